Context: an optimization exercise on an open-source flow, tuned for small area, a short achievable clock period and few clock cycles per item. The choices shown serve that exercise and are no tape-out recipe.
The RTL was checked by simulation tests, not by an equivalence proof against the original design.
Order is by start time. A run may have started before the one above it ended, and the first run may already hold edits.
Not every run is shown, and edits may drop behaviour that the tests do not exercise.
The clock port is modelled as an ideal driver; clocking choices that lean on that would not hold on a real chip.
Power and IR drop assume default switching activity.

==> design.v <==
`default_nettype none
package nsab_pkg;
  localparam int unsigned ADDR_VAL_W      = 16;
  localparam int unsigned SYM_NUM_W       = 6;
  localparam int unsigned ENTRY_W         = ADDR_VAL_W + SYM_NUM_W;
  localparam int unsigned TABLE_DEPTH_DEF = 64;
  localparam int unsigned IN_DATA_W  = 32;
  localparam int unsigned IN_USER_W  = 2;
  localparam int unsigned OUT_DATA_W = 24;
  typedef enum logic [1:0] {
    OP_INSERT = 2'd0,
    OP_LOOKUP = 2'd1,
    OP_CLEAR  = 2'd2,
    OP_NOP    = 2'd3
  } op_t;
  typedef enum logic [1:0] {
    RD_MID    = 2'd0,
    RD_POS_M1 = 2'd1,
    RD_POS_M2 = 2'd2
  } rd_sel_t;
  typedef struct packed {
    logic    take_item;
    logic    clear_count;
    logic    set_full;
    rd_sel_t rd_sel;
    logic    shift_wr;
    logic    put_wr;
    logic    lk_step;
    logic    load_out;
  } cmd_t;
  typedef struct packed {
    op_t  op;
    logic full;
    logic pos_zero;
    logic pos_one;
    logic rd_gt_sym;
    logic lo_lt_hi;
    logic out_free;
  } stat_t;
endpackage
`default_nettype wire
`default_nettype none
module nsab_ram #(
  parameter int unsigned WIDTH = 8,
  parameter int unsigned DEPTH = 64
) (
  input  wire logic                     clk,
  input  wire logic                     we,
  input  wire logic [$clog2(DEPTH)-1:0] waddr,
  input  wire logic [WIDTH-1:0]         wdata,
  input  wire logic [$clog2(DEPTH)-1:0] raddr,
  output logic      [WIDTH-1:0]         rdata
);
  logic [WIDTH-1:0] mem [DEPTH];
  always_ff @(posedge clk) begin
    if (we) begin
      mem[waddr] <= wdata;
    end
    rdata <= mem[raddr];
  end
endmodule
`default_nettype wire
`default_nettype none
module nsab_ctrl (
  input  wire logic           clk,
  input  wire logic           rst,
  input  wire logic           s_tvalid,
  output logic                s_tready,
  input  wire nsab_pkg::stat_t stat,
  output nsab_pkg::cmd_t      cmd
);
  typedef enum logic [6:0] {
    ST_IDLE    = 7'b0000001,
    ST_DECODE  = 7'b0000010,
    ST_INS_CMP = 7'b0000100,
    ST_INS_PUT = 7'b0001000,
    ST_LK_RD   = 7'b0010000,
    ST_LK_CMP  = 7'b0100000,
    ST_OUT     = 7'b1000000
  } state_t;
  state_t state, state_next;
  always_ff @(posedge clk) begin
    if (rst) begin
      state <= ST_IDLE;
    end else begin
      state <= state_next;
    end
  end
  assign s_tready = (state == ST_IDLE);
  always_comb begin
    state_next = state;
    cmd        = '0;
    cmd.rd_sel = nsab_pkg::RD_MID;
    unique case (state)
      ST_IDLE: begin
        if (s_tvalid) begin
          cmd.take_item = 1'b1;
          state_next    = ST_DECODE;
        end
      end
      ST_DECODE: begin
        unique case (stat.op)
          nsab_pkg::OP_INSERT: begin
            if (stat.full) begin
              cmd.set_full = 1'b1;
              state_next   = ST_OUT;
            end else if (stat.pos_zero) begin
              state_next = ST_INS_PUT;
            end else begin
              cmd.rd_sel = nsab_pkg::RD_POS_M1;
              state_next = ST_INS_CMP;
            end
          end
          nsab_pkg::OP_LOOKUP: state_next = ST_LK_RD;
          nsab_pkg::OP_CLEAR: begin
            cmd.clear_count = 1'b1;
            state_next      = ST_OUT;
          end
          nsab_pkg::OP_NOP: state_next = ST_OUT;
          default: state_next = ST_OUT;
        endcase
      end
      ST_INS_CMP: begin
        if (stat.rd_gt_sym) begin
          cmd.shift_wr = 1'b1;
          if (stat.pos_one) begin
            state_next = ST_INS_PUT;
          end else begin
            cmd.rd_sel = nsab_pkg::RD_POS_M2;
          end
        end else begin
          cmd.put_wr = 1'b1;
          state_next = ST_OUT;
        end
      end
      ST_INS_PUT: begin
        cmd.put_wr = 1'b1;
        state_next = ST_OUT;
      end
      ST_LK_RD: begin
        if (stat.lo_lt_hi) begin
          cmd.rd_sel = nsab_pkg::RD_MID;
          state_next = ST_LK_CMP;
        end else begin
          state_next = ST_OUT;
        end
      end
      ST_LK_CMP: begin
        cmd.lk_step = 1'b1;
        state_next  = ST_LK_RD;
      end
      ST_OUT: begin
        if (stat.out_free) begin
          cmd.load_out = 1'b1;
          state_next   = ST_IDLE;
        end
      end
      default: state_next = ST_IDLE;
    endcase
  end
endmodule
`default_nettype wire
`default_nettype none
module nsab_dp #(
  parameter int unsigned TABLE_DEPTH = nsab_pkg::TABLE_DEPTH_DEF
) (
  input  wire logic                            clk,
  input  wire logic                            rst,
  input  wire logic [nsab_pkg::IN_DATA_W-1:0]  s_tdata,
  input  wire logic [nsab_pkg::IN_USER_W-1:0]  s_tuser,
  input  wire nsab_pkg::cmd_t                  cmd,
  output nsab_pkg::stat_t                      stat,
  output logic                                 m_tvalid,
  input  wire logic                            m_tready,
  output logic      [nsab_pkg::OUT_DATA_W-1:0] m_tdata
);
  localparam int unsigned ADDR_W = $clog2(TABLE_DEPTH);
  localparam int unsigned CNT_W  = $clog2(TABLE_DEPTH + 1);
  localparam int unsigned VAL_W  = nsab_pkg::ADDR_VAL_W;
  localparam int unsigned NUM_W  = nsab_pkg::SYM_NUM_W;
  nsab_pkg::op_t    op;
  logic [VAL_W-1:0] sym;
  logic [VAL_W-1:0] qry;
  logic [CNT_W-1:0] count;
  logic [CNT_W-1:0] pos;
  logic [CNT_W-1:0] lo;
  logic [CNT_W-1:0] hi;
  logic [CNT_W:0]   lo_hi_sum;
  logic [ADDR_W-1:0] mid;
  logic             res_found;
  logic [NUM_W-1:0] res_num;
  logic [VAL_W-1:0] res_val;
  logic             res_full;
  logic                              ram_we;
  logic [ADDR_W-1:0]                 ram_waddr;
  logic [nsab_pkg::ENTRY_W-1:0]      ram_wdata;
  logic [ADDR_W-1:0]                 ram_raddr;
  logic [nsab_pkg::ENTRY_W-1:0]      ram_rdata;
  logic [VAL_W-1:0]                  rd_val;
  logic [NUM_W-1:0]                  new_num;
  assign lo_hi_sum = {1'b0, lo} + {1'b0, hi};
  assign mid       = ADDR_W'(lo_hi_sum >> 1);
  assign rd_val    = ram_rdata[VAL_W-1:0];
  assign new_num   = NUM_W'(count);
  always_comb begin
    unique case (cmd.rd_sel)
      nsab_pkg::RD_POS_M1: ram_raddr = ADDR_W'(pos - CNT_W'(1));
      nsab_pkg::RD_POS_M2: ram_raddr = ADDR_W'(pos - CNT_W'(2));
      nsab_pkg::RD_MID:    ram_raddr = mid;
      default:             ram_raddr = mid;
    endcase
  end
  assign ram_we    = cmd.shift_wr | cmd.put_wr;
  assign ram_waddr = ADDR_W'(pos);
  assign ram_wdata = cmd.shift_wr ? ram_rdata : {new_num, sym};
  nsab_ram #(
    .WIDTH (nsab_pkg::ENTRY_W),
    .DEPTH (TABLE_DEPTH)
  ) u_ram (
    .clk   (clk),
    .we    (ram_we),
    .waddr (ram_waddr),
    .wdata (ram_wdata),
    .raddr (ram_raddr),
    .rdata (ram_rdata)
  );
  always_ff @(posedge clk) begin
    if (rst) begin
      count <= '0;
    end else if (cmd.clear_count) begin
      count <= '0;
    end else if (cmd.put_wr) begin
      count <= count + CNT_W'(1);
    end
  end
  always_ff @(posedge clk) begin
    if (cmd.take_item) begin
      op        <= nsab_pkg::op_t'(s_tuser);
      sym       <= s_tdata[VAL_W-1:0];
      qry       <= s_tdata[2*VAL_W-1:VAL_W];
      pos       <= count;
      lo        <= '0;
      hi        <= count;
      res_found <= 1'b0;
      res_num   <= '0;
      res_val   <= '0;
      res_full  <= 1'b0;
    end else begin
      if (cmd.set_full) begin
        res_full <= 1'b1;
      end
      if (cmd.shift_wr) begin
        pos <= pos - CNT_W'(1);
      end
      if (cmd.lk_step) begin
        if (rd_val <= qry) begin
          lo        <= CNT_W'(mid) + CNT_W'(1);
          res_found <= 1'b1;
          res_num   <= ram_rdata[nsab_pkg::ENTRY_W-1:VAL_W];
          res_val   <= rd_val;
        end else begin
          hi <= CNT_W'(mid);
        end
      end
    end
  end
  always_ff @(posedge clk) begin
    if (rst) begin
      m_tvalid <= 1'b0;
    end else if (cmd.load_out) begin
      m_tvalid <= 1'b1;
    end else if (m_tready) begin
      m_tvalid <= 1'b0;
    end
  end
  always_ff @(posedge clk) begin
    if (cmd.load_out) begin
      m_tdata <= {res_full, res_val, res_num, res_found};
    end
  end
  assign stat.op        = op;
  assign stat.full      = (count == CNT_W'(TABLE_DEPTH));
  assign stat.pos_zero  = (pos == '0);
  assign stat.pos_one   = (pos == CNT_W'(1));
  assign stat.rd_gt_sym = (rd_val > sym);
  assign stat.lo_lt_hi  = (lo < hi);
  assign stat.out_free  = ~m_tvalid | m_tready;
endmodule
`default_nettype wire
`default_nettype none
module nearest_symbol_at_or_below #(
  parameter int unsigned TABLE_DEPTH = nsab_pkg::TABLE_DEPTH_DEF
) (
  input  wire logic                            clk,
  input  wire logic                            rst,
  input  wire logic                            s_tvalid,
  output logic                                 s_tready,
  input  wire logic [nsab_pkg::IN_DATA_W-1:0]  s_tdata,
  input  wire logic [nsab_pkg::IN_USER_W-1:0]  s_tuser,
  output logic                                 m_tvalid,
  input  wire logic                            m_tready,
  output logic      [nsab_pkg::OUT_DATA_W-1:0] m_tdata
);
  nsab_pkg::cmd_t  cmd;
  nsab_pkg::stat_t stat;
  nsab_ctrl u_ctrl (
    .clk      (clk),
    .rst      (rst),
    .s_tvalid (s_tvalid),
    .s_tready (s_tready),
    .stat     (stat),
    .cmd      (cmd)
  );
  nsab_dp #(
    .TABLE_DEPTH (TABLE_DEPTH)
  ) u_dp (
    .clk      (clk),
    .rst      (rst),
    .s_tdata  (s_tdata),
    .s_tuser  (s_tuser),
    .cmd      (cmd),
    .stat     (stat),
    .m_tvalid (m_tvalid),
    .m_tready (m_tready),
    .m_tdata  (m_tdata)
  );
endmodule
`default_nettype wire
==> run.sh <==
#!/bin/bash
# synth_recipe.tcl (not shown) runs the flow's synth.tcl, then flattens the netlist and writes it again
# the make line also repeats each setting of config.mk as NAME=value (left out here)
make -C /OpenROAD-flow-scripts/flow DESIGN_CONFIG=/design/flow/config.mk WORK_HOME=/design/flow/orfs CLKGATE_MAP_FILE= SYNTH_SCRIPT=/design/flow/synth_recipe.tcl finish
==> config.mk <==
export PLATFORM = sky130hd
export DESIGN_NAME = nearest_symbol_at_or_below
export DESIGN_NICKNAME = nearest_symbol_at_or_below
export VERILOG_FILES = /design/flow/design.v
export SDC_FILE = /design/flow/constraint.sdc
export NUM_CORES = 4
export LEC_CHECK = 0
export CAP_MARGIN = 20
export CORE_MARGIN = 2
export CORE_UTILIZATION = 25
export SLEW_MARGIN = 20
==> constraint.sdc <==
create_clock -name core_clock -period 10.0 [get_ports {clk}]
set_input_delay 2.0000 -clock core_clock [delete_from_list [all_inputs] [get_ports {clk}]]
set_output_delay 2.0000 -clock core_clock [all_outputs]
set_load 0.01 [all_outputs]
==> metrics.md, run 1 <==
| Metric | Value |
|---|---|
| Synth warnings | 3 |
| Crit path from | u_dp.u_ram.rdata[10] |
| Biggest cell delay along the critical path | between 0.9 and 1 ns |
| Sequential area share after synthesis | between 70% and 80% |
| Async S/R FF share, synth | 0% |
| Crit Path Class | reg2reg |
| Nets | 4795 |
| Routed Antenna Nets | 0 |
| CP Launch Type | flop |
| Final worst path period share | between 60 and 70% |
| CTS H-tree depth | 4 |
| Starting DRC count in detailed routing | 4853 |
| Most common cell after layout, fill and taps aside | edfxtp_1 |
| Avg Cell Area, Syn | between 10 and 15 um^2 |
| Sink Count | 1548 |
| Pin count of the biggest net entering global routing | 170 |
| Static leakage | 24.0 nW |
| Synthesized instance count | approximately 4600 |
| Complex-gate fraction of the synthesized area | 4.97% |
| Pre-CTS setup slack | 3.24 ns |
| Max-cap violation count | 0 |
| Xor/xnor share of the synthesized area | less than 1% |
| Routability congestion estimate | about 0.84 |
| Synth-to-Final Area Change | 16.8% |
| Hold_buf cts | 0 |
| Die extent in x | approximately 500 um |
| DP HPWL | roughly 99000 um |
| Die Y | between 500 and 600 um |
| CTS root buf | clkbuf_16 |
| Final TNS setup | 0 ns |
| Power Density | around 210 nW/um^2 |
| Fin. Hold Viols | 0 |
| Peak supply drop | 0.190 mV |
| CTS tree | done |
| Maximum clock path buffer count | 3 |
| Slew Viols, Final | 0 |
| Max Clock Skew | between 0.04 and 0.05 ns |
| Actual slew at the worst max-slew pin | around 1.2 ns |
| Top_reg_cell synth | edfxtp_1 |
| Clock transition at the registers of the reported paths | about 0.060 ns |
| #FFs+latches synth | approximately 1500 |
| Fmax | between 0.1 and 0.15 GHz |
| Largest family of logic cells by synthesized area | simple AND/OR/NAND/NOR gates |
| RSZ-0062 raised after global routing | false |
| EDFF count, synth | around 1500 |
| Slew HR | 17.9% |
| Die area | around 250000 um^2 |
| Worst hold margin | 0.434 ns |
| Mapped Area | 62000 um^2 |
| CP Cell Sequence | ha_1, nand4_1, or2_2, a21o_1, a211oi_4, buf_4, nand2_1, ha_1, o21ai_4, buf_4, nand2_1, and3_1, a31oi_1, a221oi_1, o21ai_0, and4_1 |
| Min-Delay Path Class | reg2reg |
| Routed wire length | roughly 180000 um |
| Simple-Gate Fraction of Synth Area | 15.0% |
| Worst Path Max Fanout | 70 |
| GR Util All Layers | between 10 and 15% |
| CP endpoint kind | flop |
| Total number of vias | ~39000 |
| Ports | 64 |
| Most frequent cells in the layout | 1480 x edfxtp_1, 1266 x nand2_1, 388 x nand3_1 |
| Clock Latency Late Sink | 0.81 ns |
| Initial Util | between 20% and 30% |
| Status | timing/DRC/antenna clean |
| R2r setup slk | 3.13 ns |
| Crit path arrival time | roughly 7.6 ns |
| FP Rows | around 180 |
| Reg2reg start | u_dp.u_ram.rdata[10] |
| Final min period | 6.87 ns |
| Fin util | around 29% |
| Post-synthesis mux area share | between 2 and 3% |
| Vias in the first global route | about 37000 |
| Pre-Repair DR Iteration Count | 6 |
| Core area | about 250000 um^2 |
| Fraction of layout cells with a size suffix above 1 | between 10 and 15% |
| R2R Path End | u_dp.u_ram.rdata[14] |
| CTS buffer count | around 160 |
| Reg2reg path depth | 16 |
| Final setup fails | 0 |
| Worst Path Required | between 10 and 15 ns |
| Initial antenna violation count | 10 |
| CP max stage cell | o21ai_4 |
| WL/cell | 21.5 um |
| Post_cts resized | 0 |
| # DRC | 0 |
| Via/cell ratio | 4.78 |
| Adder-Cell Fraction of Synth Area | 1.14% |
| Crit path to | u_dp.u_ram.rdata[14] |
| First-pass GRT wire length | ~260000 um |
| PortBufs | 63 |
| PnR worst setup slack | ~3.1 ns |
| Count of cell types in the netlist | between 70 and 80 |
| Setup bufs post-CTS | 0 |
| Grt total ovfl | 0 |
==> logic make-up (layout without fill, tap and decap cells) <==
kind of cell	count (synthesis)	in the layout
AOI/OAI and AO/OA	460	460
xor gates and xnor gates	13	13
adders and majority gates	56	56
buffers and inverters	334	539
DFF	1548	1548
muxes	105	105
other	0	11
and+or+nand+nor	2113	2113
==> worst min-delay path by stage <==
| stage | start | endpoint | cells after the start |
|---|---|---|---|
| floorplan | u_dp.res_val[3] | u_dp.m_tdata[10] | 0 |
| global placement | u_dp.res_num[2] | u_dp.m_tdata[3] | 0 |
| detailed placement | u_dp.res_num[1] | u_dp.m_tdata[2] | 0 |
| CTS | u_dp.res_num[1] | u_dp.m_tdata[2] | 0 |
| global route | u_dp.res_num[1] | u_dp.m_tdata[2] | 0 |
| finish | u_dp.res_num[0] | u_dp.m_tdata[1] | 0 |
==> critical path, delay by kind of cell, from the launching register on <==
kind,cells,cell delay (ns)
buf+inv,2,1.36
simple gates,6,1.46
fa+ha+maj,2,1.01
flops,1,0.41
compound gates,6,2.38
==> cell type report <==
cell class	instances	area, um^2
tap	3312	4140
multi-input combinational	2747	15400
inverter	52	195
clock inverter	77	714
timing repair buffer	190	1690
sequential	1548	45800
clock buffer	220	4460
fill	24536	174000
antenna	11	27.5
==> cells in the mapped netlist (9+ instances only) <==
| cell type | count | area share, % |
|---|---|---|
| edfxtp_1 | 1480 | 72 |
| nand2_1 | 1271 | 7.7 |
| nand3_1 | 389 | 3.1 |
| clkbuf_1 | 168 | 1.0 |
| nor2_1 | 143 | 0.87 |
| a21oi_1 | 131 | 1.1 |
| and3_1 | 109 | 1.1 |
| a31oi_1 | 84 | 0.85 |
| dfxtp_1 | 68 | 2.2 |
| buf_2 | 62 | 0.50 |
| mux2i_1 | 57 | 0.92 |
| ha_1 | 55 | 1.1 |
| nand4_1 | 53 | 0.53 |
| o21ai_0 | 53 | 0.43 |
| inv_1 | 50 | 0.30 |
| mux4_2 | 46 | 1.7 |
| buf_1 | 44 | 0.27 |
| a311oi_1 | 43 | 0.61 |
| a221oi_1 | 42 | 0.59 |
| a32oi_1 | 42 | 0.59 |
| nor3_1 | 32 | 0.26 |
| nor4_1 | 26 | 0.26 |
| and4_1 | 23 | 0.32 |
| a21o_1 | 14 | 0.17 |
| nand2b_1 | 10 | 0.10 |
| nor2b_1 | 10 | 0.10 |
| o21a_1 | 9 | 0.11 |
| or4_1 | 9 | 0.11 |
| xnor2_1 | 9 | 0.13 |
==> per-layer routing <==
metal	part of all wire (%)	vias up	global-route usage, %
li1	-	17283	-
met5	0	-	0
met3	8.9	307	2.66
met1	41	19606	18.2
met2	46	1779	21.3
met4	4.5	0	6.14
==> registers in the layout, indices dropped and copies added, names as in the netlist, 16 cells and up <==
| name | count |
|---|---|
| u_dp.res_val | 16 |
| u_dp.m_tdata | 24 |
| u_dp.sym | 16 |
| u_dp.u_ram.rdata | 22 |
| u_dp.qry | 16 |
| u_dp.u_ram.mem | 1408 |
==> where the power goes <==
part | total (mW) | switching (mW) | leakage (nW) | internal [mW]
registers | 7.29 | 0.116 | 14.1 | 7.18
clock network | 5.86 | 2.53 | 2.53 | 3.33
logic | 1.80 | 1.28 | 7.35 | 0.522
total | 15.0 | 3.93 | 24.0 | 11.0
==> per-stage QoR <==
stage	power (mW)	instances	cell area, um^2
3_5_place_dp	9.21	7849	67200
6_report	15.0	8157	72400
4_1_cts	15.0	8146	72400
2_1_floorplan	8.47	4629	62000
3_3_place_gp	9.20	7847	67200
5_1_grt	15.4	8152	72400
Testbench counts, summed over its fixed seeds: cycles 93,894, items 7,200.
==> run 2: changes to the inputs <==
==> design.v (replaced) <==
`default_nettype none
package nsab_pkg;
  localparam int unsigned ADDR_VAL_W      = 16;
  localparam int unsigned SYM_NUM_W       = 6;
  localparam int unsigned ENTRY_W         = ADDR_VAL_W + SYM_NUM_W;
  localparam int unsigned TABLE_DEPTH_DEF = 64;
  localparam int unsigned IN_DATA_W  = 32;
  localparam int unsigned IN_USER_W  = 2;
  localparam int unsigned OUT_DATA_W = 24;
  localparam logic [1:0] OP_INSERT = 2'd0;
  localparam logic [1:0] OP_LOOKUP = 2'd1;
  localparam logic [1:0] OP_CLEAR  = 2'd2;
  localparam logic [1:0] OP_NOP    = 2'd3;
  localparam int unsigned MAX_INFLIGHT = 4;
endpackage
`default_nettype wire
`default_nettype none
module nsab_ram #(
  parameter int unsigned DEPTH = 64
) (
  input  wire logic                              clk,
  input  wire logic                              rst,
  input  wire logic                              ins,       
  input  wire logic                              clr,       
  input  wire logic [nsab_pkg::ADDR_VAL_W-1:0]   x,         
  output logic                                   full,
  output logic [DEPTH-1:0]                       hit,
  output logic                                   found,
  input  wire logic [DEPTH-1:0]                  rd_sel,
  output logic [nsab_pkg::ENTRY_W-1:0]           rd_data
);
  localparam int unsigned VAL_W = nsab_pkg::ADDR_VAL_W;
  localparam int unsigned NUM_W = nsab_pkg::SYM_NUM_W;
  localparam int unsigned ENT_W = nsab_pkg::ENTRY_W;
  logic [VAL_W-1:0] val [DEPTH];
  logic [NUM_W-1:0] num [DEPTH];
  logic [DEPTH-1:0] valid;
  logic [NUM_W-1:0] count;
  logic [DEPTH:0]   gt;
  assign full = valid[DEPTH-1];
  always_comb begin
    for (int i = 0; i < DEPTH; i++) begin
      gt[i] = ~valid[i] | (val[i] > x);
    end
    gt[DEPTH] = 1'b1;
    for (int i = 0; i < DEPTH; i++) begin
      hit[i] = ~gt[i] & gt[i+1];
    end
  end
  assign found = ~gt[0];
  always_ff @(posedge clk) begin
    for (int i = 0; i < DEPTH; i++) begin
      if (ins && gt[i]) begin
        if (i > 0 && gt[(i > 0) ? i-1 : 0]) begin
          val[i] <= val[(i > 0) ? i-1 : 0];
          num[i] <= num[(i > 0) ? i-1 : 0];
        end else begin
          val[i] <= x;
          num[i] <= count;
        end
      end
    end
  end
  always_ff @(posedge clk) begin
    if (rst || clr) begin
      valid <= '0;
      count <= '0;
    end else if (ins) begin
      valid <= {valid[DEPTH-2:0], 1'b1};
      count <= count + NUM_W'(1);
    end
  end
  always_comb begin
    rd_data = '0;
    for (int i = 0; i < DEPTH; i++) begin
      rd_data = rd_data | ({ENT_W{rd_sel[i]}} & {val[i], num[i]});
    end
  end
endmodule
`default_nettype wire
`default_nettype none
module nsab_ctrl (
  input  wire logic                              clk,
  input  wire logic                              rst,
  input  wire logic                              s_tvalid,
  output logic                                   s_tready,
  input  wire logic [nsab_pkg::IN_DATA_W-1:0]    s_tdata,
  input  wire logic [nsab_pkg::IN_USER_W-1:0]    s_tuser,
  input  wire logic                              out_fire,
  output logic                                   a_v,
  output logic                                   a_ins,
  output logic                                   a_lk,
  output logic                                   a_clr,
  output logic [nsab_pkg::ADDR_VAL_W-1:0]        a_x
);
  localparam int unsigned VAL_W = nsab_pkg::ADDR_VAL_W;
  logic [2:0] inflight;
  logic       in_fire;
  assign in_fire  = s_tvalid & s_tready;
  assign s_tready = ~inflight[2];
  always_ff @(posedge clk) begin
    if (rst) begin
      inflight <= '0;
    end else begin
      inflight <= inflight + 3'(in_fire) - 3'(out_fire);
    end
  end
  always_ff @(posedge clk) begin
    if (rst) begin
      a_v <= 1'b0;
    end else begin
      a_v <= in_fire;
    end
  end
  always_ff @(posedge clk) begin
    a_ins <= (s_tuser == nsab_pkg::OP_INSERT);
    a_lk  <= (s_tuser == nsab_pkg::OP_LOOKUP);
    a_clr <= (s_tuser == nsab_pkg::OP_CLEAR);
    a_x   <= (s_tuser == nsab_pkg::OP_INSERT) ? s_tdata[VAL_W-1:0] : s_tdata[2*VAL_W-1:VAL_W];
  end
endmodule
`default_nettype wire
`default_nettype none
module nsab_dp #(
  parameter int unsigned TABLE_DEPTH = nsab_pkg::TABLE_DEPTH_DEF
) (
  input  wire logic                              clk,
  input  wire logic                              rst,
  input  wire logic                              a_v,
  input  wire logic                              a_ins,
  input  wire logic                              a_lk,
  input  wire logic                              a_clr,
  input  wire logic [nsab_pkg::ADDR_VAL_W-1:0]   a_x,
  output logic                                   m_tvalid,
  input  wire logic                              m_tready,
  output logic      [nsab_pkg::OUT_DATA_W-1:0]   m_tdata,
  output logic                                   out_fire
);
  localparam int unsigned OUT_W = nsab_pkg::OUT_DATA_W;
  localparam int unsigned ENT_W = nsab_pkg::ENTRY_W;
  localparam int unsigned QD    = nsab_pkg::MAX_INFLIGHT - 1;
  logic                   full;
  logic [TABLE_DEPTH-1:0] hit;
  logic                   found;
  logic [ENT_W-1:0]       rd_data;
  logic                   b_v;
  logic                   b_lk;
  logic                   b_full;
  logic                   b_found;
  logic [TABLE_DEPTH-1:0] b_sel;
  nsab_ram #(
    .DEPTH (TABLE_DEPTH)
  ) u_table (
    .clk     (clk),
    .rst     (rst),
    .ins     (a_v & a_ins & ~full),
    .clr     (a_v & a_clr),
    .x       (a_x),
    .full    (full),
    .hit     (hit),
    .found   (found),
    .rd_sel  (b_sel),
    .rd_data (rd_data)
  );
  always_ff @(posedge clk) begin
    if (rst) begin
      b_v <= 1'b0;
    end else begin
      b_v <= a_v;
    end
  end
  always_ff @(posedge clk) begin
    b_lk    <= a_lk;
    b_full  <= a_ins & full;
    b_found <= found;
    b_sel   <= hit;
  end
  logic [OUT_W-1:0] res;
  assign res = {b_full, {ENT_W{b_lk}} & rd_data, b_lk & b_found};
  logic [OUT_W-1:0] q [QD];
  logic [1:0]       q_rd;
  logic [1:0]       q_wr;
  logic [1:0]       q_n;
  logic             head_free;
  logic             q_pop;
  logic             q_push;
  assign out_fire  = m_tvalid & m_tready;
  assign head_free = ~m_tvalid | m_tready;
  assign q_pop     = head_free & (q_n != '0);
  assign q_push    = b_v & ~(head_free & (q_n == '0));
  always_ff @(posedge clk) begin
    if (rst) begin
      m_tvalid <= 1'b0;
    end else if (head_free) begin
      m_tvalid <= (q_n != '0) | b_v;
    end
  end
  always_ff @(posedge clk) begin
    if (head_free) begin
      m_tdata <= (q_n != '0) ? q[q_rd] : res;
    end
  end
  always_ff @(posedge clk) begin
    if (rst) begin
      q_rd <= '0;
      q_wr <= '0;
      q_n  <= '0;
    end else begin
      if (q_pop) begin
        q_rd <= (q_rd == 2'(QD - 1)) ? '0 : q_rd + 2'd1;
      end
      if (q_push) begin
        q_wr <= (q_wr == 2'(QD - 1)) ? '0 : q_wr + 2'd1;
      end
      q_n <= q_n + 2'(q_push) - 2'(q_pop);
    end
  end
  always_ff @(posedge clk) begin
    if (q_push) begin
      q[q_wr] <= res;
    end
  end
endmodule
`default_nettype wire
`default_nettype none
module nearest_symbol_at_or_below #(
  parameter int unsigned TABLE_DEPTH = nsab_pkg::TABLE_DEPTH_DEF
) (
  input  wire logic                            clk,
  input  wire logic                            rst,
  input  wire logic                            s_tvalid,
  output logic                                 s_tready,
  input  wire logic [nsab_pkg::IN_DATA_W-1:0]  s_tdata,
  input  wire logic [nsab_pkg::IN_USER_W-1:0]  s_tuser,
  output logic                                 m_tvalid,
  input  wire logic                            m_tready,
  output logic      [nsab_pkg::OUT_DATA_W-1:0] m_tdata
);
  logic                               a_v;
  logic                               a_ins;
  logic                               a_lk;
  logic                               a_clr;
  logic [nsab_pkg::ADDR_VAL_W-1:0]    a_x;
  logic                               out_fire;
  nsab_ctrl u_ctrl (
    .clk      (clk),
    .rst      (rst),
    .s_tvalid (s_tvalid),
    .s_tready (s_tready),
    .s_tdata  (s_tdata),
    .s_tuser  (s_tuser),
    .out_fire (out_fire),
    .a_v      (a_v),
    .a_ins    (a_ins),
    .a_lk     (a_lk),
    .a_clr    (a_clr),
    .a_x      (a_x)
  );
  nsab_dp #(
    .TABLE_DEPTH (TABLE_DEPTH)
  ) u_dp (
    .clk      (clk),
    .rst      (rst),
    .a_v      (a_v),
    .a_ins    (a_ins),
    .a_lk     (a_lk),
    .a_clr    (a_clr),
    .a_x      (a_x),
    .m_tvalid (m_tvalid),
    .m_tready (m_tready),
    .m_tdata  (m_tdata),
    .out_fire (out_fire)
  );
endmodule
`default_nettype wire
==> metrics.md, run 2 <==
| Metric | Value |
|---|---|
| Fraction of layout cells with a size suffix above 1 | 28.5% (+18 points) |
| #FFs+latches synth | 1674 (+8.1%) |
| FP Rows | 232 (+27%) |
| RSZ-0062 raised after global routing | false |
| Power Density | 162 nW/um^2 (-22%) |
| Placed cells | 12697 (+62%) |
| WL/cell | 50.7 um (+140%) |
| Top post-synthesis cells by area | edfxtp_1 45%, mux2_2 16%, ha_1 13%, dfxtp_1 3.4%, nand4_1 2.6% |
| CTS root buf | clkbuf_16 |
| Clock transition at the registers of the reported paths | 0.06 ns (about the same) |
| Synth-to-Final Area Change | 14.4% |
| Reg2reg start | u_ctrl.a_x[15] |
| CP Launch Type | flop |
| Crit path arrival time | 6.20 ns (-1.35 ns) |
| PortBufs | 63 (unchanged) |
| Synth top area share | 45.2% (-26 points) |
| Nets | 8723 (+82%) |
| Crit path to | u_dp.u_table.val[27][12] |
| First-pass GRT wire length | 839000 um (+230%) |
| Reg area | 48600 um^2 (+6.2%) |
| Post_cts resized | 0 (unchanged) |
| Stages on worst setup path | 11 (-5) |
| CTS buffer count | 202 (+25%) |
| CP endpoint kind | flop |
| Pre-Repair DR Iteration Count | 6 (unchanged) |
| Biggest register | u_dp.u_table.val |
| EDFF count, synth | 1504 (+1.6%) |
| Maximum clock path buffer count | 4 (+1) |
| # DRC | 0 (unchanged) |
| Worst Path Required | 10.57 ns (-0.11 ns) |
| Crit path buffers/inverters | 4 (+2) |
| Ports | 64 (unchanged) |
| Fin. Hold Viols | 0 (unchanged) |
| Biggest cell delay along the critical path | 0.90 ns (about the same) |
| Core area | 399000 um^2 (+62%) |
| Min-Delay Path Class | reg2reg |
| Worst Path Max Fanout | 44 (-37%) |
| Pin count of the biggest net entering global routing | 75 (-56%) |
| Avg Cell Area, Syn | 13.2 um^2 (-1.7%) |
| Peak supply drop | 0.145 mV (-24%) |
| Mapped Area | 99800 um^2 (+61%) |
| Area of the multi-input gates | 48400 um^2 (+210%) |
| Fin util | 28.7% (-0.76 points) |
| Reg2reg path depth | 11 (-5) |
| CP top delay family | buffers and inverters |
| Worst hold margin | 0.330 ns (-0.105 ns) |
| Routed wire length | 670000 um (+280%) |
| Yosys top cell by area | edfxtp_1 |
| Crit path from | u_ctrl.a_x[15] |
| Starting DRC count in detailed routing | 16645 (+240%) |
| Most common cell after layout, fill and taps aside | edfxtp_1 |
| Slew HR | 8.06% (-9.8 points) |
| Final worst path period share | 56.3% (-12 points) |
| Grt total ovfl | 0 (unchanged) |
| Status | timing/DRC/antenna clean |
| Most frequent cells in the layout | 1504 x edfxtp_1, 1389 x mux2_2, 1029 x ha_1 |
| Via/cell ratio | 6.52 (+36%) |
| CP Cell Sequence | inv_4, buf_12, ha_1, nand4_1, nor3_1, a21boi_1, nor4_1, a41o_1, buf_4, nor2_2, buf_4 |
| CP max stage cell | dfxtp_4 |
| GR Util All Layers | 31.8% (+18 points) |
| Initial antenna violation count | 178 (+168) |
| Synth cell count leaders | 1504 x edfxtp_1, 1389 x mux2_2, 1029 x ha_1, 412 x nand4_1, 342 x a21oi_1 |
| Post-Layout Cell Count | 13207 (+62%) |
| Die extent in x | 636 um (+27%) |
| Count of cell types in the netlist | 58 (-18%) |
| Total number of vias | 86077 (+120%) |
| DP HPWL | 493000 um (+400%) |
| Vias in the first global route | 76835 (+110%) |
| Initial Util | 25.1% (-0.13 points) |
| Fmax | 0.178 GHz (+22%) |
| CTS H-tree depth | 4 (unchanged) |
| Largest regs | u_dp.u_table.val: 1024 flops, u_dp.u_table.num: 384 flops, u_dp.q: 72 flops |
| Final TNS setup | 0 ns (unchanged) |
| Max-cap violation count | 0 (unchanged) |
| Clock Latency Late Sink | 0.99 ns (+0.18 ns) |
| Slew Viols, Final | 0 (unchanged) |
| R2R Path End | u_dp.u_table.val[27][12] |
| Actual slew at the worst max-slew pin | 1.38 ns (+0.150 ns) |
| Tot Pwr | 18.5 mW (+23%) |
| Most used cell, CP | buf_4 |
| Routed Antenna Nets | 0 (unchanged) |
| Async S/R FF share, synth | 0% (unchanged) |
| Sequential area share after synthesis | 48.6% (-25 points) |
| Sink Count | 1674 (+8.1%) |
| Max reg flops | 1024 (-27%) |
| Static leakage | 40.4 nW (+68%) |
| Final setup fails | 0 (unchanged) |
| Top_reg_cell synth | edfxtp_1 |
| Routability congestion estimate | 1.15 (+37%) |
| Hold_buf cts | 0 (unchanged) |
| Fill cell count | 40262 (+64%) |
| Setup bufs post-CTS | 0 (unchanged) |
| Final min period | 5.63 ns (-1.24 ns) |
| Most common cell in the netlist | edfxtp_1 |
| Synthesized instance count | 7585 (+64%) |
| Die area | 404000 um^2 (+60%) |
| R2r setup slk | 4.37 ns (+1.24 ns) |
| Die Y | 636 um (+27%) |
| Synth warnings | 5 (+2) |
| Crit Path Class | reg2reg |
| Max Clock Skew | 0.105 ns (+0.0622 ns) |
| CTS tree | done |
run 2: cell types whose count changed after synthesis, sizes merged, moves of 173 or more:
cell,change
a221oi,+173
mux2,+1422
ha,+974
nand3,-334
nand2,-1006
a22o,+213
a21oi,+212
a22oi,+273
nand4,+359
run 2: power breakdown:
group          leakage, nW  switching, mW  internal (mW)
registers             15.1          0.545           7.86
clock network         3.35           3.47           4.53
logic                 21.9           1.34          0.724
run 2: kinds of logic (layout without fill, tap and decap cells):
logic type / Yosys count / after routing / share of synthesized area (%)
flip-flops: 1674 / 1674 / 48.6
AO/OA/AOI/OAI: 1558 / 1558 / 11.5
multiplexers: 1448 / 1448 / 16.4
AND/OR/NAND/NOR: 1271 / 1271 / 7.21
adder cells (fa/ha/maj): 1030 / 1030 / 12.9
buffers and inverters: 595 / 839 / 3.24
XOR/XNOR: 9 / 9 / 0.0789
other: 0 / 113 / 0
run 2: per-layer routing:
layer / part of all wire [%] / track usage [%] / up-vias / wire (um)
met2: 40 / 44.3 / 8409 / 266000
met4: 11 / 27.3 / 58 / 71200
met1: 35 / 37.3 / 44285 / 237000
met3: 14 / 13.5 / 2377 / 93700
met5: 0.20 / 0.0591 / - / 1340
li1: - / - / 30948 / -
run 2: worst min path at each step:
stage,start,depth (start not counted),end
floorplan,u_ctrl.a_lk,0,u_dp.b_lk
global placement,u_ctrl.a_lk,0,u_dp.b_lk
detailed placement,u_ctrl.a_lk,0,u_dp.b_lk
CTS,u_ctrl.a_lk,0,u_dp.b_lk
global route,u_ctrl.a_lk,0,u_dp.b_lk
finish,u_ctrl.a_lk,0,u_dp.b_lk
run 2: worst register-to-register path, cell delays in order (launching register included):
cell and delay (ns):
dfxtp_4 0.90, inv_4 0.56, buf_12 0.67, ha_1 0.47, nand4_1 0.14, nor3_1 0.35, a21boi_1 0.23, nor4_1 0.08
a41o_1 0.36, buf_4 0.31, nor2_2 0.73, buf_4 0.42
run 2: layout make-up:
| cell class | count | share of cell area (%) |
|---|---|---|
| Sequential cell | 1674 | 42.6 |
| Inverter | 96 | 0.351 |
| Timing Repair Buffer | 365 | 2.62 |
| Tap cell | 5265 | 5.77 |
| Clock inverter | 111 | 1.18 |
| Antenna cell | 113 | 0.248 |
| Multi-Input combinational cell | 5316 | 42.4 |
| Clock buffer | 267 | 4.86 |
run 2: per-stage QoR:
stage	cell area [um^2]	setup slack [ns]
6_report	114000	4.37
5_1_grt	114000	4.48
4_1_cts	114000	4.62
3_5_place_dp	107000	4.65
3_3_place_gp	107000	4.59
2_1_floorplan	99800	4.82
Testbench counts for the RTL of run 2, summed over its fixed seeds: cycles 7,224, items 7,200.
==> run 3: changes to the inputs <==
--- a/design.v
+++ b/design.v
@@ -35,12 +35,24 @@
   logic [VAL_W-1:0] val [DEPTH];
   logic [NUM_W-1:0] num [DEPTH];
   logic [DEPTH-1:0] valid;
-  logic [NUM_W-1:0] count;
+  logic [NUM_W:0]   count;
   logic [DEPTH:0]   gt;
-  assign full = valid[DEPTH-1];
-  always_comb begin
-    for (int i = 0; i < DEPTH; i++) begin
-      gt[i] = ~valid[i] | (val[i] > x);
+  assign full = count[NUM_W];
+  function automatic logic gt16(input logic [VAL_W-1:0] a, input logic [VAL_W-1:0] b);
+    logic [VAL_W-1:0] g, l;
+    g = a & ~b;
+    l = ~a & b;
+    for (int w = 1; w < VAL_W; w = w * 2) begin
+      for (int k = 0; k + w < VAL_W; k = k + 2 * w) begin
+        g[k] = g[k+w] | (~l[k+w] & g[k]);
+        l[k] = l[k+w] | (~g[k+w] & l[k]);
+      end
+    end
+    gt16 = g[0];
+  endfunction
+  always_comb begin
+    for (int i = 0; i < DEPTH; i++) begin
+      gt[i] = ~valid[i] | gt16(val[i], x);
     end
     gt[DEPTH] = 1'b1;
     for (int i = 0; i < DEPTH; i++) begin
@@ -48,26 +60,34 @@
     end
   end
   assign found = ~gt[0];
-  always_ff @(posedge clk) begin
-    for (int i = 0; i < DEPTH; i++) begin
-      if (ins && gt[i]) begin
-        if (i > 0 && gt[(i > 0) ? i-1 : 0]) begin
-          val[i] <= val[(i > 0) ? i-1 : 0];
-          num[i] <= num[(i > 0) ? i-1 : 0];
-        end else begin
-          val[i] <= x;
-          num[i] <= count;
-        end
-      end
+  logic [DEPTH-1:0] keep, shift, put;
+  always_comb begin
+    for (int i = 0; i < DEPTH; i++) begin
+      keep[i]  = ~(ins & gt[i]);
+      shift[i] = ins & gt[i] & ((i > 0) ? gt[(i > 0) ? i-1 : 0] : 1'b0);
+      put[i]   = ins & gt[i] & ((i > 0) ? ~gt[(i > 0) ? i-1 : 0] : 1'b1);
+    end
+  end
+  always_ff @(posedge clk) begin
+    for (int i = 0; i < DEPTH; i++) begin
+      val[i] <= ({VAL_W{keep[i]}}  & val[i])
+              | ({VAL_W{shift[i]}} & val[(i > 0) ? i-1 : 0])
+              | ({VAL_W{put[i]}}   & x);
+      num[i] <= ({NUM_W{keep[i]}}  & num[i])
+              | ({NUM_W{shift[i]}} & num[(i > 0) ? i-1 : 0])
+              | ({NUM_W{put[i]}}   & count[NUM_W-1:0]);
     end
   end
   always_ff @(posedge clk) begin
     if (rst || clr) begin
-      valid <= '0;
       count <= '0;
     end else if (ins) begin
-      valid <= {valid[DEPTH-2:0], 1'b1};
-      count <= count + NUM_W'(1);
+      count <= count + (NUM_W+1)'(1);
+    end
+  end
+  always_comb begin
+    for (int i = 0; i < DEPTH; i++) begin
+      valid[i] = (count > (NUM_W+1)'(i));
     end
   end
   always_comb begin
--- a/config.mk
+++ b/config.mk
@@ -7,5 +7,7 @@
 export LEC_CHECK = 0
 export CAP_MARGIN = 20
 export CORE_MARGIN = 2
-export CORE_UTILIZATION = 25
+export CORE_UTILIZATION = 55
+export CTS_BUF_LIST = sky130_fd_sc_hd__clkbuf_4 sky130_fd_sc_hd__clkbuf_8
+export SETUP_SLACK_MARGIN = 5
 export SLEW_MARGIN = 20
==> metrics.md, run 3 <==
| Metric | Value |
|---|---|
| Top_reg_cell synth | dfxtp_1 |
| Yosys top cell by area | dfxtp_1 |
| #FFs+latches synth | 1611 (-3.8%) |
| Die extent in x | 415 um (-35%) |
| Synth cell count leaders | 1493 x dfxtp_1, 989 x mux2i_1, 922 x a21oi_1, 692 x nor2_1, 636 x clkbuf_1 |
| Vias in the first global route | between 90000 and 100k |
| Status | stopped before the end |
| CTS root buf | clkbuf_8 |
| Most common cell in the netlist | dfxtp_1 |
| Die Y | 415 um (-35%) |
| First-pass GRT wire length | between 800000 and 900000 um |
| Synth top area share | 32.2% (-13 points) |
| Last stage | global routing (5_1_grt) |
| Async S/R FF share, synth | 0% (unchanged) |
| Synthesized instance count | 10571 (+39%) |
| Synth warnings | 5 (unchanged) |
| CTS H-tree depth | 5 (+1) |
| Sink Count | 1611 (-3.8%) |
| EDFF count, synth | 118 (-92%) |
| Count of cell types in the netlist | 102 (+76%) |
| Initial Util | 55.5% (+30 points) |
| Routability congestion estimate | 1.40 (+21%) |
| Sequential area share after synthesis | 36.1% (-13 points) |
| GR Util All Layers | 75.2% |
| Hold_buf cts | 0 (unchanged) |
| Stop Error | [ERROR GRT-0116] Global routing finished with congestion. Check the congestion regions in the DRC Viewer. |
| Avg Cell Area, Syn | 8.77 um^2 (-33%) |
| Pin count of the biggest net entering global routing | around 120 |
| CTS buffer count | 303 (+50%) |
| Maximum clock path buffer count | 4 (unchanged) |
| DP HPWL | 464000 um (-5.9%) |
| Setup bufs post-CTS | 0 (unchanged) |
| Mapped Area | 92700 um^2 (-7.1%) |
| Ports | 64 (unchanged) |
| FP Rows | 150 (-35%) |
| Top post-synthesis cells by area | dfxtp_1 32%, mux2i_1 11%, mux2_2 6.2%, maj3_1 5.7%, a21oi_1 5.0% |
| PortBufs | 63 (unchanged) |
| Grt total ovfl | 5 |
## run 3: what timing repair did
action	4_1_cts
hold endpoints to repair	0
gates cloned	0
setup endpoints to repair	24
gates resized for setup	3
## run 3: stage by stage
stage | hold WS, ns | instances | instance area [um^2] | setup WS, ns
3_3_place_gp | 0.316 | 12192 | 95400 | 4.21
2_1_floorplan | 0.310 | 10571 | 92700 | 5.59
3_5_place_dp | 0.314 | 12200 | 95500 | 4.81
4_1_cts | 0.327 | 12708 | 102000 | 4.99
## run 3: cells by family after synthesis
| logic type | synth area share (%) |
|---|---|
| buffers and inverters | 5.88 |
| flip-flops | 36.1 |
| multiplexers | 17.0 |
| AO/OA/AOI/OAI | 22.9 |
| XOR/XNOR | 0.0661 |
| adder cells (fa/ha/maj) | 5.89 |
| AND/OR/NAND/NOR | 12.2 |
## run 3: worst max-delay path by stage
stage / from / depth (start not counted) / to / slack, ns
after CTS: u_ctrl.a_x[6] / 12 / u_dp.u_table.num[11][1] / 4.99
after detailed placement: u_ctrl.a_x[6] / 12 / u_dp.u_table.val[11][8] / 4.81
after global placement: u_ctrl.a_x[13] / 11 / u_dp.u_table.val[53][3] / 4.21
after floorplan: m_tready / 4 / u_dp.q[1][0] / 5.59
## run 3: routing by layer
metal	GRT overflow	GRT usage, %
met4	2	67.8
met3	1	65.0
met5	0	46.1
met1	0	78.9
met2	2	85.0
## run 3: power groups by stage
stage               combinational (mW)  sequential (mW)  clock, mW
floorplan                         7.29             11.8          0
global placement                  9.37             17.1          0
detailed placement                9.74             17.2          0
CTS                               9.81             17.1       6.76
Testbench counts for the RTL of run 3, summed over its fixed seeds: cycles 7,224, items 7,200.
==> run 4: changes to the inputs <==
--- a/design.v
+++ b/design.v
@@ -60,22 +60,17 @@
     end
   end
   assign found = ~gt[0];
-  logic [DEPTH-1:0] keep, shift, put;
-  always_comb begin
-    for (int i = 0; i < DEPTH; i++) begin
-      keep[i]  = ~(ins & gt[i]);
-      shift[i] = ins & gt[i] & ((i > 0) ? gt[(i > 0) ? i-1 : 0] : 1'b0);
-      put[i]   = ins & gt[i] & ((i > 0) ? ~gt[(i > 0) ? i-1 : 0] : 1'b1);
-    end
-  end
-  always_ff @(posedge clk) begin
-    for (int i = 0; i < DEPTH; i++) begin
-      val[i] <= ({VAL_W{keep[i]}}  & val[i])
-              | ({VAL_W{shift[i]}} & val[(i > 0) ? i-1 : 0])
-              | ({VAL_W{put[i]}}   & x);
-      num[i] <= ({NUM_W{keep[i]}}  & num[i])
-              | ({NUM_W{shift[i]}} & num[(i > 0) ? i-1 : 0])
-              | ({NUM_W{put[i]}}   & count[NUM_W-1:0]);
+  always_ff @(posedge clk) begin
+    for (int i = 0; i < DEPTH; i++) begin
+      if (ins && gt[i]) begin
+        if (i > 0 && gt[(i > 0) ? i-1 : 0]) begin
+          val[i] <= val[(i > 0) ? i-1 : 0];
+          num[i] <= num[(i > 0) ? i-1 : 0];
+        end else begin
+          val[i] <= x;
+          num[i] <= count[NUM_W-1:0];
+        end
+      end
     end
   end
   always_ff @(posedge clk) begin
--- a/config.mk
+++ b/config.mk
@@ -7,7 +7,7 @@
 export LEC_CHECK = 0
 export CAP_MARGIN = 20
 export CORE_MARGIN = 2
-export CORE_UTILIZATION = 55
+export CORE_UTILIZATION = 45
 export CTS_BUF_LIST = sky130_fd_sc_hd__clkbuf_4 sky130_fd_sc_hd__clkbuf_8
 export SETUP_SLACK_MARGIN = 5
 export SLEW_MARGIN = 20
==> metrics.md, run 4 <==
| Metric | Value |
|---|---|
| R2R Path End | u_dp.u_table.num[56][0] |
| Mapped Area | 91400 um^2 (-1.5%) |
| Initial antenna violation count | 65 |
| Yosys top cell by area | edfxtp_1 |
| Pin count of the biggest net entering global routing | 80 |
| Fraction of layout cells with a size suffix above 1 | between 20% and 30% |
| Fmax | roughly 0.19 GHz |
| Synth top area share | 49.4% (+17 points) |
| Peak supply drop | around 0.13 mV |
| Fin. Hold Viols | 0 |
| Fill cell count | ~18000 |
| Clock Latency Late Sink | 1.11 ns |
| Tot Pwr | 16.8 mW |
| Synth cell count leaders | 1504 x edfxtp_1, 828 x mux2_2, 494 x maj3_1, 398 x clkbuf_1, 363 x inv_1 |
| Biggest register | u_dp.u_table.val |
| Crit path from | u_ctrl.a_x[1] |
| Max Clock Skew | approximately 0.052 ns |
| Top post-synthesis cells by area | edfxtp_1 49%, mux2_2 10%, maj3_1 5.4%, mux2i_1 3.3%, a221oi_1 2.6% |
| CP Cell Sequence | buf_4, maj3_1, maj3_1, maj3_1, maj3_1, a21oi_1, o2111ai_1, a31oi_1, a21oi_1, nor2_4, mux2_2 |
| Hold Path Stages | 0 |
| Final setup fails | 0 |
| Fin util | 51.2% |
| FP Rows | 165 (+10%) |
| Crit path buffers/inverters | 1 |
| Power Density | 163 nW/um^2 |
| Routability congestion estimate | 1.08 (-22%) |
| Nets | a little under 8000 |
| Static leakage | around 36 nW |
| Most common cell in the netlist | edfxtp_1 |
| Most common cell after layout, fill and taps aside | edfxtp_1 |
| Sequential area share after synthesis | 51.8% (+16 points) |
| CTS H-tree depth | 5 (unchanged) |
| Slew HR | under 10% |
| CTS buffer count | 319 (+5.3%) |
| Maximum clock path buffer count | 4 (unchanged) |
| Total number of vias | roughly 80000 |
| Max reg flops | between 1000 and 1500 |
| CTS root buf | clkbuf_8 |
| Core area | just over 200000 um^2 |
| Min-Delay Path Class | reg2reg |
| CP max stage cell | nor2_4 |
| #FFs+latches synth | 1611 (unchanged) |
| Max-cap violation count | 0 |
| Synthesized instance count | 7595 (-28%) |
| Reg area | 47400 um^2 |
| Reg2reg start | u_ctrl.a_x[1] |
| CP Launch Type | flop |
| Most used cell, CP | maj3_1 |
| Grt total ovfl | 0 |
| Area of the multi-input gates | 40900 um^2 |
| DP HPWL | 393000 um (-15%) |
| WHS Endpoint | u_dp.b_lk |
| Status | timing/DRC/antenna clean |
| Die Y | 455 um (+9.6%) |
| PortBufs | 63 (unchanged) |
| Biggest cell delay along the critical path | 0.68 ns |
| Startpoint of the worst hold path | u_ctrl.a_lk |
| EDFF count, synth | 1504 (+1200%) |
| Die area | slightly above 200000 um^2 |
| Die extent in x | 455 um (+9.6%) |
| Reg2reg path depth | 11 |
| Hold_buf cts | 0 (unchanged) |
| Sink Count | 1611 (unchanged) |
| CTS tree | done |
| Final Instance Area | around 100000 um^2 |
| Largest regs | u_dp.u_table.val: 1024 flops, u_dp.u_table.num: 384 flops, u_dp.q: 72 flops |
| Final min period | between 5 and 6 ns |
| Routed wire length | around 540000 um |
| Placed Area | 95400 um^2 (-0.10%) |
| Clock transition at the registers of the reported paths | around 0.060 ns |
| Pre-Repair DR Iteration Count | 9 |
| Starting DRC count in detailed routing | around 17000 |
| WL/cell | slightly above 50 um |
| Final worst path period share | between 50% and 60% |
| Avg Cell Area, Syn | 12.0 um^2 (+37%) |
| Initial Util | 45.3% (-10 points) |
| CP top delay family | adder cells |
| CP endpoint kind | flop |
| Async S/R FF share, synth | 0% (unchanged) |
| # DRC | 0 |
| Final TNS setup | 0 ns |
| Top_reg_cell synth | edfxtp_1 |
| Synth-to-Final Area Change | 13.1% |
| R2r setup slk | roughly 4.8 ns |
| Count of cell types in the netlist | 101 (-0.98%) |
| Synth warnings | 5 (unchanged) |
| Routed Antenna Nets | 0 |
| Worst Path Required | 10.83 ns |
| Most frequent cells in the layout | 1504 x edfxtp_1, 828 x mux2_2, 490 x maj3_1 |
| Vias in the first global route | between 70000 and 80000 |
| Via/cell ratio | 7.55 |
| Worst Path Max Fanout | 38 |
| Crit Path Class | reg2reg |
| GR Util All Layers | approximately half |
| Slew Viols, Final | 0 |
| Ports | 64 (unchanged) |
| RSZ-0062 raised after global routing | true |
| First-pass GRT wire length | a little under 700000 um |
| Actual slew at the worst max-slew pin | ~1.5 ns |
| Crit path arrival time | approximately 6.1 ns |
## run 4: cell count changes after synthesis, moves of 314 or more
cell / change
dfxtp_1: -1386
edfxtp_1: +1386
mux2i_1: -691
nor2_1: -444
mux2_2: +314
o21ai_0: -326
a21oi_1: -695
## run 4: kinds of logic (layout without fill, tap and decap cells)
kind of cell    after synthesis  count (layout)  share of synthesized area, %
fa+ha+maj                   550             550                          6.12
xor+xnor                      9               9                        0.0863
simple gates               1326            1339                          7.47
mux                        1272            1272                          15.3
compound gates             1789            1793                          14.5
other cells                   0              42                             0
flops                      1611            1611                          51.8
buf+inv                    1038            1353                          4.69
## run 4: routing by layer
layer,share of wire (%),track usage [%],vias up
met1,36,64.7,40937
met3,19,30.2,1658
met5,0.23,2.15,-
li1,-,-,29768
met4,5.9,23.6,41
met2,39,67.9,7903
## run 4: how the worst max path moves through the flow
stage	end	slack [ns]	depth (start not counted)
final	u_dp.u_table.num[56][0]	4.78	11
after global routing	u_dp.u_table.val[42][8]	4.90	13
after floorplan	u_dp.u_table.num[45][0]	5.24	12
after CTS	u_dp.u_table.num[56][1]	4.90	11
after detailed placement	u_dp.u_table.val[60][0]	3.77	14
after global placement	u_dp.u_table.val[60][2]	3.75	14
## run 4: cell type report
class	count	area share, %
antenna	42	0.102
clock buffer	484	5.63
clock inverter	74	0.362
inverter	373	1.40
multi-input combinational	4963	39.6
sequential	1611	45.9
tap	2672	3.24
timing repair buffer	422	3.79
## run 4: power by group
part / leakage (nW) / internal, mW / switching [mW]
clock: 3.31 / 3.74 / 3.18
sequential: 14.6 / 7.61 / 0.357
combinational: 18.0 / 0.683 / 1.26
total: 35.9 / 12.0 / 4.80
## run 4: repair_timing
action | CTS | global route
pin swaps | 30 | 6
cloned | 15 | 2
setup endpoints to repair | 2194 | 524
resized for setup | 104 | 36
setup buffers | 60 | 10
## run 4: metrics by stage
stage,hold WS (ns),setup WS [ns],std cells
floorplan,0.310,5.24,7595
global placement,0.310,3.75,9945
detailed placement,0.316,3.77,9950
CTS,0.329,4.90,10583
global route,0.335,4.90,10606
finish,0.327,4.78,10641
Testbench counts for the RTL of run 4, summed over its fixed seeds: cycles 7,224, items 7,200.
==> run 5: changes to the inputs <==
--- a/design.v
+++ b/design.v
@@ -11,7 +11,8 @@
   localparam logic [1:0] OP_LOOKUP = 2'd1;
   localparam logic [1:0] OP_CLEAR  = 2'd2;
   localparam logic [1:0] OP_NOP    = 2'd3;
-  localparam int unsigned MAX_INFLIGHT = 4;
+  localparam int unsigned MAX_INFLIGHT = 7;
+  localparam int unsigned CLEAR_GAP = 1;
 endpackage
 `default_nettype wire
 `default_nettype none
@@ -24,20 +25,14 @@
   input  wire logic                              clr,       
   input  wire logic [nsab_pkg::ADDR_VAL_W-1:0]   x,         
   output logic                                   full,
-  output logic [DEPTH-1:0]                       hit,
-  output logic                                   found,
-  input  wire logic [DEPTH-1:0]                  rd_sel,
-  output logic [nsab_pkg::ENTRY_W-1:0]           rd_data
+  output logic [DEPTH-1:0]                       le,        
+  output logic [nsab_pkg::ADDR_VAL_W-1:0][DEPTH-1:0] col   
 );
   localparam int unsigned VAL_W = nsab_pkg::ADDR_VAL_W;
   localparam int unsigned NUM_W = nsab_pkg::SYM_NUM_W;
-  localparam int unsigned ENT_W = nsab_pkg::ENTRY_W;
   logic [VAL_W-1:0] val [DEPTH];
-  logic [NUM_W-1:0] num [DEPTH];
-  logic [DEPTH-1:0] valid;
   logic [NUM_W:0]   count;
-  logic [DEPTH:0]   gt;
-  assign full = count[NUM_W];
+  logic [DEPTH-1:0] valid;
   function automatic logic gt16(input logic [VAL_W-1:0] a, input logic [VAL_W-1:0] b);
     logic [VAL_W-1:0] g, l;
     g = a & ~b;
@@ -50,26 +45,22 @@
     end
     gt16 = g[0];
   endfunction
+  assign full = count[NUM_W];
   always_comb begin
     for (int i = 0; i < DEPTH; i++) begin
-      gt[i] = ~valid[i] | gt16(val[i], x);
+      valid[i] = (count > (NUM_W+1)'(i));
+      le[i]    = valid[i] & ~gt16(val[i], x);
     end
-    gt[DEPTH] = 1'b1;
-    for (int i = 0; i < DEPTH; i++) begin
-      hit[i] = ~gt[i] & gt[i+1];
+    for (int b = 0; b < VAL_W; b++) begin
+      for (int i = 0; i < DEPTH; i++) begin
+        col[b][i] = val[i][b];
+      end
     end
   end
-  assign found = ~gt[0];
   always_ff @(posedge clk) begin
     for (int i = 0; i < DEPTH; i++) begin
-      if (ins && gt[i]) begin
-        if (i > 0 && gt[(i > 0) ? i-1 : 0]) begin
-          val[i] <= val[(i > 0) ? i-1 : 0];
-          num[i] <= num[(i > 0) ? i-1 : 0];
-        end else begin
-          val[i] <= x;
-          num[i] <= count[NUM_W-1:0];
-        end
+      if (ins && count[NUM_W-1:0] == NUM_W'(i)) begin
+        val[i] <= x;
       end
     end
   end
@@ -80,17 +71,6 @@
       count <= count + (NUM_W+1)'(1);
     end
   end
-  always_comb begin
-    for (int i = 0; i < DEPTH; i++) begin
-      valid[i] = (count > (NUM_W+1)'(i));
-    end
-  end
-  always_comb begin
-    rd_data = '0;
-    for (int i = 0; i < DEPTH; i++) begin
-      rd_data = rd_data | ({ENT_W{rd_sel[i]}} & {val[i], num[i]});
-    end
-  end
 endmodule
 `default_nettype wire
 `default_nettype none
@@ -109,22 +89,40 @@
   output logic [nsab_pkg::ADDR_VAL_W-1:0]        a_x
 );
   localparam int unsigned VAL_W = nsab_pkg::ADDR_VAL_W;
+  localparam logic [2:0]  N     = 3'(nsab_pkg::MAX_INFLIGHT);
   logic [2:0] inflight;
+  logic [2:0] inflight_next;
+  logic [1:0] gap;
+  logic [1:0] gap_next;
+  logic       lk_d1;
+  logic       lk_d2;
   logic       in_fire;
-  assign in_fire  = s_tvalid & s_tready;
-  assign s_tready = ~inflight[2];
-  always_ff @(posedge clk) begin
-    if (rst) begin
-      inflight <= '0;
+  logic       rdy;
+  assign in_fire       = s_tvalid & rdy;
+  assign s_tready      = rdy;
+  assign inflight_next = inflight + 3'(in_fire) - 3'(out_fire);
+  always_comb begin
+    if (in_fire && s_tuser == nsab_pkg::OP_CLEAR) begin
+      gap_next = lk_d1 ? 2'd2 : (lk_d2 ? 2'd1 : 2'd0);
     end else begin
-      inflight <= inflight + 3'(in_fire) - 3'(out_fire);
+      gap_next = (gap != 2'd0) ? gap - 2'd1 : 2'd0;
     end
   end
   always_ff @(posedge clk) begin
     if (rst) begin
-      a_v <= 1'b0;
+      inflight <= '0;
+      gap      <= '0;
+      lk_d1    <= 1'b0;
+      lk_d2    <= 1'b0;
+      rdy      <= 1'b1;
+      a_v      <= 1'b0;
     end else begin
-      a_v <= in_fire;
+      inflight <= inflight_next;
+      gap      <= gap_next;
+      lk_d1    <= in_fire & (s_tuser == nsab_pkg::OP_LOOKUP);
+      lk_d2    <= lk_d1;
+      rdy      <= (inflight_next != N) & (gap_next == 2'd0);
+      a_v      <= in_fire;
     end
   end
   always_ff @(posedge clk) begin
@@ -151,63 +149,120 @@
   output logic      [nsab_pkg::OUT_DATA_W-1:0]   m_tdata,
   output logic                                   out_fire
 );
+  localparam int unsigned D     = TABLE_DEPTH;
+  localparam int unsigned VAL_W = nsab_pkg::ADDR_VAL_W;
+  localparam int unsigned NUM_W = nsab_pkg::SYM_NUM_W;
   localparam int unsigned OUT_W = nsab_pkg::OUT_DATA_W;
-  localparam int unsigned ENT_W = nsab_pkg::ENTRY_W;
   localparam int unsigned QD    = nsab_pkg::MAX_INFLIGHT - 1;
-  logic                   full;
-  logic [TABLE_DEPTH-1:0] hit;
-  logic                   found;
-  logic [ENT_W-1:0]       rd_data;
-  logic                   b_v;
-  logic                   b_lk;
-  logic                   b_full;
-  logic                   b_found;
-  logic [TABLE_DEPTH-1:0] b_sel;
+  logic             full;
+  logic [D-1:0]     le;
+  logic [VAL_W-1:0][D-1:0] col;    
   nsab_ram #(
-    .DEPTH (TABLE_DEPTH)
+    .DEPTH (D)
   ) u_table (
-    .clk     (clk),
-    .rst     (rst),
-    .ins     (a_v & a_ins & ~full),
-    .clr     (a_v & a_clr),
-    .x       (a_x),
-    .full    (full),
-    .hit     (hit),
-    .found   (found),
-    .rd_sel  (b_sel),
-    .rd_data (rd_data)
+    .clk  (clk),
+    .rst  (rst),
+    .ins  (a_v & a_ins & ~full),
+    .clr  (a_v & a_clr),
+    .x    (a_x),
+    .full (full),
+    .le   (le),
+    .col  (col)
   );
+  function automatic logic [D+1:0] step2(input logic [D-1:0] c, input logic [D-1:0] vh,
+                                         input logic [D-1:0] vl);
+    logic ah, ahl, al0, al;
+    ah  = |(c & vh);
+    ahl = |(c & vh & vl);
+    al0 = |(c & vl);
+    al  = ah ? ahl : al0;
+    step2 = {ah, al, c & (vh | {D{~ah}}) & (vl | {D{~al}})};
+  endfunction
+  logic             s1_v, s2_v, s3_v, s4_v;
+  logic             s1_lk, s2_lk, s3_lk, s4_lk;
+  logic             s1_full, s2_full, s3_full, s4_full;
+  logic [D-1:0]     s1_c, s2_c, s3_c, s4_c;
+  logic [15:14]     s1_r;
+  logic [15:10]     s2_r;
+  logic [15:6]      s3_r;
+  logic [15:2]      s4_r;
+  logic [D+1:0]     t15, t13, t11, t9, t7, t5, t3, t1;
+  assign t15 = step2(le,           col[15], col[14]);
+  assign t13 = step2(s1_c,         col[13], col[12]);
+  assign t11 = step2(t13[D-1:0],   col[11], col[10]);
+  assign t9  = step2(s2_c,         col[9],  col[8]);
+  assign t7  = step2(t9[D-1:0],    col[7],  col[6]);
+  assign t5  = step2(s3_c,         col[5],  col[4]);
+  assign t3  = step2(t5[D-1:0],    col[3],  col[2]);
+  assign t1  = step2(s4_c,         col[1],  col[0]);
   always_ff @(posedge clk) begin
     if (rst) begin
-      b_v <= 1'b0;
+      s1_v <= 1'b0;
+      s2_v <= 1'b0;
+      s3_v <= 1'b0;
+      s4_v <= 1'b0;
     end else begin
-      b_v <= a_v;
+      s1_v <= a_v;
+      s2_v <= s1_v;
+      s3_v <= s2_v;
+      s4_v <= s3_v;
     end
   end
   always_ff @(posedge clk) begin
-    b_lk    <= a_lk;
-    b_full  <= a_ins & full;
-    b_found <= found;
-    b_sel   <= hit;
-  end
+    s1_lk   <= a_lk;
+    s1_full <= a_ins & full;
+    s1_c    <= t15[D-1:0];
+    s1_r    <= t15[D+1:D];
+    s2_lk   <= s1_lk;
+    s2_full <= s1_full;
+    s2_c    <= t11[D-1:0];
+    s2_r    <= {s1_r, t13[D+1:D], t11[D+1:D]};
+    s3_lk   <= s2_lk;
+    s3_full <= s2_full;
+    s3_c    <= t7[D-1:0];
+    s3_r    <= {s2_r, t9[D+1:D], t7[D+1:D]};
+    s4_lk   <= s3_lk;
+    s4_full <= s3_full;
+    s4_c    <= t3[D-1:0];
+    s4_r    <= {s3_r, t5[D+1:D], t3[D+1:D]};
+  end
+  function automatic logic [NUM_W:0] prienc(input logic [D-1:0] c);
+    logic [D-1:0]             any_l;
+    logic [D-1:0][NUM_W-1:0]  idx_l;
+    any_l = c;
+    idx_l = '0;
+    for (int lv = 0; lv < NUM_W; lv++) begin
+      for (int k = 0; k < (D >> (lv + 1)); k++) begin
+        idx_l[k] = any_l[2*k+1] ? (idx_l[2*k+1] | NUM_W'(1 << lv)) : idx_l[2*k];
+        any_l[k] = any_l[2*k+1] | any_l[2*k];
+      end
+    end
+    prienc = {any_l[0], idx_l[0]};
+  endfunction
+  logic             found;
+  logic [NUM_W-1:0] idx;
+  assign {found, idx} = prienc(t1[D-1:0]);
   logic [OUT_W-1:0] res;
-  assign res = {b_full, {ENT_W{b_lk}} & rd_data, b_lk & b_found};
+  assign res = {s4_full,
+                {VAL_W{s4_lk}} & {s4_r, t1[D+1:D]},
+                {NUM_W{s4_lk}} & idx,
+                s4_lk & found};
   logic [OUT_W-1:0] q [QD];
-  logic [1:0]       q_rd;
-  logic [1:0]       q_wr;
-  logic [1:0]       q_n;
+  logic [2:0]       q_rd;
+  logic [2:0]       q_wr;
+  logic [2:0]       q_n;
   logic             head_free;
   logic             q_pop;
   logic             q_push;
   assign out_fire  = m_tvalid & m_tready;
   assign head_free = ~m_tvalid | m_tready;
   assign q_pop     = head_free & (q_n != '0);
-  assign q_push    = b_v & ~(head_free & (q_n == '0));
+  assign q_push    = s4_v & ~(head_free & (q_n == '0));
   always_ff @(posedge clk) begin
     if (rst) begin
       m_tvalid <= 1'b0;
     end else if (head_free) begin
-      m_tvalid <= (q_n != '0) | b_v;
+      m_tvalid <= (q_n != '0) | s4_v;
     end
   end
   always_ff @(posedge clk) begin
@@ -222,12 +277,12 @@
       q_n  <= '0;
     end else begin
       if (q_pop) begin
-        q_rd <= (q_rd == 2'(QD - 1)) ? '0 : q_rd + 2'd1;
+        q_rd <= (q_rd == 3'(QD - 1)) ? '0 : q_rd + 3'd1;
       end
       if (q_push) begin
-        q_wr <= (q_wr == 2'(QD - 1)) ? '0 : q_wr + 2'd1;
+        q_wr <= (q_wr == 3'(QD - 1)) ? '0 : q_wr + 3'd1;
       end
-      q_n <= q_n + 2'(q_push) - 2'(q_pop);
+      q_n <= q_n + 3'(q_push) - 3'(q_pop);
     end
   end
   always_ff @(posedge clk) begin
--- a/config.mk
+++ b/config.mk
@@ -7,7 +7,7 @@
 export LEC_CHECK = 0
 export CAP_MARGIN = 20
 export CORE_MARGIN = 2
-export CORE_UTILIZATION = 45
+export CORE_UTILIZATION = 50
 export CTS_BUF_LIST = sky130_fd_sc_hd__clkbuf_4 sky130_fd_sc_hd__clkbuf_8
 export SETUP_SLACK_MARGIN = 5
 export SLEW_MARGIN = 20
==> metrics.md, run 5 <==
| Metric | Value |
|---|---|
| Synth top area share | 43.0% (-6.5 points) |
| CTS buffer count | 288 (-9.7%) |
| Last stage | global routing (5_1_grt) |
| Grt total ovfl | about 1500 |
| FP Rows | 149 (-9.7%) |
| Synthesized instance count | 8018 (+5.6%) |
| PortBufs | 63 (unchanged) |
| Pin count of the biggest net entering global routing | 84 |
| Most common cell in the netlist | edfxtp_1 |
| Sink Count | 1540 (-4.4%) |
| Top_reg_cell synth | edfxtp_1 |
| First-pass GRT wire length | 931000 um |
| Mapped Area | 83300 um^2 (-8.8%) |
| Initial Util | 50.4% (+5.2 points) |
| Hold_buf cts | 0 (unchanged) |
| Die extent in x | 412 um (-9.3%) |
| Top post-synthesis cells by area | edfxtp_1 43%, dfxtp_1 8.4%, o21ai_0 3.6%, maj3_1 3.5%, a21oi_1 3.1% |
| CTS H-tree depth | 5 (unchanged) |
| Synth cell count leaders | 1192 x edfxtp_1, 604 x o21ai_0, 517 x a21oi_1, 427 x nand3_1, 426 x inv_1 |
| CTS root buf | clkbuf_8 |
| Async S/R FF share, synth | 0% (unchanged) |
| GR Util All Layers | 76.4% |
| Count of cell types in the netlist | 93 (-7.9%) |
| Sequential area share after synthesis | 51.3% (-0.43 points) |
| Status | stopped before the end |
| Ports | 64 (unchanged) |
| Vias in the first global route | a little under 100k |
| Die Y | 412 um (-9.3%) |
| EDFF count, synth | 1192 (-21%) |
| Avg Cell Area, Syn | 10.4 um^2 (-14%) |
| DP HPWL | 407000 um (+3.7%) |
| #FFs+latches synth | 1540 (-4.4%) |
| Routability congestion estimate | 1.26 (+16%) |
| Stop Error | [ERROR GRT-0116] Global routing finished with congestion. Check the congestion regions in the DRC Viewer. |
| Synth warnings | 4 (-1) |
| Yosys top cell by area | edfxtp_1 |
| Maximum clock path buffer count | 4 (unchanged) |
-- run 5: changes by cell type after synthesis, moves of 138 or more --
cell	before	now
nand3_1	118	427
a22o_1	264	108
edfxtp_1	1504	1192
o21a_1	8	150
nor2_1	248	386
mux2i_1	298	26
o21ai_0	271	604
a21oi_1	227	517
o221a_2	4	201
dfxtp_1	107	348
a221oi_1	275	108
mux2_2	828	18
maj3_1	494	288
-- run 5: timing repair --
action | 4_1_cts
cloned | 12
pin swaps | 53
resized for setup | 511
setup buffers | 85
endpoints found under the setup margin | 312
endpoints found under the hold margin | 0
-- run 5: logic make-up after synthesis --
logic type                 count (synthesis)  share of synthesized area (%)
AOI/OAI and AO/OA                       3036                           26.0
and+or+nand+nor                         2184                           13.5
DFF                                     1540                           51.3
buffers and inverters                    882                           4.13
adders and majority gates                298                           3.63
muxes                                     68                           1.20
xor gates and xnor gates                  10                          0.105
-- run 5: power groups by stage --
stage | logic (mW) | clock network [mW] | registers, mW
after global placement | 1.56 | 0 | 7.28
after detailed placement | 1.59 | 0 | 7.29
after floorplan | 0.897 | 0 | 7.25
after CTS | 1.75 | 6.46 | 7.14
-- run 5: per-stage QoR --
stage	instances	setup WS [ns]	hold slack [ns]	cell area (um^2)	util [%]
4_1_cts	10675	4.97	0.314	96700	58.6
3_5_place_dp	10078	2.78	0.313	87400	52.9
3_3_place_gp	10077	2.81	0.310	87300	52.9
2_1_floorplan	8018	5.02	0.310	83300	-
-- run 5: how the worst min path moves through the flow --
| stage | startpoint | endpoint | slack, ns | cells past startpoint |
|---|---|---|---|---|
| after floorplan | u_ctrl.a_lk | u_dp.s1_lk | 0.31 | 0 |
| after global placement | u_dp.s2_lk | u_dp.s3_lk | 0.31 | 0 |
| after detailed placement | u_dp.s2_lk | u_dp.s3_lk | 0.31 | 0 |
| after CTS | u_dp.s2_lk | u_dp.s3_lk | 0.31 | 0 |
-- run 5: routing by layer --
| metal | global-route usage (%) | overflow |
|---|---|---|
| met1 | 79.1 | 5 |
| met2 | 91.2 | 985 |
| met3 | 62.5 | 5 |
| met4 | 70.8 | 550 |
| met5 | 29.5 | 1 |
Testbench counts for the RTL of run 5, summed over its fixed seeds: cycles 7,356, items 7,200.
==> run 6: changes to the inputs <==
==> design.v: back to that of run 4 <==
==> flow/run.sh (new file) <==
#!/bin/bash
set -euo pipefail
bash standard.sh \
  SETUP_SLACK_MARGIN=6.2 \
  REMOVE_ABC_BUFFERS=1 \
  "CTS_ARGS=-sink_clustering_enable -repair_clock_nets -dont_use_dummy_load" \
  finish > make_finish.log 2>&1
==> standard.sh (new file) <==
#!/bin/bash
# synth_recipe.tcl (not shown) runs the flow's synth.tcl, then flattens the netlist and writes it again
# the make line also repeats each setting of config.mk as NAME=value (left out here)
make -C /OpenROAD-flow-scripts/flow DESIGN_CONFIG=/design/flow/config.mk WORK_HOME=/design/flow/orfs CLKGATE_MAP_FILE= SYNTH_SCRIPT=/design/flow/synth_recipe.tcl "${@:-finish}"
--- a/config.mk
+++ b/config.mk
@@ -7,7 +7,6 @@
 export LEC_CHECK = 0
 export CAP_MARGIN = 20
 export CORE_MARGIN = 2
-export CORE_UTILIZATION = 50
-export CTS_BUF_LIST = sky130_fd_sc_hd__clkbuf_4 sky130_fd_sc_hd__clkbuf_8
-export SETUP_SLACK_MARGIN = 5
+export CORE_UTILIZATION = 40
 export SLEW_MARGIN = 20
+export TNS_END_PERCENT = 10
removed: run.sh
==> metrics.md, run 6 <==
| Metric | Value |
|---|---|
| Adder-Cell Fraction of Synth Area | 6.12% (+2.5 points) |
| Final worst path period share | between 40% and 50% |
| Via/cell ratio | between 7 and 8 |
| DP HPWL | 418000 um (+2.5%) |
| Complex-gate fraction of the synthesized area | 14.5% (-12 points) |
| Simple-Gate Fraction of Synth Area | 7.47% (-6.1 points) |
| Post-synthesis mux area share | 15.3% (+14 points) |
| Power Density | ~150 nW/um^2 |
| Hold Path Stages | 0 |
| CP endpoint kind | flop |
| Min-Delay Path Class | reg2reg |
| Fill cell count | between 20000 and 25000 |
| Xor/xnor share of the synthesized area | 0.0863% (-0.019 points) |
| Placed Area | 96100 um^2 (+9.9%) |
| Top post-synthesis cells by area | edfxtp_1 49%, mux2_2 10%, maj3_1 5.4%, mux2i_1 3.3%, a221oi_1 2.6% |
| Peak supply drop | approximately 0.17 mV |
| #FFs+latches synth | 1611 (+4.6%) |
| RSZ-0062 raised after global routing | true |
| Ports | 64 (unchanged) |
| Routability congestion estimate | 1.08 (-14%) |
| Fin. Hold Viols | 0 |
| Top_reg_cell synth | edfxtp_1 |
| R2R Path End | u_dp.u_table.val[50][6] |
| Synth top area share | 49.4% (+6.5 points) |
| Pin count of the biggest net entering global routing | 85 |
| Die Y | 482 um (+17%) |
| Most common cell in the netlist | edfxtp_1 |
| Fraction of layout cells with a size suffix above 1 | between 20% and 30% |
| Clock transition at the registers of the reported paths | approximately 0.05 ns |
| Routed Antenna Nets | 0 |
| Total number of vias | between 80000 and 90000 |
| Die extent in x | 482 um (+17%) |
| Startpoint of the worst hold path | u_ctrl.a_lk |
| Fmax | ~0.22 GHz |
| Avg Cell Area, Syn | 12.0 um^2 (+16%) |
| EDFF count, synth | 1504 (+26%) |
| CTS buffer count | 191 (-34%) |
| Crit path arrival time | 5.15 ns |
| Maximum clock path buffer count | 3 (-1) |
| Synthesized instance count | 7595 (-5.3%) |
| Largest family of logic cells by synthesized area | multiplexers |
| CTS tree | done |
| Final min period | roughly 4.6 ns |
| WL/cell | around 56 um |
| Worst Path Required | between 10 and 15 ns |
| Nets | 8002 |
| Reg2reg path depth | 11 |
| Pre-Repair DR Iteration Count | 9 |
| Status | timing/DRC/antenna clean |
| Count of cell types in the netlist | 101 (+8.6%) |
| Starting DRC count in detailed routing | ~16000 |
| Die area | roughly 230000 um^2 |
| Synth-to-Final Area Change | 21.1% |
| CP Launch Type | flop |
| Most frequent cells in the layout | 1504 x edfxtp_1, 775 x mux2_2, 419 x maj3_1 |
| Vias in the first global route | 73799 |
| R2r setup slk | ~5.4 ns |
| Synth cell count leaders | 1504 x edfxtp_1, 828 x mux2_2, 494 x maj3_1, 398 x clkbuf_1, 363 x inv_1 |
| CP Cell Sequence | buf_6, clkinv_1, buf_4, or3_1, or3_1, o21ai_0, nor2_1, nand2_1, a2bb2oi_4, buf_6, mux2_2 |
| WHS Endpoint | u_dp.b_lk |
| First-pass GRT wire length | roughly 750000 um |
| Most common cell after layout, fill and taps aside | edfxtp_1 |
| CTS root buf | clkbuf_16 |
| Worst Path Max Fanout | 27 |
| Sequential area share after synthesis | 51.8% (+0.43 points) |
| Max Clock Skew | 0.0717 ns |
| Core area | between 200000 and 250000 um^2 |
| Final Instance Area | 111000 um^2 |
| Synth warnings | 5 (+1) |
| Crit Path Class | reg2reg |
| # DRC | 0 |
| FP Rows | 175 (+17%) |
| Routed wire length | 613000 um |
| Static leakage | around 39 nW |
| Grt total ovfl | 0 |
| Initial Util | 40.2% (-10 points) |
| Max-cap violation count | 0 |
| Clock Latency Late Sink | about 0.89 ns |
| PortBufs | 63 (unchanged) |
| Initial antenna violation count | 94 |
| Actual slew at the worst max-slew pin | roughly 1.4 ns |
| Largest regs | u_dp.u_table.val: 1024 flops, u_dp.u_table.num: 384 flops, u_dp.q: 72 flops |
| Reg2reg start | u_dp.u_table.count[5] |
| CTS H-tree depth | 4 (-1) |
| Final TNS setup | 0 ns |
| Mapped Area | 91400 um^2 (+9.7%) |
| CP max stage cell | or3_1 |
| Slew HR | under 10% |
| Final setup fails | 0 |
| Biggest register | u_dp.u_table.val |
| GR Util All Layers | between 40 and 50% |
| Slew Viols, Final | 0 |
| Max reg flops | just over 1000 |
| Async S/R FF share, synth | 0% (unchanged) |
| Biggest cell delay along the critical path | 0.63 ns |
| Yosys top cell by area | edfxtp_1 |
| Sink Count | 1611 (+4.6%) |
[run 6: worst max-delay path by stage]
stage | slack, ns | startpoint | endpoint
finish | 5.42 | u_dp.u_table.count[5] | u_dp.u_table.val[50][6]
detailed placement | 4.11 | u_ctrl.a_x[0] | u_dp.u_table.val[17][0]
global route | 5.46 | u_ctrl.a_x[0] | u_dp.u_table.val[15][6]
floorplan | 1.02 | u_ctrl.a_x[10] | u_dp.u_table.num[6][0]
global placement | 4.17 | u_ctrl.a_x[2] | u_dp.u_table.val[60][1]
CTS | 5.55 | u_ctrl.a_x[0] | u_dp.u_table.val[34][12]
[run 6: power breakdown]
part / internal (mW) / total, mW / switching (mW) / leakage, nW
sequential: 7.61 / 7.97 / 0.353 / 14.6
clock: 3.32 / 6.20 / 2.89 / 2.35
combinational: 0.911 / 2.42 / 1.51 / 21.8
total: 11.8 / 16.6 / 4.75 / 38.7
[run 6: what timing repair did]
item / 4_1_cts / 5_1_grt
cloned: 78 / 43
hold buffers: 0 / 0
endpoints found under the setup margin: 2837 / 2806
setup buffers: 229 / 110
gates resized for setup: 562 / 309
pin swaps: 166 / 99
[run 6: kinds of logic (layout without fill, tap and decap cells)]
logic type | after synthesis | count (layout)
and+or+nand+nor | 1326 | 1352
xor gates and xnor gates | 9 | 9
other | 0 | 64
buffers and inverters | 1038 | 1359
adders and majority gates | 550 | 551
DFF | 1611 | 1611
AOI/OAI and AO/OA | 1789 | 1799
muxes | 1272 | 1272
[run 6: final cells by class]
| cell class | instances | area (um^2) | share of cell area (%) |
|---|---|---|---|
| flip-flops and latches | 1611 | 47400 | 42.8 |
| multi-input cells | 4983 | 43000 | 38.9 |
| repair buffers | 792 | 10000 | 9.05 |
| clock buffers | 191 | 4780 | 4.32 |
| well taps | 3009 | 3760 | 3.40 |
| inverters | 373 | 1510 | 1.36 |
| diodes | 64 | 160 | 0.145 |
| repair inverters | 3 | 28.8 | 0.0260 |
[run 6: layer usage]
| layer | track usage, % | wire length [um] | vias to the layer above |
|---|---|---|---|
| met1 | 62.0 | 220000 | 42797 |
| li1 | - | - | 30175 |
| met2 | 66.6 | 236000 | 8452 |
| met3 | 29.4 | 110000 | 2010 |
| met5 | 0.531 | 712 | - |
| met4 | 26.7 | 46500 | 42 |
[run 6: critical path: cells and delay by family (launching register included)]
kind,cells,cell delay [ns]
multiplexers,1,0.38
AO/OA/AOI/OAI,2,0.42
buffers and inverters,4,1.36
flip-flops,1,0.53
AND/OR/NAND/NOR,4,1.55
[run 6: metrics by stage]
step	utilization (%)	power (mW)	cells	hold WS, ns	setup WS [ns]
floorplan	-	8.91	6930	0.310	1.02
global placement	42.2	9.89	10293	0.315	4.17
detailed placement	42.3	9.91	10302	0.321	4.11
CTS	47.2	16.3	10800	0.330	5.55
global route	48.6	16.8	10972	0.335	5.46
finish	48.7	16.6	11026	0.330	5.42
Testbench counts for the RTL of run 6, summed over its fixed seeds: cycles 7,224, items 7,200.
==> run 7: changes to the inputs <==
==> design.v: back to that of run 5 <==
==> flow/run.sh (replaced) <==
#!/bin/bash
set -euo pipefail
bash standard.sh \
  SETUP_SLACK_MARGIN=5.8 \
  REMOVE_ABC_BUFFERS=1 \
  "CTS_ARGS=-sink_clustering_enable -repair_clock_nets -dont_use_dummy_load" \
  finish > make_finish.log 2>&1
--- a/config.mk
+++ b/config.mk
@@ -7,6 +7,6 @@
 export LEC_CHECK = 0
 export CAP_MARGIN = 20
 export CORE_MARGIN = 2
-export CORE_UTILIZATION = 40
+export CORE_UTILIZATION = 38
 export SLEW_MARGIN = 20
 export TNS_END_PERCENT = 10
==> metrics.md, run 7 <==
| Metric | Value |
|---|---|
| Status | stopped before the end |
| Last stage | global routing (5_1_grt) |
| Stop Error | [ERROR GRT-0116] Global routing finished with congestion. Check the congestion regions in the DRC Viewer. |
| GR Util All Layers | roughly three fifths |
| Mapped Area | 83300 um^2 (-8.8%) |
| Top_reg_cell synth | edfxtp_1 |
| CTS buffer count | 180 (-5.8%) |
| Yosys top cell by area | edfxtp_1 |
| Top post-synthesis cells by area | edfxtp_1 43%, dfxtp_1 8.4%, o21ai_0 3.6%, maj3_1 3.5%, a21oi_1 3.1% |
| Sequential area share after synthesis | 51.3% (-0.43 points) |
| Async S/R FF share, synth | 0% (unchanged) |
| Avg Cell Area, Syn | 10.4 um^2 (-14%) |
| Count of cell types in the netlist | 93 (-7.9%) |
| Maximum clock path buffer count | 3 (unchanged) |
| Synth cell count leaders | 1192 x edfxtp_1, 604 x o21ai_0, 517 x a21oi_1, 427 x nand3_1, 426 x inv_1 |
| FP Rows | 171 (-2.3%) |
| PortBufs | 63 (unchanged) |
| Most common cell in the netlist | edfxtp_1 |
| Vias in the first global route | between 80000 and 90000 |
| Hold_buf cts | 0 (unchanged) |
| #FFs+latches synth | 1540 (-4.4%) |
| Synthesized instance count | 8018 (+5.6%) |
| Synth top area share | 43.0% (-6.5 points) |
| Die extent in x | 472 um (-2.0%) |
| Die Y | 472 um (-2.0%) |
| Synth warnings | 4 (-1) |
| EDFF count, synth | 1192 (-21%) |
| Sink Count | 1540 (-4.4%) |
| Ports | 64 (unchanged) |
| DP HPWL | 475000 um (+14%) |
| Grt total ovfl | between 40 and 50 |
| Initial Util | 38.3% (-1.9 points) |
| CTS root buf | clkbuf_16 |
| Routability congestion estimate | 1.16 (+7.5%) |
| First-pass GRT wire length | 928000 um |
| Pin count of the biggest net entering global routing | 89 |
| CTS H-tree depth | 4 (unchanged) |
==> run 7: cell count changes after synthesis, sizes merged, moves of 272 or more <==
cell and change:
mux2 -956, o21ai +325, edfxtp -312, nand3 +309
a21oi +286, mux2i -272
==> run 7: how the worst min path moves through the flow <==
stage | end | slack, ns | from | cells after the start
CTS | u_dp.s3_r[10] | 0.32 | u_dp.s2_r[10] | 0
detailed placement | u_dp.s2_full | 0.31 | u_dp.s1_full | 0
global placement | u_dp.s4_r[11] | 0.31 | u_dp.s3_r[11] | 0
floorplan | u_dp.s1_lk | 0.31 | u_ctrl.a_lk | 0
==> run 7: timing repair <==
item                       4_1_cts
resized for setup              602
gates cloned                    26
setup buffers                  119
pin swaps                       92
setup endpoints to repair      315
==> run 7: per-stage QoR <==
step / setup slack (ns) / util [%] / cells / cell area, um^2
global placement: 1.49 / 40.8 / 10813 / 88900
CTS: 4.49 / 45.2 / 11145 / 98300
detailed placement: 1.74 / 40.9 / 10820 / 89000
floorplan: -4.05 / - / 7573 / 81500
==> run 7: per-layer routing <==
| metal | track usage, % | overflow |
|---|---|---|
| met4 | 63.1 | 16 |
| met1 | 63.8 | 0 |
| met2 | 82.9 | 26 |
| met3 | 37.3 | 0 |
| met5 | 8.63 | 0 |
==> run 7: kinds of logic after synthesis <==
group / Yosys count / share of synthesized area, %
XOR/XNOR: 10 / 0.105
buffers and inverters: 882 / 4.13
adder cells (fa/ha/maj): 298 / 3.63
flip-flops: 1540 / 51.3
AO/OA/AOI/OAI: 3036 / 26.0
multiplexers: 68 / 1.20
AND/OR/NAND/NOR: 2184 / 13.5
==> run 7: power groups by stage <==
stage,Clock (mW),Combinational [mW],Sequential [mW]
floorplan,0,0.752,7.37
global placement,0,1.67,7.29
detailed placement,0,1.68,7.30
CTS,5.75,1.90,7.15
Testbench counts for the RTL of run 7, summed over its fixed seeds: cycles 7,356, items 7,200.
==> run 8: changes to the inputs <==
==> design.v (replaced) <==
`default_nettype none
package nsab_pkg;
  localparam int unsigned ADDR_VAL_W      = 16;
  localparam int unsigned SYM_NUM_W       = 6;
  localparam int unsigned ENTRY_W         = ADDR_VAL_W + SYM_NUM_W;
  localparam int unsigned TABLE_DEPTH_DEF = 64;
  localparam int unsigned IN_DATA_W  = 32;
  localparam int unsigned IN_USER_W  = 2;
  localparam int unsigned OUT_DATA_W = 24;
  localparam logic [1:0] OP_INSERT = 2'd0;
  localparam logic [1:0] OP_LOOKUP = 2'd1;
  localparam logic [1:0] OP_CLEAR  = 2'd2;
  localparam logic [1:0] OP_NOP    = 2'd3;
  localparam int unsigned MAX_INFLIGHT = 4;
endpackage
`default_nettype wire
`default_nettype none
module nsab_ram #(
  parameter int unsigned DEPTH = 64
) (
  input  wire logic                              clk,
  input  wire logic                              rst,
  input  wire logic                              ins,       
  input  wire logic                              clr,       
  input  wire logic [nsab_pkg::ADDR_VAL_W-1:0]   x,         
  output logic                                   full,
  output logic [DEPTH-1:0]                       hit,
  output logic                                   found,
  input  wire logic [DEPTH-1:0]                  rd_sel,
  output logic [nsab_pkg::ENTRY_W-1:0]           rd_data
);
  localparam int unsigned VAL_W = nsab_pkg::ADDR_VAL_W;
  localparam int unsigned NUM_W = nsab_pkg::SYM_NUM_W;
  localparam int unsigned ENT_W = nsab_pkg::ENTRY_W;
  logic [VAL_W-1:0] val [DEPTH];
  logic [NUM_W-1:0] num [DEPTH];
  logic [DEPTH-1:0] valid;
  logic [NUM_W:0]   count;
  logic [DEPTH:0]   gt;
  assign full = count[NUM_W];
  function automatic logic gt16(input logic [VAL_W-1:0] a, input logic [VAL_W-1:0] b);
    logic [VAL_W-1:0] g, l;
    g = a & ~b;
    l = ~a & b;
    for (int w = 1; w < VAL_W; w = w * 2) begin
      for (int k = 0; k + w < VAL_W; k = k + 2 * w) begin
        g[k] = g[k+w] | (~l[k+w] & g[k]);
        l[k] = l[k+w] | (~g[k+w] & l[k]);
      end
    end
    gt16 = g[0];
  endfunction
  always_comb begin
    for (int i = 0; i < DEPTH; i++) begin
      gt[i] = ~valid[i] | (val[i] > x);
    end
    gt[DEPTH] = 1'b1;
    for (int i = 0; i < DEPTH; i++) begin
      hit[i] = ~gt[i] & gt[i+1];
    end
  end
  assign found = ~gt[0];
  always_ff @(posedge clk) begin
    for (int i = 0; i < DEPTH; i++) begin
      if (ins && gt[i]) begin
        if (i > 0 && gt[(i > 0) ? i-1 : 0]) begin
          val[i] <= val[(i > 0) ? i-1 : 0];
          num[i] <= num[(i > 0) ? i-1 : 0];
        end else begin
          val[i] <= x;
          num[i] <= count[NUM_W-1:0];
        end
      end
    end
  end
  always_ff @(posedge clk) begin
    if (rst || clr) begin
      count <= '0;
    end else if (ins) begin
      count <= count + (NUM_W+1)'(1);
    end
  end
  always_comb begin
    for (int i = 0; i < DEPTH; i++) begin
      valid[i] = (count > (NUM_W+1)'(i));
    end
  end
  always_comb begin
    rd_data = '0;
    for (int i = 0; i < DEPTH; i++) begin
      rd_data = rd_data | ({ENT_W{rd_sel[i]}} & {val[i], num[i]});
    end
  end
endmodule
`default_nettype wire
`default_nettype none
module nsab_ctrl (
  input  wire logic                              clk,
  input  wire logic                              rst,
  input  wire logic                              s_tvalid,
  output logic                                   s_tready,
  input  wire logic [nsab_pkg::IN_DATA_W-1:0]    s_tdata,
  input  wire logic [nsab_pkg::IN_USER_W-1:0]    s_tuser,
  input  wire logic                              out_fire,
  output logic                                   a_v,
  output logic                                   a_ins,
  output logic                                   a_lk,
  output logic                                   a_clr,
  output logic [nsab_pkg::ADDR_VAL_W-1:0]        a_x
);
  localparam int unsigned VAL_W = nsab_pkg::ADDR_VAL_W;
  logic [2:0] inflight;
  logic       in_fire;
  assign in_fire  = s_tvalid & s_tready;
  assign s_tready = ~inflight[2];
  always_ff @(posedge clk) begin
    if (rst) begin
      inflight <= '0;
    end else begin
      inflight <= inflight + 3'(in_fire) - 3'(out_fire);
    end
  end
  always_ff @(posedge clk) begin
    if (rst) begin
      a_v <= 1'b0;
    end else begin
      a_v <= in_fire;
    end
  end
  always_ff @(posedge clk) begin
    a_ins <= (s_tuser == nsab_pkg::OP_INSERT);
    a_lk  <= (s_tuser == nsab_pkg::OP_LOOKUP);
    a_clr <= (s_tuser == nsab_pkg::OP_CLEAR);
    a_x   <= (s_tuser == nsab_pkg::OP_INSERT) ? s_tdata[VAL_W-1:0] : s_tdata[2*VAL_W-1:VAL_W];
  end
endmodule
`default_nettype wire
`default_nettype none
module nsab_dp #(
  parameter int unsigned TABLE_DEPTH = nsab_pkg::TABLE_DEPTH_DEF
) (
  input  wire logic                              clk,
  input  wire logic                              rst,
  input  wire logic                              a_v,
  input  wire logic                              a_ins,
  input  wire logic                              a_lk,
  input  wire logic                              a_clr,
  input  wire logic [nsab_pkg::ADDR_VAL_W-1:0]   a_x,
  output logic                                   m_tvalid,
  input  wire logic                              m_tready,
  output logic      [nsab_pkg::OUT_DATA_W-1:0]   m_tdata,
  output logic                                   out_fire
);
  localparam int unsigned OUT_W = nsab_pkg::OUT_DATA_W;
  localparam int unsigned ENT_W = nsab_pkg::ENTRY_W;
  localparam int unsigned QD    = nsab_pkg::MAX_INFLIGHT - 1;
  logic                   full;
  logic [TABLE_DEPTH-1:0] hit;
  logic                   found;
  logic [ENT_W-1:0]       rd_data;
  logic                   b_v;
  logic                   b_lk;
  logic                   b_full;
  logic                   b_found;
  logic [TABLE_DEPTH-1:0] b_sel;
  nsab_ram #(
    .DEPTH (TABLE_DEPTH)
  ) u_table (
    .clk     (clk),
    .rst     (rst),
    .ins     (a_v & a_ins & ~full),
    .clr     (a_v & a_clr),
    .x       (a_x),
    .full    (full),
    .hit     (hit),
    .found   (found),
    .rd_sel  (b_sel),
    .rd_data (rd_data)
  );
  always_ff @(posedge clk) begin
    if (rst) begin
      b_v <= 1'b0;
    end else begin
      b_v <= a_v;
    end
  end
  always_ff @(posedge clk) begin
    b_lk    <= a_lk;
    b_full  <= a_ins & full;
    b_found <= found;
    b_sel   <= hit;
  end
  logic [OUT_W-1:0] res;
  assign res = {b_full, {ENT_W{b_lk}} & rd_data, b_lk & b_found};
  logic [OUT_W-1:0] q [QD];
  logic [1:0]       q_rd;
  logic [1:0]       q_wr;
  logic [1:0]       q_n;
  logic             head_free;
  logic             q_pop;
  logic             q_push;
  assign out_fire  = m_tvalid & m_tready;
  assign head_free = ~m_tvalid | m_tready;
  assign q_pop     = head_free & (q_n != '0);
  assign q_push    = b_v & ~(head_free & (q_n == '0));
  always_ff @(posedge clk) begin
    if (rst) begin
      m_tvalid <= 1'b0;
    end else if (head_free) begin
      m_tvalid <= (q_n != '0) | b_v;
    end
  end
  always_ff @(posedge clk) begin
    if (head_free) begin
      m_tdata <= (q_n != '0) ? q[q_rd] : res;
    end
  end
  always_ff @(posedge clk) begin
    if (rst) begin
      q_rd <= '0;
      q_wr <= '0;
      q_n  <= '0;
    end else begin
      if (q_pop) begin
        q_rd <= (q_rd == 2'(QD - 1)) ? '0 : q_rd + 2'd1;
      end
      if (q_push) begin
        q_wr <= (q_wr == 2'(QD - 1)) ? '0 : q_wr + 2'd1;
      end
      q_n <= q_n + 2'(q_push) - 2'(q_pop);
    end
  end
  always_ff @(posedge clk) begin
    if (q_push) begin
      q[q_wr] <= res;
    end
  end
endmodule
`default_nettype wire
`default_nettype none
module nearest_symbol_at_or_below #(
  parameter int unsigned TABLE_DEPTH = nsab_pkg::TABLE_DEPTH_DEF
) (
  input  wire logic                            clk,
  input  wire logic                            rst,
  input  wire logic                            s_tvalid,
  output logic                                 s_tready,
  input  wire logic [nsab_pkg::IN_DATA_W-1:0]  s_tdata,
  input  wire logic [nsab_pkg::IN_USER_W-1:0]  s_tuser,
  output logic                                 m_tvalid,
  input  wire logic                            m_tready,
  output logic      [nsab_pkg::OUT_DATA_W-1:0] m_tdata
);
  logic                               a_v;
  logic                               a_ins;
  logic                               a_lk;
  logic                               a_clr;
  logic [nsab_pkg::ADDR_VAL_W-1:0]    a_x;
  logic                               out_fire;
  nsab_ctrl u_ctrl (
    .clk      (clk),
    .rst      (rst),
    .s_tvalid (s_tvalid),
    .s_tready (s_tready),
    .s_tdata  (s_tdata),
    .s_tuser  (s_tuser),
    .out_fire (out_fire),
    .a_v      (a_v),
    .a_ins    (a_ins),
    .a_lk     (a_lk),
    .a_clr    (a_clr),
    .a_x      (a_x)
  );
  nsab_dp #(
    .TABLE_DEPTH (TABLE_DEPTH)
  ) u_dp (
    .clk      (clk),
    .rst      (rst),
    .a_v      (a_v),
    .a_ins    (a_ins),
    .a_lk     (a_lk),
    .a_clr    (a_clr),
    .a_x      (a_x),
    .m_tvalid (m_tvalid),
    .m_tready (m_tready),
    .m_tdata  (m_tdata),
    .out_fire (out_fire)
  );
endmodule
`default_nettype wire
==> flow/run.sh (replaced) <==
#!/bin/bash
set -euo pipefail
bash standard.sh \
  SETUP_SLACK_MARGIN=6.2 \
  REMOVE_ABC_BUFFERS=1 \
  "CTS_ARGS=-sink_clustering_enable -repair_clock_nets -dont_use_dummy_load" \
  finish > make_finish.log 2>&1
--- a/config.mk
+++ b/config.mk
@@ -7,6 +7,6 @@
 export LEC_CHECK = 0
 export CAP_MARGIN = 20
 export CORE_MARGIN = 2
-export CORE_UTILIZATION = 38
+export CORE_UTILIZATION = 40
 export SLEW_MARGIN = 20
 export TNS_END_PERCENT = 10
==> metrics.md, run 8 <==
| Metric | Value |
|---|---|
| Largest family of logic cells by synthesized area | multiplexers |
| Fill cell count | 21684 |
| CTS tree | done |
| Post-synthesis mux area share | 16.0% (+15 points) |
| CP endpoint kind | flop |
| Crit path buffers/inverters | 0 |
| Min-Delay Path Class | reg2reg |
| Biggest register | u_dp.u_table.val |
| Fraction of layout cells with a size suffix above 1 | between 20% and 30% |
| Maximum clock path buffer count | 3 (unchanged) |
| Pre-Repair DR Iteration Count | 12 |
| CTS H-tree depth | 4 (unchanged) |
| Final TNS setup | 0 ns |
| Vias in the first global route | between 70000 and 80000 |
| Status | timing/DRC/antenna clean |
| Most frequent cells in the layout | 1504 x edfxtp_1, 1334 x mux2_2, 1032 x ha_1 |
| CP max stage cell | a221oi_2 |
| R2R Path End | u_dp.m_tdata[2] |
| Static leakage | approximately 39 nW |
| Nets | 8852 |
| FP Rows | 180 (+5.3%) |
| Max Clock Skew | just over 0.1 ns |
| Slew Viols, Final | 0 |
| Via/cell ratio | between 8 and 9 |
| Internal power | roughly 12 mW |
| Flop pwr share | 49.0% |
| # DRC | 0 |
| Reg2reg start | u_dp.u_table.num[10][1] |
| Synthesized instance count | 7598 (-5.2%) |
| CP top delay family | compound AO/OA/AOI/OAI gates |
| Total number of vias | 92630 |
| Hold_buf cts | 0 (unchanged) |
| CP Cell Sequence | a221oi_2, nand4_1, nor3_1, a21boi_0, mux2_2 |
| Starting DRC count in detailed routing | 19799 |
| DP HPWL | 559000 um (+18%) |
| Stages on worst setup path | 5 |
| Reg2reg path depth | 5 |
| First-pass GRT wire length | 911000 um |
| Adder-Cell Fraction of Synth Area | 13.3% (+9.7 points) |
| PortBufs | 63 (unchanged) |
| Async S/R FF share, synth | 0% (unchanged) |
| CTS root buf | clkbuf_16 |
| Routed wire length | between 700000 and 800000 um |
| Final Instance Area | between 100000 and 150000 um^2 |
| Die extent in x | 497 um (+5.2%) |
| Ports | 64 (unchanged) |
| Die area | roughly 250000 um^2 |
| Combinational power share | between 10% and 20% |
| Actual slew at the worst max-slew pin | ~1.4 ns |
| Final min period | around 4.5 ns |
| Net Sw Frac | between 20 and 30% |
| R2r setup slk | between 5 and 6 ns |
| Power Density | 152 nW/um^2 |
| Mapped Area | 97100 um^2 (+17%) |
| Initial antenna violation count | 243 |
| Count of cell types in the netlist | 93 (unchanged) |
| Crit path from | u_dp.u_table.num[10][1] |
| Routed Antenna Nets | 0 |
| Core area | ~240000 um^2 |
| Crit path arrival time | 5.17 ns |
| Pin count of the biggest net entering global routing | ~60 |
| Die Y | 497 um (+5.2%) |
| Synth top area share | 46.5% (+3.5 points) |
| Slew HR | approximately 8.5% |
| Top_reg_cell synth | edfxtp_1 |
| Peak supply drop | 0.133 mV |
| Simple-Gate Fraction of Synth Area | 6.60% (-6.9 points) |
| CTS buffer count | 189 (+5.0%) |
| CP Launch Type | flop |
| Power share of the clock group | between 30% and 40% |
| Initial Util | 40.3% (+2.0 points) |
| EDFF count, synth | 1504 (+26%) |
| Avg Cell Area, Syn | 12.8 um^2 (+23%) |
| Max-cap violation count | 0 |
| Yosys top cell by area | edfxtp_1 |
| Final setup fails | 0 |
| Sink Count | 1611 (+4.6%) |
| Crit Path Class | reg2reg |
| Worst Path Max Fanout | 4 |
| Fin. Hold Viols | 0 |
| RSZ-0062 raised after global routing | true |
| Largest regs | u_dp.u_table.val: 1024 flops, u_dp.u_table.num: 384 flops, u_dp.q: 72 flops |
| Final worst path period share | 45.0% |
| Synth cell count leaders | 1504 x edfxtp_1, 1334 x mux2_2, 1032 x ha_1, 450 x a21oi_1, 290 x clkbuf_1 |
| Clock Latency Late Sink | 0.93 ns |
| #FFs+latches synth | 1611 (+4.6%) |
| WL/cell | between 60 and 70 um |
| Crit path to | u_dp.m_tdata[2] |
| Synth warnings | 5 (+1) |
| Fmax | between 0.2 and 0.25 GHz |
| Grt total ovfl | 0 |
| GR Util All Layers | between 50% and 60% |
| Switch Pwr | about 4.9 mW |
| Synth-to-Final Area Change | 13.0% |
| Top post-synthesis cells by area | edfxtp_1 47%, mux2_2 15%, ha_1 13%, a21oi_1 2.3%, dfxtp_1 2.2% |
| Sequential area share after synthesis | 48.7% (-2.6 points) |
| Placed Area | 103000 um^2 (+16%) |
| Most common cell in the netlist | edfxtp_1 |
| Biggest cell delay along the critical path | ~1.1 ns |
| Clock transition at the registers of the reported paths | roughly 0.060 ns |
| Most common cell after layout, fill and taps aside | edfxtp_1 |
| Xor/xnor share of the synthesized area | 0.0812% (-0.024 points) |
| Routability congestion estimate | 1.23 (+5.5%) |
| Worst Path Required | around 11 ns |
| Max reg flops | 1024 |
| Complex-gate fraction of the synthesized area | 12.7% (-13 points) |
-- run 8: layer usage --
metal / track usage (%) / up-vias / part of all wire [%]
li1: - / 31106 / -
met3: 35.7 / 3516 / 17
met2: 75.3 / 11332 / 37
met1: 65.3 / 46608 / 34
met4: 54.9 / 68 / 12
met5: 5.19 / - / 0.23
-- run 8: repair_timing --
action | in CTS | in global routing
setup buffers | 28 | 23
gates resized for setup | 144 | 49
gates cloned | 6 | 2
setup endpoints to repair | 2865 | 1690
pin swaps | 10 | 6
-- run 8: worst min-delay path by stage --
stage | start | end | slack [ns] | cells past startpoint
after global placement | u_ctrl.a_lk | u_dp.b_lk | 0.32 | 0
after detailed placement | u_ctrl.a_lk | u_dp.b_lk | 0.32 | 0
final | u_ctrl.a_lk | u_dp.b_lk | 0.33 | 0
after CTS | u_ctrl.a_lk | u_dp.b_lk | 0.33 | 0
after floorplan | u_ctrl.a_lk | u_dp.b_lk | 0.31 | 0
after global routing | u_ctrl.a_lk | u_dp.b_lk | 0.34 | 0
-- run 8: cells by family after synthesis --
logic type,after synthesis
xor gates and xnor gates,9
adders and majority gates,1033
DFF,1611
muxes,1383
AOI/OAI and AO/OA,1756
buffers and inverters,600
and+or+nand+nor,1206
-- run 8: final cells by class --
type / count / area [um^2] / area share (%)
antenna: 234 / 586 / 0.534
clock buffer: 189 / 4730 / 4.31
inverter: 133 / 601 / 0.547
multi-input combinational: 5395 / 48300 / 44.0
sequential: 1611 / 47400 / 43.2
tap: 3185 / 3990 / 3.63
timing repair buffer: 451 / 4150 / 3.78
-- run 8: power by group through the flow --
stage | sequential, mW | combinational [mW] | clock [mW]
6_report | 8.15 | 2.32 | 6.15
5_1_grt | 8.08 | 2.41 | 6.27
4_1_cts | 8.07 | 2.20 | 6.05
3_5_place_dp | 8.23 | 2.10 | 0
3_3_place_gp | 8.23 | 2.04 | 0
2_1_floorplan | 7.94 | 1.06 | 0
-- run 8: worst reg2reg max path: cells and delay by family (launching register included) --
| kind | cells | cell delay [ns] |
|---|---|---|
| compound gates | 2 | 1.62 |
| simple gates | 2 | 1.38 |
| flops | 1 | 0.85 |
| mux | 1 | 0.42 |
-- run 8: per-stage QoR --
stage,util [%],power [mW],setup slack (ns),std cells,hold slack [ns]
after floorplan,-,9.00,4.09,7131,0.310
final,45.5,16.6,5.50,11198,0.333
after CTS,45.0,16.3,5.89,10925,0.333
after detailed placement,42.7,10.3,4.63,10702,0.316
after global placement,42.6,10.3,4.51,10690,0.317
after global routing,45.3,16.8,5.96,11008,0.337
Testbench counts for the RTL of run 8, summed over its fixed seeds: cycles 7,224, items 7,200.
==> run 9: changes to the inputs <==
--- a/design.v
+++ b/design.v
@@ -159,7 +159,6 @@
   logic                   found;
   logic [ENT_W-1:0]       rd_data;
   logic                   b_v;
-  logic                   b_lk;
   logic                   b_full;
   logic                   b_found;
   logic [TABLE_DEPTH-1:0] b_sel;
@@ -185,13 +184,12 @@
     end
   end
   always_ff @(posedge clk) begin
-    b_lk    <= a_lk;
     b_full  <= a_ins & full;
-    b_found <= found;
-    b_sel   <= hit;
+    b_found <= a_lk & found;
+    b_sel   <= {TABLE_DEPTH{a_lk}} & hit;
   end
   logic [OUT_W-1:0] res;
-  assign res = {b_full, {ENT_W{b_lk}} & rd_data, b_lk & b_found};
+  assign res = {b_full, rd_data, b_found};
   logic [OUT_W-1:0] q [QD];
   logic [1:0]       q_rd;
   logic [1:0]       q_wr;
==> flow/run.sh (replaced) <==
#!/bin/bash
set -euo pipefail
bash standard.sh \
  SETUP_SLACK_MARGIN=6.6 \
  REMOVE_ABC_BUFFERS=1 \
  "CTS_ARGS=-sink_clustering_enable -repair_clock_nets -dont_use_dummy_load" \
  finish > make_finish.log 2>&1
--- a/config.mk
+++ b/config.mk
@@ -7,6 +7,6 @@
 export LEC_CHECK = 0
 export CAP_MARGIN = 20
 export CORE_MARGIN = 2
-export CORE_UTILIZATION = 40
+export CORE_UTILIZATION = 42
 export SLEW_MARGIN = 20
 export TNS_END_PERCENT = 10
==> metrics.md, run 9 <==
| Metric | Value |
|---|---|
| Synthesized instance count | 7487 (-1.5%) |
| Routed Antenna Nets | 0 (unchanged) |
| Fin. Hold Viols | 0 (unchanged) |
| Grt total ovfl | 0 (unchanged) |
| CP Cell Sequence | buf_4, a22o_1, a221oi_1, nand4_1, or4_1, nand2_1, o21ai_0 |
| Mapped Area | 97100 um^2 (about the same) |
| Starting DRC count in detailed routing | 17963 (-9.3%) |
| Power Density | 149 nW/um^2 (-2.0%) |
| Crit path arrival time | 4.74 ns (-0.43 ns) |
| Fmax | 0.243 GHz (+9.5%) |
| Die Y | 485 um (-2.4%) |
| First-pass GRT wire length | 862000 um (-5.4%) |
| Max-cap violation count | 0 (unchanged) |
| Slew HR | 2.07% (-6.5 points) |
| Async S/R FF share, synth | 0% (unchanged) |
| Tot Pwr | 16.6 mW (about the same) |
| Initial Util | 42.2% (+1.9 points) |
| Pre-Repair DR Iteration Count | 10 (-2) |
| Biggest register | u_dp.u_table.val |
| Largest regs | u_dp.u_table.val: 1024 flops, u_dp.u_table.num: 384 flops, u_dp.q: 72 flops |
| Sink Count | 1610 (-0.062%) |
| Synth warnings | 5 (unchanged) |
| Most frequent cells in the layout | 1504 x edfxtp_1, 1317 x mux2_2, 1031 x ha_1 |
| Worst Path Max Fanout | 15 (+11) |
| CP endpoint kind | flop |
| Static leakage | 40.7 nW (+3.6%) |
| Routed wire length | 699000 um (-6.1%) |
| Worst Path Required | 10.63 ns (-0.03 ns) |
| Maximum clock path buffer count | 3 (unchanged) |
| Power share of the clock group | 37.0% (about the same) |
| Clock transition at the registers of the reported paths | 0.06 ns (about the same) |
| FP Rows | 176 (-2.2%) |
| Actual slew at the worst max-slew pin | 1.47 ns (+0.0970 ns) |
| Synth top area share | 46.5% (about the same) |
| Biggest cell delay along the critical path | 0.88 ns (-0.26 ns) |
| # DRC | 0 (unchanged) |
| RSZ-0062 raised after global routing | true |
| CTS root buf | clkbuf_16 |
| Initial antenna violation count | 181 (-26%) |
| Count of cell types in the netlist | 92 (-1.1%) |
| Flop pwr share | 48.4% (-0.6 points) |
| Crit path buffers/inverters | 1 (+1) |
| Nets | 8866 (+0.16%) |
| Top post-synthesis cells by area | edfxtp_1 47%, mux2_2 15%, ha_1 13%, a22o_1 3.3%, a221oi_1 3.3% |
| Vias in the first global route | 77815 (-0.48%) |
| Met2 Use GR | 75.1% (-0.30 points) |
| Min-Delay Path Class | reg2reg |
| Final min period | 4.11 ns (-0.389 ns) |
| #FFs+latches synth | 1610 (-0.062%) |
| Sequential area share after synthesis | 48.7% (about the same) |
| Die extent in x | 485 um (-2.4%) |
| Pin count of the biggest net entering global routing | 72 (+22%) |
| CTS buffer count | 189 (unchanged) |
| Post-Layout Cell Count | 10963 (-2.1%) |
| Synth cell count leaders | 1504 x edfxtp_1, 1317 x mux2_2, 1032 x ha_1, 452 x a21oi_1, 362 x a22o_1 |
| GR Util All Layers | 57.3% (-1.4 points) |
| Final TNS setup | 0 ns (unchanged) |
| Clock Latency Late Sink | 0.96 ns (+0.03 ns) |
| WL/cell | 63.8 um (-4.1%) |
| Most common cell after layout, fill and taps aside | edfxtp_1 |
| CP max stage cell | a221oi_1 |
| Peak supply drop | 0.173 mV (+29%) |
| Via/cell ratio | 8.22 (-0.57%) |
| CP top delay family | simple AND/OR/NAND/NOR gates |
| EDFF count, synth | 1504 (unchanged) |
| Placed cells | 10420 (-2.6%) |
| Top_reg_cell synth | edfxtp_1 |
| Routability congestion estimate | 1.17 (-4.6%) |
| CP Launch Type | flop |
| Internal power | 11.7 mW (about the same) |
| Ports | 64 (unchanged) |
| CTS tree | done |
| PortBufs | 63 (unchanged) |
| Final setup fails | 0 (unchanged) |
| Crit Path Class | reg2reg |
| Combinational power share | 14.6% (+0.6 points) |
| Status | timing/DRC/antenna clean |
| Synth-to-Final Area Change | 15.2% |
| Final worst path period share | 41.1% (-3.9 points) |
| Max Clock Skew | 0.106 ns (+0.00392 ns) |
| Grt peak-use layer | met2 |
| GR Util met3 | 31.8% (-3.9 points) |
| Total number of vias | 90170 (-2.7%) |
| Net Sw Frac | 29.7% (-0.10 points) |
| Core area | 230000 um^2 (-4.6%) |
| Most common cell in the netlist | edfxtp_1 |
| Slew Viols, Final | 0 (unchanged) |
| CTS H-tree depth | 4 (unchanged) |
| Yosys top cell by area | edfxtp_1 |
| Met1 Use GR | 62.7% (-2.6 points) |
| DP HPWL | 491000 um (-12%) |
| Switch Pwr | 4.93 mW (-0.43%) |
| Max reg flops | 1024 (unchanged) |
| Die area | 235000 um^2 (-4.7%) |
| Fraction of layout cells with a size suffix above 1 | 29.6% (+1.6 points) |
| Avg Cell Area, Syn | 13.0 um^2 (+1.5%) |
## run 9: cell count changes after synthesis, moves of 28 or more
| cell | previous run | this run |
|---|---|---|
| nor3b_1 | 7 | 35 |
| nand3_1 | 132 | 72 |
| a221oi_1 | 220 | 361 |
| nor2b_1 | 82 | 52 |
| o21ai_0 | 205 | 171 |
| a22o_1 | 241 | 362 |
| a22oi_1 | 279 | 0 |
## run 9: worst reg2reg max path: stages (launching register included)
cell and delay, ns:
dfxtp_1 0.50, buf_4 0.39, a22o_1 0.35, a221oi_1 0.88
nand4_1 0.58, or4_1 0.88, nand2_1 0.17, o21ai_0 0.09
## run 9: power by group through the flow
| stage | logic (mW) | clock network [mW] | registers, mW |
|---|---|---|---|
| 4_1_cts | 2.25 | 6.07 | 7.98 |
| 2_1_floorplan | 1.02 | 0 | 7.94 |
| 5_1_grt | 2.50 | 6.30 | 7.99 |
| 3_3_place_gp | 1.91 | 0 | 8.18 |
| 3_5_place_dp | 1.98 | 0 | 8.19 |
| 6_report | 2.43 | 6.14 | 8.04 |
## run 9: path summary, 6_finish.rpt
path                       start          endpoint  slack, ns  cells after the start
setup / recovery  u_dp.b_sel[33]  u_dp.m_tdata[20]       5.89                      7
hold / removal      u_ctrl.a_ins       u_dp.b_full       0.47                      1
setup reg to reg  u_dp.b_sel[33]  u_dp.m_tdata[20]       5.89                      7
hold reg to reg     u_ctrl.a_ins       u_dp.b_full       0.47                      1
## run 9: kinds of logic (layout without fill, tap and decap cells)
family | after synthesis | in the layout | synth area share (%)
other | 0 | 144 | 0
buffers and inverters | 612 | 899 | 2.68
xor gates and xnor gates | 8 | 8 | 0.0722
DFF | 1610 | 1610 | 48.7
muxes | 1392 | 1392 | 16.2
AOI/OAI and AO/OA | 1717 | 1725 | 12.8
and+or+nand+nor | 1115 | 1126 | 6.22
adders and majority gates | 1033 | 1033 | 13.3
## run 9: area by class of cell
class                      count  area (um^2)
sequential                  1610        47400
timing repair buffer         563         6270
inverter                     145          736
clock buffer                 189         4730
multi-input combinational   5284        48500
tap                         3026         3790
fill                       20207       118000
timing repair inverter         2         17.5
antenna                      144          360
## run 9: per-layer routing
metal | wire length [um] | part of all wire [%]
met4 | 91900 | 13
met3 | 115000 | 17
met5 | 2760 | 0.39
met1 | 226000 | 32
met2 | 263000 | 38
## run 9: through the flow
| stage | area, um^2 | util (%) | hold WS, ns | worst slack, ns |
|---|---|---|---|---|
| after global routing | 112000 | 48.5 | 0.484 | 6.26 |
| after floorplan | 95000 | - | 0.435 | 3.78 |
| after global placement | 102000 | 44.5 | 0.448 | 4.56 |
| after detailed placement | 102000 | 44.6 | 0.450 | 4.45 |
| after CTS | 110000 | 47.9 | 0.472 | 6.24 |
| final | 112000 | 48.6 | 0.469 | 5.89 |
## run 9: timing repair
item	CTS	global route
resized for setup	325	148
setup endpoints to repair	3004	2501
gates cloned	29	15
pin swaps	34	19
hold buffers	0	0
setup buffers	105	49
endpoints found under the hold margin	0	0
Testbench counts for the RTL of run 9, summed over its fixed seeds: cycles 7,224, items 7,200.
==> run 10: changes to the inputs <==
--- a/design.v
+++ b/design.v
@@ -76,13 +76,10 @@
   always_ff @(posedge clk) begin
     if (rst || clr) begin
       count <= '0;
+      valid <= '0;
     end else if (ins) begin
       count <= count + (NUM_W+1)'(1);
-    end
-  end
-  always_comb begin
-    for (int i = 0; i < DEPTH; i++) begin
-      valid[i] = (count > (NUM_W+1)'(i));
+      valid <= {valid[DEPTH-2:0], 1'b1};
     end
   end
   always_comb begin
==> flow/run.sh (replaced) <==
#!/bin/bash
set -euo pipefail
bash standard.sh \
  SETUP_SLACK_MARGIN=6.8 \
  REMOVE_ABC_BUFFERS=1 \
  "CTS_ARGS=-sink_clustering_enable -repair_clock_nets -dont_use_dummy_load" \
  finish > make_finish.log 2>&1
==> metrics.md, run 10 <==
| Metric | Value |
|---|---|
| CP endpoint kind | flop |
| GR Util All Layers | 52.8% (-4.5 points) |
| Power Density | 148 nW/um^2 (about the same) |
| Total number of vias | 88050 (-2.4%) |
| Avg Cell Area, Syn | 13.0 um^2 (+0.32%) |
| Status | timing/DRC/antenna clean |
| Count of cell types in the netlist | 61 (-34%) |
| Initial antenna violation count | 163 (-9.9%) |
| Nets | 8989 (+1.4%) |
| Initial Util | 42.2% (about the same) |
| Biggest cell delay along the critical path | 1.02 ns (+0.14 ns) |
| Sequential area share after synthesis | 48.9% (+0.24 points) |
| Clock transition at the registers of the reported paths | 0.06 ns (about the same) |
| Largest regs | u_dp.u_table.val: 1024 flops, u_dp.u_table.num: 384 flops, u_dp.q: 72 flops |
| Placed cells | 10633 (+2.0%) |
| PortBufs | 63 (unchanged) |
| RSZ-0062 raised after global routing | true |
| Synth top area share | 45.5% (-1.0 points) |
| Clock Latency Late Sink | 0.95 ns (about the same) |
| Post-Layout Cell Count | 11185 (+2.0%) |
| Crit path from | u_dp.b_sel[55] |
| Top post-synthesis cells by area | edfxtp_1 46%, mux2_2 15%, ha_1 13%, dfxtp_1 3.4%, a221oi_1 3.2% |
| Fin. Hold Viols | 0 (unchanged) |
| Grt total ovfl | 0 (unchanged) |
| Biggest register | u_dp.u_table.val |
| Peak supply drop | 0.178 mV (+2.8%) |
| FP Rows | 178 (+1.1%) |
| Via/cell ratio | 7.87 (-4.3%) |
| Top_reg_cell synth | edfxtp_1 |
| Max reg flops | 1024 (unchanged) |
| Most common cell after layout, fill and taps aside | edfxtp_1 |
| Max Clock Skew | 0.0965 ns (-0.00953 ns) |
| CP max stage cell | a221oi_2 |
| Pin count of the biggest net entering global routing | 68 (-5.6%) |
| CP Launch Type | flop |
| Mapped Area | 99200 um^2 (+2.2%) |
| CP Cell Sequence | buf_4, a22o_1, a221oi_2, nand4_1, or4_1, nand2_1, o21ai_0 |
| Actual slew at the worst max-slew pin | 1.37 ns (-0.0999 ns) |
| Min-Delay Path Class | reg2reg |
| Async S/R FF share, synth | 0% (unchanged) |
| Static leakage | 41.6 nW (+2.2%) |
| Pre-Repair DR Iteration Count | 8 (-2) |
| Hold_buf cts | 0 (unchanged) |
| CTS root buf | clkbuf_16 |
| Synth cell count leaders | 1504 x edfxtp_1, 1354 x mux2_2, 1029 x ha_1, 430 x nand4_1, 410 x a21oi_1 |
| Ports | 64 (unchanged) |
| EDFF count, synth | 1504 (unchanged) |
| Routed Antenna Nets | 0 (unchanged) |
| Die Y | 490 um (+1.1%) |
| Final Instance Area | 114000 um^2 (+2.4%) |
| Slew HR | 8.73% (+6.7 points) |
| Reg area | 48700 um^2 (+2.7%) |
| Yosys top cell by area | edfxtp_1 |
| Worst Path Required | 10.56 ns (-0.07 ns) |
| Fmax | 0.264 GHz (+8.7%) |
| Crit path buffers/inverters | 1 (unchanged) |
| Die extent in x | 490 um (+1.1%) |
| CTS tree | done |
| WL/cell | 60.1 um (-5.8%) |
| Fill cell count | 20544 (+1.7%) |
| Placed Area | 104000 um^2 (+1.5%) |
| Vias in the first global route | 76505 (-1.7%) |
| Worst Path Max Fanout | 21 (+6) |
| Routability congestion estimate | 1.16 (-0.85%) |
| Synthesized instance count | 7627 (+1.9%) |
| Final TNS setup | 0 ns (unchanged) |
| Slew Viols, Final | 0 (unchanged) |
| Final setup fails | 0 (unchanged) |
| Tot Pwr | 17.0 mW (+2.3%) |
| Most common cell in the netlist | edfxtp_1 |
| #FFs+latches synth | 1674 (+4.0%) |
| Die area | 240000 um^2 (+2.2%) |
| # DRC | 0 (unchanged) |
| Synth warnings | 5 (unchanged) |
| Final min period | 3.78 ns (-0.330 ns) |
| CP top delay family | compound AO/OA/AOI/OAI gates |
| Sink Count | 1674 (+4.0%) |
| DP HPWL | 472000 um (-3.8%) |
| Core area | 235000 um^2 (+2.2%) |
| Routed wire length | 672000 um (-3.9%) |
| Startpoint of the worst hold path | u_dp.u_table.valid[3] |
| Reg2reg start | u_dp.b_sel[55] |
| First-pass GRT wire length | 822000 um (-4.7%) |
| Synth-to-Final Area Change | 15.4% |
| Starting DRC count in detailed routing | 16466 (-8.3%) |
| Crit Path Class | reg2reg |
| Most frequent cells in the layout | 1504 x edfxtp_1, 1354 x mux2_2, 1021 x ha_1 |
| Area of the multi-input gates | 49100 um^2 (+1.2%) |
| Fraction of layout cells with a size suffix above 1 | 30.4% (+0.83 points) |
| Max-cap violation count | 0 (unchanged) |
| Final worst path period share | 37.8% (-3.3 points) |
| Crit path arrival time | 4.34 ns (-0.40 ns) |
| Maximum clock path buffer count | 3 (unchanged) |
| CTS buffer count | 196 (+3.7%) |
| CTS H-tree depth | 4 (unchanged) |
-- run 10: changes by cell type in the layout (fill, tap and decap cells not counted), moves of 37 or more --
cell | before | now
nand4_1 | 259 | 430
nand3b_1 | 0 | 51
nand3_1 | 72 | 125
a221o_1 | 10 | 51
o211ai_1 | 50 | 3
mux2_2 | 1317 | 1354
dfxtp_1 | 77 | 127
o21ai_0 | 168 | 96
-- run 10: per-layer routing --
layer / track usage, % / up-vias / wire length [um]
met3: 24.7 / 2728 / 103000
met5: 0 / - / 1240
li1: - / 31571 / -
met4: 49.7 / 62 / 80700
met1: 60.7 / 44787 / 225000
met2: 71.6 / 8902 / 262000
-- run 10: worst min-delay path: cells and delay by family, from the launching register on --
| family | cells | cell delay (ns) |
|---|---|---|
| simple gates | 1 | 0.06 |
| compound gates | 1 | 0.05 |
| flops | 1 | 0.33 |
-- run 10: kinds of logic (layout without fill, tap and decap cells) --
logic type,count (synthesis),after routing,share of synthesized area (%)
mux,1424,1424,16.2
compound gates,1541,1550,11.7
xor+xnor,9,9,0.0794
other cells,0,116,0
buf+inv,656,936,3.03
simple gates,1293,1296,7.09
fa+ha+maj,1030,1030,13.0
flops,1674,1674,48.9
-- run 10: area by class of cell --
class | instances | area share (%)
well taps | 3150 | 3.44
flip-flops and latches | 1674 | 42.5
repair inverters | 3 | 0.0219
inverters | 150 | 0.705
repair buffers | 587 | 5.89
multi-input cells | 5309 | 42.9
diodes | 116 | 0.254
clock buffers | 196 | 4.28
-- run 10: final timing paths --
check / end / cells after the start / slack (ns)
worst min register to register: u_dp.u_table.valid[3] / 2 / 0.50
worst min-delay path: u_dp.u_table.valid[3] / 2 / 0.50
worst max-delay path: u_dp.m_tdata[8] / 7 / 6.22
worst max register to register: u_dp.m_tdata[8] / 7 / 6.22
-- run 10: metrics by stage --
step           hold WS (ns)  utilization (%)  setup WS [ns]
2_1_floorplan         0.435                -           4.61
3_3_place_gp          0.478             44.2           5.12
3_5_place_dp          0.486             44.3           5.03
4_1_cts               0.495             47.4           6.50
5_1_grt               0.519             48.6           6.50
6_report              0.500             48.7           6.22
-- run 10: timing repair --
| action | 4_1_cts | 5_1_grt |
|---|---|---|
| pin swaps | 22 | 36 |
| setup buffers | 83 | 106 |
| setup endpoints to repair | 3032 | 2515 |
| gates cloned | 22 | 25 |
| resized for setup | 370 | 278 |
-- run 10: power by group --
group / switching, mW / internal [mW]
logic: 1.59 / 0.786
clock network: 2.93 / 3.40
registers: 0.428 / 7.86
total: 4.95 / 12.0
Testbench counts for the RTL of run 10, summed over its fixed seeds: cycles 7,224, items 7,200.
==> run 11: changes to the inputs <==
==> flow/run.sh (replaced) <==
#!/bin/bash
set -euo pipefail
rc="$PWD/flow/rc_pessimism.tcl"
bash standard.sh \
  SETUP_SLACK_MARGIN=6.5 \
  REMOVE_ABC_BUFFERS=1 \
  "CTS_ARGS=-sink_clustering_enable -repair_clock_nets -dont_use_dummy_load" \
  "PRE_CTS_TCL=$rc" \
  "PRE_GLOBAL_ROUTE_TCL=$rc" \
  finish > make_finish.log 2>&1
==> flow/rc_pessimism.tcl (new file) <==
foreach {layer c r} {
  li1  1.499e-04   7.176e-02
  met1 1.72375E-04 8.929e-04
  met2 1.36233E-04 8.929e-04
  met3 2.14962E-04 1.567e-04
  met4 1.48128E-04 1.567e-04
  met5 1.54087E-04 1.781e-05
} {
  set_layer_rc -layer $layer -capacitance [expr {1.25 * $c}] -resistance [expr {1.25 * $r}]
}
set_wire_rc -signal -layer met1
set_wire_rc -clock -layer met3
==> metrics.md, run 11 <==
| Metric | Value |
|---|---|
| Internal power | 12.4 mW (+3.1%) |
| Crit Path Class | reg2out |
| Fmax | 0.278 GHz (+5.1%) |
| Final min period | 3.60 ns (-0.185 ns) |
| Sequential area share after synthesis | 48.9% (unchanged) |
| Mapped Area | 99200 um^2 (unchanged) |
| Count of cell types in the netlist | 61 (unchanged) |
| PnR worst setup slack | 6.40 ns (+0.185 ns) |
| Initial antenna violation count | 167 (+2.5%) |
| Die extent in x | 490 um (unchanged) |
| Stages on worst setup path | 1 (-6) |
| Sink Count | 1674 (unchanged) |
| Tot Pwr | 17.4 mW (+2.3%) |
| Clock Latency Late Sink | 0.96 ns (about the same) |
| Worst Path Max Fanout | 1 (-95%) |
| Slew Viols, Final | 0 (unchanged) |
| Net Sw Frac | 28.5% (-0.59 points) |
| CP Launch Type | flop |
| Synth-to-Final Area Change | 14.9% |
| Adder-Cell Fraction of Synth Area | 13.0% (unchanged) |
| First-pass GRT wire length | 816000 um (-0.77%) |
| Final setup fails | 0 (unchanged) |
| Largest family of logic cells by synthesized area | multiplexers |
| Static leakage | 41.5 nW (-0.25%) |
| Fin util | 48.5% (-0.19 points) |
| Core area | 235000 um^2 (unchanged) |
| Combinational power share | 13.2% (-0.8 points) |
| Crit path buffers/inverters | 1 (unchanged) |
| Pin count of the biggest net entering global routing | 68 (unchanged) |
| Ports | 64 (unchanged) |
| CP top delay family | flip-flops |
| Power Density | 152 nW/um^2 (+2.7%) |
| Starting DRC count in detailed routing | 16120 (-2.1%) |
| Routed wire length | 656000 um (-2.3%) |
| Max-cap violation count | 0 (unchanged) |
| Top_reg_cell synth | edfxtp_1 |
| Avg Cell Area, Syn | 13.0 um^2 (unchanged) |
| #FFs+latches synth | 1674 (unchanged) |
| Biggest cell delay along the critical path | 0.39 ns (-0.63 ns) |
| Slew HR | 20.6% (+12 points) |
| Synthesized instance count | 7627 (unchanged) |
| Largest regs | u_dp.u_table.val: 1024 flops, u_dp.u_table.num: 384 flops, u_dp.q: 72 flops |
| Most frequent cells in the layout | 1504 x edfxtp_1, 1354 x mux2_2, 1028 x ha_1 |
| Synth cell count leaders | 1504 x edfxtp_1, 1354 x mux2_2, 1029 x ha_1, 430 x nand4_1, 410 x a21oi_1 |
| # DRC | 0 (unchanged) |
| Max reg flops | 1024 (unchanged) |
| Routed Antenna Nets | 0 (unchanged) |
| GR Util All Layers | 52.3% (-0.48 points) |
| Min-Delay Path Class | reg2reg |
| Flop pwr share | 47.7% (-1.1 points) |
| Complex-gate fraction of the synthesized area | 11.7% (unchanged) |
| Pre-CTS setup slack | 5.03 ns (unchanged) |
| Fin. Hold Viols | 0 (unchanged) |
| Fraction of layout cells with a size suffix above 1 | 29.6% (-0.83 points) |
| Reg2reg path depth | 7 (unchanged) |
| Simple-Gate Fraction of Synth Area | 7.09% (unchanged) |
| Max Clock Skew | 0.123 ns (+0.0267 ns) |
| CTS tree | done |
| Actual slew at the worst max-slew pin | 1.19 ns (-0.178 ns) |
| Async S/R FF share, synth | 0% (unchanged) |
| Post-synthesis mux area share | 16.2% (unchanged) |
| Initial Util | 42.2% (unchanged) |
| Fill cell count | 20579 (+0.17%) |
| CP Cell Sequence | dlygate4sd2_1 |
| Most common cell after layout, fill and taps aside | edfxtp_1 |
| Most common cell in the netlist | edfxtp_1 |
| Clock transition at the registers of the reported paths | 0.06 ns (about the same) |
| CP endpoint kind | primary output |
| Status | timing/DRC/antenna clean |
| Grt total ovfl | 0 (unchanged) |
| Synth warnings | 5 (unchanged) |
| Worst Path Required | 8.00 ns (-2.56 ns) |
| Via/cell ratio | 7.79 (-1.1%) |
| Power share of the clock group | 39.1% (+1.9 points) |
| Switch Pwr | 4.96 mW (+0.20%) |
| Total number of vias | 86743 (-1.5%) |
| Crit path arrival time | 1.60 ns (-2.74 ns) |
| Pre-Repair DR Iteration Count | 8 (unchanged) |
| Die Y | 490 um (unchanged) |
| CTS buffer count | 220 (+12%) |
| WL/cell | 58.9 um (-1.9%) |
| CP max stage cell | edfxtp_1 |
| Xor/xnor share of the synthesized area | 0.0794% (unchanged) |
| Hold Path Stages | 2 (unchanged) |
| Final TNS setup | 0 ns (unchanged) |
| Vias in the first global route | 76572 (+0.088%) |
| RSZ-0062 raised after global routing | true |
| Nets | 8950 (-0.43%) |
| EDFF count, synth | 1504 (unchanged) |
| Die area | 240000 um^2 (unchanged) |
| Yosys top cell by area | edfxtp_1 |
| FP Rows | 178 (unchanged) |
| Biggest register | u_dp.u_table.val |
| Top post-synthesis cells by area | edfxtp_1 46%, mux2_2 15%, ha_1 13%, dfxtp_1 3.4%, a221oi_1 3.2% |
| Final worst path period share | 36.0% (-1.8 points) |
| Hold_buf cts | 0 (unchanged) |
| Synth top area share | 45.5% (unchanged) |
| Peak supply drop | 0.154 mV (-13%) |
| Routability congestion estimate | 1.16 (unchanged) |
| PortBufs | 63 (unchanged) |
| DP HPWL | 472000 um (unchanged) |
[run 11: cell count changes in the layout (fill, tap and decap cells not counted), moves of 9 or more]
cell / change
buf_12: -11
buf_2: -10
buf_4: -27
buf_8: -16
clkbuf_16: +13
diode_2: -9
dlygate4sd2_1: +25
[run 11: final cells by class]
class	instances	area, um^2	area share [%]
diodes	107	268	0.235
repair buffers	526	5860	5.14
repair inverters	1	11.3	0.00988
multi-input cells	5309	49000	43.0
flip-flops and latches	1674	48700	42.7
inverters	150	778	0.683
clock buffers	220	5510	4.83
well taps	3150	3940	3.46
[run 11: cell families after synthesis]
| group | after synthesis |
|---|---|
| compound gates | 1541 |
| xor+xnor | 9 |
| fa+ha+maj | 1030 |
| buf+inv | 656 |
| flops | 1674 |
| mux | 1424 |
| simple gates | 1293 |
[run 11: final timing paths]
check / end / slack [ns] / from
max: m_tdata[0] / 6.40 / u_dp.m_tdata[0]
max reg2reg: u_dp.m_tdata[8] / 6.44 / u_dp.b_sel[59]
min: u_dp.u_table.valid[57] / 0.49 / u_dp.u_table.valid[56]
min reg2reg: u_dp.u_table.valid[57] / 0.49 / u_dp.u_table.valid[56]
[run 11: metal layers]
| metal | track usage, % | up-vias | wire length (um) |
|---|---|---|---|
| met3 | 22.8 | 2535 | 96400 |
| met1 | 60.7 | 44158 | 223000 |
| met2 | 71.2 | 8597 | 259000 |
| met5 | 0.536 | - | 576 |
| met4 | 50.1 | 34 | 78000 |
| li1 | - | 31419 | - |
[run 11: stage by stage]
stage / instances / hold WS [ns] / instance area, um^2
final: 11137 / 0.491 / 114000
after global routing: 11047 / 0.532 / 114000
after CTS: 10931 / 0.491 / 112000
after detailed placement: 10633 / 0.486 / 104000
after global placement: 10624 / 0.478 / 104000
after floorplan: 7121 / 0.435 / 96800
[run 11: timing repair]
item,CTS,global route
endpoints found under the setup margin,3028,2351
cloned,16,11
resized for setup,284,235
setup buffers,62,76
pin swaps,19,20
[run 11: power groups by stage]
stage / Clock, mW / Sequential, mW / Combinational (mW)
6_report: 6.80 / 8.28 / 2.30
5_1_grt: 7.40 / 8.31 / 2.64
4_1_cts: 7.12 / 8.30 / 2.30
3_5_place_dp: 0 / 8.44 / 1.95
3_3_place_gp: 0 / 8.44 / 1.88
2_1_floorplan: 0 / 8.19 / 1.02
==> run 12: changes to the inputs <==
==> flow/run.sh (replaced) <==
#!/bin/bash
set -euo pipefail
bash standard.sh \
  SETUP_SLACK_MARGIN=7.1 \
  REMOVE_ABC_BUFFERS=1 \
  "CTS_ARGS=-sink_clustering_enable -repair_clock_nets -dont_use_dummy_load" \
  finish > make_finish.log 2>&1
removed: flow/rc_pessimism.tcl
==> metrics.md, run 12 <==
| Metric | Value |
|---|---|
| Status | timing/DRC/antenna clean |
| Fin. Hold Viols | 0 (unchanged) |
| Pin count of the biggest net entering global routing | 68 (unchanged) |
| Final Instance Area | 121000 um^2 (+6.4%) |
| Sink Count | 1674 (unchanged) |
| Placed Area | 104000 um^2 (unchanged) |
| Worst Path Required | 10.60 ns (+2.60 ns) |
| Final TNS setup | 0 ns (unchanged) |
| Initial Util | 42.2% (unchanged) |
| Fraction of layout cells with a size suffix above 1 | 35.4% (+5.8 points) |
| Slew HR | 6.31% (-14 points) |
| Clock transition at the registers of the reported paths | 0.06 ns (about the same) |
| Die Y | 490 um (unchanged) |
| Die area | 240000 um^2 (unchanged) |
| Startpoint of the worst hold path | u_dp.u_table.valid[3] |
| Final min period | 3.58 ns (-0.0164 ns) |
| Routed wire length | 705000 um (+7.4%) |
| Final worst path period share | 35.8% (-0.16 points) |
| Hold Path Stages | 2 (unchanged) |
| Async S/R FF share, synth | 0% (unchanged) |
| Xor/xnor share of the synthesized area | 0.0794% (unchanged) |
| Most frequent cells in the layout | 1504 x edfxtp_1, 1317 x mux2_2, 973 x ha_1 |
| Fin util | 51.6% (+3.1 points) |
| Max-cap violation count | 0 (unchanged) |
| Synthesized instance count | 7627 (unchanged) |
| Most common cell in the netlist | edfxtp_1 |
| Min-Delay Path Class | reg2reg |
| WL/cell | 61.2 um (+3.8%) |
| CP Cell Sequence | a22o_1, a221oi_1, buf_4, nand4_1, or4_1, nand2_1, o21ai_0 |
| Synth warnings | 5 (unchanged) |
| CTS tree | done |
| CP Launch Type | flop |
| Sequential area share after synthesis | 48.9% (unchanged) |
| Top post-synthesis cells by area | edfxtp_1 46%, mux2_2 15%, ha_1 13%, dfxtp_1 3.4%, a221oi_1 3.2% |
| RSZ-0062 raised after global routing | true |
| Reg2reg path depth | 7 (unchanged) |
| PortBufs | 63 (unchanged) |
| GR Util All Layers | 54.9% (+2.6 points) |
| Synth cell count leaders | 1504 x edfxtp_1, 1354 x mux2_2, 1029 x ha_1, 430 x nand4_1, 410 x a21oi_1 |
| Vias in the first global route | 78561 (+2.6%) |
| Clock Latency Late Sink | 0.93 ns (-0.03 ns) |
| Crit path buffers/inverters | 1 (unchanged) |
| R2R Path End | u_dp.m_tdata[12] |
| Nets | 9303 (+3.9%) |
| Grt peak-use layer | met2 |
| Largest regs | u_dp.u_table.val: 1024 flops, u_dp.u_table.num: 384 flops, u_dp.q: 72 flops |
| Final setup fails | 0 (unchanged) |
| Biggest register | u_dp.u_table.val |
| # DRC | 0 (unchanged) |
| Top_reg_cell synth | edfxtp_1 |
| WHS Endpoint | u_dp.u_table.valid[3] |
| Synth top area share | 45.5% (unchanged) |
| First-pass GRT wire length | 852000 um (+4.4%) |
| Max Clock Skew | 0.103 ns (-0.0205 ns) |
| Initial antenna violation count | 172 (+3.0%) |
| CP top delay family | simple AND/OR/NAND/NOR gates |
| Power Density | 143 nW/um^2 (-6.1%) |
| Most common cell after layout, fill and taps aside | edfxtp_1 |
| Adder-Cell Fraction of Synth Area | 13.0% (unchanged) |
| Reg2reg start | u_dp.u_table.val[45][5] |
| CTS root buf | clkbuf_16 |
| CTS buffer count | 196 (-11%) |
| Routability congestion estimate | 1.16 (unchanged) |
| Static leakage | 44.5 nW (+7.1%) |
| Mapped Area | 99200 um^2 (unchanged) |
| CP max stage cell | or4_1 |
| Worst Path Max Fanout | 4 (+3) |
| Routed Antenna Nets | 0 (unchanged) |
| Synth-to-Final Area Change | 22.2% |
| Maximum clock path buffer count | 3 |
| Met1 Use GR | 61.8% (+1.1 points) |
| Met2 Use GR | 73.5% (+2.3 points) |
| Pre-Repair DR Iteration Count | 14 (+6) |
| Ports | 64 (unchanged) |
| Count of cell types in the netlist | 61 (unchanged) |
| Grt total ovfl | 0 (unchanged) |
| Die extent in x | 490 um (unchanged) |
| Biggest cell delay along the critical path | 0.86 ns (+0.47 ns) |
| Hold_buf cts | 0 (unchanged) |
| Simple-Gate Fraction of Synth Area | 7.09% (unchanged) |
| Starting DRC count in detailed routing | 17817 (+11%) |
| CP endpoint kind | flop |
| #FFs+latches synth | 1674 (unchanged) |
| Fill cell count | 19939 (-3.1%) |
| CTS H-tree depth | 4 |
| Yosys top cell by area | edfxtp_1 |
| Via/cell ratio | 7.99 (+2.6%) |
| Max reg flops | 1024 (unchanged) |
| Post-synthesis mux area share | 16.2% (unchanged) |
| Avg Cell Area, Syn | 13.0 um^2 (unchanged) |
| Largest family of logic cells by synthesized area | multiplexers |
| Crit Path Class | reg2reg |
| Core area | 235000 um^2 (unchanged) |
| Crit path arrival time | 4.18 ns (+2.58 ns) |
| Total number of vias | 92052 (+6.1%) |
| Fmax | 0.279 GHz (+0.46%) |
| GR Util met3 | 28.1% (+5.3 points) |
| FP Rows | 178 (unchanged) |
| EDFF count, synth | 1504 (unchanged) |
| Complex-gate fraction of the synthesized area | 11.7% (unchanged) |
| DP HPWL | 472000 um (unchanged) |
| Actual slew at the worst max-slew pin | 1.41 ns (+0.214 ns) |
| Slew Viols, Final | 0 (unchanged) |
| Peak supply drop | 0.190 mV (+23%) |
| R2r setup slk | 6.42 ns (-0.02 ns) |
-- run 12: cell counts after synthesis --
Identical to the previous run, type by type.
-- run 12: cell families after synthesis --
family,Yosys count
and+or+nand+nor,1293
DFF,1674
xor gates and xnor gates,9
adders and majority gates,1030
AOI/OAI and AO/OA,1541
buffers and inverters,656
muxes,1424
-- run 12: tightest hold or removal path, cell delays in order, from the launching register on --
cell     delay (ns)
dfxtp_1        0.33
nand2_1        0.06
a21oi_1        0.05
-- run 12: power by group --
part	switching (mW)	internal (mW)	leakage, nW
clock	2.94	3.40	2.42
sequential	0.429	7.86	15.1
combinational	1.77	0.966	27.0
-- run 12: layout make-up --
class	count	area (um^2)	area share, %
sequential	1674	48700	40.1
inverter	150	828	0.683
tap	3150	3940	3.25
clock buffer	196	4900	4.04
timing repair buffer	888	11400	9.44
multi-input combinational	5313	51000	42.1
antenna	137	343	0.283
timing repair inverter	12	126	0.104
-- run 12: repair_timing --
item,CTS,global route
setup buffers,248,186
pin swaps,58,80
endpoints found under the setup margin,3091,3102
resized for setup,607,570
cloned,70,45
endpoints found under the hold margin,0,0
-- run 12: per-layer routing --
metal | vias to the layer above | wire length (um)
met3 | 3276 | 117000
met1 | 46385 | 230000
met2 | 10079 | 269000
met4 | 63 | 87300
li1 | 32249 | -
met5 | - | 1790
-- run 12: metrics by stage --
| stage | instances | hold WS, ns | total power [mW] | setup slack (ns) |
|---|---|---|---|---|
| 2_1_floorplan | 7121 | 0.435 | 9.21 | 4.61 |
| 6_report | 11520 | 0.499 | 17.4 | 6.42 |
| 3_5_place_dp | 10633 | 0.486 | 10.4 | 5.03 |
| 3_3_place_gp | 10624 | 0.478 | 10.3 | 5.12 |
| 5_1_grt | 11401 | 0.518 | 17.5 | 6.53 |
| 4_1_cts | 11147 | 0.495 | 16.9 | 6.50 |
-- run 12: worst max path at each step --
stage                                         end  slack (ns)               startpoint  depth (start not counted)
after floorplan           u_dp.u_table.num[14][0]        4.61            u_ctrl.a_x[7]                          8
after global placement    u_dp.u_table.val[61][4]        5.12            u_ctrl.a_x[1]                         10
after detailed placement  u_dp.u_table.val[60][7]        5.03            u_ctrl.a_x[1]                         10
after CTS                              m_tdata[0]        6.50          u_dp.m_tdata[0]                          1
after global routing                   m_tdata[0]        6.53          u_dp.m_tdata[0]                          1
final                            u_dp.m_tdata[12]        6.42  u_dp.u_table.val[45][5]                          7
==> run 13: changes to the inputs <==
==> flow/run.sh (replaced) <==
#!/bin/bash
set -euo pipefail
rc="$PWD/flow/rc_pessimism.tcl"
bash standard.sh \
  SETUP_SLACK_MARGIN=6.7 \
  REMOVE_ABC_BUFFERS=1 \
  "CTS_ARGS=-sink_clustering_enable -repair_clock_nets -dont_use_dummy_load" \
  "PRE_CTS_TCL=$rc" \
  "PRE_GLOBAL_ROUTE_TCL=$rc" \
  finish > make_finish.log 2>&1
==> flow/rc_pessimism.tcl (new file) <==
foreach {layer c r} {
  li1  1.499e-04   7.176e-02
  met1 1.72375E-04 8.929e-04
  met2 1.36233E-04 8.929e-04
  met3 2.14962E-04 1.567e-04
  met4 1.48128E-04 1.567e-04
  met5 1.54087E-04 1.781e-05
} {
  set_layer_rc -layer $layer -capacitance [expr {1.35 * $c}] -resistance [expr {1.25 * $r}]
}
set_wire_rc -signal -layer met1
set_wire_rc -clock -layer met3
==> metrics.md, run 13 <==
| Metric | Value |
|---|---|
| Die area | 240000 um^2 (unchanged) |
| Fin. Hold Viols | 0 (unchanged) |
| Status | timing/DRC/antenna clean |
| Routability congestion estimate | 1.16 (unchanged) |
| Synth top area share | 45.5% (unchanged) |
| Most common cell in the netlist | edfxtp_1 |
| Via/cell ratio | 7.94 (-0.65%) |
| CP Cell Sequence | dlygate4sd2_1 |
| Initial antenna violation count | 166 (-3.5%) |
| Met1 Use GR | 61.0% (-0.83 points) |
| PortBufs | 63 (unchanged) |
| Count of cell types in the netlist | 61 (unchanged) |
| Biggest register | u_dp.u_table.val |
| Final TNS setup | 0 ns (unchanged) |
| Met2 Use GR | 72.8% (-0.77 points) |
| RSZ-0062 raised after global routing | true |
| Fraction of layout cells with a size suffix above 1 | 32.6% (-2.8 points) |
| Final worst path period share | 35.1% (-0.66 points) |
| CP Launch Type | flop |
| CP max stage cell | edfxtp_1 |
| GR Util All Layers | 53.5% (-1.4 points) |
| FP Rows | 178 (unchanged) |
| Static leakage | 43.3 nW (-2.6%) |
| Flop pwr share | 46.5% (-1.2 points) |
| Grt peak-use layer | met2 |
| Die Y | 490 um (unchanged) |
| Synth-to-Final Area Change | 19.2% |
| Total number of vias | 89983 (-2.2%) |
| Final setup fails | 0 (unchanged) |
| Power share of the clock group | 39.3% (+2.8 points) |
| Crit path arrival time | 1.51 ns (-2.67 ns) |
| Starting DRC count in detailed routing | 16836 (-5.5%) |
| Stages on worst setup path | 1 (-6) |
| CP endpoint kind | primary output |
| Die extent in x | 490 um (unchanged) |
| Reg2reg start | u_ctrl.a_x[13] |
| Crit path buffers/inverters | 1 (unchanged) |
| Synth warnings | 5 (unchanged) |
| Top post-synthesis cells by area | edfxtp_1 46%, mux2_2 15%, ha_1 13%, dfxtp_1 3.4%, a221oi_1 3.2% |
| EDFF count, synth | 1504 (unchanged) |
| Sink Count | 1674 (unchanged) |
| CTS tree | done |
| Sequential area share after synthesis | 48.9% (unchanged) |
| Routed wire length | 684000 um (-2.9%) |
| Switch Pwr | 5.13 mW (-0.21%) |
| Grt total ovfl | 0 (unchanged) |
| Worst Path Required | 8.00 ns (-2.60 ns) |
| Reg2reg path depth | 9 (+2) |
| #FFs+latches synth | 1674 (unchanged) |
| Crit path from | u_dp.m_tdata[18] |
| Slew HR | 25.3% (+19 points) |
| CP top delay family | flip-flops |
| Max-cap violation count | 0 (unchanged) |
| DP HPWL | 472000 um (unchanged) |
| Net Sw Frac | 28.8% (-0.81 points) |
| Nets | 9144 (-1.7%) |
| Slew Viols, Final | 0 (unchanged) |
| Synthesized instance count | 7627 (unchanged) |
| Clock Latency Late Sink | 0.97 ns (+0.04 ns) |
| # DRC | 0 (unchanged) |
| Pre-CTS setup slack | 5.03 ns (unchanged) |
| Pin count of the biggest net entering global routing | 68 (unchanged) |
| Async S/R FF share, synth | 0% (unchanged) |
| Crit Path Class | reg2out |
| Biggest cell delay along the critical path | 0.34 ns (-0.52 ns) |
| Min-Delay Path Class | reg2reg |
| Crit path to | m_tdata[18] |
| Combinational power share | 14.2% (-1.6 points) |
| Yosys top cell by area | edfxtp_1 |
| PnR worst setup slack | 6.49 ns (+0.0661 ns) |
| Internal power | 12.7 mW (+3.8%) |
| Final min period | 3.51 ns (-0.0661 ns) |
| Actual slew at the worst max-slew pin | 1.12 ns (-0.285 ns) |
| Most frequent cells in the layout | 1504 x edfxtp_1, 1354 x mux2_2, 1024 x ha_1 |
| Avg Cell Area, Syn | 13.0 um^2 (unchanged) |
| Max Clock Skew | 0.129 ns (+0.0260 ns) |
| Core area | 235000 um^2 (unchanged) |
| GR Util met3 | 25.3% (-2.8 points) |
| Max reg flops | 1024 (unchanged) |
| CTS buffer count | 230 (+17%) |
| Worst Path Max Fanout | 1 (-3) |
| First-pass GRT wire length | 833000 um (-2.2%) |
| WL/cell | 60.4 um (-1.3%) |
| Power Density | 151 nW/um^2 (+5.2%) |
| Initial Util | 42.2% (unchanged) |
| Most common cell after layout, fill and taps aside | edfxtp_1 |
| Mapped Area | 99200 um^2 (unchanged) |
| Peak supply drop | 0.184 mV (-2.7%) |
| Pre-Repair DR Iteration Count | 11 (-3) |
| R2r setup slk | 6.52 ns (+0.10 ns) |
| Top_reg_cell synth | edfxtp_1 |
| Vias in the first global route | 77611 (-1.2%) |
| Clock transition at the registers of the reported paths | 0.06 ns (about the same) |
| Fmax | 0.285 GHz (+1.9%) |
| Synth cell count leaders | 1504 x edfxtp_1, 1354 x mux2_2, 1029 x ha_1, 430 x nand4_1, 410 x a21oi_1 |
| Largest regs | u_dp.u_table.val: 1024 flops, u_dp.u_table.num: 384 flops, u_dp.q: 72 flops |
| Ports | 64 (unchanged) |
| Routed Antenna Nets | 0 (unchanged) |
| R2R Path End | u_dp.u_table.val[15][9] |
[run 13: cell types whose count changed in the layout (fill, tap and decap cells not counted), sizes merged, moves of 2 or more]
| cell | before | now |
|---|---|---|
| bufbuf | 12 | 9 |
| clkdlybuf4s15 | 11 | 13 |
| diode | 137 | 111 |
| dlygate4sd2 | 0 | 7 |
| inv | 157 | 154 |
| buf | 782 | 602 |
| dlymetal6s2s | 2 | 0 |
| clkinvlp | 2 | 0 |
| clkbuf | 242 | 264 |
[run 13: repair_timing]
action,4_1_cts,5_1_grt
resized for setup,432,451
endpoints found under the setup margin,3039,2773
setup buffers,130,145
cloned,38,32
pin swaps,29,61
hold buffers,0,0
[run 13: cell families (layout without fill, tap and decap cells)]
| group | after synthesis | in the layout | synth area share, % |
|---|---|---|---|
| AOI/OAI and AO/OA | 1541 | 1550 | 11.7 |
| xor gates and xnor gates | 9 | 9 | 0.0794 |
| adders and majority gates | 1030 | 1030 | 13.0 |
| buffers and inverters | 656 | 1088 | 3.03 |
| DFF | 1674 | 1674 | 48.9 |
| muxes | 1424 | 1424 | 16.2 |
| other | 0 | 111 | 0 |
| and+or+nand+nor | 1293 | 1299 | 7.09 |
[run 13: worst min-delay path by stage]
stage / from / endpoint / slack (ns) / cells after the start
CTS: u_dp.u_table.valid[56] / u_dp.u_table.valid[57] / 0.50 / 2
global route: u_dp.u_table.valid[59] / u_dp.u_table.valid[60] / 0.54 / 2
finish: u_dp.u_table.valid[56] / u_dp.u_table.valid[57] / 0.49 / 2
detailed placement: u_dp.u_table.valid[3] / u_dp.u_table.valid[3] / 0.49 / 2
global placement: u_dp.q_wr[1] / u_dp.q_wr[1] / 0.48 / 2
floorplan: u_ctrl.a_ins / u_dp.b_full / 0.43 / 1
[run 13: area by class of cell]
| cell class | count | area, um^2 |
|---|---|---|
| Antenna cell | 111 | 278 |
| Clock buffer | 230 | 5760 |
| Fill cell | 20277 | 117000 |
| Inverter | 150 | 813 |
| Multi-Input combinational cell | 5312 | 49800 |
| Sequential cell | 1674 | 48700 |
| Tap cell | 3150 | 3940 |
| Timing Repair Buffer | 701 | 8930 |
| Timing Repair inverter | 7 | 68.8 |
[run 13: worst reg2reg max path, stage by stage (launching register included)]
cell	delay, ns
dfxtp_4	0.44
buf_4	0.23
inv_6	0.15
ha_1	0.34
nand4_1	0.22
or4_4	0.61
a22oi_2	0.21
buf_4	0.22
bufbuf_16	0.37
mux2_4	0.33
[run 13: power groups by stage]
stage | sequential (mW) | clock (mW) | combinational (mW)
after floorplan | 8.19 | 0 | 1.02
after global placement | 8.44 | 0 | 1.88
after detailed placement | 8.44 | 0 | 1.95
after CTS | 8.33 | 7.45 | 2.54
after global routing | 8.33 | 7.76 | 2.98
final | 8.28 | 7.00 | 2.54
[run 13: per-stage QoR]
stage | cells | cell area, um^2 | total power, mW | hold WS, ns | utilization [%]
2_1_floorplan | 7121 | 96800 | 9.21 | 0.435 | -
3_3_place_gp | 10624 | 104000 | 10.3 | 0.478 | 44.2
3_5_place_dp | 10633 | 104000 | 10.4 | 0.486 | 44.3
4_1_cts | 11031 | 114000 | 18.3 | 0.500 | 48.4
5_1_grt | 11246 | 118000 | 19.1 | 0.536 | 50.2
6_report | 11335 | 118000 | 17.8 | 0.493 | 50.3
[run 13: per-layer routing]
layer	wire length (um)	share of wire, %	vias to the layer above
li1	-	-	31860
met1	226000	33	45627
met2	265000	39	9479
met3	109000	16	2967
met4	83100	12	50
met5	1020	0.15	-

## static timing again, ports no longer ideal
How much do the figures lean on ideal ports? The routed layouts below were timed once more, with nothing changed but the port constraints. Step 1: set_driving_cell puts a clkbuf_16 on clk and a buf_2 on each other input, an assumption about the parent block. Step 2 times the ports against the registers' clock, not the clock port: input delays grow and output delays shrink by t, the midpoint of the rising clock arrivals with the driver on. a / b / c = ideal ports / drivers / drivers and shift; a / b = the first two.
| run | shift t [ns] | slack for setup (ns) | pins driven straight from the clock port |
|---|---|---|---|
| run 1 | 0.874 | 3.131 / 3.131 / 3.131 | 1 |
| run 2 | 1.052 | 4.370 / 4.370 / 4.370 | 1 |
| run 4 | 1.176 | 4.776 / 4.776 / 4.776 | 1 |
| run 6 | 0.936 | 5.420 / 5.420 / 5.420 | 1 |
| run 8 | 1.002 | 5.499 / 5.499 / 5.499 | 1 |
| run 9 | 1.007 | 5.888 / 5.888 / 5.786 | 1 |
| run 10 | 1.014 | 6.218 / 6.218 / 5.531 | 1 |
| run 11 | 1.006 | 6.403 / 6.298 / 5.573 | 1 |
| run 12 | 0.987 | 6.419 / 6.419 / 5.596 | 1 |
| run 13 | 1.016 | 6.485 / 6.378 / 5.705 | 1 |
After both steps setup and hold are still met in every run listed. The setup slack of run 11, which loses most, moves by -0.105 ns with the drivers and by -0.830 ns with both steps.
